Context: an optimization exercise on an open-source flow, tuned for small area and a short achievable clock period. The choices shown serve that exercise and are no tape-out recipe. At most, simulation tests tie the RTL to the original design; equivalence was not proved. Runs are listed by start time; runs that overlapped did not see each other's results, and the first one shown may already differ from the original design. The series may have gaps, and a smaller design here may also do less where the tests do not look. No functional check of the RTL was part of runs 4 to 6, 8, 14 and 15. Power and IR drop assume default switching activity.

## design.v

```verilog
module data_mem_responder #(
    parameter int DATA_WIDTH  = 16,
    parameter int ADDR_WIDTH  = 8,
    parameter int WAIT_STATES = 2
) (
    input  logic                  clk,
    input  logic                  reset,
    input  logic                  mem_select,
    input  logic                  mem_read,
    input  logic [ADDR_WIDTH-1:0] addr,
    input  logic [DATA_WIDTH-1:0] wdata,
    output logic [DATA_WIDTH-1:0] rdata,
    output logic                  ready,
    output logic                  addr_error
);
    typedef enum logic [1:0] {IDLE = 2'd0, WAIT = 2'd1, DONE = 2'd2} state_t;
    localparam bit ALIGN_CHECK = 1'b1;
    state_t                state;
    logic [3:0]            cnt;
    logic [ADDR_WIDTH-1:0] req_addr;
    logic                  req_read;
    logic [DATA_WIDTH-1:0] req_wdata;
    logic [DATA_WIDTH-1:0] ram [2**(ADDR_WIDTH-1)];
    logic [ADDR_WIDTH-2:0] word_idx;
    logic                  misaligned;
    logic                  access;
    assign word_idx   = req_addr[ADDR_WIDTH-1:1];
    assign misaligned = ALIGN_CHECK & req_addr[0];
    assign access     = (state == WAIT) && (cnt == 4'd0);
    always_ff @(posedge clk) begin
        if (reset && access && !req_read && !misaligned)
            ram[word_idx] <= req_wdata;
    end
    always_ff @(posedge clk) begin
        if (!reset) begin
            state      <= IDLE;
            cnt        <= 4'd0;
            req_addr   <= '0;
            req_read   <= 1'b0;
            req_wdata  <= '0;
            rdata      <= '0;
            ready      <= 1'b0;
            addr_error <= 1'b0;
        end else begin
            case (state)
                IDLE: begin
                    if (mem_select) begin
                        req_addr  <= addr;
                        req_read  <= mem_read;
                        req_wdata <= wdata;
                        cnt       <= 4'(WAIT_STATES);
                        state     <= WAIT;
                    end
                end
                WAIT: begin
                    if (cnt != 4'd0) begin
                        cnt <= cnt - 4'd1;
                    end else begin
                        if (req_read && !misaligned)
                            rdata <= ram[word_idx];
                        ready      <= 1'b1;
                        addr_error <= misaligned;
                        state      <= DONE;
                    end
                end
                DONE: begin
                    if (!mem_select) begin
                        ready      <= 1'b0;
                        addr_error <= 1'b0;
                        state      <= IDLE;
                    end
                end
                default: begin
                    ready      <= 1'b0;
                    addr_error <= 1'b0;
                    state      <= IDLE;
                end
            endcase
        end
    end
endmodule
```

## run.sh

```bash
#!/bin/bash
# synth_recipe.tcl (not shown) runs the flow's synth.tcl, then flattens the netlist and writes it again
# the make line also repeats each setting of config.mk as NAME=value (left out here)
make -C /OpenROAD-flow-scripts/flow DESIGN_CONFIG=/design/flow/config.mk WORK_HOME=/design/flow/orfs CLKGATE_MAP_FILE= SYNTH_SCRIPT=/design/flow/synth_recipe.tcl finish
```

## config.mk

```make
export PLATFORM = sky130hd
export DESIGN_NAME = data_mem_responder
export DESIGN_NICKNAME = data_mem_responder
export VERILOG_FILES = /design/flow/design.v
export SDC_FILE = /design/flow/constraint.sdc
export NUM_CORES = 4
export LEC_CHECK = 0
export CAP_MARGIN = 20
export CORE_MARGIN = 2
export CORE_UTILIZATION = 40
export SLEW_MARGIN = 20
```

## constraint.sdc

```tcl
create_clock -name core_clock -period 6.0 [get_ports {clk}]
set_input_delay 1.2000 -clock core_clock [delete_from_list [all_inputs] [get_ports {clk}]]
set_output_delay 1.2000 -clock core_clock [all_outputs]
set_load 0.01 [all_outputs]
```

==> impl_metrics.env, run 1 <==
export IMPL_dr_pass1_iters=6
export IMPL_vdd_ir_drop_max_mv=0.314
export IMPL_gp_congestion=0.925
export IMPL_combPwrFrac_pct=7.0
export IMPL_skew_ns=0.0661
export IMPL_portBuffers=45
export IMPL_initial_core_util_pct=40.3
export IMPL_area_growth_pct=13.6
export IMPL_finalNonFillerCells=7583
export IMPL_overflow=0
export IMPL_final_nets=4761
export IMPL_total_power_mw=31.5
export IMPL_grt_max_degree=114
export IMPL_clockBufferDepth=3
export IMPL_drive_gt1_share_pct=18.9
export IMPL_via_count=47500
export IMPL_synth_edf_count=2048
export IMPL_startpoint_type="flip-flop"
export IMPL_finalWorstSetupSlack_ns=1.61
export IMPL_path_buf_inv=2
export IMPL_cts_clk_slew_worst_paths_ns=0.06
export IMPL_cp_arrival_ns=5.13
export IMPL_cp_cell_sequence="buf_12, buf_4, mux4_2, nand2_1, a31oi_1, a221oi_1, a211oi_1, o41a_1"
export IMPL_switchingPower_mw=7.51
export IMPL_die_height_um=455
export IMPL_synthTopCellsByArea="edfxtp_1, mux4_2, a221oi_1, mux2i_1, mux2_2"
export IMPL_critPathMaxFanout=51
export IMPL_ctsResizeCount=0
export IMPL_drt_initial_drc_count=8027
export IMPL_synth_area_mm2=0.0815
export IMPL_avgSynthCellArea_um2=17.9
export IMPL_power_density_mw_per_mm2=341
export IMPL_dp_slack_ns=1.70
export IMPL_finalCritPeriodShare_pct=73.1
export IMPL_synth_top_area_share_pct=75.5
export IMPL_seq_area_mm2=0.0626
export IMPL_p_int_mw=24.0
export IMPL_cts_sinks=2097
export IMPL_crit_family="compound AO/OA/AOI/OAI gates"
export IMPL_synth_comb_area_leader="compound AO/OA/AOI/OAI gates"
export IMPL_tightest_slew_ns=1.29
export IMPL_pwr_share_clk_pct=41.0
export IMPL_die_w_um=455
export IMPL_final_util_pct=45.8
export IMPL_routed_wl_um=256000
export IMPL_io_pins=46
export IMPL_ys_seq_elements=2097
export IMPL_setup_viol=0
export IMPL_max_freq_mhz=228
export IMPL_rows=165
export IMPL_status="complete, no violations"
export IMPL_synth_xor_area_share_pct=0.0215
export IMPL_core_area_mm2=0.202
export IMPL_hp_class="flip-flop to flip-flop"
export IMPL_leakagePower_nw=29.3
export IMPL_critPathSlowestCell="dfxtp_4"
export IMPL_clock_latency_ns=0.89
export IMPL_htree_levels=4
export IMPL_syn_inst=4543
export IMPL_cts_tree="built"
export IMPL_min_period_ns=4.39
export IMPL_dp_cells=7190
export IMPL_relSlewSlack_pct=12.8
export IMPL_p_seq_share_pct=52.0
export IMPL_dieArea_mm2=0.207
export IMPL_routedWlPerCell_um=33.8
export IMPL_root_buffer="clkbuf_16"
export IMPL_path_class="flip-flop to flip-flop"
export IMPL_synthFlopType="edfxtp_1"
export IMPL_ys_async_sr_fraction_pct=0
export IMPL_critPathMaxStageDelay_ns=0.87
export IMPL_synth_largest_area_cell="edfxtp_1"
export IMPL_yosys_warnings=1
export IMPL_synth_nets=4573
export IMPL_setup_tns_ns=0
export IMPL_muxShareOfSynthArea_pct=8.57
export IMPL_grt_antenna_before_repair=13
export IMPL_synthAdderAreaFrac_pct=0.0307
export IMPL_grt_pass1_vias=45200
export IMPL_multiInputGateArea_mm2=0.0172
export IMPL_end_kind="flip-flop"
export IMPL_cts_made_buffers=211
export IMPL_drc_errors=0
export IMPL_synth_simple_area_share_pct=3.06
export IMPL_switching_share_pct=23.8
export IMPL_track_usage_pct=24.4
export IMPL_synth_cell_types=83
export IMPL_worstPathRequired_ns=6.75
export IMPL_synth_compound_area_share_pct=9.27
export IMPL_vias_per_cell=6.27
export IMPL_hold_buffers=0
export IMPL_cap_viol_max_count=0
export IMPL_slew_violations=0
export IMPL_n_fill_cell=17100
export IMPL_final_hold_viol_count=0
export IMPL_post_cts_buffers=0
export IMPL_rsz0062_at_grt="no"
export IMPL_post_dp_hpwl_um=149000
export IMPL_grt_first_pass_wirelength_um=358000
export IMPL_ant_nets=0
export IMPL_synth_seq_area_share_pct=76.7
[synth_stat cells (all sizes together), types with 7 or more instances]
cell     count
edfxtp    2048
a221oi     283
nor2       274
buf        238
nand2      215
mux2i      186
mux2       165
o21ai      150
mux4       145
a21oi      138
a22oi       88
clkbuf      86
a221o       50
dfxtp       49
o22ai       44
o221ai      40
nand3       38
a21boi      27
a22o        27
nor3        20
a211oi      19
a31oi       19
o211ai      19
o2bb2ai     14
nor2b       11
a2111oi      9
and3         9
inv          9
nor4         9
a41oi        7
o221a        7
o22a         7
o311ai       7
[tightest hold or removal path, stage by stage (launching register included)]
cell	delay [ns]
dfxtp_1	0.30
o21ai_0	0.06
a21boi_0	0.07
[power by group through the flow]
stage	Sequential (mW)	Combinational [mW]	Clock [mW]
2_1_floorplan	16.7	1.17	0
4_1_cts	16.4	2.16	13.1
6_report	16.4	2.21	12.9
5_1_grt	16.4	2.27	13.6
3_5_place_dp	16.7	2.16	0
3_3_place_gp	16.7	2.14	0
[layout by cell type (no fill, tap or decap), drive strengths merged, types with 20 or more instances in the layout]
master         synthesis  routed
a21oi                138     138
nand2                215     215
clkbuf                86     271
a221oi               283     283
o22ai                 44      44
a21boi                27      27
clkinv                 1      96
o21ai                150     150
a221o                 50      50
mux4                 145     145
nand3                 38      38
a22oi                 88      88
edfxtp              2048    2048
a22o                  27      27
o221ai                40      40
mux2                 165     165
nor3                  20      20
mux2i                186     186
nor2                 274     274
clkdlybuf4s50          0      44
buf                  238     255
dfxtp                 49      49
[stage by stage]
stage,cell area (um^2),hold slack (ns)
after detailed placement,85800,0.478
after CTS,92600,0.483
after floorplan,81500,0.457
final,92600,0.483
after global routing,92600,0.537
after global placement,85700,0.480
[area by class of cell]
| type | count | share of cell area, % |
|---|---|---|
| antenna | 3 | 0.00811 |
| clock buffer | 271 | 6.04 |
| clock inverter | 119 | 1.28 |
| inverter | 10 | 0.0527 |
| multi-input combinational | 2112 | 18.6 |
| sequential | 2097 | 67.6 |
| tap | 2672 | 3.61 |
| timing repair buffer | 299 | 2.81 |
[final timing paths]
check | slack, ns | cells past startpoint | endpoint | from
worst max-delay path | 1.61 | 8 | rdata[5] | req_addr[1]
worst min-delay path | 0.48 | 2 | addr_error | addr_error
worst max register to register | 1.61 | 8 | rdata[5] | req_addr[1]
worst min register to register | 0.48 | 2 | addr_error | addr_error
[flip-flops by register name, summed over array words and instances, names as in the netlist]
signal,flops
addr_error,1
cnt,4
ram,2048
rdata,16
ready,1
req_addr,8
req_read,1
req_wdata,16
state,2
[kinds of logic after synthesis]
| family | count (synthesis) |
|---|---|
| DFF | 2097 |
| AOI/OAI and AO/OA | 1012 |
| and+or+nand+nor | 600 |
| muxes | 496 |
| buffers and inverters | 334 |
| xor gates and xnor gates | 2 |
| adders and majority gates | 2 |
[per-layer routing]
layer / up-vias / track usage [%] / wire (um)
met1: 24700 / 34.1 / 100000
met2: 3166 / 36.1 / 114000
met3: 615 / 5.38 / 27900
met5: - / 0 / 23
met4: 4 / 12.0 / 14200
li1: 19100 / - / -
==> inputs of run 2 (changes only) <==
==> design.v (replaced) <==
module data_mem_responder #(
    parameter int DATA_WIDTH  = 16,
    parameter int ADDR_WIDTH  = 8,
    parameter int WAIT_STATES = 2
) (
    input  logic                  clk,
    input  logic                  reset,
    input  logic                  mem_select,
    input  logic                  mem_read,
    input  logic [ADDR_WIDTH-1:0] addr,
    input  logic [DATA_WIDTH-1:0] wdata,
    output logic [DATA_WIDTH-1:0] rdata,
    output logic                  ready,
    output logic                  addr_error
);
    localparam bit ALIGN_CHECK = 1'b1;
    localparam int NWORDS = 2**(ADDR_WIDTH-1);
    logic [WAIT_STATES:0]  busy;
    logic                  idle;
    logic                  misaligned;
    logic [ADDR_WIDTH-2:0] word_idx;
    logic                  wr_en;
    assign idle       = ~(|busy) & ~ready;
    assign misaligned = ALIGN_CHECK & addr[0];
    assign word_idx   = addr[ADDR_WIDTH-1:1];
    assign wr_en      = busy[0] & reset & ~mem_read & ~misaligned;
    always_ff @(posedge clk) begin
        if (!reset) begin
            busy       <= '0;
            ready      <= 1'b0;
            addr_error <= 1'b0;
        end else begin
            busy       <= {busy[WAIT_STATES-1:0], mem_select & idle};
            ready      <= busy[WAIT_STATES] | (ready & mem_select);
            addr_error <= busy[WAIT_STATES] ? misaligned : (addr_error & mem_select);
        end
    end
    logic [DATA_WIDTH-1:0] ram [NWORDS];
    logic [NWORDS-1:0]     word_we;
    always_comb begin
        for (int w = 0; w < NWORDS; w++)
            word_we[w] = wr_en && (word_idx == (ADDR_WIDTH-1)'(w));
    end
    for (genvar w = 0; w < NWORDS; w++) begin : g_word
        always_ff @(posedge clk) begin
            if (word_we[w])
                ram[w] <= wdata;
        end
    end
    logic [NWORDS-1:0] rd_sel;
    always_comb begin
        for (int w = 0; w < NWORDS; w++)
            rd_sel[w] = (word_idx == (ADDR_WIDTH-1)'(w));
    end
    logic [DATA_WIDTH-1:0] rd_word;
    for (genvar b = 0; b < DATA_WIDTH; b++) begin : g_rbit
        logic [NWORDS-1:0] col;
        for (genvar w = 0; w < NWORDS; w++) begin : g_col
            assign col[w] = ram[w][b];
        end
        dmem_rd_bit u_rd (.sel(rd_sel), .d(col), .y(rd_word[b]));
    end
    always_ff @(posedge clk) begin
        rdata <= rd_word;
    end
endmodule
module dmem_rd_bit (
    input  logic [127:0] sel,
    input  logic [127:0] d,
    output logic         y
);
    logic [42:0] t_n;    
    logic [10:0] u;      
    logic [2:0]  v_n;    
    for (genvar k = 0; k < 42; k++) begin : g_t
        dmem_aoi222 u_t (.a0(sel[3*k]), .b0(d[3*k]), .a1(sel[3*k+1]), .b1(d[3*k+1]),
                         .a2(sel[3*k+2]), .b2(d[3*k+2]), .y(t_n[k]));
    end
    dmem_aoi22 u_t42 (.a0(sel[126]), .b0(d[126]), .a1(sel[127]), .b1(d[127]), .y(t_n[42]));
    for (genvar k = 0; k < 10; k++) begin : g_u
        dmem_nand4 u_u (.a(t_n[4*k]), .b(t_n[4*k+1]), .c(t_n[4*k+2]), .d(t_n[4*k+3]), .y(u[k]));
    end
    dmem_nand3 u_u10 (.a(t_n[40]), .b(t_n[41]), .c(t_n[42]), .y(u[10]));
    dmem_nor4 u_v0 (.a(u[0]), .b(u[1]), .c(u[2]), .d(u[3]), .y(v_n[0]));
    dmem_nor4 u_v1 (.a(u[4]), .b(u[5]), .c(u[6]), .d(u[7]), .y(v_n[1]));
    dmem_nor3 u_v2 (.a(u[8]), .b(u[9]), .c(u[10]), .y(v_n[2]));
    dmem_nand3 u_y (.a(v_n[0]), .b(v_n[1]), .c(v_n[2]), .y(y));
endmodule
module dmem_aoi222 (
    input  logic a0, b0, a1, b1, a2, b2,
    output logic y
);
    assign y = ~((a0 & b0) | (a1 & b1) | (a2 & b2));
endmodule
module dmem_aoi22 (
    input  logic a0, b0, a1, b1,
    output logic y
);
    assign y = ~((a0 & b0) | (a1 & b1));
endmodule
module dmem_nand4 (
    input  logic a, b, c, d,
    output logic y
);
    assign y = ~(a & b & c & d);
endmodule
module dmem_nand3 (
    input  logic a, b, c,
    output logic y
);
    assign y = ~(a & b & c);
endmodule
module dmem_nor4 (
    input  logic a, b, c, d,
    output logic y
);
    assign y = ~(a | b | c | d);
endmodule
module dmem_nor3 (
    input  logic a, b, c,
    output logic y
);
    assign y = ~(a | b | c);
endmodule
--- a/config.mk
+++ b/config.mk
@@ -11 +11,3 @@
 export SLEW_MARGIN = 20
+export SYNTH_HIERARCHICAL = 1
+export SYNTH_MINIMUM_KEEP_SIZE = 0
==> run 2 against run 1 <==
Against the previous run:
- critical endpoint is now rdata[2]
- hold slack lost 0.062 ns
- count of clock-buffer cells in the layout shrank 28
- die area decreased by 11%
- combinational power is 68% lower
- critical path depth rose by 1
- clock power shrank 3%
- register-to-register slack gained 1.5 ns
- area after synthesis fell by 11%
- critical path type is now input pin to flip-flop
- core utilization up 1.5 points
- sequential share of layout area is 5.2 points higher
- flip-flop and latch count decreased by 28
==> impl_metrics.env, run 2 <==
export IMPL_status="complete, no violations"
export IMPL_clock_latency_ns=0.84
export IMPL_skew_ns=0.0500
export IMPL_n_fill_cell=14700
export IMPL_cp_common_cell="buf_4"
export IMPL_ant_nets=0
export IMPL_rows=156
export IMPL_final_cell_mix="edfxtp_1, a222oi_1, buf_4"
export IMPL_synthTopCellsByArea="edfxtp_1, a222oi_1, nand4_1, nor3_1, nor2_1"
export IMPL_cap_viol_max_count=0
export IMPL_grt_first_pass_wirelength_um=284000
export IMPL_synth_seq_area_share_pct=85.6
export IMPL_routedWlPerCell_um=31.8
export IMPL_wl_met3_um=20400
export IMPL_area_growth_pct=17.6
export IMPL_slew_violations=0
export IMPL_path_class="input pin to flip-flop"
export IMPL_synth_nets=3388
export IMPL_final_hold_viol_count=0
export IMPL_synth_cell_types=29
export IMPL_yosys_warnings=8
export IMPL_die_height_um=429
export IMPL_post_cts_buffers=0
export IMPL_rsz0062_at_grt="no"
export IMPL_root_buffer="clkbuf_16"
export IMPL_cp_cell_sequence="clkdlybuf4s50_1, nand4bb_2, buf_4, nor2_1, buf_4, a222oi_1, nand4_1, nor3_2, nand3_1"
export IMPL_gp_congestion=0.881
export IMPL_routed_wl_um=203000
export IMPL_synth_top_area_share_pct=85.0
export IMPL_die_w_um=429
export IMPL_avgSynthCellArea_um2=21.5
export IMPL_vias_per_cell=6.29
export IMPL_pwr_share_clk_pct=42.8
export IMPL_ctsResizeCount=0
export IMPL_largest_reg_flops=2048
export IMPL_startpoint_type="input pin"
export IMPL_rrSetupSlack_ns=3.08
export IMPL_drt_initial_drc_count=7784
export IMPL_max_freq_mhz=223
export IMPL_core_area_mm2=0.180
export IMPL_io_pins=46
export IMPL_total_power_mw=29.2
export IMPL_min_period_ns=4.48
export IMPL_critPathMaxFanout=16
export IMPL_tightest_slew_ns=1.19
export IMPL_post_synth_top_count_cell="edfxtp_1"
export IMPL_combPwrFrac_pct=2.4
export IMPL_synth_common_cells="edfxtp_1, a222oi_1, nand4_1"
export IMPL_largestRegisters="ram: 2048 flops, rdata: 16 flops, busy: 3 flops"
export IMPL_end_kind="flip-flop"
export IMPL_hold_buffers=0
export IMPL_holdPathStages=1
export IMPL_r2r_cells=4
export IMPL_track_usage_pct=21.4
export IMPL_critPathSlowestCell="clkdlybuf4s50_1"
export IMPL_overflow=0
export IMPL_switching_share_pct=20.5
export IMPL_ys_async_sr_fraction_pct=0
export IMPL_worstPathRequired_ns=6.69
export IMPL_finalCritPeriodShare_pct=74.6
export IMPL_cts_clk_slew_worst_paths_ns=0.06
export IMPL_cts_sinks=2069
export IMPL_critPathMaxStageDelay_ns=0.86
export IMPL_final_common_cell="edfxtp_1"
export IMPL_synth_area_mm2=0.0724
export IMPL_p_seq_share_pct=54.7
export IMPL_cp_arrival_ns=5.16
export IMPL_post_dp_hpwl_um=124000
export IMPL_dr_pass1_iters=9
export IMPL_via_count=40200
export IMPL_final_nets=3867
export IMPL_hp_class="flip-flop to flip-flop"
export IMPL_switchingPower_mw=5.99
export IMPL_synth_largest_area_cell="edfxtp_1"
export IMPL_grt_max_degree=86
export IMPL_portBuffers=45
export IMPL_synthFlopType="edfxtp_1"
export IMPL_syn_inst=3360
export IMPL_regMostFlops="ram"
export IMPL_synth_edf_count=2048
export IMPL_cts_made_buffers=199
export IMPL_power_density_mw_per_mm2=343
export IMPL_initial_core_util_pct=40.2
export IMPL_met2_length_um=95700
export IMPL_met1_length_um=80300
export IMPL_htree_levels=4
export IMPL_clockBufferDepth=3
export IMPL_leakagePower_nw=26.0
export IMPL_setup_viol=0
export IMPL_relSlewSlack_pct=20.6
export IMPL_ys_seq_elements=2069
export IMPL_p_int_mw=23.2
export IMPL_drc_errors=0
export IMPL_setup_tns_ns=0
export IMPL_dieArea_mm2=0.184
export IMPL_grt_antenna_before_repair=4
export IMPL_grt_pass1_vias=37700
export IMPL_cts_tree="built"
export IMPL_vdd_ir_drop_max_mv=0.323
export IMPL_highest_layer="met5"
export IMPL_drive_gt1_share_pct=20.9
-- run 2: cell types whose count changed after synthesis, sizes merged, moves of 157 or more --
cell	previous run	this run
mux2i	186	0
buf	238	28
mux2	165	0
nand4	4	161
nand2	215	1
a221oi	283	0
a222oi	3	672
-- run 2: final cells by class --
class	instances	area, um^2	share of cell area, %
antenna	2	5.00	0.00588
clock buffer	243	5250	6.17
clock inverter	131	1340	1.58
multi-input combinational	1218	10800	12.7
sequential	2069	61900	72.7
tap	2370	2970	3.48
timing repair buffer	351	2840	3.33
-- run 2: final timing paths --
path / start / end
worst min-delay path: busy[1] / busy[0]
worst max-delay path: addr[4] / rdata[2]
worst max register to register: busy[0] / ram[70][4]
worst min register to register: busy[1] / busy[0]
-- run 2: worst max-delay path: cells and delay by family --
kind / cells / cell delay (ns)
compound gates: 1 / 0.43
buf+inv: 3 / 1.43
simple gates: 5 / 2.06
-- run 2: power by group through the flow --
stage               combinational [mW]  sequential [mW]  clock (mW)
floorplan                        0.158             16.2           0
global placement                 0.707             16.3           0
detailed placement               0.717             16.3           0
CTS                              0.718             16.0        12.7
global route                     0.742             16.0        13.2
finish                           0.714             16.0        12.5
-- run 2: layer usage --
| layer | global-route usage [%] | vias up |
|---|---|---|
| li1 | - | 16600 |
| met1 | 30.5 | 20900 |
| met2 | 33.6 | 2390 |
| met3 | 3.82 | 286 |
| met4 | 6.53 | 2 |
| met5 | 0 | - |
-- run 2: kinds of logic after synthesis --
group                  after synthesis  share of synthesized area, %
AO/OA/AOI/OAI                      690                          9.59
buffers and inverters               73                         0.467
flip-flops                        2069                          85.6
AND/OR/NAND/NOR                    528                          4.38
-- run 2: Yosys stat by module (local to each module, per instance), excerpt --
module / times used / flip-flops and latches / cells inside
dmem_nor4: 32 / 0 / 1
data_mem_responder: 1 / 2069 / 2432
dmem_nand3: 32 / 0 / 1
dmem_nor3: 16 / 0 / 1
dmem_nand4: 160 / 0 / 1
dmem_aoi222: 672 / 0 / 1
dmem_aoi22: 16 / 0 / 1
-- run 2: per-stage QoR --
stage | hold WS (ns) | area, um^2 | util (%) | instances | setup WS [ns]
floorplan | 0.389 | 72400 | - | 3360 | 2.38
global placement | 0.401 | 78500 | 43.6 | 6007 | 0.740
detailed placement | 0.416 | 78500 | 43.6 | 6008 | 0.766
CTS | 0.424 | 85100 | 47.2 | 6382 | 1.64
global route | 0.464 | 85100 | 47.3 | 6382 | 1.53
finish | 0.421 | 85100 | 47.3 | 6384 | 1.52
==> inputs of run 3 (changes only) <==
--- a/config.mk
+++ b/config.mk
@@ -9,3 +9,5 @@
 export CORE_MARGIN = 2
-export CORE_UTILIZATION = 40
+export CORE_UTILIZATION = 60
+export PLACE_DENSITY = 0.7
+export SETUP_SLACK_MARGIN = 3.5
 export SLEW_MARGIN = 20
==> run 3 against run 2 <==
Against the previous run:
- sequential power hardly changed
- routed wire length is 6.6% higher
- global-route usage is 13 points higher
- sequential share of layout area is 3.3 points lower
- synthesized cell count stayed put
- area after synthesis stayed put
- combinational power is 33% higher
- critical endpoint is now rdata[12]
- largest cell class unchanged
- still clean
- clock power is 6% lower
- critical path depth is 1 higher
==> impl_metrics.env, run 3 <==
export IMPL_worstPathRequired_ns=6.65
export IMPL_skew_ns=0.0281
export IMPL_grt_antenna_before_repair=4
export IMPL_die_height_um=351
export IMPL_min_period_ns=3.29
export IMPL_synth_top_area_share_pct=85.0
export IMPL_area_growth_pct=23.3
export IMPL_root_buffer="clkbuf_16"
export IMPL_largest_reg_flops=2048
export IMPL_track_usage_pct=34.7
export IMPL_core_area_mm2=0.120
export IMPL_portBuffers=45
export IMPL_synth_edf_count=2048
export IMPL_synth_common_cells="edfxtp_1, a222oi_1, nand4_1"
export IMPL_placed_area_mm2=0.0770
export IMPL_synth_seq_area_share_pct=85.6
export IMPL_final_hold_viol_count=0
export IMPL_finalWorstSetupSlack_ns=2.71
export IMPL_drc_errors=0
export IMPL_io_pins=46
export IMPL_initial_core_util_pct=60.4
export IMPL_cap_viol_max_count=0
export IMPL_ys_seq_elements=2069
export IMPL_routedWlPerCell_um=37.1
export IMPL_syn_inst=3360
export IMPL_clock_latency_ns=0.82
export IMPL_gp_congestion=0.892
export IMPL_max_freq_mhz=304
export IMPL_synth_area_mm2=0.0724
export IMPL_dp_slack_ns=0.578
export IMPL_cts_sinks=2069
export IMPL_path_class="input pin to flip-flop"
export IMPL_final_nets=4075
export IMPL_hp_class="flip-flop to flip-flop"
export IMPL_post_dp_hpwl_um=118000
export IMPL_dieArea_mm2=0.123
export IMPL_synth_nets=3388
export IMPL_grt_first_pass_wirelength_um=300000
export IMPL_final_cell_mix="edfxtp_1, a222oi_1, buf_4"
export IMPL_synthFlopType="edfxtp_1"
export IMPL_startpoint_type="input pin"
export IMPL_power_density_mw_per_mm2=322
export IMPL_vdd_ir_drop_max_mv=0.365
export IMPL_vias_per_cell=7.49
export IMPL_cts_clk_slew_worst_paths_ns=0.06
export IMPL_hold_buffers=0
export IMPL_n_fill_cell=6339
export IMPL_leakagePower_nw=29.1
export IMPL_htree_levels=4
export IMPL_dr_pass1_iters=11
export IMPL_tightest_slew_ns=1.13
export IMPL_rows=127
export IMPL_critPathMaxFanout=16
export IMPL_grt_max_degree=95
export IMPL_routed_wl_um=216000
export IMPL_regMostFlops="ram"
export IMPL_setup_viol=0
export IMPL_clockBufferDepth=3
export IMPL_finalCritPeriodShare_pct=54.8
export IMPL_drt_initial_drc_count=10300
export IMPL_yosys_warnings=8
export IMPL_avgSynthCellArea_um2=21.5
export IMPL_cp_arrival_ns=3.93
export IMPL_cts_tree="built"
export IMPL_synth_cell_types=29
export IMPL_largestRegisters="ram: 2048 flops, rdata: 16 flops, busy: 3 flops"
export IMPL_ant_nets=0
export IMPL_status="complete, no violations"
export IMPL_relSlewSlack_pct=24.8
export IMPL_drive_gt1_share_pct=27.8
export IMPL_setup_tns_ns=0
export IMPL_grt_pass1_vias=40800
export IMPL_postLayoutCellArea_mm2=0.0892
export IMPL_final_util_pct=74.5
export IMPL_post_synth_top_count_cell="edfxtp_1"
export IMPL_cts_made_buffers=191
export IMPL_final_common_cell="edfxtp_1"
export IMPL_synth_largest_area_cell="edfxtp_1"
export IMPL_end_kind="flip-flop"
export IMPL_slew_violations=0
export IMPL_synthTopCellsByArea="edfxtp_1, a222oi_1, nand4_1, nor3_1, nor2_1"
export IMPL_via_count=43500
export IMPL_die_w_um=351
export IMPL_ys_async_sr_fraction_pct=0
export IMPL_overflow=0
export IMPL_rsz0062_at_grt="yes"
-- run 3: cell count changes in the layout (fill, tap and decap cells not counted), moves of 55 or more --
| cell | delta |
|---|---|
| nor3_2 | -107 |
| nor2_4 | +80 |
| buf_12 | +135 |
| nor2_1 | -99 |
| buf_6 | +55 |
| nor3_4 | +107 |
-- run 3: per-layer routing --
metal / GRT usage (%) / vias up / share of wire [%]
met5: 0 / - / 0.019
met4: 17.5 / 6 / 5.6
met3: 8.57 / 546 / 14
met2: 52.5 / 3813 / 46
met1: 47.9 / 22100 / 34
li1: - / 17100 / -
-- run 3: layout make-up --
cell class	count	area (um^2)	area share, %
sequential	2069	62000	69.4
multi-input combinational	1223	12500	14.0
timing repair buffer	562	6700	7.51
clock buffer	256	5200	5.83
tap	1612	2020	2.26
clock inverter	94	842	0.944
antenna	1	2.50	0.00280
-- run 3: Yosys stat by module, one instance, submodules excluded, excerpt --
module | flops+latches | cell area (um^2)
data_mem_responder | 2069 | 63700
dmem_nor4 | 0 | 12.5
dmem_aoi222 | 0 | 10.0
dmem_nand4 | 0 | 6.26
dmem_nand3 | 0 | 5.00
dmem_aoi22 | 0 | 12.5
dmem_nor3 | 0 | 10.0
-- run 3: cell families after synthesis --
family	after synthesis	synth area share, %
DFF	2069	85.6
and+or+nand+nor	528	4.38
buffers and inverters	73	0.467
AOI/OAI and AO/OA	690	9.59
-- run 3: worst paths after layout --
kind / startpoint / end / slack [ns] / depth (start not counted)
worst max-delay path: addr[6] / rdata[12] / 2.71 / 10
worst min register to register: busy[1] / busy[0] / 0.42 / 1
worst min-delay path: busy[1] / busy[0] / 0.42 / 1
worst max register to register: ram[27][10] / rdata[10] / 3.49 / 4
-- run 3: critical path, stage by stage --
cell and delay, ns:
buf_16 0.12, nand3b_1 0.17, buf_12 0.16, buf_16 0.18, buf_8 0.13, nor2_4 0.08
a222oi_1 0.62, nand4_1 0.43, nor4_4 0.61, nand3_1 0.20
-- run 3: timing repair --
item                       in CTS  in global routing
gates resized for setup       365                 52
setup endpoints to repair    2082                104
pin swaps                     278                115
gates cloned                   18                  4
setup buffers                 326                 61
hold endpoints to repair        0                  0
-- run 3: where the power goes --
part           internal, mW  total [mW]  switching, mW  leakage [nW]
registers              15.9        16.0         0.0630          18.6
clock network          6.71        11.8           5.07          2.95
logic                 0.281       0.951          0.670          7.52
-- run 3: per-stage QoR --
| step | hold slack [ns] | power, mW | instances |
|---|---|---|---|
| finish | 0.421 | 28.7 | 5817 |
| global route | 0.442 | 29.3 | 5816 |
| CTS | 0.421 | 28.7 | 5750 |
| detailed placement | 0.405 | 17.0 | 5056 |
| global placement | 0.398 | 17.0 | 5055 |
| floorplan | 0.389 | 16.5 | 3360 |
==> inputs of run 4 (changes only) <==
--- a/design.v
+++ b/design.v
@@ -19,9 +19,3 @@
     logic                  idle;
-    logic                  misaligned;
-    logic [ADDR_WIDTH-2:0] word_idx;
-    logic                  wr_en;
-    assign idle       = ~(|busy) & ~ready;
-    assign misaligned = ALIGN_CHECK & addr[0];
-    assign word_idx   = addr[ADDR_WIDTH-1:1];
-    assign wr_en      = busy[0] & reset & ~mem_read & ~misaligned;
+    assign idle = ~(|busy) & ~ready;
     always_ff @(posedge clk) begin
@@ -34,12 +28,22 @@
             ready      <= busy[WAIT_STATES] | (ready & mem_select);
-            addr_error <= busy[WAIT_STATES] ? misaligned : (addr_error & mem_select);
+            addr_error <= busy[WAIT_STATES] ? (ALIGN_CHECK & addr[0])
+                                            : (addr_error & mem_select);
         end
     end
+    logic [15:0] lo_nq;      
+    logic [7:0]  hi_nq;      
+    logic        wr_q;       
+    always_ff @(posedge clk) begin
+        for (int i = 0; i < 16; i++) lo_nq[i] <= (addr[4:1] != 4'(i));
+        for (int j = 0; j < 8; j++)  hi_nq[j] <= (addr[7:5] != 3'(j));
+        wr_q <= ~mem_read & ~(ALIGN_CHECK & addr[0]);
+    end
     logic [DATA_WIDTH-1:0] ram [NWORDS];
+    logic [7:0]            wr_hi_n;
     logic [NWORDS-1:0]     word_we;
-    always_comb begin
-        for (int w = 0; w < NWORDS; w++)
-            word_we[w] = wr_en && (word_idx == (ADDR_WIDTH-1)'(w));
-    end
+    logic [NWORDS-1:0]     rd_sel;
+    assign wr_hi_n = hi_nq | ~{8{busy[1] & wr_q & reset}};
     for (genvar w = 0; w < NWORDS; w++) begin : g_word
+        assign word_we[w] = ~(lo_nq[w % 16] | wr_hi_n[w / 16]);
+        assign rd_sel[w]  = ~(lo_nq[w % 16] | hi_nq[w / 16]);
         always_ff @(posedge clk) begin
@@ -48,7 +52,2 @@
         end
-    end
-    logic [NWORDS-1:0] rd_sel;
-    always_comb begin
-        for (int w = 0; w < NWORDS; w++)
-            rd_sel[w] = (word_idx == (ADDR_WIDTH-1)'(w));
     end
--- a/config.mk
+++ b/config.mk
@@ -10,4 +10,6 @@
 export CORE_UTILIZATION = 60
+export CTS_CLUSTER_DIAMETER = 150
+export CTS_CLUSTER_SIZE = 24
 export PLACE_DENSITY = 0.7
-export SETUP_SLACK_MARGIN = 3.5
+export SETUP_SLACK_MARGIN = 3.0
 export SLEW_MARGIN = 20
==> run 4 against run 3 <==
Against the previous run:
- sequential share of layout area is 8.8 points higher
- sequential power is essentially flat
- clock skew increased by 0.015 ns
- count of clock-buffer cells in the layout fell by 94
- non-clock buffer count decreased by 298
- cell area shrank 11%
- area after synthesis grew 0.43%
- setup slack improved by 0.19 ns
- critical path depth decreased by 3
- global-route usage fell by 2.1 points
- flip-flop and latch count up 25
- maximum frequency increased by 6.0%
- critical path type is now flip-flop to flip-flop
- largest cell class unchanged
==> impl_metrics.env, run 4 <==
export IMPL_dr_pass1_iters=12
export IMPL_io_pins=46
export IMPL_cts_clk_slew_worst_paths_ns=0.09
export IMPL_track_usage_pct=32.7
export IMPL_drive_gt1_share_pct=14.2
export IMPL_routed_wl_um=206000
export IMPL_critPathMaxFanout=9
export IMPL_power_density_mw_per_mm2=304
export IMPL_cts_made_buffers=97
export IMPL_portBuffers=45
export IMPL_post_synth_top_count_cell="edfxtp_1"
export IMPL_synth_seq_area_share_pct=85.9
export IMPL_placed_area_mm2=0.0765
export IMPL_fin_hold_ws_ns=0.481
export IMPL_crit_family="simple AND/OR/NAND/NOR gates"
export IMPL_htree_levels=3
export IMPL_die_height_um=352
export IMPL_postLayoutCellArea_mm2=0.0799
export IMPL_critPathMaxStageDelay_ns=0.62
export IMPL_routedWlPerCell_um=38.2
export IMPL_synth_top_area_share_pct=84.6
export IMPL_largest_reg_flops=2048
export IMPL_hp_class="flip-flop to flip-flop"
export IMPL_leakagePower_nw=23.9
export IMPL_largestRegisters="ram: 2048 flops, lo_nq: 16 flops, rdata: 16 flops"
export IMPL_synth_area_mm2=0.0727
export IMPL_final_cell_mix="edfxtp_1, a222oi_1, buf_4"
export IMPL_final_common_cell="edfxtp_1"
export IMPL_tightest_slew_ns=1.19
export IMPL_core_area_mm2=0.120
export IMPL_synth_common_cells="edfxtp_1, a222oi_1, nor2_1"
export IMPL_seq_area_mm2=0.0625
export IMPL_relSlewSlack_pct=20.4
export IMPL_clock_latency_ns=0.73
export IMPL_startpoint_type="flip-flop"
export IMPL_drc_errors=0
export IMPL_overflow=0
export IMPL_grt_pass1_vias=38000
export IMPL_root_buffer="clkbuf_16"
export IMPL_cts_tree="built"
export IMPL_cp_arrival_ns=3.70
export IMPL_rsz0062_at_grt="yes"
export IMPL_synth_edf_count=2048
export IMPL_path_class="flip-flop to flip-flop"
export IMPL_ys_async_sr_fraction_pct=0
export IMPL_area_growth_pct=9.90
export IMPL_clockBufferDepth=3
export IMPL_finalCritPeriodShare_pct=51.7
export IMPL_skew_ns=0.0434
export IMPL_grt_antenna_before_repair=7
export IMPL_multiInputGateArea_mm2=0.0104
export IMPL_final_hold_viol_count=0
export IMPL_n_fill_cell=7627
export IMPL_final_util_pct=66.6
export IMPL_final_nets=3735
export IMPL_synth_cell_types=30
export IMPL_avgSynthCellArea_um2=21.4
export IMPL_setup_tns_ns=0
export IMPL_regMostFlops="ram"
export IMPL_hold_buffers=0
export IMPL_yosys_warnings=8
export IMPL_synth_largest_area_cell="edfxtp_1"
export IMPL_initial_core_util_pct=60.6
export IMPL_grt_first_pass_wirelength_um=286000
export IMPL_cts_sinks=2094
export IMPL_gp_congestion=0.966
export IMPL_syn_inst=3389
export IMPL_grt_max_degree=71
export IMPL_critPathSlowestCell="a222oi_1"
export IMPL_die_w_um=352
export IMPL_cap_viol_max_count=0
export IMPL_vdd_ir_drop_max_mv=0.303
export IMPL_end_kind="flip-flop"
export IMPL_min_period_ns=3.10
export IMPL_via_count=40700
export IMPL_synth_nets=3417
export IMPL_worstPathRequired_ns=6.60
export IMPL_status="complete, no violations"
export IMPL_synthTopCellsByArea="edfxtp_1, a222oi_1, nand4_1, nor2_1, dfxtp_1"
export IMPL_dieArea_mm2=0.124
export IMPL_ant_nets=0
export IMPL_rows=127
export IMPL_rrSetupSlack_ns=2.90
export IMPL_drt_initial_drc_count=10500
export IMPL_synthFlopType="edfxtp_1"
export IMPL_path_buf_inv=2
export IMPL_post_dp_hpwl_um=130000
export IMPL_max_freq_mhz=322
export IMPL_ys_seq_elements=2094
export IMPL_vias_per_cell=7.56
export IMPL_slew_violations=0
export IMPL_setup_viol=0
export IMPL_cp_cell_sequence="buf_6, nor2_1, buf_4, a222oi_1, nand4_1, nor4_4, nand3_1"
[run 4: cell count changes after synthesis, sizes merged, moves of 8 or more]
cell     previous run  this run
nand2b              0        15
nand2               1        12
dfxtp              21        46
nand4bb             8         0
nor2              128       259
clkbuf             45        22
nor3              145        17
[run 4: cell type report]
class / instances / area share [%]
clock inverters: 2 / 0.0360
clock buffers: 162 / 3.50
repair buffers: 264 / 2.60
flip-flops and latches: 2094 / 78.2
diodes: 4 / 0.0125
multi-input cells: 1250 / 13.1
well taps: 1612 / 2.53
[run 4: kinds of logic (layout without fill, tap and decap cells)]
logic type | Yosys count | after routing | share of synthesized area [%]
flops | 2094 | 2094 | 85.9
compound gates | 689 | 689 | 9.54
simple gates | 561 | 561 | 4.28
buf+inv | 45 | 428 | 0.288
other cells | 0 | 4 | 0
[run 4: what timing repair did]
item | in CTS | in global routing
setup endpoints to repair | 627 | 97
pin swaps | 19 | 15
setup buffers | 0 | 1
gates resized for setup | 62 | 21
cloned | 0 | 0
[run 4: where the power goes]
| group | switching, mW | leakage (nW) | internal [mW] |
|---|---|---|---|
| Combinational | 0.550 | 3.79 | 0.154 |
| Clock | 4.24 | 1.35 | 3.21 |
| Sequential | 0.0950 | 18.8 | 16.1 |
| Total | 4.88 | 23.9 | 19.4 |
[run 4: worst paths after layout]
kind	start	endpoint	depth (start not counted)
min reg2reg	busy[0]	busy[1]	1
max	lo_nq[5]	rdata[8]	7
max reg2reg	lo_nq[5]	rdata[8]	7
min	busy[0]	busy[1]	1
[run 4: stage by stage]
stage | worst slack, ns | power (mW) | instances
after floorplan | 3.16 | 16.6 | 3389
after global placement | 1.90 | 17.1 | 5208
after detailed placement | 1.77 | 17.1 | 5213
after CTS | 3.00 | 24.3 | 5377
after global routing | 2.89 | 24.8 | 5384
final | 2.90 | 24.3 | 5388
[run 4: per-module statistics from Yosys, one instance, submodules excluded, excerpt]
module	flops+latches	area (um^2)	cells inside
data_mem_responder	2094	64000	2461
dmem_aoi22	0	12.5	1
dmem_nor4	0	12.5	1
dmem_aoi222	0	10.0	1
dmem_nor3	0	10.0	1
dmem_nand4	0	6.26	1
dmem_nand3	0	5.00	1
[run 4: per-layer routing]
| layer | GRT usage (%) | part of all wire, % |
|---|---|---|
| met4 | 11.4 | 3.7 |
| met3 | 8.45 | 15 |
| met5 | 0 | 0.0034 |
| met2 | 49.1 | 45 |
| met1 | 47.2 | 36 |
==> inputs of run 5 (changes only) <==
--- a/config.mk
+++ b/config.mk
@@ -13,3 +13,3 @@
 export PLACE_DENSITY = 0.7
-export SETUP_SLACK_MARGIN = 3.0
+export SETUP_SLACK_MARGIN = 3.5
 export SLEW_MARGIN = 20
==> run 5 against run 4 <==
Against the previous run:
- cell area increased by 3.1%
- hold slack got worse by 0.010 ns
- total power increased by 0.33%
- core utilization increased by 2.1 points
- count of clock-buffer cells in the layout decreased by 3
- critical endpoint unchanged
==> impl_metrics.env, run 5 <==
export IMPL_grt_first_pass_wirelength_um=288000
export IMPL_slew_violations=0
export IMPL_path_class="flip-flop to flip-flop"
export IMPL_avgSynthCellArea_um2=21.4
export IMPL_path_buf_inv=2
export IMPL_gp_congestion=0.937
export IMPL_cts_sinks=2094
export IMPL_tightest_slew_ns=1.18
export IMPL_synth_largest_area_cell="edfxtp_1"
export IMPL_die_w_um=352
export IMPL_synthTopCellsByArea="edfxtp_1, a222oi_1, nand4_1, nor2_1, dfxtp_1"
export IMPL_max_freq_mhz=333
export IMPL_cts_clk_slew_worst_paths_ns=0.10
export IMPL_die_height_um=352
export IMPL_dp_slack_ns=1.91
export IMPL_area_growth_pct=13.3
export IMPL_ys_async_sr_fraction_pct=0
export IMPL_leakagePower_nw=24.7
export IMPL_finalCritPeriodShare_pct=50.0
export IMPL_critPathMaxStageDelay_ns=0.72
export IMPL_syn_inst=3389
export IMPL_worstPathRequired_ns=6.57
export IMPL_regMostFlops="ram"
export IMPL_finalWorstSetupSlack_ns=3.00
export IMPL_min_period_ns=3.00
export IMPL_startpoint_type="flip-flop"
export IMPL_critPathSlowestCell="a222oi_1"
export IMPL_power_density_mw_per_mm2=296
export IMPL_drive_gt1_share_pct=19.5
export IMPL_root_buffer="clkbuf_16"
export IMPL_drt_initial_drc_count=9930
export IMPL_postLayoutCellArea_mm2=0.0823
export IMPL_hp_class="flip-flop to flip-flop"
export IMPL_via_count=41000
export IMPL_setup_viol=0
export IMPL_grt_antenna_before_repair=11
export IMPL_post_dp_hpwl_um=129000
export IMPL_setup_tns_ns=0
export IMPL_synth_edf_count=2048
export IMPL_ant_nets=0
export IMPL_htree_levels=3
export IMPL_grt_pass1_vias=38300
export IMPL_routed_wl_um=210000
export IMPL_synth_cell_types=30
export IMPL_synth_seq_area_share_pct=85.9
export IMPL_clock_latency_ns=0.73
export IMPL_yosys_warnings=8
export IMPL_cts_made_buffers=97
export IMPL_ys_seq_elements=2094
export IMPL_clockBufferDepth=3
export IMPL_synthFlopType="edfxtp_1"
export IMPL_dieArea_mm2=0.124
export IMPL_synth_area_mm2=0.0727
export IMPL_r2r_cells=7
export IMPL_status="complete, no violations"
export IMPL_holdPathStages=1
export IMPL_end_kind="flip-flop"
export IMPL_crit_family="simple AND/OR/NAND/NOR gates"
export IMPL_synth_nets=3417
export IMPL_post_synth_top_count_cell="edfxtp_1"
export IMPL_rows=127
export IMPL_cap_viol_max_count=0
export IMPL_drc_errors=0
export IMPL_track_usage_pct=33.1
export IMPL_synth_top_area_share_pct=84.6
export IMPL_critPathMaxFanout=16
export IMPL_vdd_ir_drop_max_mv=0.281
export IMPL_final_cell_mix="edfxtp_1, a222oi_1, buf_4"
export IMPL_cp_cell_sequence="buf_12, buf_4, nor2_4, a222oi_1, nand4_1, nor4_4, nand3_1"
export IMPL_routedWlPerCell_um=38.3
export IMPL_io_pins=46
export IMPL_skew_ns=0.0359
export IMPL_cts_tree="built"
export IMPL_final_hold_viol_count=0
export IMPL_final_common_cell="edfxtp_1"
export IMPL_cp_arrival_ns=3.57
export IMPL_portBuffers=45
export IMPL_cp_depth=7
export IMPL_core_area_mm2=0.120
export IMPL_placed_area_mm2=0.0764
export IMPL_vias_per_cell=7.49
export IMPL_largestRegisters="ram: 2048 flops, lo_nq: 16 flops, rdata: 16 flops"
export IMPL_relSlewSlack_pct=21.5
export IMPL_initial_core_util_pct=60.6
export IMPL_grt_max_degree=84
export IMPL_final_nets=3824
export IMPL_rsz0062_at_grt="yes"
export IMPL_synth_common_cells="edfxtp_1, a222oi_1, nor2_1"
export IMPL_overflow=0
export IMPL_dr_pass1_iters=12
export IMPL_largest_reg_flops=2048
export IMPL_hold_buffers=0
## run 5: per-layer routing
metal	GRT usage (%)	vias to the layer above	share of wire [%]
li1	-	16400	-
met5	0	-	0.028
met3	8.31	454	14
met1	44.9	20800	33
met2	51.3	3353	47
met4	15.2	10	5.4
## run 5: final timing paths
path	end	slack (ns)	from
worst min register to register	busy[1]	0.47	busy[0]
worst max-delay path	rdata[8]	3.00	hi_nq[3]
worst max register to register	rdata[8]	3.00	hi_nq[3]
worst min-delay path	busy[1]	0.47	busy[0]
## run 5: through the flow
stage               util [%]  hold WS, ns  instances  total power, mW
floorplan                  -        0.431       3389             16.6
global placement        63.6        0.452       5111             17.2
detailed placement      63.7        0.468       5113             17.2
CTS                     68.0        0.472       5405             24.3
global route            68.6        0.492       5471             24.9
finish                  68.6        0.470       5473             24.4
## run 5: cell families after synthesis
kind of cell	Yosys count	share of synthesized area, %
DFF	2094	85.9
AOI/OAI and AO/OA	689	9.54
and+or+nand+nor	561	4.28
buffers and inverters	45	0.288
## run 5: layout make-up
cell class,instances,area [um^2]
multi-input combinational,1250,11300
fill,7237,37600
timing repair buffer,353,3680
antenna,2,5.00
sequential,2094,62600
clock inverter,3,37.5
clock buffer,159,2750
tap,1612,2020
## run 5: Yosys stat by module, one instance, submodules excluded, a selection
module	area (um^2)	flip-flops and latches
dmem_nor4	12.5	0
data_mem_responder	64000	2094
dmem_aoi222	10.0	0
dmem_aoi22	12.5	0
dmem_nand4	6.26	0
dmem_nor3	10.0	0
dmem_nand3	5.00	0
## run 5: what timing repair did
item / 4_1_cts / 5_1_grt
setup buffers: 130 / 58
endpoints found under the setup margin: 1855 / 303
pin swaps: 138 / 66
cloned: 0 / 1
gates resized for setup: 300 / 26
## run 5: power breakdown
group	total [mW]	leakage [nW]	switching, mW	internal [mW]
clock	7.41	1.33	4.25	3.16
sequential	16.2	18.8	0.132	16.1
combinational	0.778	4.59	0.585	0.193
total	24.4	24.7	4.97	19.4
==> inputs of run 6 (changes only) <==
--- a/design.v
+++ b/design.v
@@ -45,8 +45,14 @@
     assign wr_hi_n = hi_nq | ~{8{busy[1] & wr_q & reset}};
+    logic [NWORDS-1:0]     word_keep;
     for (genvar w = 0; w < NWORDS; w++) begin : g_word
-        assign word_we[w] = ~(lo_nq[w % 16] | wr_hi_n[w / 16]);
-        assign rd_sel[w]  = ~(lo_nq[w % 16] | hi_nq[w / 16]);
+        logic [DATA_WIDTH-1:0] nxt;
+        assign word_we[w]   = ~(lo_nq[w % 16] | wr_hi_n[w / 16]);
+        assign word_keep[w] = ~word_we[w];
+        assign rd_sel[w]    = ~(lo_nq[w % 16] | hi_nq[w / 16]);
+        for (genvar b = 0; b < DATA_WIDTH; b++) begin : g_bit
+            dmem_ao22 u_nxt (.a0(ram[w][b]), .b0(word_keep[w]), .a1(wdata[b]), .b1(word_we[w]),
+                             .y(nxt[b]));
+        end
         always_ff @(posedge clk) begin
-            if (word_we[w])
-                ram[w] <= wdata;
+            ram[w] <= nxt;
         end
@@ -123 +129,7 @@
 endmodule
+module dmem_ao22 (
+    input  logic a0, b0, a1, b1,
+    output logic y
+);
+    assign y = (a0 & b0) | (a1 & b1);
+endmodule
--- a/config.mk
+++ b/config.mk
@@ -13,3 +13,3 @@
 export PLACE_DENSITY = 0.7
-export SETUP_SLACK_MARGIN = 3.5
+export SETUP_SLACK_MARGIN = 3.0
 export SLEW_MARGIN = 20
==> run 6 against run 5 <==
Against the previous run:
- synthesized cell count increased by 65%
- non-clock buffer count down 16
- cell area decreased by 4.3%
- highest routed layer unchanged
- die area shrank 2.4%
- largest cell class unchanged
- core utilization is 1.6 points lower
==> impl_metrics.env, run 6 <==
export IMPL_status="complete, no violations"
export IMPL_cts_tree="built"
export IMPL_startpoint_type="flip-flop"
export IMPL_routedWlPerCell_um=34.8
export IMPL_grt_first_pass_wirelength_um=377000
export IMPL_cts_clk_slew_worst_paths_ns=0.10
export IMPL_p_seq_share_pct=62.9
export IMPL_path_class="flip-flop to flip-flop"
export IMPL_drt_initial_drc_count=10500
export IMPL_ys_async_sr_fraction_pct=0
export IMPL_dr_pass1_iters=10
export IMPL_pwr_share_clk_pct=31.2
export IMPL_synth_seq_area_share_pct=59.1
export IMPL_rsz0062_at_grt="yes"
export IMPL_grt_antenna_before_repair=5
export IMPL_min_to="busy[1]"
export IMPL_synth_comb_area_leader="compound AO/OA/AOI/OAI gates"
export IMPL_fin_hold_ws_ns=0.487
export IMPL_critPathMaxFanout=16
export IMPL_synth_top_area_share_pct=59.1
export IMPL_tightest_slew_ns=1.32
export IMPL_final_common_cell="dfxtp_1"
export IMPL_end_kind="flip-flop"
export IMPL_setup_tns_ns=0
export IMPL_holdPathStages=1
export IMPL_relSlewSlack_pct=12.0
export IMPL_overflow=0
export IMPL_min_period_ns=3.23
export IMPL_die_w_um=348
export IMPL_synthTopCellsByArea="dfxtp_1, a22o_1, a222oi_1, nand4_1, nor2_1"
export IMPL_grt_max_degree=93
export IMPL_dieArea_mm2=0.121
export IMPL_routed_wl_um=262000
export IMPL_postLayoutCellArea_mm2=0.0788
export IMPL_post_synth_top_count_cell="dfxtp_1"
export IMPL_switching_share_pct=23.2
export IMPL_cap_viol_max_count=0
export IMPL_total_power_mw=23.8
export IMPL_seq_area_mm2=0.0420
export IMPL_setup_viol=0
export IMPL_largest_reg_flops=2048
export IMPL_cts_sinks=2094
export IMPL_muxShareOfSynthArea_pct=0
export IMPL_grt_pass1_vias=54200
export IMPL_ys_seq_elements=2094
export IMPL_io_pins=46
export IMPL_synth_simple_area_share_pct=5.36
export IMPL_worstPathRequired_ns=6.57
export IMPL_via_count=59400
export IMPL_synthAdderAreaFrac_pct=0
export IMPL_synth_largest_area_cell="dfxtp_1"
export IMPL_root_buffer="clkbuf_16"
export IMPL_power_density_mw_per_mm2=302
export IMPL_synth_nets=5632
export IMPL_portBuffers=45
export IMPL_skew_ns=0.0258
export IMPL_area_growth_pct=11.1
export IMPL_cts_made_buffers=97
export IMPL_post_dp_hpwl_um=160000
export IMPL_vias_per_cell=7.90
export IMPL_clockBufferDepth=3
export IMPL_switchingPower_mw=5.53
export IMPL_multiInputGateArea_mm2=0.0294
export IMPL_final_cell_mix="dfxtp_1, a22o_1, a222oi_1"
export IMPL_max_freq_mhz=309
export IMPL_synth_area_mm2=0.0709
export IMPL_cp_arrival_ns=3.81
export IMPL_clock_latency_ns=0.75
export IMPL_synth_edf_count=0
export IMPL_placed_area_mm2=0.0747
export IMPL_r2r_cells=8
export IMPL_synth_compound_area_share_pct=35.1
export IMPL_rrSetupSlack_ns=2.77
export IMPL_largestRegisters="ram: 2048 flops, lo_nq: 16 flops, rdata: 16 flops"
export IMPL_synth_cell_types=31
export IMPL_p_int_mw=18.3
export IMPL_avgSynthCellArea_um2=12.7
export IMPL_synthFlopType="dfxtp_1"
export IMPL_htree_levels=3
export IMPL_yosys_warnings=9
export IMPL_leakagePower_nw=29.8
export IMPL_slew_violations=0
export IMPL_core_area_mm2=0.118
export IMPL_initial_core_util_pct=60.3
export IMPL_hold_start="busy[0]"
export IMPL_synth_common_cells="dfxtp_1, a22o_1, a222oi_1"
export IMPL_final_nets=6006
export IMPL_rows=126
export IMPL_n_fill_cell=8834
export IMPL_r2r_start="lo_nq[6]"
export IMPL_syn_inst=5604
export IMPL_die_height_um=348
export IMPL_drive_gt1_share_pct=10.8
export IMPL_track_usage_pct=41.2
export IMPL_finalCritPeriodShare_pct=53.9
export IMPL_final_hold_viol_count=0
export IMPL_r2r_end="rdata[11]"
export IMPL_hp_class="flip-flop to flip-flop"
export IMPL_gp_congestion=0.938
export IMPL_synth_xor_area_share_pct=0
export IMPL_combPwrFrac_pct=5.9
export IMPL_vdd_ir_drop_max_mv=0.277
export IMPL_regMostFlops="ram"
export IMPL_final_util_pct=67.0
export IMPL_ant_nets=0
export IMPL_drc_errors=0
==> run 6: Yosys stat by module, one instance, submodules excluded, a selection <==
module | area (um^2) | copies in the design
dmem_nand4 | 6.26 | 160
dmem_ao22 | 8.76 | 2048
dmem_nor3 | 10.0 | 16
dmem_nand3 | 5.00 | 32
dmem_aoi22 | 12.5 | 16
dmem_nor4 | 12.5 | 32
dmem_aoi222 | 10.0 | 672
data_mem_responder | 44300 | 1
==> run 6: per-layer routing <==
| layer | vias to the layer above | track usage, % | part of all wire, % | wire length, um |
|---|---|---|---|---|
| li1 | 25000 | - | - | - |
| met4 | 6 | 18.9 | 5.4 | 14100 |
| met2 | 4012 | 59.1 | 42 | 111000 |
| met5 | - | 0.400 | 0.034 | 90 |
| met1 | 29900 | 58.5 | 40 | 105000 |
| met3 | 568 | 9.90 | 12 | 31700 |
==> run 6: what timing repair did <==
item	4_1_cts	5_1_grt
pin swaps	57	55
gates resized for setup	140	55
hold buffers	0	0
gates cloned	0	0
endpoints found under the setup margin	2066	422
setup buffers	33	47
==> run 6: area by class of cell <==
| type | instances | area share (%) |
|---|---|---|
| Sequential cell | 2094 | 53.3 |
| Clock buffer | 101 | 3.21 |
| Tap cell | 1536 | 2.44 |
| Clock inverter | 3 | 0.0476 |
| Antenna cell | 6 | 0.0191 |
| Multi-Input combinational cell | 3448 | 37.3 |
| Timing Repair Buffer | 337 | 3.73 |
==> run 6: through the flow <==
step | std cells | setup slack, ns
global placement | 7318 | 1.57
detailed placement | 7334 | 1.55
finish | 7525 | 2.77
global route | 7519 | 2.84
floorplan | 5604 | 3.65
CTS | 7471 | 2.91
==> run 6: worst max-delay path by stage <==
stage / start / end / cells past startpoint
2_1_floorplan: reset / ram[100][0] / 4
3_3_place_gp: reset / ram[126][9] / 5
3_5_place_dp: reset / ram[94][14] / 5
4_1_cts: lo_nq[14] / rdata[10] / 5
5_1_grt: lo_nq[6] / rdata[4] / 8
6_report: lo_nq[6] / rdata[11] / 8
==> run 6: worst max-delay path, cell delays in order, from the launching register on <==
cell and delay (ns):
dfxtp_4 0.46, buf_4 0.15, buf_6 0.10, nor2_1 0.05, buf_6 0.15, a222oi_1 0.72
nand4_1 0.50, nor4_4 0.70, nand3_2 0.22
==> run 6: power groups by stage <==
stage / Combinational, mW / Clock (mW) / Sequential, mW
finish: 1.40 / 7.42 / 15.0
global route: 1.44 / 7.91 / 15.0
CTS: 1.33 / 7.41 / 14.9
detailed placement: 1.29 / 0 / 15.3
global placement: 1.25 / 0 / 15.3
floorplan: 0.717 / 0 / 15.1
==> run 6: logic make-up after synthesis <==
| logic type | count (synthesis) |
|---|---|
| buf+inv | 62 |
| flops | 2094 |
| compound gates | 2737 |
| simple gates | 711 |
==> inputs of run 7 (changes only) <==
--- a/design.v
+++ b/design.v
@@ -59,3 +59,4 @@
     end
-    logic [DATA_WIDTH-1:0] rd_word;
+    logic [6*DATA_WIDTH-1:0] part_n;    
+    logic [6*DATA_WIDTH-1:0] part_nq;
     for (genvar b = 0; b < DATA_WIDTH; b++) begin : g_rbit
@@ -65,6 +66,8 @@
         end
-        dmem_rd_bit u_rd (.sel(rd_sel), .d(col), .y(rd_word[b]));
+        dmem_rd_bit u_rd (.sel(rd_sel), .d(col), .y_n(part_n[6*b +: 6]));
     end
     always_ff @(posedge clk) begin
-        rdata <= rd_word;
+        part_nq <= part_n;
+        for (int b = 0; b < DATA_WIDTH; b++)
+            rdata[b] <= ~(&part_nq[6*b +: 6]);
     end
@@ -74,7 +77,6 @@
     input  logic [127:0] d,
-    output logic         y
+    output logic [5:0]   y_n
 );
     logic [42:0] t_n;    
-    logic [10:0] u;      
-    logic [2:0]  v_n;    
+    logic [11:0] u;      
     for (genvar k = 0; k < 42; k++) begin : g_t
@@ -84,10 +86,11 @@
     dmem_aoi22 u_t42 (.a0(sel[126]), .b0(d[126]), .a1(sel[127]), .b1(d[127]), .y(t_n[42]));
-    for (genvar k = 0; k < 10; k++) begin : g_u
+    for (genvar k = 0; k < 7; k++) begin : g_u4
         dmem_nand4 u_u (.a(t_n[4*k]), .b(t_n[4*k+1]), .c(t_n[4*k+2]), .d(t_n[4*k+3]), .y(u[k]));
     end
-    dmem_nand3 u_u10 (.a(t_n[40]), .b(t_n[41]), .c(t_n[42]), .y(u[10]));
-    dmem_nor4 u_v0 (.a(u[0]), .b(u[1]), .c(u[2]), .d(u[3]), .y(v_n[0]));
-    dmem_nor4 u_v1 (.a(u[4]), .b(u[5]), .c(u[6]), .d(u[7]), .y(v_n[1]));
-    dmem_nor3 u_v2 (.a(u[8]), .b(u[9]), .c(u[10]), .y(v_n[2]));
-    dmem_nand3 u_y (.a(v_n[0]), .b(v_n[1]), .c(v_n[2]), .y(y));
+    for (genvar k = 0; k < 5; k++) begin : g_u3
+        dmem_nand3 u_u (.a(t_n[28+3*k]), .b(t_n[28+3*k+1]), .c(t_n[28+3*k+2]), .y(u[7+k]));
+    end
+    for (genvar k = 0; k < 6; k++) begin : g_v
+        dmem_nor2 u_v (.a(u[2*k]), .b(u[2*k+1]), .y(y_n[k]));
+    end
 endmodule
@@ -117,13 +120,7 @@
 endmodule
-module dmem_nor4 (
-    input  logic a, b, c, d,
+module dmem_nor2 (
+    input  logic a, b,
     output logic y
 );
-    assign y = ~(a | b | c | d);
-endmodule
-module dmem_nor3 (
-    input  logic a, b, c,
-    output logic y
-);
-    assign y = ~(a | b | c);
+    assign y = ~(a | b);
 endmodule
--- a/config.mk
+++ b/config.mk
@@ -13,3 +13,3 @@
 export PLACE_DENSITY = 0.7
-export SETUP_SLACK_MARGIN = 3.0
+export SETUP_SLACK_MARGIN = 3.5
 export SLEW_MARGIN = 20
==> run 7 against run 6 <==
Against the previous run:
- register-to-register slack gained 0.60 ns
- still clean
- combinational power shrank 4%
- critical path depth is 2 lower
- area after synthesis increased by 2.7%
- synthesized cell count up 3.1%
- routed wire length down 1.0%
- core utilization fell by 0.39 points
- die area is 2.6% higher
- setup slack better by 0.60 ns
==> impl_metrics.env, run 7 <==
export IMPL_finalCritPeriodShare_pct=43.9
export IMPL_routedWlPerCell_um=33.6
export IMPL_synth_cell_types=30
export IMPL_root_buffer="clkbuf_16"
export IMPL_hp_class="flip-flop to flip-flop"
export IMPL_cts_clk_slew_worst_paths_ns=0.09
export IMPL_r2r_start="lo_nq[11]"
export IMPL_die_w_um=352
export IMPL_htree_levels=3
export IMPL_holdPathStages=1
export IMPL_met1_usage_pct=55.7
export IMPL_synth_area_mm2=0.0728
export IMPL_hold_start="part_nq[19]"
export IMPL_final_hold_viol_count=0
export IMPL_final_cell_mix="dfxtp_1, a22o_1, a222oi_1"
export IMPL_dp_slack_ns=1.36
export IMPL_portBuffers=45
export IMPL_overflow=0
export IMPL_min_period_ns=2.64
export IMPL_drt_initial_drc_count=11500
export IMPL_critPathMaxFanout=16
export IMPL_largestRegisters="ram: 2048 flops, part_nq: 96 flops"
export IMPL_routed_wl_um=259000
export IMPL_area_growth_pct=9.95
export IMPL_rsz0062_at_grt="yes"
export IMPL_drive_gt1_share_pct=10.1
export IMPL_skew_ns=0.0301
export IMPL_status="complete, no violations"
export IMPL_finalWorstSetupSlack_ns=3.36
export IMPL_setup_viol=0
export IMPL_cts_sinks=2190
export IMPL_gp_congestion=0.956
export IMPL_dr_pass1_iters=10
export IMPL_synthFlopType="dfxtp_1"
export IMPL_synth_common_cells="dfxtp_1, a22o_1, a222oi_1"
export IMPL_slew_violations=0
export IMPL_final_common_cell="dfxtp_1"
export IMPL_synth_nets=5808
export IMPL_cts_tree="built"
export IMPL_avgSynthCellArea_um2=12.6
export IMPL_drc_errors=0
export IMPL_syn_inst=5780
export IMPL_worstPathRequired_ns=6.62
export IMPL_r2r_cells=6
export IMPL_tightest_slew_ns=1.26
export IMPL_synth_top_area_share_pct=60.2
export IMPL_synth_largest_area_cell="dfxtp_1"
export IMPL_path_class="flip-flop to flip-flop"
export IMPL_clockBufferDepth=3
export IMPL_end_kind="flip-flop"
export IMPL_track_usage_pct=39.5
export IMPL_io_pins=46
export IMPL_dieArea_mm2=0.124
export IMPL_vias_per_cell=7.75
export IMPL_power_density_mw_per_mm2=308
export IMPL_vdd_ir_drop_max_mv=0.278
export IMPL_ys_async_sr_fraction_pct=0
export IMPL_ys_seq_elements=2190
export IMPL_rows=127
export IMPL_met2_usage_pct=55.8
export IMPL_r2r_end="part_nq[81]"
export IMPL_synthTopCellsByArea="dfxtp_1, a22o_1, a222oi_1, nor2_1, nand4_1"
export IMPL_clock_latency_ns=0.74
export IMPL_via_count=59700
export IMPL_leakagePower_nw=30.2
export IMPL_grt_first_pass_wirelength_um=375000
export IMPL_relSlewSlack_pct=16.1
export IMPL_grt_pass1_vias=55000
export IMPL_largest_reg_flops=2048
export IMPL_cap_viol_max_count=0
export IMPL_synth_seq_area_share_pct=60.2
export IMPL_hold_buffers=0
export IMPL_post_synth_top_count_cell="dfxtp_1"
export IMPL_yosys_warnings=9
export IMPL_core_area_mm2=0.120
export IMPL_grt_max_degree=95
export IMPL_initial_core_util_pct=60.6
export IMPL_cp_startpoint="lo_nq[11]"
export IMPL_max_freq_mhz=379
export IMPL_grt_antenna_before_repair=14
export IMPL_die_height_um=352
export IMPL_post_dp_hpwl_um=155000
export IMPL_cts_made_buffers=101
export IMPL_final_nets=6116
export IMPL_rrSetupSlack_ns=3.36
export IMPL_post_cts_buffers=0
export IMPL_regMostFlops="ram"
export IMPL_busiest_layer="met2"
export IMPL_setup_tns_ns=0
export IMPL_ant_nets=0
export IMPL_min_to="rdata[3]"
export IMPL_cp_arrival_ns=3.26
export IMPL_grtUsageMet3_pct=9.94
export IMPL_startpoint_type="flip-flop"
export IMPL_synth_edf_count=0
run 7: critical path, cell delays in order (launching register included):
cell	delay (ns)
dfxtp_1	0.32
buf_4	0.39
nor2_1	0.10
buf_4	0.22
a222oi_1	0.64
nand4_1	0.45
nor2_2	0.40
run 7: worst max path at each step:
stage | end | slack [ns] | depth (start not counted)
global route | ram[87][11] | 3.44 | 4
global placement | ram[110][2] | 1.28 | 5
finish | part_nq[81] | 3.36 | 6
floorplan | ram[100][0] | 3.65 | 4
detailed placement | ram[107][3] | 1.36 | 5
CTS | ram[0][15] | 3.32 | 5
run 7: area by class of cell:
cell class / count / area [um^2]
sequential: 2190 / 43900
clock inverter: 1 / 20.0
antenna: 5 / 12.5
clock buffer: 105 / 2630
timing repair buffer: 266 / 2140
fill: 9281 / 40100
multi-input combinational: 3529 / 29300
tap: 1612 / 2020
run 7: timing repair:
action                                 in CTS  in global routing
pin swaps                                   3                 12
cloned                                      0                  1
setup endpoints to repair                2154               1367
endpoints found under the hold margin       0                  0
resized for setup                         213                 76
run 7: logic make-up (layout without fill, tap and decap cells):
group	after synthesis	count (layout)	synth area share [%]
other cells	0	5	0
buf+inv	62	372	0.435
compound gates	2737	2737	34.2
flops	2190	2190	60.2
simple gates	791	792	5.17
run 7: power by group:
group	switching, mW	internal, mW
Clock	4.51	3.13
Sequential	0.407	15.2
Combinational	0.712	0.629
Total	5.63	19.0
run 7: layer usage:
metal	share of wire, %	wire length [um]	vias up
li1	-	-	25300
met1	40	103000	29700
met2	42	108000	4054
met3	12	32100	649
met4	5.9	15300	22
met5	0.074	191	-
run 7: per-module statistics from Yosys (local to each module, per instance), excerpt:
| module | copies in the design | flops+latches | cell area [um^2] | cells |
|---|---|---|---|---|
| dmem_aoi222 | 672 | 0 | 10.0 | 1 |
| dmem_nand3 | 80 | 0 | 5.00 | 1 |
| dmem_aoi22 | 16 | 0 | 12.5 | 1 |
| dmem_nand4 | 112 | 0 | 6.26 | 1 |
| dmem_nor2 | 96 | 0 | 3.75 | 1 |
| data_mem_responder | 1 | 2190 | 46500 | 2756 |
| dmem_ao22 | 2048 | 0 | 8.76 | 1 |
run 7: stage by stage:
stage,area (um^2),power (mW),cells,util (%),hold slack [ns]
global placement,76500,17.2,7585,63.7,0.361
floorplan,72800,16.5,5780,-,0.353
CTS,79700,24.6,7700,66.4,0.386
detailed placement,76700,17.2,7594,63.8,0.368
finish,80000,24.6,7708,66.6,0.383
global route,80000,25.3,7705,66.6,0.397
==> inputs of run 8 (changes only) <==
--- a/design.v
+++ b/design.v
@@ -32,5 +32,6 @@
     end
-    logic [15:0] lo_nq;      
-    logic [7:0]  hi_nq;      
-    logic        wr_q;       
+    logic [15:0]           lo_nq;      
+    logic [7:0]            hi_nq;      
+    logic [DATA_WIDTH-1:0] wdata_q;
+    logic [7:0]            wr_hi_nq;
     always_ff @(posedge clk) begin
@@ -38,9 +39,10 @@
         for (int j = 0; j < 8; j++)  hi_nq[j] <= (addr[7:5] != 3'(j));
-        wr_q <= ~mem_read & ~(ALIGN_CHECK & addr[0]);
+        wdata_q <= wdata;
+        for (int j = 0; j < 8; j++)
+            wr_hi_nq[j] <= ~(reset & busy[0] & ~mem_read & ~(ALIGN_CHECK & addr[0])
+                             & (addr[7:5] == 3'(j)));
     end
     logic [DATA_WIDTH-1:0] ram [NWORDS];
-    logic [7:0]            wr_hi_n;
     logic [NWORDS-1:0]     word_we;
     logic [NWORDS-1:0]     rd_sel;
-    assign wr_hi_n = hi_nq | ~{8{busy[1] & wr_q & reset}};
     logic [NWORDS-1:0]     word_keep;
@@ -48,3 +50,3 @@
         logic [DATA_WIDTH-1:0] nxt;
-        assign word_we[w]   = ~(lo_nq[w % 16] | wr_hi_n[w / 16]);
+        assign word_we[w]   = ~(lo_nq[w % 16] | wr_hi_nq[w / 16]);
         assign word_keep[w] = ~word_we[w];
@@ -52,3 +54,3 @@
         for (genvar b = 0; b < DATA_WIDTH; b++) begin : g_bit
-            dmem_ao22 u_nxt (.a0(ram[w][b]), .b0(word_keep[w]), .a1(wdata[b]), .b1(word_we[w]),
+            dmem_ao22 u_nxt (.a0(ram[w][b]), .b0(word_keep[w]), .a1(wdata_q[b]), .b1(word_we[w]),
                              .y(nxt[b]));
@@ -59,4 +61,4 @@
     end
-    logic [6*DATA_WIDTH-1:0] part_n;    
-    logic [6*DATA_WIDTH-1:0] part_nq;
+    logic [12*DATA_WIDTH-1:0] part;    
+    logic [12*DATA_WIDTH-1:0] part_q;
     for (genvar b = 0; b < DATA_WIDTH; b++) begin : g_rbit
@@ -66,8 +68,8 @@
         end
-        dmem_rd_bit u_rd (.sel(rd_sel), .d(col), .y_n(part_n[6*b +: 6]));
+        dmem_rd_bit u_rd (.sel(rd_sel), .d(col), .y(part[12*b +: 12]));
     end
     always_ff @(posedge clk) begin
-        part_nq <= part_n;
+        part_q <= part;
         for (int b = 0; b < DATA_WIDTH; b++)
-            rdata[b] <= ~(&part_nq[6*b +: 6]);
+            rdata[b] <= |part_q[12*b +: 12];
     end
@@ -77,6 +79,5 @@
     input  logic [127:0] d,
-    output logic [5:0]   y_n
+    output logic [11:0]  y
 );
     logic [42:0] t_n;    
-    logic [11:0] u;      
     for (genvar k = 0; k < 42; k++) begin : g_t
@@ -87,9 +88,6 @@
     for (genvar k = 0; k < 7; k++) begin : g_u4
-        dmem_nand4 u_u (.a(t_n[4*k]), .b(t_n[4*k+1]), .c(t_n[4*k+2]), .d(t_n[4*k+3]), .y(u[k]));
+        dmem_nand4 u_u (.a(t_n[4*k]), .b(t_n[4*k+1]), .c(t_n[4*k+2]), .d(t_n[4*k+3]), .y(y[k]));
     end
     for (genvar k = 0; k < 5; k++) begin : g_u3
-        dmem_nand3 u_u (.a(t_n[28+3*k]), .b(t_n[28+3*k+1]), .c(t_n[28+3*k+2]), .y(u[7+k]));
-    end
-    for (genvar k = 0; k < 6; k++) begin : g_v
-        dmem_nor2 u_v (.a(u[2*k]), .b(u[2*k+1]), .y(y_n[k]));
+        dmem_nand3 u_u (.a(t_n[28+3*k]), .b(t_n[28+3*k+1]), .c(t_n[28+3*k+2]), .y(y[7+k]));
     end
@@ -120,8 +118,2 @@
 endmodule
-module dmem_nor2 (
-    input  logic a, b,
-    output logic y
-);
-    assign y = ~(a | b);
-endmodule
 module dmem_ao22 (
==> run 8 against run 7 <==
Against the previous run:
- still clean
- synthesized cell count about the same
- cell count decreased by 0.39%
- setup slack improved by 0.17 ns
- cell area increased by 1.7%
- core utilization decreased by 0.90 points
- global-route usage decreased by 3.0 points
- die area increased by 2.9%
- critical endpoint is now rdata[14]
- largest cell class unchanged
- largest power group unchanged
==> impl_metrics.env, run 8 <==
export IMPL_status="complete, no violations"
export IMPL_max_freq_mhz=405
export IMPL_grt_max_degree=84
export IMPL_final_cell_mix="dfxtp_1, a22o_1, a222oi_1"
export IMPL_grt_first_pass_wirelength_um=357000
export IMPL_leakagePower_nw=31.1
export IMPL_vdd_ir_drop_max_mv=0.261
export IMPL_cp_cell_sequence="buf_6"
export IMPL_clock_latency_ns=0.76
export IMPL_synthAdderAreaFrac_pct=0
export IMPL_critPathMaxStageDelay_ns=0.40
export IMPL_synth_top_area_share_pct=61.7
export IMPL_dr_pass1_iters=10
export IMPL_cts_sinks=2309
export IMPL_rsz0062_at_grt="yes"
export IMPL_drt_initial_drc_count=10700
export IMPL_post_dp_hpwl_um=150000
export IMPL_synth_compound_area_share_pct=33.2
export IMPL_skew_ns=0.0287
export IMPL_synth_largest_area_cell="dfxtp_1"
export IMPL_finalNonFillerCells=7678
export IMPL_grt_antenna_before_repair=11
export IMPL_final_hold_viol_count=0
export IMPL_yosys_warnings=9
export IMPL_die_height_um=357
export IMPL_die_w_um=357
export IMPL_synth_edf_count=0
export IMPL_largestRegisters="ram: 2048 flops, part_q: 192 flops"
export IMPL_htree_levels=3
export IMPL_crit_family="flip-flops"
export IMPL_routedWlPerCell_um=31.6
export IMPL_regMostFlops="ram"
export IMPL_clockBufferDepth=3
export IMPL_cap_viol_max_count=0
export IMPL_synth_area_mm2=0.0749
export IMPL_met2_usage_pct=52.7
export IMPL_min_period_ns=2.47
export IMPL_post_cts_buffers=0
export IMPL_avgSynthCellArea_um2=13.0
export IMPL_largest_reg_flops=2048
export IMPL_startpoint_type="flip-flop"
export IMPL_drc_errors=0
export IMPL_routed_wl_um=242000
export IMPL_relSlewSlack_pct=15.0
export IMPL_final_common_cell="dfxtp_1"
export IMPL_synth_comb_area_leader="compound AO/OA/AOI/OAI gates"
export IMPL_finalCritPeriodShare_pct=41.2
export IMPL_synth_common_cells="dfxtp_1, a22o_1, a222oi_1"
export IMPL_syn_inst=5778
export IMPL_grt_pass1_vias=53800
export IMPL_area_growth_pct=8.61
export IMPL_setup_viol=0
export IMPL_n_fill_cell=9402
export IMPL_synthTopCellsByArea="dfxtp_1, a22o_1, a222oi_1, nand4_1, nand3_1"
export IMPL_grtUsageMet3_pct=7.13
export IMPL_ys_async_sr_fraction_pct=0
export IMPL_slew_violations=0
export IMPL_critPathMaxFanout=1
export IMPL_cts_clk_slew_worst_paths_ns=0.09
export IMPL_drive_gt1_share_pct=8.06
export IMPL_end_kind="output port"
export IMPL_overflow=0
export IMPL_via_count=58300
export IMPL_tightest_slew_ns=1.26
export IMPL_post_synth_top_count_cell="dfxtp_1"
export IMPL_synth_xor_area_share_pct=0
export IMPL_hp_class="flip-flop to flip-flop"
export IMPL_power_density_mw_per_mm2=295
export IMPL_busiest_layer="met1"
export IMPL_synthFlopType="dfxtp_1"
export IMPL_ys_seq_elements=2309
export IMPL_cts_made_buffers=106
export IMPL_synth_seq_area_share_pct=61.7
export IMPL_dp_cells=7552
export IMPL_total_power_mw=24.0
export IMPL_io_pins=46
export IMPL_final_util_pct=65.7
export IMPL_gp_congestion=0.927
export IMPL_track_usage_pct=36.5
export IMPL_core_area_mm2=0.124
export IMPL_cp_arrival_ns=1.27
export IMPL_path_class="flip-flop to output port"
export IMPL_muxShareOfSynthArea_pct=0
export IMPL_dieArea_mm2=0.128
export IMPL_path_buf_inv=1
export IMPL_vias_per_cell=7.59
export IMPL_synth_cell_types=29
export IMPL_synth_simple_area_share_pct=4.12
export IMPL_met1_usage_pct=53.9
export IMPL_initial_core_util_pct=60.5
export IMPL_ant_nets=0
export IMPL_final_nets=6056
export IMPL_worstPathRequired_ns=4.80
export IMPL_portBuffers=45
export IMPL_critPathSlowestCell="dfxtp_4"
export IMPL_root_buffer="clkbuf_16"
export IMPL_rows=129
export IMPL_setup_tns_ns=0
export IMPL_synth_nets=5806
export IMPL_cts_tree="built"
[run 8: through the flow]
stage | instance area [um^2] | hold WS (ns) | worst slack [ns]
after floorplan | 74900 | 0.398 | 4.22
after global routing | 81400 | 0.491 | 3.50
final | 81400 | 0.460 | 3.53
after global placement | 78200 | 0.442 | 3.35
after CTS | 81200 | 0.466 | 3.34
after detailed placement | 78300 | 0.451 | 3.35
[run 8: area by class of cell]
cell class	instances	area (um^2)	area share (%)
Tap cell	1637	2050	2.52
Timing Repair Buffer	184	1510	1.85
Sequential cell	2309	46300	57.0
Clock inverter	2	28.8	0.0354
Clock buffer	117	2800	3.44
Antenna cell	2	5.00	0.00615
Inverter	128	480	0.591
Multi-Input combinational cell	3299	28100	34.6
[run 8: worst register-to-register path: cells and delay by family, from the launching register on]
kind / cells / cell delay, ns
flip-flops: 1 / 0.67
buffers and inverters: 2 / 0.83
AND/OR/NAND/NOR: 1 / 0.55
AO/OA/AOI/OAI: 1 / 0.30
[run 8: worst paths after layout]
path / from / end / slack [ns] / cells after the start
worst max-delay path: rdata[14] / rdata[14] / 3.53 / 1
worst min-delay path: busy[1] / busy[2] / 0.46 / 1
worst max register to register: lo_nq[5] / ram[85][10] / 3.54 / 4
worst min register to register: busy[1] / busy[2] / 0.46 / 1
[run 8: repair_timing]
item                                    CTS  global route
resized for setup                       112            30
endpoints found under the setup margin   96           400
pin swaps                                 0             0
hold buffers                              0             0
endpoints found under the hold margin     0             0
[run 8: cell families (layout without fill, tap and decap cells)]
kind of cell,after synthesis,in the layout
other cells,0,2
flops,2309,2309
compound gates,2738,2738
buf+inv,170,431
simple gates,561,561
[run 8: per-module statistics from Yosys, one instance, submodules excluded, excerpt]
module,cell area (um^2),flops+latches,copies in the design,cells inside
data_mem_responder,48900,2309,1,2850
dmem_nand3,5.00,0,80,1
dmem_aoi22,12.5,0,16,1
dmem_aoi222,10.0,0,672,1
dmem_nand4,6.26,0,112,1
dmem_ao22,8.76,0,2048,1
[run 8: routing by layer]
layer / vias up / routed length [um] / share of wire [%]
met5: - / 24 / 0.0099
met4: 4 / 9900 / 4.1
met3: 433 / 26000 / 11
met2: 3384 / 103000 / 43
met1: 29400 / 103000 / 43
li1: 25100 / - / -
[run 8: power by group]
part | switching [mW] | total, mW | internal, mW
registers | 0.166 | 15.6 | 15.4
logic | 0.338 | 0.455 | 0.117
clock network | 4.70 | 8.01 | 3.32
total | 5.20 | 24.0 | 18.8
==> inputs of run 9 (changes only) <==
--- a/design.v
+++ b/design.v
@@ -61,4 +61,4 @@
     end
-    logic [12*DATA_WIDTH-1:0] part;    
-    logic [12*DATA_WIDTH-1:0] part_q;
+    logic [6*DATA_WIDTH-1:0] part_n;    
+    logic [6*DATA_WIDTH-1:0] part_nq;
     for (genvar b = 0; b < DATA_WIDTH; b++) begin : g_rbit
@@ -68,8 +68,8 @@
         end
-        dmem_rd_bit u_rd (.sel(rd_sel), .d(col), .y(part[12*b +: 12]));
+        dmem_rd_bit u_rd (.sel(rd_sel), .d(col), .y_n(part_n[6*b +: 6]));
     end
     always_ff @(posedge clk) begin
-        part_q <= part;
+        part_nq <= part_n;
         for (int b = 0; b < DATA_WIDTH; b++)
-            rdata[b] <= |part_q[12*b +: 12];
+            rdata[b] <= ~(&part_nq[6*b +: 6]);
     end
@@ -79,5 +79,6 @@
     input  logic [127:0] d,
-    output logic [11:0]  y
+    output logic [5:0]   y_n
 );
     logic [42:0] t_n;    
+    logic [11:0] u;      
     for (genvar k = 0; k < 42; k++) begin : g_t
@@ -88,6 +89,9 @@
     for (genvar k = 0; k < 7; k++) begin : g_u4
-        dmem_nand4 u_u (.a(t_n[4*k]), .b(t_n[4*k+1]), .c(t_n[4*k+2]), .d(t_n[4*k+3]), .y(y[k]));
+        dmem_nand4 u_u (.a(t_n[4*k]), .b(t_n[4*k+1]), .c(t_n[4*k+2]), .d(t_n[4*k+3]), .y(u[k]));
     end
     for (genvar k = 0; k < 5; k++) begin : g_u3
-        dmem_nand3 u_u (.a(t_n[28+3*k]), .b(t_n[28+3*k+1]), .c(t_n[28+3*k+2]), .y(y[7+k]));
+        dmem_nand3 u_u (.a(t_n[28+3*k]), .b(t_n[28+3*k+1]), .c(t_n[28+3*k+2]), .y(u[7+k]));
+    end
+    for (genvar k = 0; k < 6; k++) begin : g_v
+        dmem_nor2 u_v (.a(u[2*k]), .b(u[2*k+1]), .y(y_n[k]));
     end
@@ -118,2 +122,8 @@
 endmodule
+module dmem_nor2 (
+    input  logic a, b,
+    output logic y
+);
+    assign y = ~(a | b);
+endmodule
 module dmem_ao22 (
==> run 9 against run 8 <==
Against the previous run:
- still clean on timing, DRC and antenna
- hold slack worse by 0.022 ns
- combinational power increased by 5.9%
- count of clock-buffer cells in the layout fell by 10
- routed wire length increased by 1.1%
- synthesized cell count down 0.55%
- critical path type is now flip-flop to flip-flop
- critical endpoint is now part_nq[30]
- largest cell class unchanged
==> impl_metrics.env, run 9 <==
export IMPL_synth_cell_types=29
export IMPL_synth_seq_area_share_pct=60.6
export IMPL_syn_inst=5746
export IMPL_tightest_slew_ns=1.18
export IMPL_dr_pass1_iters=10
export IMPL_grt_antenna_before_repair=10
export IMPL_ys_seq_elements=2213
export IMPL_finalNonFillerCells=7618
export IMPL_synth_compound_area_share_pct=34.0
export IMPL_portBuffers=45
export IMPL_drt_initial_drc_count=11000
export IMPL_synth_area_mm2=0.0731
export IMPL_setup_viol=0
export IMPL_largestRegisters="ram: 2048 flops, part_nq: 96 flops"
export IMPL_rsz0062_at_grt="no"
export IMPL_postLayoutCellArea_mm2=0.0792
export IMPL_core_area_mm2=0.121
export IMPL_clockBufferDepth=3
export IMPL_clock_latency_ns=0.73
export IMPL_cts_clk_slew_worst_paths_ns=0.10
export IMPL_ant_nets=0
export IMPL_path_class="flip-flop to flip-flop"
export IMPL_final_common_cell="dfxtp_1"
export IMPL_synth_nets=5774
export IMPL_relSlewSlack_pct=21.1
export IMPL_power_density_mw_per_mm2=292
export IMPL_routed_wl_um=245000
export IMPL_finalCritPeriodShare_pct=41.8
export IMPL_muxShareOfSynthArea_pct=0
export IMPL_cts_tree="built"
export IMPL_cp_arrival_ns=3.16
export IMPL_via_count=58100
export IMPL_die_w_um=353
export IMPL_fin_hold_ws_ns=0.438
export IMPL_io_pins=46
export IMPL_synth_xor_area_share_pct=0
export IMPL_overflow=0
export IMPL_vias_per_cell=7.63
export IMPL_synth_simple_area_share_pct=4.45
export IMPL_dieArea_mm2=0.125
export IMPL_synthTopCellsByArea="dfxtp_1, a22o_1, a222oi_1, nor2_1, or2_2"
export IMPL_htree_levels=3
export IMPL_grt_first_pass_wirelength_um=361000
export IMPL_placed_area_mm2=0.0764
export IMPL_avgSynthCellArea_um2=12.7
export IMPL_worstPathRequired_ns=6.66
export IMPL_post_dp_hpwl_um=150000
export IMPL_cts_sinks=2213
export IMPL_slew_violations=0
export IMPL_gp_congestion=0.904
export IMPL_setup_tns_ns=0
export IMPL_rows=128
export IMPL_n_fill_cell=9540
export IMPL_synthAdderAreaFrac_pct=0
export IMPL_cts_made_buffers=102
export IMPL_initial_core_util_pct=60.2
export IMPL_cap_viol_max_count=0
export IMPL_post_synth_top_count_cell="dfxtp_1"
export IMPL_root_buffer="clkbuf_16"
export IMPL_regMostFlops="ram"
export IMPL_critPathMaxFanout=16
export IMPL_final_nets=6008
export IMPL_ys_async_sr_fraction_pct=0
export IMPL_area_growth_pct=8.25
export IMPL_final_cell_mix="dfxtp_1, a22o_1, a222oi_1"
export IMPL_dp_cells=7495
export IMPL_skew_ns=0.0266
export IMPL_grt_max_degree=69
export IMPL_yosys_warnings=9
export IMPL_final_util_pct=65.2
export IMPL_drc_errors=0
export IMPL_startpoint_type="flip-flop"
export IMPL_final_hold_viol_count=0
export IMPL_synth_comb_area_leader="compound AO/OA/AOI/OAI gates"
export IMPL_largest_reg_flops=2048
export IMPL_routedWlPerCell_um=32.2
export IMPL_hp_class="flip-flop to flip-flop"
export IMPL_synth_common_cells="dfxtp_1, a22o_1, a222oi_1"
export IMPL_min_period_ns=2.51
export IMPL_grt_pass1_vias=54000
export IMPL_leakagePower_nw=30.2
export IMPL_track_usage_pct=37.4
export IMPL_synth_edf_count=0
export IMPL_max_freq_mhz=399
export IMPL_die_height_um=353
export IMPL_drive_gt1_share_pct=7.89
export IMPL_vdd_ir_drop_max_mv=0.286
export IMPL_synth_largest_area_cell="dfxtp_1"
export IMPL_hold_buffers=0
export IMPL_status="complete, no violations"
export IMPL_synth_top_area_share_pct=60.6
export IMPL_end_kind="flip-flop"
export IMPL_synthFlopType="dfxtp_1"
[run 9: changes by cell type after synthesis, moves of 16 or more]
| cell | previous run | this run |
|---|---|---|
| nor4_1 | 49 | 1 |
| or2_4 | 20 | 0 |
| or2_2 | 36 | 114 |
| dfxtp_1 | 2309 | 2213 |
| or2_1 | 72 | 14 |
| nor2_1 | 131 | 227 |
| inv_1 | 106 | 128 |
| inv_2 | 22 | 0 |
| and4_1 | 0 | 16 |
[run 9: cell type report]
cell class / instances / area, um^2 / share of cell area [%]
Sequential cell: 2213 / 44400 / 56.1
Multi-Input combinational cell: 3363 / 28200 / 35.7
Clock buffer: 107 / 2640 / 3.33
Tap cell: 1625 / 2030 / 2.57
Timing Repair Buffer: 172 / 1340 / 1.69
Inverter: 128 / 480 / 0.607
Antenna cell: 9 / 22.5 / 0.0284
Clock inverter: 1 / 20.0 / 0.0253
[run 9: path summary, 6_finish.rpt]
kind / start / end / slack (ns) / depth (start not counted)
worst min register to register: part_nq[85] / rdata[14] / 0.44 / 1
worst max register to register: lo_nq[4] / part_nq[30] / 3.49 / 5
worst max-delay path: lo_nq[4] / part_nq[30] / 3.49 / 5
worst min-delay path: part_nq[85] / rdata[14] / 0.44 / 1
[run 9: worst max-delay path: stages (launching register included)]
cell and delay, ns:
dfxtp_2 0.55, buf_4 0.35, nor2_2 0.22, a222oi_1 0.77
nand4_1 0.34, nor2_1 0.16
[run 9: kinds of logic (layout without fill, tap and decap cells)]
logic type             after synthesis  in the layout
AND/OR/NAND/NOR                    626            626
flip-flops                        2213           2213
buffers and inverters              170            408
AO/OA/AOI/OAI                     2737           2737
other                                0              9
[run 9: metal layers]
layer	global-route usage, %	up-vias	routed length [um]
met5	0	-	26
met4	14.5	4	10800
met3	6.95	465	26000
met2	55.7	3471	107000
met1	53.9	29300	101000
li1	-	24900	-
[run 9: power by group]
| group | total [mW] | internal [mW] | leakage (nW) | switching, mW |
|---|---|---|---|---|
| registers | 14.9 | 14.8 | 17.8 | 0.155 |
| clock network | 7.68 | 3.14 | 1.31 | 4.55 |
| logic | 0.482 | 0.117 | 11.0 | 0.366 |
[run 9: stage by stage]
step | setup WS, ns | power, mW
after floorplan | 4.14 | 15.4
after global placement | 3.26 | 15.7
after detailed placement | 3.23 | 15.7
after CTS | 3.37 | 23.1
after global routing | 3.50 | 23.7
final | 3.49 | 23.1
[run 9: per-module statistics from Yosys (local to each module, per instance), excerpt]
module / cells inside / copies in the design / flip-flops and latches / cell area [um^2]
dmem_aoi222: 1 / 672 / 0 / 10.0
dmem_nand3: 1 / 80 / 0 / 5.00
dmem_ao22: 1 / 2048 / 0 / 8.76
dmem_aoi22: 1 / 16 / 0 / 12.5
data_mem_responder: 2722 / 1 / 2213 / 46800
dmem_nor2: 1 / 96 / 0 / 3.75
dmem_nand4: 1 / 112 / 0 / 6.26
[run 9: repair_timing]
| action | 4_1_cts | 5_1_grt |
|---|---|---|
| endpoints found under the hold margin | 0 | 0 |
| setup buffers | 2 | 0 |
| endpoints found under the setup margin | 122 | 101 |
| pin swaps | 1 | 2 |
| resized for setup | 67 | 21 |
==> inputs of run 10 (changes only) <==
--- a/config.mk
+++ b/config.mk
@@ -9,7 +9,7 @@
 export CORE_MARGIN = 2
-export CORE_UTILIZATION = 60
+export CORE_UTILIZATION = 70
 export CTS_CLUSTER_DIAMETER = 150
 export CTS_CLUSTER_SIZE = 24
-export PLACE_DENSITY = 0.7
-export SETUP_SLACK_MARGIN = 3.5
+export PLACE_DENSITY = 0.78
+export SETUP_SLACK_MARGIN = 3.6
 export SLEW_MARGIN = 20
==> run 10 against run 9 <==
Against the previous run:
- count of clock-buffer cells in the layout increased by 1
- first-iteration DRC count rose by 7.0%
- largest power group unchanged
- clock power barely moved
- routed wire length decreased by 3.5%
- register-to-register slack is essentially flat
- critical endpoint is now part_nq[10]
==> impl_metrics.env, run 10 <==
export IMPL_vias_per_cell=8.03
export IMPL_critPathMaxFanout=16
export IMPL_synth_comb_area_leader="compound AO/OA/AOI/OAI gates"
export IMPL_die_w_um=327
export IMPL_cts_tree="built"
export IMPL_muxShareOfSynthArea_pct=0
export IMPL_cp_cell_sequence="buf_4, nor2_1, buf_4, a222oi_1, nand3_1, nor2_1"
export IMPL_ant_nets=0
export IMPL_hold_buffers=0
export IMPL_die_height_um=327
export IMPL_synth_xor_area_share_pct=0
export IMPL_final_common_cell="dfxtp_1"
export IMPL_final_cell_mix="dfxtp_1, a22o_1, a222oi_1"
export IMPL_synth_seq_area_share_pct=60.6
export IMPL_critPathSlowestCell="a222oi_1"
export IMPL_synthAdderAreaFrac_pct=0
export IMPL_overflow=0
export IMPL_cts_sinks=2213
export IMPL_via_count=58900
export IMPL_htree_levels=3
export IMPL_synth_top_area_share_pct=60.6
export IMPL_regMostFlops="ram"
export IMPL_synth_common_cells="dfxtp_1, a22o_1, a222oi_1"
export IMPL_synth_simple_area_share_pct=4.45
export IMPL_grt_first_pass_wirelength_um=349000
export IMPL_final_hold_viol_count=0
export IMPL_grt_antenna_before_repair=9
export IMPL_drive_gt1_share_pct=7.74
export IMPL_dr_pass1_iters=10
export IMPL_io_pins=46
export IMPL_slew_violations=0
export IMPL_vdd_ir_drop_max_mv=0.295
export IMPL_routedWlPerCell_um=32.2
export IMPL_synth_nets=5774
export IMPL_power_density_mw_per_mm2=293
export IMPL_status="complete, no violations"
export IMPL_rows=118
export IMPL_clockBufferDepth=3
export IMPL_gp_congestion=0.930
export IMPL_synth_cell_types=29
export IMPL_post_dp_hpwl_um=143000
export IMPL_fin_hold_ws_ns=0.411
export IMPL_grt_max_degree=75
export IMPL_area_growth_pct=7.74
export IMPL_track_usage_pct=42.0
export IMPL_synth_edf_count=0
export IMPL_ys_seq_elements=2213
export IMPL_cp_arrival_ns=3.19
export IMPL_total_power_mw=23.1
export IMPL_portBuffers=45
export IMPL_synthTopCellsByArea="dfxtp_1, a22o_1, a222oi_1, nor2_1, or2_2"
export IMPL_initial_core_util_pct=70.6
export IMPL_setup_viol=0
export IMPL_hp_class="flip-flop to flip-flop"
export IMPL_skew_ns=0.0298
export IMPL_grt_pass1_vias=54300
export IMPL_cts_made_buffers=102
export IMPL_dieArea_mm2=0.107
export IMPL_critPathMaxStageDelay_ns=0.81
export IMPL_drc_errors=0
export IMPL_drt_initial_drc_count=11700
export IMPL_startpoint_type="flip-flop"
export IMPL_synth_compound_area_share_pct=34.0
export IMPL_clock_latency_ns=0.76
export IMPL_relSlewSlack_pct=15.0
export IMPL_synth_area_mm2=0.0731
export IMPL_largestRegisters="ram: 2048 flops, part_nq: 96 flops"
export IMPL_synthFlopType="dfxtp_1"
export IMPL_holdPathStages=1
export IMPL_finalCritPeriodShare_pct=41.9
export IMPL_avgSynthCellArea_um2=12.7
export IMPL_final_nets=5978
export IMPL_routed_wl_um=236000
export IMPL_final_util_pct=76.0
export IMPL_cap_viol_max_count=0
export IMPL_largest_reg_flops=2048
export IMPL_min_period_ns=2.51
export IMPL_tightest_slew_ns=1.28
export IMPL_yosys_warnings=9
export IMPL_setup_tns_ns=0
export IMPL_end_kind="flip-flop"
export IMPL_cts_clk_slew_worst_paths_ns=0.09
export IMPL_leakagePower_nw=30.1
export IMPL_max_freq_mhz=398
export IMPL_rsz0062_at_grt="yes"
export IMPL_r2r_cells=6
export IMPL_ys_async_sr_fraction_pct=0
export IMPL_root_buffer="clkbuf_16"
export IMPL_worstPathRequired_ns=6.68
export IMPL_synth_largest_area_cell="dfxtp_1"
export IMPL_core_area_mm2=0.104
export IMPL_syn_inst=5746
export IMPL_path_class="flip-flop to flip-flop"
export IMPL_post_synth_top_count_cell="dfxtp_1"
run 10: cell counts after synthesis:
Identical to the previous run, type by type.
run 10: kinds of logic (layout without fill, tap and decap cells):
kind of cell / count (synthesis) / count (layout)
AO/OA/AOI/OAI: 2737 / 2737
other: 0 / 5
buffers and inverters: 170 / 383
flip-flops: 2213 / 2213
AND/OR/NAND/NOR: 626 / 626
run 10: repair_timing:
| item | in CTS | in global routing |
|---|---|---|
| endpoints found under the setup margin | 198 | 70 |
| pin swaps | 5 | 5 |
| setup buffers | 1 | 6 |
| gates resized for setup | 109 | 23 |
run 10: worst paths after layout:
kind	end	start	slack [ns]
max reg2reg	part_nq[10]	lo_nq[13]	3.49
min	rdata[2]	part_nq[13]	0.41
min reg2reg	rdata[2]	part_nq[13]	0.41
max	part_nq[10]	lo_nq[13]	3.49
run 10: final cells by class:
| class | count | area, um^2 |
|---|---|---|
| multi-input combinational | 3363 | 28300 |
| sequential | 2213 | 44400 |
| timing repair buffer | 142 | 1200 |
| tap | 1380 | 1730 |
| clock inverter | 5 | 55.1 |
| antenna | 5 | 12.5 |
| inverter | 128 | 480 |
| clock buffer | 108 | 2640 |
| fill | 6938 | 24800 |
run 10: metal layers:
| metal | up-vias | global-route usage [%] | part of all wire (%) |
|---|---|---|---|
| met5 | - | 0 | 0.036 |
| met3 | 692 | 8.15 | 12 |
| li1 | 24900 | - | - |
| met2 | 4271 | 62.0 | 44 |
| met4 | 12 | 22.3 | 6.1 |
| met1 | 29100 | 58.7 | 38 |
run 10: through the flow:
stage	area, um^2	instances	worst slack [ns]
5_1_grt	78800	7339	3.51
2_1_floorplan	73200	5746	4.14
3_5_place_dp	75800	7214	3.21
6_report	78800	7344	3.49
3_3_place_gp	75700	7209	3.22
4_1_cts	78500	7328	3.39
run 10: power by group:
part           total [mW]  internal [mW]  switching [mW]
combinational       0.454          0.116           0.338
clock                7.66           3.15            4.51
sequential           14.9           14.8           0.172
run 10: critical path: cells and delay by family (launching register included):
kind                   cells  cell delay (ns)
AOI/OAI and AO/OA          1             0.81
DFF                        1             0.40
and+or+nand+nor            3             0.53
buffers and inverters      2             0.68
run 10: per-module statistics from Yosys, one instance, submodules excluded, a selection:
module	cell area, um^2	cells	copies in the design	flip-flops and latches
dmem_aoi22	12.5	1	16	0
data_mem_responder	46800	2722	1	2213
dmem_aoi222	10.0	1	672	0
dmem_nor2	3.75	1	96	0
dmem_nand4	6.26	1	112	0
dmem_nand3	5.00	1	80	0
dmem_ao22	8.76	1	2048	0
==> inputs of run 11 (changes only) <==
--- a/config.mk
+++ b/config.mk
@@ -9,6 +9,6 @@
 export CORE_MARGIN = 2
-export CORE_UTILIZATION = 70
+export CORE_UTILIZATION = 60
 export CTS_CLUSTER_DIAMETER = 150
-export CTS_CLUSTER_SIZE = 24
-export PLACE_DENSITY = 0.78
+export CTS_CLUSTER_SIZE = 27
+export PLACE_DENSITY = 0.7
 export SETUP_SLACK_MARGIN = 3.6
==> run 11 against run 10 <==
Against the previous run:
- cell count up 3.6%
- via count fell by 1.4%
- sequential share of layout area decreased by 0.19 points
- core utilization down 11 points
- routed wire length grew 3.6%
- first-iteration DRC count fell by 6.0%
- combinational power increased by 6.6%
- critical endpoint is now part_nq[75]
- clock skew decreased by 0.0045 ns
- total power is 1.1% lower
==> impl_metrics.env, run 11 <==
export IMPL_status="complete, no violations"
export IMPL_routedWlPerCell_um=32.2
export IMPL_synth_xor_area_share_pct=0
export IMPL_placed_area_mm2=0.0764
export IMPL_root_buffer="clkbuf_16"
export IMPL_critPathMaxStageDelay_ns=0.52
export IMPL_drc_errors=0
export IMPL_synth_comb_area_leader="compound AO/OA/AOI/OAI gates"
export IMPL_cp_cell_sequence="buf_4, nor2_1, buf_4, a222oi_1, nand4_1, nor2_1"
export IMPL_final_common_cell="dfxtp_1"
export IMPL_vdd_ir_drop_max_mv=0.254
export IMPL_dr_pass1_iters=10
export IMPL_p_seq_share_pct=65.5
export IMPL_largestRegisters="ram: 2048 flops, part_nq: 96 flops"
export IMPL_dieArea_mm2=0.125
export IMPL_synth_area_mm2=0.0731
export IMPL_tightest_slew_ns=1.18
export IMPL_max_freq_mhz=403
export IMPL_crit_family="simple AND/OR/NAND/NOR gates"
export IMPL_overflow=0
export IMPL_cap_viol_max_count=0
export IMPL_synthAdderAreaFrac_pct=0
export IMPL_r2r_cells=6
export IMPL_setup_tns_ns=0
export IMPL_post_dp_hpwl_um=150000
export IMPL_startpoint_type="flip-flop"
export IMPL_ys_async_sr_fraction_pct=0
export IMPL_drt_initial_drc_count=11000
export IMPL_postLayoutCellArea_mm2=0.0790
export IMPL_grt_antenna_before_repair=16
export IMPL_synth_common_cells="dfxtp_1, a22o_1, a222oi_1"
export IMPL_worstSetupEndpoint="part_nq[75]"
export IMPL_synth_nets=5774
export IMPL_finalCritPeriodShare_pct=41.4
export IMPL_synth_seq_area_share_pct=60.6
export IMPL_critPathSlowestCell="a222oi_1"
export IMPL_setup_viol=0
export IMPL_cts_sinks=2213
export IMPL_synth_largest_area_cell="dfxtp_1"
export IMPL_grt_max_degree=69
export IMPL_grt_first_pass_wirelength_um=360000
export IMPL_power_density_mw_per_mm2=288
export IMPL_hold_buffers=0
export IMPL_combPwrFrac_pct=2.1
export IMPL_synth_edf_count=0
export IMPL_final_nets=5996
export IMPL_via_count=58100
export IMPL_slew_violations=0
export IMPL_final_hold_viol_count=0
export IMPL_vias_per_cell=7.64
export IMPL_muxShareOfSynthArea_pct=0
export IMPL_rrSetupSlack_ns=3.52
export IMPL_clock_latency_ns=0.73
export IMPL_rsz0062_at_grt="yes"
export IMPL_cts_clk_slew_worst_paths_ns=0.10
export IMPL_regMostFlops="ram"
export IMPL_ant_nets=0
export IMPL_r2r_end="part_nq[75]"
export IMPL_hp_class="flip-flop to flip-flop"
export IMPL_yosys_warnings=9
export IMPL_path_class="flip-flop to flip-flop"
export IMPL_relSlewSlack_pct=20.7
export IMPL_end_kind="flip-flop"
export IMPL_ys_seq_elements=2213
export IMPL_r2r_start="lo_nq[9]"
export IMPL_post_synth_top_count_cell="dfxtp_1"
export IMPL_track_usage_pct=37.3
export IMPL_path_buf_inv=2
export IMPL_p_int_mw=17.8
export IMPL_synth_cell_types=29
export IMPL_leakagePower_nw=30.1
export IMPL_synth_top_area_share_pct=60.6
export IMPL_fin_hold_ws_ns=0.441
export IMPL_die_height_um=353
export IMPL_cp_arrival_ns=3.15
export IMPL_avgSynthCellArea_um2=12.7
export IMPL_io_pins=46
export IMPL_syn_inst=5746
export IMPL_drive_gt1_share_pct=7.88
export IMPL_htree_levels=3
export IMPL_synth_compound_area_share_pct=34.0
export IMPL_switchingPower_mw=4.99
export IMPL_worstPathRequired_ns=6.67
export IMPL_synthTopCellsByArea="dfxtp_1, a22o_1, a222oi_1, nor2_1, or2_2"
export IMPL_die_w_um=353
export IMPL_core_area_mm2=0.121
export IMPL_area_growth_pct=8.08
export IMPL_cts_made_buffers=91
export IMPL_min_period_ns=2.48
export IMPL_synth_simple_area_share_pct=4.45
export IMPL_rows=128
export IMPL_cts_tree="built"
export IMPL_switching_share_pct=21.9
export IMPL_clockBufferDepth=3
export IMPL_skew_ns=0.0253
export IMPL_routed_wl_um=245000
export IMPL_grt_pass1_vias=54000
export IMPL_final_cell_mix="dfxtp_1, a22o_1, a222oi_1"
export IMPL_n_fill_cell=9522
export IMPL_cp_startpoint="lo_nq[9]"
export IMPL_portBuffers=45
export IMPL_cp_depth=6
export IMPL_gp_congestion=0.904
export IMPL_largest_reg_flops=2048
export IMPL_pwr_share_clk_pct=32.4
export IMPL_synthFlopType="dfxtp_1"
export IMPL_initial_core_util_pct=60.2
export IMPL_critPathMaxFanout=12
## run 11: cell counts after synthesis
Identical to the previous run, type by type.
## run 11: per-stage QoR
stage               setup slack [ns]  std cells  power, mW  utilization (%)
floorplan                       4.14       5746       15.4                -
global placement                3.26       7491       15.7             62.9
detailed placement              3.23       7495       15.7             62.9
CTS                             3.53       7597       22.8             65.0
global route                    3.55       7603       23.4             65.1
finish                          3.52       7608       22.8             65.1
## run 11: per-module statistics from Yosys, one instance, submodules excluded, excerpt
module              flops+latches  cells inside  times used
data_mem_responder           2213          2722           1
dmem_aoi22                      0             1          16
dmem_aoi222                     0             1         672
dmem_ao22                       0             1        2048
dmem_nand4                      0             1         112
dmem_nand3                      0             1          80
dmem_nor2                       0             1          96
## run 11: worst min path at each step
stage	from	endpoint	depth (start not counted)
after global routing	part_nq[25]	rdata[4]	1
final	part_nq[85]	rdata[14]	1
after floorplan	part_nq[1]	rdata[0]	1
after detailed placement	part_nq[85]	rdata[14]	1
after global placement	part_nq[85]	rdata[14]	1
after CTS	part_nq[85]	rdata[14]	1
## run 11: final cells by class
type / count / area, um^2 / area share (%)
multi-input combinational: 3363 / 28300 / 35.7
inverter: 128 / 480 / 0.608
timing repair buffer: 171 / 1420 / 1.80
antenna: 8 / 20.0 / 0.0253
sequential: 2213 / 44400 / 56.2
tap: 1625 / 2030 / 2.57
clock buffer: 100 / 2440 / 3.08
## run 11: cell families after synthesis
logic type,Yosys count
AO/OA/AOI/OAI,2737
AND/OR/NAND/NOR,626
buffers and inverters,170
flip-flops,2213
## run 11: what timing repair did
action	in CTS	in global routing
setup buffers	2	0
gates resized for setup	108	24
pin swaps	2	4
setup endpoints to repair	292	122
## run 11: layer usage
metal  track usage, %  up-vias  wire, um
li1                 -    24900         -
met1             53.7    29200    101000
met2             55.5     3521    107000
met3             6.93      505     25900
met4             14.8       18     11100
met5                0        -       114
## run 11: power groups by stage
stage / Combinational [mW] / Clock, mW / Sequential (mW)
6_report: 0.484 / 7.38 / 14.9
5_1_grt: 0.490 / 7.93 / 14.9
4_1_cts: 0.463 / 7.42 / 14.9
3_5_place_dp: 0.463 / 0 / 15.3
3_3_place_gp: 0.453 / 0 / 15.3
2_1_floorplan: 0.128 / 0 / 15.3
==> inputs of run 12 (changes only) <==
--- a/config.mk
+++ b/config.mk
@@ -11,5 +11,5 @@
 export CTS_CLUSTER_DIAMETER = 150
-export CTS_CLUSTER_SIZE = 27
+export CTS_CLUSTER_SIZE = 24
 export PLACE_DENSITY = 0.7
-export SETUP_SLACK_MARGIN = 3.6
+export SETUP_SLACK_MARGIN = 4.1
 export SLEW_MARGIN = 20
==> run 12 against run 11 <==
Against the previous run:
- clock power up 4.5%
- die area unchanged
- clock skew about the same
- still clean on timing, DRC and antenna
- largest cell class unchanged
- setup slack better by 0.072 ns
- critical path type is now flip-flop to output port
- core utilization up 4.1 points
- global-route usage up 1.1 points
- area after synthesis unchanged
- via count up 4.7%
- hold slack worse by 0.0029 ns
- sequential share of layout area down 3.2 points
==> impl_metrics.env, run 12 <==
export IMPL_drt_initial_drc_count=11800
export IMPL_crit_family="flip-flops"
export IMPL_hold_buffers=0
export IMPL_startpoint_type="flip-flop"
export IMPL_vdd_ir_drop_max_mv=0.290
export IMPL_rows=128
export IMPL_gp_congestion=0.904
export IMPL_track_usage_pct=38.4
export IMPL_end_kind="output port"
export IMPL_leakagePower_nw=31.5
export IMPL_hp_class="flip-flop to flip-flop"
export IMPL_die_w_um=353
export IMPL_ys_seq_elements=2213
export IMPL_n_fill_cell=9092
export IMPL_synth_top_area_share_pct=60.6
export IMPL_final_common_cell="dfxtp_1"
export IMPL_area_growth_pct=14.9
export IMPL_htree_levels=3
export IMPL_r2r_start="lo_nq[8]"
export IMPL_grt_pass1_vias=54800
export IMPL_rrSetupSlack_ns=3.88
export IMPL_min_to="rdata[14]"
export IMPL_power_density_mw_per_mm2=277
export IMPL_largestRegisters="ram: 2048 flops, part_nq: 96 flops"
export IMPL_synth_common_cells="dfxtp_1, a22o_1, a222oi_1"
export IMPL_cts_tree="built"
export IMPL_vias_per_cell=7.63
export IMPL_regMostFlops="ram"
export IMPL_critPathSlowestCell="dfxtp_4"
export IMPL_setup_viol=0
export IMPL_r2r_cells=7
export IMPL_drive_gt1_share_pct=15.8
export IMPL_grt_antenna_before_repair=16
export IMPL_die_height_um=353
export IMPL_critPathMaxFanout=1
export IMPL_post_synth_top_count_cell="dfxtp_1"
export IMPL_min_period_ns=2.41
export IMPL_dieArea_mm2=0.125
export IMPL_portBuffers=45
export IMPL_cts_made_buffers=102
export IMPL_status="complete, no violations"
export IMPL_cts_clk_slew_worst_paths_ns=0.10
export IMPL_routedWlPerCell_um=32.5
export IMPL_overflow=0
export IMPL_via_count=60900
export IMPL_root_buffer="clkbuf_16"
export IMPL_rsz0062_at_grt="yes"
export IMPL_relSlewSlack_pct=27.1
export IMPL_path_buf_inv=1
export IMPL_synth_seq_area_share_pct=60.6
export IMPL_grt_max_degree=69
export IMPL_synth_nets=5774
export IMPL_slew_violations=0
export IMPL_final_hold_viol_count=0
export IMPL_avgSynthCellArea_um2=12.7
export IMPL_final_cell_mix="dfxtp_1, a22o_1, a222oi_1"
export IMPL_synthTopCellsByArea="dfxtp_1, a22o_1, a222oi_1, nor2_1, or2_2"
export IMPL_path_class="flip-flop to output port"
export IMPL_holdPathStages=1
export IMPL_initial_core_util_pct=60.2
export IMPL_final_nets=6354
export IMPL_worstPathRequired_ns=4.80
export IMPL_skew_ns=0.0251
export IMPL_dp_cells=7495
export IMPL_synthFlopType="dfxtp_1"
export IMPL_clock_latency_ns=0.73
export IMPL_r2r_end="part_nq[75]"
export IMPL_yosys_warnings=9
export IMPL_critPathMaxStageDelay_ns=0.38
export IMPL_largest_reg_flops=2048
export IMPL_finalNonFillerCells=7971
export IMPL_synth_area_mm2=0.0731
export IMPL_post_dp_hpwl_um=150000
export IMPL_finalCritPeriodShare_pct=40.2
export IMPL_ant_nets=0
export IMPL_synth_largest_area_cell="dfxtp_1"
export IMPL_cap_viol_max_count=0
export IMPL_max_freq_mhz=415
export IMPL_grt_first_pass_wirelength_um=369000
export IMPL_cp_cell_sequence="buf_6"
export IMPL_cp_arrival_ns=1.21
export IMPL_core_area_mm2=0.121
export IMPL_dr_pass1_iters=12
export IMPL_ys_async_sr_fraction_pct=0
export IMPL_clockBufferDepth=3
export IMPL_synth_edf_count=0
export IMPL_cts_sinks=2213
export IMPL_setup_tns_ns=0
export IMPL_tightest_slew_ns=1.09
export IMPL_hold_start="part_nq[85]"
export IMPL_routed_wl_um=259000
export IMPL_synth_cell_types=29
export IMPL_drc_errors=0
export IMPL_syn_inst=5746
export IMPL_io_pins=46
[run 12: changes by cell type in the layout (fill, tap and decap cells not counted), sizes merged]
cell / before / now
buf: 144 / 469
bufbuf: 0 / 1
clkbuf: 100 / 117
clkdlybuf4s50: 27 / 26
clkinvlp: 0 / 92
diode: 8 / 16
dlygate4sd2: 0 / 1
inv: 128 / 37
nor2: 227 / 238
[run 12: cells by family (layout without fill, tap and decap cells)]
| family | after synthesis | count (layout) | share of synthesized area, % |
|---|---|---|---|
| AOI/OAI and AO/OA | 2737 | 2737 | 34.0 |
| buffers and inverters | 170 | 743 | 0.972 |
| DFF | 2213 | 2213 | 60.6 |
| other | 0 | 16 | 0 |
| and+or+nand+nor | 626 | 637 | 4.45 |
[run 12: area by class of cell]
| cell class | instances | area [um^2] | share of cell area (%) |
|---|---|---|---|
| Clock buffer | 107 | 2640 | 3.14 |
| Sequential cell | 2213 | 44500 | 52.9 |
| Antenna cell | 16 | 40.0 | 0.0477 |
| Timing Repair Buffer | 507 | 5150 | 6.13 |
| Inverter | 128 | 826 | 0.983 |
| Multi-Input combinational cell | 3374 | 28800 | 34.3 |
| Clock inverter | 1 | 20.0 | 0.0238 |
| Tap cell | 1625 | 2030 | 2.42 |
[run 12: worst max path at each step]
stage,endpoint,cells after the start,slack (ns),startpoint
final,rdata[10],1,3.59,rdata[10]
after global routing,rdata[2],1,3.56,rdata[2]
after global placement,part_nq[91],5,3.26,lo_nq[7]
after floorplan,part_nq[11],5,4.14,lo_nq[14]
after detailed placement,part_nq[91],5,3.23,lo_nq[7]
after CTS,rdata[2],1,3.55,rdata[2]
[run 12: repair_timing]
item                       in CTS  in global routing
cloned                          6                 27
setup buffers                 138                181
pin swaps                     105                232
setup endpoints to repair    2112               1034
gates resized for setup       375                237
[run 12: metrics by stage]
step / hold slack, ns / power, mW / instance area, um^2 / utilization (%) / setup slack (ns)
2_1_floorplan: 0.353 / 15.4 / 73200 / - / 4.14
3_3_place_gp: 0.403 / 15.7 / 76300 / 62.9 / 3.26
6_report: 0.438 / 23.3 / 84000 / 69.2 / 3.59
5_1_grt: 0.446 / 23.8 / 84000 / 69.2 / 3.56
4_1_cts: 0.426 / 23.2 / 81300 / 66.9 / 3.55
3_5_place_dp: 0.401 / 15.7 / 76400 / 62.9 / 3.23
[run 12: power breakdown]
part           switching (mW)  internal [mW]
logic                   0.436          0.191
registers               0.147           14.8
clock network            4.57           3.14
total                    5.16           18.1
[run 12: per-layer routing]
metal	vias to the layer above	part of all wire [%]	GRT usage [%]
li1	25700	-	-
met1	30500	40	55.4
met2	4084	44	56.8
met3	607	12	7.60
met4	10	4.7	15.2
met5	-	0.030	0
[run 12: Yosys stat by module (local to each module, per instance), excerpt]
module	area [um^2]	flip-flops and latches
dmem_nand3	5.00	0
dmem_nand4	6.26	0
dmem_ao22	8.76	0
dmem_aoi22	12.5	0
dmem_nor2	3.75	0
data_mem_responder	46800	2213
dmem_aoi222	10.0	0
==> inputs of run 13 (changes only) <==
--- a/config.mk
+++ b/config.mk
@@ -13,3 +13,3 @@
 export PLACE_DENSITY = 0.7
-export SETUP_SLACK_MARGIN = 4.1
+export SETUP_SLACK_MARGIN = 4.5
 export SLEW_MARGIN = 20
==> run 13 against run 12 <==
Against the previous run:
- critical path type unchanged
- clock power increased by 0.5%
- largest power group unchanged
- die area stayed put
- cell area grew 6.8%
==> impl_metrics.env, run 13 <==
export IMPL_path_buf_inv=1
export IMPL_hp_class="flip-flop to flip-flop"
export IMPL_max_freq_mhz=399
export IMPL_cp_cell_sequence="buf_6"
export IMPL_skew_ns=0.0274
export IMPL_root_buffer="clkbuf_16"
export IMPL_vias_per_cell=7.60
export IMPL_core_area_mm2=0.121
export IMPL_clockBufferDepth=3
export IMPL_dieArea_mm2=0.125
export IMPL_worstPathRequired_ns=4.80
export IMPL_die_w_um=353
export IMPL_tightest_slew_ns=0.850
export IMPL_initial_core_util_pct=60.2
export IMPL_final_hold_viol_count=0
export IMPL_finalCritPeriodShare_pct=41.8
export IMPL_synth_area_mm2=0.0731
export IMPL_syn_inst=5746
export IMPL_critPathMaxFanout=1
export IMPL_grt_antenna_before_repair=19
export IMPL_post_dp_hpwl_um=153000
export IMPL_cts_clk_slew_worst_paths_ns=0.09
export IMPL_slew_violations=0
export IMPL_synthTopCellsByArea="dfxtp_1, a22o_1, a222oi_1, nor2_1, or2_2"
export IMPL_ys_seq_elements=2213
export IMPL_startpoint_type="flip-flop"
export IMPL_largest_reg_flops=2048
export IMPL_io_pins=46
export IMPL_crit_family="flip-flops"
export IMPL_synth_edf_count=0
export IMPL_end_kind="output port"
export IMPL_critPathMaxStageDelay_ns=0.43
export IMPL_ant_nets=0
export IMPL_portBuffers=45
export IMPL_final_nets=6808
export IMPL_power_density_mw_per_mm2=261
export IMPL_drc_errors=0
export IMPL_final_cell_mix="dfxtp_1, a22o_1, a222oi_1"
export IMPL_clock_latency_ns=0.76
export IMPL_n_fill_cell=8270
export IMPL_rsz0062_at_grt="yes"
export IMPL_synth_top_area_share_pct=60.6
export IMPL_finalNonFillerCells=8426
export IMPL_dp_cells=7455
export IMPL_cts_made_buffers=102
export IMPL_path_class="flip-flop to output port"
export IMPL_critPathSlowestCell="dfxtp_4"
export IMPL_rows=128
export IMPL_yosys_warnings=9
export IMPL_synthFlopType="dfxtp_1"
export IMPL_cts_sinks=2213
export IMPL_vdd_ir_drop_max_mv=0.340
export IMPL_relSlewSlack_pct=43.3
export IMPL_overflow=0
export IMPL_cp_arrival_ns=1.31
export IMPL_status="complete, no violations"
export IMPL_via_count=64000
export IMPL_grt_first_pass_wirelength_um=397000
export IMPL_synth_common_cells="dfxtp_1, a22o_1, a222oi_1"
export IMPL_area_growth_pct=22.6
export IMPL_min_period_ns=2.51
export IMPL_final_common_cell="dfxtp_1"
export IMPL_grt_pass1_vias=58600
export IMPL_die_height_um=353
export IMPL_synth_nets=5774
export IMPL_largestRegisters="ram: 2048 flops, part_nq: 96 flops"
export IMPL_routed_wl_um=281000
export IMPL_routedWlPerCell_um=33.3
export IMPL_gp_congestion=0.899
export IMPL_dr_pass1_iters=12
export IMPL_fin_hold_ws_ns=0.437
export IMPL_setup_viol=0
export IMPL_grt_max_degree=77
export IMPL_avgSynthCellArea_um2=12.7
export IMPL_regMostFlops="ram"
export IMPL_track_usage_pct=41.6
export IMPL_cts_tree="built"
export IMPL_ys_async_sr_fraction_pct=0
export IMPL_synth_seq_area_share_pct=60.6
export IMPL_post_synth_top_count_cell="dfxtp_1"
export IMPL_setup_tns_ns=0
export IMPL_synth_cell_types=29
export IMPL_synth_largest_area_cell="dfxtp_1"
export IMPL_leakagePower_nw=33.9
export IMPL_drive_gt1_share_pct=22.5
export IMPL_drt_initial_drc_count=11900
export IMPL_htree_levels=3
export IMPL_cap_viol_max_count=0
[run 13: timing repair]
action                                  in CTS  in global routing
resized for setup                          773                213
endpoints found under the setup margin    2191               1063
setup buffers                              586                210
pin swaps                                  458                275
gates cloned                                23                 27
hold buffers                                 0                  0
endpoints found under the hold margin        0                  0
[run 13: kinds of logic (layout without fill, tap and decap cells)]
kind of cell	Yosys count	after routing	synth area share [%]
compound gates	2737	2737	34.0
buf+inv	170	1182	0.972
flops	2213	2213	60.6
other cells	0	15	0
simple gates	626	654	4.45
[run 13: path summary, 6_finish.rpt]
path	slack, ns	depth (start not counted)	end	start
worst min register to register	0.44	1	rdata[5]	part_nq[31]
worst min-delay path	0.44	1	rdata[5]	part_nq[31]
worst max register to register	3.88	6	part_nq[35]	lo_nq[5]
worst max-delay path	3.49	1	rdata[7]	rdata[7]
[run 13: Yosys stat by module, one instance, submodules excluded, a selection]
module / copies in the design / area (um^2) / cells
dmem_nor2: 96 / 3.75 / 1
dmem_aoi22: 16 / 12.5 / 1
data_mem_responder: 1 / 46800 / 2722
dmem_aoi222: 672 / 10.0 / 1
dmem_nand4: 112 / 6.26 / 1
dmem_nand3: 80 / 5.00 / 1
dmem_ao22: 2048 / 8.76 / 1
[run 13: through the flow]
| step | power, mW | area [um^2] | utilization (%) | setup WS, ns |
|---|---|---|---|---|
| after global routing | 23.9 | 89700 | 73.9 | 3.47 |
| after CTS | 23.3 | 86800 | 71.5 | 3.47 |
| after global placement | 15.7 | 76300 | 62.9 | 3.17 |
| after detailed placement | 15.7 | 76400 | 62.9 | 3.17 |
| after floorplan | 15.4 | 73600 | - | 4.19 |
| final | 23.4 | 89700 | 73.9 | 3.49 |
[run 13: layout make-up]
cell class              count  area, um^2  share of cell area, %
diodes                     15        37.5                 0.0418
clock buffers             109        2640                   2.95
clock inverters             1        20.0                 0.0223
inverters                 128         961                   1.07
multi-input cells        3391       29600                   33.0
flip-flops and latches   2213       44500                   49.6
well taps                1625        2030                   2.27
repair buffers            944        9920                   11.1
[run 13: report_power, final]
group | internal [mW] | switching (mW) | total, mW
clock network | 3.14 | 4.61 | 7.75
logic | 0.252 | 0.517 | 0.769
registers | 14.8 | 0.131 | 14.9
[run 13: per-layer routing]
layer / up-vias / part of all wire, % / wire length, um / global-route usage, %
li1: 26600 / - / - / -
met3: 884 / 12 / 34800 / 8.43
met1: 31600 / 38 / 107000 / 57.6
met4: 20 / 7.1 / 19800 / 22.8
met5: - / 0.050 / 140 / 0
met2: 4851 / 42 / 119000 / 61.3
==> inputs of run 14 (changes only) <==
--- a/design.v
+++ b/design.v
@@ -50,4 +50,4 @@
         logic [DATA_WIDTH-1:0] nxt;
-        assign word_we[w]   = ~(lo_nq[w % 16] | wr_hi_nq[w / 16]);
-        assign word_keep[w] = ~word_we[w];
+        dmem_nor2 u_we   (.a(lo_nq[w % 16]), .b(wr_hi_nq[w / 16]), .y(word_we[w]));
+        dmem_inv  u_keep (.a(word_we[w]), .y(word_keep[w]));
         assign rd_sel[w]    = ~(lo_nq[w % 16] | hi_nq[w / 16]);
@@ -134 +134,7 @@
 endmodule
+module dmem_inv (
+    input  logic a,
+    output logic y
+);
+    assign y = ~a;
+endmodule
--- a/config.mk
+++ b/config.mk
@@ -13,3 +13,3 @@
 export PLACE_DENSITY = 0.7
-export SETUP_SLACK_MARGIN = 4.5
+export SETUP_SLACK_MARGIN = 3.8
 export SLEW_MARGIN = 20
==> run 14 against run 13 <==
Against the previous run:
- global-route usage down 4.5 points
- critical path type unchanged
- hold slack worse by 0.017 ns
- synthesized cell count down 0.14%
- still clean on timing, DRC and antenna
- critical path depth unchanged
- register-to-register slack worse by 0.16 ns
- count of clock-buffer cells in the layout up 1
- core utilization down 7.0 points
- routed wire length down 13%
- die area down 0.56%
==> impl_metrics.env, run 14 <==
export IMPL_status="complete, no violations"
export IMPL_final_cell_mix="dfxtp_1, a22o_1, a222oi_1"
export IMPL_routedWlPerCell_um=31.5
export IMPL_synth_top_area_share_pct=60.9
export IMPL_r2r_start="hi_nq[7]"
export IMPL_largestRegisters="ram: 2048 flops, part_nq: 96 flops"
export IMPL_gp_congestion=0.877
export IMPL_r2r_cells=6
export IMPL_drc_errors=0
export IMPL_cp_arrival_ns=1.21
export IMPL_drt_initial_drc_count=11000
export IMPL_post_synth_top_count_cell="dfxtp_1"
export IMPL_cts_tree="built"
export IMPL_startpoint_type="flip-flop"
export IMPL_dieArea_mm2=0.124
export IMPL_root_buffer="clkbuf_16"
export IMPL_cp_startpoint="rdata[13]"
export IMPL_ys_seq_elements=2213
export IMPL_area_growth_pct=10.5
export IMPL_critPathMaxFanout=1
export IMPL_clockBufferDepth=3
export IMPL_cts_clk_slew_worst_paths_ns=0.09
export IMPL_via_count=58500
export IMPL_cts_sinks=2213
export IMPL_tightest_slew_ns=1.23
export IMPL_path_class="flip-flop to output port"
export IMPL_end_kind="output port"
export IMPL_dp_slack_ns=3.12
export IMPL_routed_wl_um=244000
export IMPL_grt_pass1_vias=53800
export IMPL_finalCritPeriodShare_pct=40.2
export IMPL_overflow=0
export IMPL_die_w_um=352
export IMPL_rows=127
export IMPL_dp_cells=7592
export IMPL_finalWorstSetupSlack_ns=3.59
export IMPL_clock_latency_ns=0.74
export IMPL_hold_start="part_nq[91]"
export IMPL_syn_inst=5738
export IMPL_cp_cell_sequence="buf_6"
export IMPL_skew_ns=0.0278
export IMPL_synth_cell_types=26
export IMPL_rrSetupSlack_ns=3.72
export IMPL_core_area_mm2=0.120
export IMPL_ant_nets=0
export IMPL_final_hold_viol_count=0
export IMPL_vdd_ir_drop_max_mv=0.264
export IMPL_slew_violations=0
export IMPL_min_period_ns=2.41
export IMPL_setup_viol=0
export IMPL_ys_async_sr_fraction_pct=0
export IMPL_cts_made_buffers=102
export IMPL_worstPathRequired_ns=4.80
export IMPL_vias_per_cell=7.54
export IMPL_crit_family="flip-flops"
export IMPL_hp_class="flip-flop to flip-flop"
export IMPL_synthFlopType="dfxtp_1"
export IMPL_critPathSlowestCell="dfxtp_4"
export IMPL_rsz0062_at_grt="yes"
export IMPL_cp_depth=1
export IMPL_htree_levels=3
export IMPL_drive_gt1_share_pct=8.95
export IMPL_grt_max_degree=78
export IMPL_track_usage_pct=37.1
export IMPL_grt_first_pass_wirelength_um=357000
export IMPL_yosys_warnings=9
export IMPL_regMostFlops="ram"
export IMPL_final_nets=6152
export IMPL_avgSynthCellArea_um2=12.7
export IMPL_post_dp_hpwl_um=148000
export IMPL_synth_common_cells="dfxtp_1, a22o_1, a222oi_1"
export IMPL_io_pins=46
export IMPL_final_common_cell="dfxtp_1"
export IMPL_synth_area_mm2=0.0727
export IMPL_cap_viol_max_count=0
export IMPL_synthTopCellsByArea="dfxtp_1, a22o_1, a222oi_1, nor2_1, nand4_1"
export IMPL_relSlewSlack_pct=18.3
export IMPL_synth_edf_count=0
export IMPL_portBuffers=45
export IMPL_max_freq_mhz=415
export IMPL_largest_reg_flops=2048
export IMPL_holdPathStages=1
export IMPL_initial_core_util_pct=60.5
export IMPL_finalNonFillerCells=7749
export IMPL_total_power_mw=23.1
export IMPL_hold_buffers=0
export IMPL_synth_largest_area_cell="dfxtp_1"
export IMPL_synth_nets=5766
export IMPL_critPathMaxStageDelay_ns=0.37
export IMPL_path_buf_inv=1
export IMPL_setup_tns_ns=0
export IMPL_leakagePower_nw=29.7
export IMPL_power_density_mw_per_mm2=288
export IMPL_grt_antenna_before_repair=5
export IMPL_synth_seq_area_share_pct=60.9
export IMPL_dr_pass1_iters=11
export IMPL_die_height_um=352
export IMPL_n_fill_cell=9237
[run 14: layout make-up]
| cell class | count | area [um^2] | area share (%) |
|---|---|---|---|
| flip-flops and latches | 2213 | 44400 | 55.3 |
| multi-input cells | 3363 | 28100 | 34.9 |
| repair buffers | 316 | 2690 | 3.35 |
| clock buffers | 110 | 2650 | 3.29 |
| well taps | 1612 | 2020 | 2.51 |
| inverters | 128 | 480 | 0.598 |
| clock inverters | 5 | 55.1 | 0.0685 |
| diodes | 2 | 5.00 | 0.00623 |
[run 14: final timing paths]
check | endpoint
setup / recovery | rdata[13]
hold / removal | rdata[15]
setup reg to reg | part_nq[17]
hold reg to reg | rdata[15]
[run 14: per-stage QoR]
step                hold slack (ns)  instance area (um^2)  util [%]
CTS                           0.432                 79900      66.5
global route                  0.418                 80400      66.9
global placement              0.412                 76800      63.9
floorplan                     0.353                 72700         -
finish                        0.420                 80400      66.9
detailed placement            0.411                 76900      64.0
[run 14: what timing repair did]
| action | in CTS | in global routing |
|---|---|---|
| setup buffers | 10 | 29 |
| pin swaps | 18 | 31 |
| gates resized for setup | 176 | 52 |
| endpoints found under the hold margin | 0 | 0 |
| endpoints found under the setup margin | 717 | 295 |
[run 14: worst reg2reg max path: cells and delay by family, from the launching register on]
family                 cells  cell delay (ns)
AOI/OAI and AO/OA          1             0.48
buffers and inverters      2             0.52
DFF                        1             0.34
and+or+nand+nor            3             0.85
[run 14: where the power goes]
group	internal (mW)	leakage (nW)	switching, mW	total [mW]
Sequential	14.8	17.8	0.162	14.9
Clock	3.15	1.33	4.56	7.71
Combinational	0.132	10.5	0.366	0.498
Total	18.1	29.7	5.09	23.1
[run 14: cell families after synthesis]
| group | synth area share, % |
|---|---|
| AOI/OAI and AO/OA | 34.2 |
| buffers and inverters | 0.855 |
| and+or+nand+nor | 4.03 |
| DFF | 60.9 |
[run 14: per-module statistics from Yosys (local to each module, per instance), a selection]
module	flops+latches	cells
dmem_ao22	0	1
dmem_nand4	0	1
dmem_nand3	0	1
dmem_inv	0	1
dmem_aoi222	0	1
dmem_aoi22	0	1
data_mem_responder	2213	2458
dmem_nor2	0	1
[run 14: per-layer routing]
metal / GRT usage, % / vias to the layer above / wire, um
li1: - / 25200 / -
met1: 53.9 / 29200 / 100000
met2: 55.0 / 3556 / 106000
met3: 6.40 / 497 / 27000
met4: 15.1 / 0 / 10900
met5: 0 / - / 0
==> inputs of run 15 (changes only) <==
--- a/config.mk
+++ b/config.mk
@@ -13,3 +13,3 @@
 export PLACE_DENSITY = 0.7
-export SETUP_SLACK_MARGIN = 3.8
+export SETUP_SLACK_MARGIN = 3.7
 export SLEW_MARGIN = 20
==> run 15 against run 14 <==
Against the previous run:
- combinational power fell by 3%
- sequential power about the same
- cell count decreased by 0.31%
- maximum frequency is 0.63% lower
- hold slack worse by 0.0065 ns
- flip-flop and latch count unchanged
- via count about the same
- die area unchanged
- clock skew increased by 0.00051 ns
- critical endpoint unchanged
- core utilization down 0.29 points
- non-clock buffer count down 24
==> impl_metrics.env, run 15 <==
export IMPL_r2r_end="part_nq[81]"
export IMPL_status="complete, no violations"
export IMPL_die_height_um=352
export IMPL_yosys_warnings=9
export IMPL_grt_antenna_before_repair=2
export IMPL_cts_clk_slew_worst_paths_ns=0.09
export IMPL_avgSynthCellArea_um2=12.7
export IMPL_via_count=58400
export IMPL_hold_buffers=0
export IMPL_drt_initial_drc_count=10800
export IMPL_r2r_start="lo_nq[11]"
export IMPL_cts_sinks=2213
export IMPL_finalCritPeriodShare_pct=40.5
export IMPL_power_density_mw_per_mm2=289
export IMPL_cp_depth=1
export IMPL_synth_largest_area_cell="dfxtp_1"
export IMPL_dieArea_mm2=0.124
export IMPL_min_period_ns=2.43
export IMPL_largest_reg_flops=2048
export IMPL_cts_made_buffers=102
export IMPL_grt_pass1_vias=53700
export IMPL_ys_seq_elements=2213
export IMPL_synth_area_mm2=0.0727
export IMPL_cp_startpoint="rdata[13]"
export IMPL_cp_cell_sequence="clkbuf_2"
export IMPL_io_pins=46
export IMPL_synth_edf_count=0
export IMPL_final_common_cell="dfxtp_1"
export IMPL_final_cell_mix="dfxtp_1, a22o_1, a222oi_1"
export IMPL_relSlewSlack_pct=19.7
export IMPL_cp_arrival_ns=1.23
export IMPL_area_growth_pct=10.1
export IMPL_synth_seq_area_share_pct=60.9
export IMPL_regMostFlops="ram"
export IMPL_path_buf_inv=1
export IMPL_worstSetupEndpoint="rdata[13]"
export IMPL_final_util_pct=66.6
export IMPL_synth_cell_types=26
export IMPL_synth_nets=5766
export IMPL_end_kind="output port"
export IMPL_crit_family="flip-flops"
export IMPL_dr_pass1_iters=13
export IMPL_track_usage_pct=37.0
export IMPL_critPathMaxStageDelay_ns=0.36
export IMPL_critPathMaxFanout=1
export IMPL_slew_violations=0
export IMPL_p_seq_share_pct=64.6
export IMPL_seq_area_mm2=0.0444
export IMPL_final_hold_viol_count=0
export IMPL_syn_inst=5738
export IMPL_vias_per_cell=7.56
export IMPL_synthFlopType="dfxtp_1"
export IMPL_total_power_mw=23.1
export IMPL_switching_share_pct=22.0
export IMPL_startpoint_type="flip-flop"
export IMPL_post_dp_hpwl_um=148000
export IMPL_grt_first_pass_wirelength_um=356000
export IMPL_rows=127
export IMPL_r2r_cells=6
export IMPL_skew_ns=0.0283
export IMPL_tightest_slew_ns=1.20
export IMPL_multiInputGateArea_mm2=0.0280
export IMPL_post_synth_top_count_cell="dfxtp_1"
export IMPL_rrSetupSlack_ns=3.60
export IMPL_synth_top_area_share_pct=60.9
export IMPL_leakagePower_nw=29.6
export IMPL_path_class="flip-flop to output port"
export IMPL_switchingPower_mw=5.08
export IMPL_clock_latency_ns=0.74
export IMPL_vdd_ir_drop_max_mv=0.264
export IMPL_largestRegisters="ram: 2048 flops, part_nq: 96 flops"
export IMPL_routedWlPerCell_um=31.5
export IMPL_final_nets=6128
export IMPL_ant_nets=0
export IMPL_max_freq_mhz=412
export IMPL_synthTopCellsByArea="dfxtp_1, a22o_1, a222oi_1, nor2_1, nand4_1"
export IMPL_gp_congestion=0.877
export IMPL_pwr_share_clk_pct=33.3
export IMPL_setup_viol=0
export IMPL_die_w_um=352
export IMPL_routed_wl_um=243000
export IMPL_synth_common_cells="dfxtp_1, a22o_1, a222oi_1"
export IMPL_n_fill_cell=9257
export IMPL_drive_gt1_share_pct=8.46
export IMPL_cts_tree="built"
export IMPL_portBuffers=45
export IMPL_htree_levels=3
export IMPL_initial_core_util_pct=60.5
export IMPL_cap_viol_max_count=0
export IMPL_grt_max_degree=78
export IMPL_core_area_mm2=0.120
export IMPL_setup_tns_ns=0
export IMPL_combPwrFrac_pct=2.1
export IMPL_p_int_mw=18.1
export IMPL_hp_class="flip-flop to flip-flop"
export IMPL_drc_errors=0
export IMPL_ys_async_sr_fraction_pct=0
export IMPL_overflow=0
export IMPL_clockBufferDepth=3
export IMPL_root_buffer="clkbuf_16"
export IMPL_critPathSlowestCell="dfxtp_2"
export IMPL_rsz0062_at_grt="yes"
export IMPL_worstPathRequired_ns=4.80
-- run 15: cell counts after synthesis --
No cell type changed its count.
-- run 15: per-layer routing --
layer | track usage, % | vias to the layer above | part of all wire [%]
met1 | 53.4 | 29300 | 41
met4 | 15.2 | 2 | 4.3
li1 | - | 25200 | -
met2 | 54.8 | 3501 | 44
met3 | 6.62 | 469 | 11
met5 | 0 | - | 0.0070
-- run 15: worst min-delay path by stage --
stage	slack, ns	start	to	cells after the start
2_1_floorplan	0.35	part_nq[1]	rdata[0]	1
3_3_place_gp	0.41	part_nq[1]	rdata[0]	1
3_5_place_dp	0.41	part_nq[91]	rdata[15]	1
4_1_cts	0.43	part_nq[91]	rdata[15]	1
5_1_grt	0.42	part_nq[91]	rdata[15]	1
6_report	0.41	part_nq[91]	rdata[15]	1
-- run 15: what timing repair did --
| item | in CTS | in global routing |
|---|---|---|
| gates resized for setup | 140 | 45 |
| cloned | 0 | 0 |
| endpoints found under the setup margin | 343 | 265 |
| endpoints found under the hold margin | 0 | 0 |
| setup buffers | 0 | 14 |
| pin swaps | 11 | 10 |
-- run 15: layout make-up --
type,instances,share of cell area (%)
clock inverter,5,0.0688
multi-input combinational,3363,35.0
inverter,128,0.600
clock buffer,110,3.31
timing repair buffer,292,3.02
sequential,2213,55.5
tap,1612,2.52
antenna,2,0.00625
-- run 15: logic make-up after synthesis --
| family | share of synthesized area [%] |
|---|---|
| compound gates | 34.2 |
| flops | 60.9 |
| simple gates | 4.03 |
| buf+inv | 0.855 |
-- run 15: per-stage QoR --
| step | instances | setup WS (ns) | hold WS (ns) | area, um^2 |
|---|---|---|---|---|
| after floorplan | 5738 | 4.05 | 0.353 | 72700 |
| after global placement | 7587 | 3.11 | 0.412 | 76800 |
| after detailed placement | 7592 | 3.12 | 0.411 | 76900 |
| after CTS | 7707 | 3.34 | 0.432 | 79700 |
| after global routing | 7723 | 3.52 | 0.418 | 80000 |
| final | 7725 | 3.57 | 0.413 | 80000 |
-- run 15: per-module statistics from Yosys (local to each module, per instance), a selection --
module	area, um^2	cells inside
data_mem_responder	45400	2458
dmem_inv	3.75	1
dmem_nand3	5.00	1
dmem_aoi222	10.0	1
dmem_nand4	6.26	1
dmem_nor2	3.75	1
dmem_ao22	8.76	1
dmem_aoi22	12.5	1
-- run 15: power groups by stage --
| stage | clock [mW] | combinational, mW | sequential (mW) |
|---|---|---|---|
| final | 7.71 | 0.484 | 14.9 |
| after global routing | 8.27 | 0.491 | 14.9 |
| after CTS | 7.76 | 0.457 | 14.9 |
| after detailed placement | 0 | 0.453 | 15.3 |
| after global placement | 0 | 0.447 | 15.3 |
| after floorplan | 0 | 0.126 | 15.3 |
==> inputs of run 16 (changes only) <==
--- a/design.v
+++ b/design.v
@@ -50,4 +50,4 @@
         logic [DATA_WIDTH-1:0] nxt;
-        dmem_nor2 u_we   (.a(lo_nq[w % 16]), .b(wr_hi_nq[w / 16]), .y(word_we[w]));
-        dmem_inv  u_keep (.a(word_we[w]), .y(word_keep[w]));
+        assign word_we[w]   = ~(lo_nq[w % 16] | wr_hi_nq[w / 16]);
+        assign word_keep[w] = ~word_we[w];
         assign rd_sel[w]    = ~(lo_nq[w % 16] | hi_nq[w / 16]);
@@ -61,4 +61,4 @@
     end
-    logic [6*DATA_WIDTH-1:0] part_n;    
-    logic [6*DATA_WIDTH-1:0] part_nq;
+    logic [4*DATA_WIDTH-1:0] part_n;    
+    logic [4*DATA_WIDTH-1:0] part_nq;
     for (genvar b = 0; b < DATA_WIDTH; b++) begin : g_rbit
@@ -68,3 +68,3 @@
         end
-        dmem_rd_bit u_rd (.sel(rd_sel), .d(col), .y_n(part_n[6*b +: 6]));
+        dmem_rd_bit u_rd (.sel(rd_sel), .d(col), .y_n(part_n[4*b +: 4]));
     end
@@ -73,3 +73,3 @@
         for (int b = 0; b < DATA_WIDTH; b++)
-            rdata[b] <= ~(&part_nq[6*b +: 6]);
+            rdata[b] <= ~(&part_nq[4*b +: 4]);
     end
@@ -79,3 +79,3 @@
     input  logic [127:0] d,
-    output logic [5:0]   y_n
+    output logic [3:0]   y_n
 );
@@ -94,4 +94,4 @@
     end
-    for (genvar k = 0; k < 6; k++) begin : g_v
-        dmem_nor2 u_v (.a(u[2*k]), .b(u[2*k+1]), .y(y_n[k]));
+    for (genvar k = 0; k < 4; k++) begin : g_v
+        dmem_nor3 u_v (.a(u[3*k]), .b(u[3*k+1]), .c(u[3*k+2]), .y(y_n[k]));
     end
@@ -122,7 +122,7 @@
 endmodule
-module dmem_nor2 (
-    input  logic a, b,
+module dmem_nor3 (
+    input  logic a, b, c,
     output logic y
 );
-    assign y = ~(a | b);
+    assign y = ~(a | b | c);
 endmodule
@@ -134,7 +134 @@
 endmodule
-module dmem_inv (
-    input  logic a,
-    output logic y
-);
-    assign y = ~a;
-endmodule
--- a/config.mk
+++ b/config.mk
@@ -13,3 +13,3 @@
 export PLACE_DENSITY = 0.7
-export SETUP_SLACK_MARGIN = 3.7
+export SETUP_SLACK_MARGIN = 3.8
 export SLEW_MARGIN = 20
==> run 16 against run 15 <==
Against the previous run:
- synthesized cell count decreased by 1.3%
- largest power group unchanged
- maximum frequency up 2.3%
- combinational power increased by 6.0%
- cell area is 0.86% lower
- count of clock-buffer cells in the layout shrank 4
- total power shrank 1.3%
- clock skew fell by 0.0078 ns
- sequential share of layout area fell by 0.30 points
- non-clock buffer count fell by 93
- first-iteration DRC count is 2.8% higher
- die area hardly changed
- sequential power barely moved
- still clean on timing, DRC and antenna
==> impl_metrics.env, run 16 <==
export IMPL_status="complete, no violations"
export IMPL_drt_initial_drc_count=11100
export IMPL_avgSynthCellArea_um2=12.8
export IMPL_synth_top_area_share_pct=60.1
export IMPL_ys_seq_elements=2181
export IMPL_area_growth_pct=9.20
export IMPL_startpoint_type="flip-flop"
export IMPL_synthTopCellsByArea="dfxtp_1, a22o_1, a222oi_1, nand4_1, or2_2"
export IMPL_portBuffers=45
export IMPL_cp_cell_sequence="buf_6"
export IMPL_critPathSlowestCell="dfxtp_2"
export IMPL_track_usage_pct=38.3
export IMPL_critPathMaxStageDelay_ns=0.34
export IMPL_hp_class="flip-flop to flip-flop"
export IMPL_clockBufferDepth=3
export IMPL_min_period_ns=2.37
export IMPL_drc_errors=0
export IMPL_cp_arrival_ns=1.17
export IMPL_hold_start="busy[1]"
export IMPL_vdd_ir_drop_max_mv=0.270
export IMPL_max_freq_mhz=422
export IMPL_p_seq_share_pct=64.5
export IMPL_leakagePower_nw=30.3
export IMPL_setup_tns_ns=0
export IMPL_relSlewSlack_pct=20.1
export IMPL_combPwrFrac_pct=2.2
export IMPL_worstPathRequired_ns=4.80
export IMPL_grt_first_pass_wirelength_um=365000
export IMPL_n_fill_cell=9168
export IMPL_regMostFlops="ram"
export IMPL_min_to="busy[2]"
export IMPL_placed_area_mm2=0.0757
export IMPL_r2r_cells=6
export IMPL_final_cell_mix="dfxtp_1, a22o_1, a222oi_1"
export IMPL_ys_async_sr_fraction_pct=0
export IMPL_dieArea_mm2=0.124
export IMPL_cts_clk_slew_worst_paths_ns=0.09
export IMPL_drive_gt1_share_pct=10.3
export IMPL_post_synth_top_count_cell="dfxtp_1"
export IMPL_final_common_cell="dfxtp_1"
export IMPL_cap_viol_max_count=0
export IMPL_via_count=58400
export IMPL_total_power_mw=22.8
export IMPL_synthFlopType="dfxtp_1"
export IMPL_core_area_mm2=0.120
export IMPL_rrSetupSlack_ns=3.68
export IMPL_synth_area_mm2=0.0727
export IMPL_hold_buffers=0
export IMPL_synth_nets=5694
export IMPL_overflow=0
export IMPL_power_density_mw_per_mm2=288
export IMPL_end_kind="output port"
export IMPL_synth_cell_types=29
export IMPL_switching_share_pct=22.0
export IMPL_path_buf_inv=1
export IMPL_holdPathStages=1
export IMPL_crit_family="flip-flops"
export IMPL_pwr_share_clk_pct=33.3
export IMPL_r2r_end="part_nq[38]"
export IMPL_tightest_slew_ns=1.20
export IMPL_critPathMaxFanout=2
export IMPL_rows=127
export IMPL_vias_per_cell=7.74
export IMPL_clock_latency_ns=0.74
export IMPL_synth_largest_area_cell="dfxtp_1"
export IMPL_htree_levels=3
export IMPL_final_nets=5953
export IMPL_die_w_um=352
export IMPL_initial_core_util_pct=60.6
export IMPL_path_class="flip-flop to output port"
export IMPL_grt_pass1_vias=53600
export IMPL_rsz0062_at_grt="yes"
export IMPL_ant_nets=0
export IMPL_largestRegisters="ram: 2048 flops, part_nq: 64 flops"
export IMPL_finalCritPeriodShare_pct=39.5
export IMPL_cts_sinks=2181
export IMPL_p_int_mw=17.8
export IMPL_die_height_um=352
export IMPL_synth_edf_count=0
export IMPL_post_dp_hpwl_um=155000
export IMPL_syn_inst=5666
export IMPL_postLayoutCellArea_mm2=0.0793
export IMPL_cts_made_buffers=100
export IMPL_cts_tree="built"
export IMPL_gp_congestion=0.991
export IMPL_switchingPower_mw=5.02
export IMPL_largest_reg_flops=2048
export IMPL_yosys_warnings=9
export IMPL_synth_seq_area_share_pct=60.1
export IMPL_io_pins=46
export IMPL_routed_wl_um=252000
export IMPL_cp_depth=1
export IMPL_root_buffer="clkbuf_16"
export IMPL_grt_max_degree=72
export IMPL_routedWlPerCell_um=33.4
export IMPL_setup_viol=0
export IMPL_skew_ns=0.0205
export IMPL_dr_pass1_iters=12
export IMPL_slew_violations=0
export IMPL_final_hold_viol_count=0
export IMPL_grt_antenna_before_repair=14
export IMPL_r2r_start="hi_nq[5]"
export IMPL_synth_common_cells="dfxtp_1, a22o_1, a222oi_1"
## run 16: cell types whose count changed after synthesis, moves of 6 or more
cell / delta
or2_2: +114
nor2_1: -224
buf_2: +11
nand3_1: -16
dfxtp_1: -32
buf_1: -10
nand4_1: +16
buf_6: +6
or2_1: +14
and4_1: -16
nor3_2: +64
## run 16: area by class of cell
type | instances | area, um^2 | area share, %
Tap cell | 1612 | 2020 | 2.54
Multi-Input combinational cell | 3315 | 28500 | 36.0
Clock buffer | 106 | 2630 | 3.32
Timing Repair Buffer | 199 | 1860 | 2.35
Inverter | 128 | 484 | 0.610
Antenna cell | 4 | 10.0 | 0.0126
Sequential cell | 2181 | 43800 | 55.2
Clock inverter | 1 | 5.00 | 0.00631
## run 16: per-module statistics from Yosys, one instance, submodules excluded, excerpt
module,times used,area (um^2),cells
data_mem_responder,1,46100,2674
dmem_aoi22,16,12.5,1
dmem_aoi222,672,10.0,1
dmem_nor3,64,10.0,1
dmem_ao22,2048,8.76,1
dmem_nand4,112,6.26,1
dmem_nand3,80,5.00,1
## run 16: stage by stage
step                setup slack (ns)  cells  hold WS [ns]  utilization (%)
finish                          3.63   7546         0.477             66.1
global route                    3.58   7542         0.501             66.1
CTS                             3.58   7506         0.478             65.7
detailed placement              3.06   7377         0.454             63.1
global placement                3.02   7373         0.452             63.1
floorplan                       4.13   5666         0.356                -
## run 16: logic make-up (layout without fill, tap and decap cells)
kind of cell	Yosys count	count (layout)	synth area share, %
AND/OR/NAND/NOR	578	578	4.70
buffers and inverters	170	434	0.978
flip-flops	2181	2181	60.1
other	0	4	0
AO/OA/AOI/OAI	2737	2737	34.2
## run 16: per-layer routing
metal,track usage [%],vias to the layer above,share of wire (%)
met5,0,-,0.054
met4,16.6,18,4.9
met3,8.20,573,12
met2,55.6,3708,43
met1,54.9,29300,41
li1,-,24800,-
## run 16: power by group through the flow
stage                     registers, mW  clock network, mW  logic, mW
after floorplan                    15.1                  0      0.128
after global placement             15.1                  0      0.436
after detailed placement           15.1                  0      0.442
after CTS                          14.7               7.62      0.479
after global routing               14.7               8.09      0.520
final                              14.7               7.60      0.513
## run 16: what timing repair did
item                                    CTS  global route
resized for setup                       180            46
setup buffers                            22            34
cloned                                    0             2
pin swaps                                40            42
endpoints found under the setup margin  816           381
## run 16: how the worst max path moves through the flow
| stage | slack [ns] | startpoint | endpoint |
|---|---|---|---|
| 6_report | 3.63 | ready | ready |
| 5_1_grt | 3.58 | rdata[10] | rdata[10] |
| 4_1_cts | 3.58 | rdata[5] | rdata[5] |
| 3_5_place_dp | 3.06 | hi_nq[5] | part_nq[58] |
| 3_3_place_gp | 3.02 | hi_nq[5] | part_nq[58] |
| 2_1_floorplan | 4.13 | lo_nq[14] | part_nq[11] |
==> inputs of run 17 (changes only) <==
--- a/config.mk
+++ b/config.mk
@@ -13,3 +13,3 @@
 export PLACE_DENSITY = 0.7
-export SETUP_SLACK_MARGIN = 3.8
+export SETUP_SLACK_MARGIN = 3.9
 export SLEW_MARGIN = 20
==> run 17 against run 16 <==
Against the previous run:
- still clean
- non-clock buffer count up 68
- combinational power rose by 12%
- maximum frequency barely moved
- total power is 0.23% higher
- critical endpoint unchanged
- largest power group unchanged
==> impl_metrics.env, run 17 <==
export IMPL_rsz0062_at_grt="yes"
export IMPL_die_height_um=352
export IMPL_cp_cell_sequence="buf_6"
export IMPL_critPathMaxFanout=2
export IMPL_dp_cells=7377
export IMPL_critPathMaxStageDelay_ns=0.34
export IMPL_grt_antenna_before_repair=17
export IMPL_vias_per_cell=7.76
export IMPL_p_seq_share_pct=64.3
export IMPL_n_fill_cell=9047
export IMPL_hp_class="flip-flop to flip-flop"
export IMPL_total_power_mw=22.9
export IMPL_synth_edf_count=0
export IMPL_synth_area_mm2=0.0727
export IMPL_cts_clk_slew_worst_paths_ns=0.09
export IMPL_setup_tns_ns=0
export IMPL_routed_wl_um=257000
export IMPL_cts_made_buffers=100
export IMPL_final_hold_viol_count=0
export IMPL_area_growth_pct=10.6
export IMPL_switchingPower_mw=5.05
export IMPL_switching_share_pct=22.1
export IMPL_avgSynthCellArea_um2=12.8
export IMPL_synth_top_area_share_pct=60.1
export IMPL_rows=127
export IMPL_finalCritPeriodShare_pct=39.6
export IMPL_dieArea_mm2=0.124
export IMPL_grt_first_pass_wirelength_um=368000
export IMPL_setup_viol=0
export IMPL_ys_async_sr_fraction_pct=0
export IMPL_relSlewSlack_pct=21.2
export IMPL_status="complete, no violations"
export IMPL_power_density_mw_per_mm2=285
export IMPL_post_synth_top_count_cell="dfxtp_1"
export IMPL_clockBufferDepth=3
export IMPL_synth_cell_types=29
export IMPL_worstPathRequired_ns=4.80
export IMPL_die_w_um=352
export IMPL_vdd_ir_drop_max_mv=0.271
export IMPL_synth_nets=5694
export IMPL_ant_nets=0
export IMPL_grt_pass1_vias=53700
export IMPL_dr_pass1_iters=10
export IMPL_track_usage_pct=38.6
export IMPL_cp_arrival_ns=1.17
export IMPL_slew_violations=0
export IMPL_cts_tree="built"
export IMPL_largest_reg_flops=2048
export IMPL_synth_common_cells="dfxtp_1, a22o_1, a222oi_1"
export IMPL_root_buffer="clkbuf_16"
export IMPL_tightest_slew_ns=1.18
export IMPL_final_util_pct=67.0
export IMPL_yosys_warnings=9
export IMPL_drt_initial_drc_count=11300
export IMPL_via_count=59100
export IMPL_min_period_ns=2.37
export IMPL_critPathSlowestCell="dfxtp_2"
export IMPL_end_kind="output port"
export IMPL_clock_latency_ns=0.74
export IMPL_cap_viol_max_count=0
export IMPL_overflow=0
export IMPL_ys_seq_elements=2181
export IMPL_initial_core_util_pct=60.6
export IMPL_synthFlopType="dfxtp_1"
export IMPL_path_buf_inv=1
export IMPL_leakagePower_nw=30.7
export IMPL_path_class="flip-flop to output port"
export IMPL_largestRegisters="ram: 2048 flops, part_nq: 64 flops"
export IMPL_skew_ns=0.0197
export IMPL_finalNonFillerCells=7619
export IMPL_portBuffers=45
export IMPL_max_freq_mhz=421
export IMPL_crit_family="flip-flops"
export IMPL_gp_congestion=0.991
export IMPL_post_dp_hpwl_um=155000
export IMPL_grt_max_degree=72
export IMPL_drive_gt1_share_pct=11.8
export IMPL_final_cell_mix="dfxtp_1, a22o_1, a222oi_1"
export IMPL_p_int_mw=17.8
export IMPL_hold_buffers=0
export IMPL_htree_levels=3
export IMPL_synth_largest_area_cell="dfxtp_1"
export IMPL_cts_sinks=2181
export IMPL_routedWlPerCell_um=33.7
export IMPL_pwr_share_clk_pct=33.2
export IMPL_syn_inst=5666
export IMPL_startpoint_type="flip-flop"
export IMPL_combPwrFrac_pct=2.5
export IMPL_core_area_mm2=0.120
export IMPL_final_nets=6021
export IMPL_synth_seq_area_share_pct=60.1
export IMPL_final_common_cell="dfxtp_1"
export IMPL_regMostFlops="ram"
export IMPL_synthTopCellsByArea="dfxtp_1, a22o_1, a222oi_1, nand4_1, or2_2"
export IMPL_drc_errors=0
export IMPL_io_pins=46
run 17: changes by cell type in the layout (fill, tap and decap cells not counted), moves of 9 or more:
cell | previous run | this run
buf_6 | 16 | 30
buf_4 | 121 | 152
nor2_4 | 8 | 33
nor2_2 | 65 | 49
nor2_1 | 58 | 49
buf_12 | 15 | 25
run 17: per-module statistics from Yosys (local to each module, per instance), excerpt:
module	area [um^2]	flops+latches
dmem_aoi222	10.0	0
data_mem_responder	46100	2181
dmem_nor3	10.0	0
dmem_ao22	8.76	0
dmem_aoi22	12.5	0
dmem_nand3	5.00	0
run 17: power groups by stage:
| stage | combinational (mW) | sequential (mW) | clock [mW] |
|---|---|---|---|
| finish | 0.574 | 14.7 | 7.60 |
| global route | 0.577 | 14.7 | 8.10 |
| CTS | 0.509 | 14.7 | 7.62 |
| detailed placement | 0.442 | 15.1 | 0 |
| global placement | 0.436 | 15.1 | 0 |
| floorplan | 0.128 | 15.1 | 0 |
run 17: final timing paths:
check                           cells past startpoint  slack (ns)          end     start
worst max register to register                      8        3.74  part_nq[56]  lo_nq[1]
worst min register to register                      1        0.48      busy[1]   busy[0]
worst max-delay path                                1        3.63        ready     ready
worst min-delay path                                1        0.48      busy[1]   busy[0]
run 17: kinds of logic after synthesis:
| group | after synthesis | share of synthesized area (%) |
|---|---|---|
| flip-flops | 2181 | 60.1 |
| buffers and inverters | 170 | 0.978 |
| AND/OR/NAND/NOR | 578 | 4.70 |
| AO/OA/AOI/OAI | 2737 | 34.2 |
run 17: per-layer routing:
metal | wire length, um | GRT usage (%)
met5 | 141 | 0
met1 | 103000 | 54.9
met4 | 12300 | 15.8
met2 | 111000 | 56.7
met3 | 31100 | 8.97
run 17: worst register-to-register path, delay by kind of cell (launching register included):
kind	cells	cell delay, ns
flops	1	0.36
buf+inv	4	0.56
simple gates	3	0.55
compound gates	1	0.74
run 17: layout make-up:
| class | count | area (um^2) | area share, % |
|---|---|---|---|
| clock buffers | 106 | 2630 | 3.27 |
| flip-flops and latches | 2181 | 43800 | 54.5 |
| diodes | 9 | 22.5 | 0.0280 |
| inverters | 128 | 510 | 0.635 |
| well taps | 1612 | 2020 | 2.51 |
| repair buffers | 267 | 2680 | 3.33 |
| clock inverters | 1 | 5.00 | 0.00623 |
| multi-input cells | 3315 | 28700 | 35.7 |
run 17: metrics by stage:
stage	cell area (um^2)	setup slack (ns)	hold WS, ns
floorplan	72700	4.13	0.356
global placement	75600	3.02	0.452
detailed placement	75700	3.06	0.454
CTS	79400	3.58	0.478
global route	80400	3.58	0.501
finish	80400	3.63	0.477
run 17: timing repair:
| action | CTS | global route |
|---|---|---|
| resized for setup | 242 | 92 |
| pin swaps | 72 | 106 |
| cloned | 2 | 5 |
| setup endpoints to repair | 1518 | 293 |
| setup buffers | 54 | 64 |
==> inputs of run 18 (changes only) <==
--- a/config.mk
+++ b/config.mk
@@ -12,4 +12,5 @@
 export CTS_CLUSTER_SIZE = 24
+export GPL_ROUTABILITY_DRIVEN = 0
 export PLACE_DENSITY = 0.7
-export SETUP_SLACK_MARGIN = 3.9
+export SETUP_SLACK_MARGIN = 3.8
 export SLEW_MARGIN = 20
==> run 18 against run 17 <==
Against the previous run:
- critical endpoint unchanged
- setup slack better by 0.0017 ns
- total power fell by 0.23%
- routed wire length fell by 1.9%
- clock power barely moved
- non-clock buffer count decreased by 68
- die area stayed put
- combinational power fell by 11%
- sequential power about the same
- first-iteration DRC count fell by 1.6%
==> impl_metrics.env, run 18 <==
export IMPL_setup_viol=0
export IMPL_avgSynthCellArea_um2=12.8
export IMPL_cts_clk_slew_worst_paths_ns=0.09
export IMPL_grt_antenna_before_repair=14
export IMPL_dieArea_mm2=0.124
export IMPL_critPathSlowestCell="dfxtp_2"
export IMPL_ys_async_sr_fraction_pct=0
export IMPL_synth_area_mm2=0.0727
export IMPL_vdd_ir_drop_max_mv=0.270
export IMPL_finalCritPeriodShare_pct=39.5
export IMPL_largestRegisters="ram: 2048 flops, part_nq: 64 flops"
export IMPL_die_w_um=352
export IMPL_skew_ns=0.0205
export IMPL_synth_cell_types=29
export IMPL_core_area_mm2=0.120
export IMPL_crit_family="flip-flops"
export IMPL_grt_pass1_vias=53600
export IMPL_startpoint_type="flip-flop"
export IMPL_portBuffers=45
export IMPL_cts_tree="built"
export IMPL_drc_errors=0
export IMPL_synthTopCellsByArea="dfxtp_1, a22o_1, a222oi_1, nand4_1, or2_2"
export IMPL_cp_cell_sequence="buf_6"
export IMPL_routed_wl_um=252000
export IMPL_critPathMaxStageDelay_ns=0.34
export IMPL_relSlewSlack_pct=20.1
export IMPL_rsz0062_at_grt="yes"
export IMPL_via_count=58400
export IMPL_post_dp_hpwl_um=155000
export IMPL_synth_xor_area_share_pct=0
export IMPL_leakagePower_nw=30.3
export IMPL_synth_top_area_share_pct=60.1
export IMPL_grt_first_pass_wirelength_um=365000
export IMPL_yosys_warnings=9
export IMPL_ant_nets=0
export IMPL_fin_hold_ws_ns=0.477
export IMPL_max_freq_mhz=422
export IMPL_final_nets=5953
export IMPL_path_buf_inv=1
export IMPL_final_util_pct=66.1
export IMPL_path_class="flip-flop to output port"
export IMPL_synth_seq_area_share_pct=60.1
export IMPL_final_cell_mix="dfxtp_1, a22o_1, a222oi_1"
export IMPL_end_kind="output port"
export IMPL_vias_per_cell=7.74
export IMPL_htree_levels=3
export IMPL_post_synth_top_count_cell="dfxtp_1"
export IMPL_postLayoutCellArea_mm2=0.0793
export IMPL_slew_violations=0
export IMPL_root_buffer="clkbuf_16"
export IMPL_synthFlopType="dfxtp_1"
export IMPL_n_fill_cell=9168
export IMPL_tightest_slew_ns=1.20
export IMPL_drt_initial_drc_count=11100
export IMPL_cts_sinks=2181
export IMPL_synth_common_cells="dfxtp_1, a22o_1, a222oi_1"
export IMPL_track_usage_pct=38.3
export IMPL_cap_viol_max_count=0
export IMPL_synth_largest_area_cell="dfxtp_1"
export IMPL_initial_core_util_pct=60.6
export IMPL_synth_comb_area_leader="compound AO/OA/AOI/OAI gates"
export IMPL_die_height_um=352
export IMPL_synth_compound_area_share_pct=34.2
export IMPL_cts_made_buffers=100
export IMPL_drive_gt1_share_pct=10.3
export IMPL_area_growth_pct=9.20
export IMPL_synth_edf_count=0
export IMPL_final_hold_viol_count=0
export IMPL_overflow=0
export IMPL_hold_buffers=0
export IMPL_routedWlPerCell_um=33.4
export IMPL_clock_latency_ns=0.74
export IMPL_critPathMaxFanout=2
export IMPL_hp_class="flip-flop to flip-flop"
export IMPL_io_pins=46
export IMPL_rows=127
export IMPL_synth_simple_area_share_pct=4.70
export IMPL_synthAdderAreaFrac_pct=0
export IMPL_status="complete, no violations"
export IMPL_cp_arrival_ns=1.17
export IMPL_syn_inst=5666
export IMPL_min_period_ns=2.37
export IMPL_power_density_mw_per_mm2=288
export IMPL_seq_area_mm2=0.0438
export IMPL_clockBufferDepth=3
export IMPL_largest_reg_flops=2048
export IMPL_total_power_mw=22.8
export IMPL_dr_pass1_iters=12
export IMPL_grt_max_degree=72
export IMPL_worstPathRequired_ns=4.80
export IMPL_placed_area_mm2=0.0757
export IMPL_final_common_cell="dfxtp_1"
export IMPL_setup_tns_ns=0
export IMPL_ys_seq_elements=2181
export IMPL_regMostFlops="ram"
export IMPL_synth_nets=5694
export IMPL_muxShareOfSynthArea_pct=0
export IMPL_multiInputGateArea_mm2=0.0285
[run 18: area by class of cell]
class | count | share of cell area [%]
Clock buffer | 106 | 3.32
Sequential cell | 2181 | 55.2
Clock inverter | 1 | 0.00631
Antenna cell | 4 | 0.0126
Timing Repair Buffer | 199 | 2.35
Multi-Input combinational cell | 3315 | 36.0
Inverter | 128 | 0.610
Tap cell | 1612 | 2.54
[run 18: kinds of logic after synthesis]
| group | Yosys count |
|---|---|
| compound gates | 2737 |
| flops | 2181 |
| simple gates | 578 |
| buf+inv | 170 |
[run 18: metrics by stage]
| step | setup WS [ns] | cells |
|---|---|---|
| floorplan | 4.13 | 5666 |
| CTS | 3.58 | 7506 |
| finish | 3.63 | 7546 |
| global route | 3.58 | 7542 |
| detailed placement | 3.06 | 7377 |
| global placement | 3.02 | 7373 |
[run 18: what timing repair did]
item	4_1_cts	5_1_grt
setup endpoints to repair	816	381
pin swaps	40	42
endpoints found under the hold margin	0	0
gates cloned	0	2
resized for setup	180	46
setup buffers	22	34
[run 18: per-module statistics from Yosys (local to each module, per instance), excerpt]
| module | cells | area, um^2 |
|---|---|---|
| dmem_nand3 | 1 | 5.00 |
| dmem_nand4 | 1 | 6.26 |
| dmem_aoi22 | 1 | 12.5 |
| data_mem_responder | 2674 | 46100 |
| dmem_nor3 | 1 | 10.0 |
| dmem_aoi222 | 1 | 10.0 |
| dmem_ao22 | 1 | 8.76 |
[run 18: path summary, 6_finish.rpt]
check             startpoint           to  cells after the start  slack (ns)
setup / recovery       ready        ready                      1        3.63
hold / removal       busy[1]      busy[2]                      1        0.48
setup reg to reg    hi_nq[5]  part_nq[38]                      6        3.68
hold reg to reg      busy[1]      busy[2]                      1        0.48
[run 18: worst register-to-register path, delay by kind of cell (launching register included)]
family / cells / cell delay, ns
AO/OA/AOI/OAI: 1 / 0.96
AND/OR/NAND/NOR: 3 / 0.51
buffers and inverters: 2 / 0.30
flip-flops: 1 / 0.49
[run 18: power by group]
group	internal (mW)	switching [mW]	leakage [nW]
logic	0.139	0.374	11.4
clock network	3.12	4.48	1.30
registers	14.6	0.163	17.6
total	17.8	5.02	30.3
[run 18: layer usage]
metal,vias up,track usage (%),routed length (um)
met2,3708,55.6,108000
met4,18,16.6,12400
li1,24800,-,-
met5,-,0,135
met1,29300,54.9,102000
met3,573,8.20,29700
==> inputs of run 19 (changes only) <==
--- a/config.mk
+++ b/config.mk
@@ -10,5 +10,5 @@
 export CORE_UTILIZATION = 60
+export CTS_BUF_LIST = sky130_fd_sc_hd__clkbuf_8 sky130_fd_sc_hd__clkbuf_16
 export CTS_CLUSTER_DIAMETER = 150
 export CTS_CLUSTER_SIZE = 24
-export GPL_ROUTABILITY_DRIVEN = 0
 export PLACE_DENSITY = 0.7
==> run 19 against run 18 <==
Against the previous run:
- area after synthesis did not move
- first-iteration DRC count about the same
- synthesized cell count did not move
- core utilization stayed put
==> impl_metrics.env, run 19 <==
export IMPL_portBuffers=45
export IMPL_synth_area_mm2=0.0727
export IMPL_relSlewSlack_pct=21.1
export IMPL_drt_initial_drc_count=11100
export IMPL_htree_levels=3
export IMPL_synth_xor_area_share_pct=0
export IMPL_grt_max_degree=72
export IMPL_worstPathRequired_ns=4.80
export IMPL_synth_compound_area_share_pct=34.2
export IMPL_cts_made_buffers=100
export IMPL_leakagePower_nw=30.3
export IMPL_path_class="flip-flop to output port"
export IMPL_ys_async_sr_fraction_pct=0
export IMPL_synthFlopType="dfxtp_1"
export IMPL_power_density_mw_per_mm2=288
export IMPL_critPathMaxFanout=2
export IMPL_min_period_ns=2.37
export IMPL_total_power_mw=22.8
export IMPL_cp_cell_sequence="buf_6"
export IMPL_drive_gt1_share_pct=10.3
export IMPL_routed_wl_um=252000
export IMPL_grt_first_pass_wirelength_um=365000
export IMPL_max_freq_mhz=421
export IMPL_via_count=58500
export IMPL_synth_common_cells="dfxtp_1, a22o_1, a222oi_1"
export IMPL_setup_viol=0
export IMPL_core_area_mm2=0.120
export IMPL_crit_family="flip-flops"
export IMPL_root_buffer="clkbuf_16"
export IMPL_synth_simple_area_share_pct=4.70
export IMPL_gp_congestion=0.991
export IMPL_synthAdderAreaFrac_pct=0
export IMPL_cts_clk_slew_worst_paths_ns=0.09
export IMPL_largestRegisters="ram: 2048 flops, part_nq: 64 flops"
export IMPL_synth_largest_area_cell="dfxtp_1"
export IMPL_setup_tns_ns=0
export IMPL_grt_antenna_before_repair=14
export IMPL_muxShareOfSynthArea_pct=0
export IMPL_critPathMaxStageDelay_ns=0.33
export IMPL_clockBufferDepth=3
export IMPL_track_usage_pct=38.3
export IMPL_final_nets=5953
export IMPL_synth_nets=5694
export IMPL_synth_top_area_share_pct=60.1
export IMPL_final_common_cell="dfxtp_1"
export IMPL_synthTopCellsByArea="dfxtp_1, a22o_1, a222oi_1, nand4_1, or2_2"
export IMPL_tightest_slew_ns=1.18
export IMPL_routedWlPerCell_um=33.4
export IMPL_ys_seq_elements=2181
export IMPL_initial_core_util_pct=60.6
export IMPL_cts_tree="built"
export IMPL_synth_cell_types=29
export IMPL_cp_arrival_ns=1.17
export IMPL_end_kind="output port"
export IMPL_slew_violations=0
export IMPL_hp_class="flip-flop to flip-flop"
export IMPL_cap_viol_max_count=0
export IMPL_post_dp_hpwl_um=155000
export IMPL_final_hold_viol_count=0
export IMPL_dieArea_mm2=0.124
export IMPL_cts_sinks=2181
export IMPL_critPathSlowestCell="dfxtp_2"
export IMPL_finalCritPeriodShare_pct=39.5
export IMPL_grt_pass1_vias=53600
export IMPL_avgSynthCellArea_um2=12.8
export IMPL_rsz0062_at_grt="yes"
export IMPL_synth_edf_count=0
export IMPL_die_height_um=352
export IMPL_vias_per_cell=7.75
export IMPL_regMostFlops="ram"
export IMPL_clock_latency_ns=0.74
export IMPL_skew_ns=0.0206
export IMPL_area_growth_pct=9.20
export IMPL_syn_inst=5666
export IMPL_vdd_ir_drop_max_mv=0.270
export IMPL_dr_pass1_iters=12
export IMPL_io_pins=46
export IMPL_path_buf_inv=1
export IMPL_status="complete, no violations"
export IMPL_synth_seq_area_share_pct=60.1
export IMPL_largest_reg_flops=2048
export IMPL_post_synth_top_count_cell="dfxtp_1"
export IMPL_startpoint_type="flip-flop"
export IMPL_overflow=0
export IMPL_yosys_warnings=9
export IMPL_final_cell_mix="dfxtp_1, a22o_1, a222oi_1"
export IMPL_ant_nets=0
export IMPL_rows=127
export IMPL_drc_errors=0
export IMPL_synth_comb_area_leader="compound AO/OA/AOI/OAI gates"
export IMPL_die_w_um=352
==> run 19: routing by layer <==
layer / up-vias / wire [um] / global-route usage (%)
met1: 29400 / 102000 / 54.9
met4: 18 / 12500 / 16.6
met2: 3721 / 107000 / 55.6
met5: - / 132 / 0
met3: 581 / 29600 / 8.20
li1: 24800 / - / -
==> run 19: per-module statistics from Yosys, one instance, submodules excluded, excerpt <==
module              flip-flops and latches  times used  cells
data_mem_responder                    2181           1   2674
dmem_aoi22                               0          16      1
dmem_aoi222                              0         672      1
dmem_nor3                                0          64      1
dmem_ao22                                0        2048      1
dmem_nand4                               0         112      1
dmem_nand3                               0          80      1
==> run 19: path summary, 6_finish.rpt <==
path	startpoint	endpoint	slack (ns)	depth (start not counted)
min	busy[0]	busy[1]	0.48	1
max reg2reg	lo_nq[15]	part_nq[52]	3.63	5
min reg2reg	busy[0]	busy[1]	0.48	1
max	ready	ready	3.63	1
==> run 19: through the flow <==
step	setup slack (ns)	util, %	cell area (um^2)	std cells	hold slack, ns
after floorplan	4.13	-	72700	5666	0.356
after global placement	3.02	63.1	75600	7373	0.452
after detailed placement	3.06	63.1	75700	7377	0.454
after CTS	3.58	65.7	78800	7506	0.478
after global routing	3.58	66.1	79300	7542	0.501
final	3.63	66.1	79300	7546	0.476
==> run 19: logic make-up after synthesis <==
| kind of cell | after synthesis |
|---|---|
| and+or+nand+nor | 578 |
| buffers and inverters | 170 |
| DFF | 2181 |
| AOI/OAI and AO/OA | 2737 |
==> run 19: area by class of cell <==
class	count	area (um^2)
Antenna cell	4	10.0
Clock buffer	105	2630
Clock inverter	2	8.76
Fill cell	9168	40600
Inverter	128	484
Multi-Input combinational cell	3315	28500
Sequential cell	2181	43800
Tap cell	1612	2020
Timing Repair Buffer	199	1860
==> run 19: repair_timing <==
item	CTS	global route
hold endpoints to repair	0	0
hold buffers	0	0
setup buffers	22	34
cloned	0	2
pin swaps	40	42
resized for setup	180	46
endpoints found under the setup margin	816	381
==> run 19: power breakdown <==
group | total [mW] | switching (mW) | leakage (nW) | internal, mW
Combinational | 0.513 | 0.375 | 11.4 | 0.139
Sequential | 14.7 | 0.163 | 17.6 | 14.6
Clock | 7.60 | 4.48 | 1.30 | 3.12
Total | 22.8 | 5.02 | 30.3 | 17.8

[port drivers added, routing unchanged]
Ports are ideal in the flow. The routed layouts listed here were re-timed in OpenROAD.
Step 1: set_driving_cell puts a clkbuf_16 on clk and a buf_2 on each other input, an assumption about the parent block.
Step 2 also shifts input and output timing later by t, the mid clock arrival at the registers, as if the neighbouring blocks saw the same clock.
Three values: ideal ports, drivers, drivers and shift; two values: the first two.
run	t (ns)	slack for setup (ns)	worst hold slack (ns)	worst setup path at the end	slew at the worst register clock pin (ns)
run 1	0.936	1.613 / 1.613 / 1.613	0.483 / 0.483 / 0.483	register to register	0.07 / 0.07
run 2	0.895	1.522 / 1.579 / 0.684	0.421 / 0.421 / 0.421	input to register	0.07 / 0.07
run 3	0.879	2.711 / 2.611 / 1.731	0.421 / 0.421 / 0.421	input to register	0.07 / 0.07
run 4	0.790	2.899 / 2.899 / 2.183	0.481 / 0.481 / 0.481	input to register	0.10 / 0.10
run 5	0.793	3.001 / 3.001 / 2.840	0.470 / 0.470 / 0.470	input to register	0.10 / 0.10
run 6	0.816	2.769 / 2.769 / 2.048	0.487 / 0.487 / 0.487	input to register	0.10 / 0.10
run 7	0.803	3.364 / 3.364 / 2.674	0.383 / 0.383 / 0.383	input to register	0.10 / 0.10
run 8	0.824	3.530 / 3.450 / 3.323	0.460 / 0.460 / 0.460	input to register	0.10 / 0.10
run 9	0.793	3.494 / 3.481 / 3.131	0.438 / 0.438 / 0.438	input to register	0.10 / 0.10
run 10	0.817	3.488 / 3.444 / 3.256	0.411 / 0.411 / 0.411	input to register	0.10 / 0.10
run 11	0.804	3.517 / 3.489 / 3.193	0.441 / 0.441 / 0.441	input to register	0.11 / 0.11
run 12	0.805	3.588 / 3.504 / 3.254	0.438 / 0.438 / 0.438	input to register	0.10 / 0.10
run 13	0.837	3.495 / 3.408 / 3.613	0.437 / 0.437 / 0.437	input to register	0.10 / 0.10
run 14	0.811	3.588 / 3.508 / 3.409	0.420 / 0.420 / 0.420	input to register	0.10 / 0.10
run 15	0.808	3.572 / 3.492 / 3.401	0.413 / 0.413 / 0.413	input to register	0.10 / 0.10
run 16	0.816	3.628 / 3.542 / 3.117	0.477 / 0.477 / 0.477	input to register	0.10 / 0.10
run 17	0.816	3.626 / 3.539 / 3.152	0.477 / 0.477 / 0.477	input to register	0.10 / 0.10
run 18	0.816	3.628 / 3.542 / 3.117	0.477 / 0.477 / 0.477	input to register	0.10 / 0.10
run 19	0.817	3.627 / 3.541 / 3.122	0.476 / 0.476 / 0.476	input to register	0.10 / 0.10
After both steps setup and hold are still met in every run listed. For run 3, which loses most, drivers alone change the setup slack by -0.100 ns; drivers and shift together by -0.980 ns.
